What follows belongs to an exercise in optimizing a design on an open flow for small area, a short achievable clock period and few clock cycles per item; a production flow would make more cautious choices. Where RTL was checked, it was by simulation tests only, not by an equivalence proof against the original. Order is by start time. A run may have started before the one above it ended, and the first run may already hold edits. The series may have gaps, and a smaller design here may also do less where the tests do not look. Function not checked in runs 2 to 10, 16 and 25: the RTL went through the layout flow alone. Power figures rest on the tool's default switching activity, not on a simulated workload.

`design/flow/run.sh`:
```
#!/bin/bash
# synth_recipe.tcl (not shown) runs the flow's synth.tcl, then flattens the netlist and writes it again
# the make line also repeats each setting of config.mk as NAME=value (left out here)
make -C /OpenROAD-flow-scripts/flow DESIGN_CONFIG=/design/flow/config.mk WORK_HOME=/design/flow/orfs CLKGATE_MAP_FILE= SYNTH_SCRIPT=/design/flow/synth_recipe.tcl finish
```
`design/flow/config.mk`:
```
export PLATFORM = sky130hd
export DESIGN_NAME = mul_div_unit
export DESIGN_NICKNAME = mul_div_unit
export VERILOG_FILES = /design/flow/design.v
export SDC_FILE = /design/flow/constraint.sdc
export NUM_CORES = 4
export LEC_CHECK = 0
export CAP_MARGIN = 20
export CORE_MARGIN = 2
export CORE_UTILIZATION = 40
export SLEW_MARGIN = 20
```
`design/flow/constraint.sdc`:
```
create_clock -name core_clock -period 6.5 [get_ports {clk}]
set_input_delay 1.3000 -clock core_clock [delete_from_list [all_inputs] [get_ports {clk}]]
set_output_delay 1.3000 -clock core_clock [all_outputs]
set_load 0.01 [all_outputs]
```
`design/flow/design.v`:
```
`default_nettype none
package md_pkg;
   typedef struct packed {
      logic                op;             
      logic                in_1_signed;
      logic                in_2_signed;
      logic                out_sel;        
      logic [32-1:0] in_1;
      logic [32-1:0] in_2;
   } md_req_t;
   typedef struct packed {
      logic [34-1:0] pp;
      logic                    neg;
   } booth_pp_t;
   typedef struct packed {
      logic [32-1:0] hi;
      logic [32-1:0] lo;
   } md_product_t;
   typedef struct packed {
      logic [32-1:0] rem;
      logic [32-1:0] quo;
   } md_division_t;
   typedef union packed {
      md_product_t  product;
      md_division_t division;
   } md_result_u;
endpackage
`default_nettype wire
`default_nettype none
module md_sequencer (
   input  logic                      clk,
   input  logic                      reset,
   input  logic                      req_valid,
   input  md_pkg::md_req_t           req,
   output logic                      req_ready,
   output logic                      resp_valid,
   output logic                      op,
   output logic                      out_sel,
   output logic                      mul_active,
   output logic [32-1:0]       multiplicand,
   output logic                      mul_signed,
   output logic [34-1:0]   multiplier,
   output logic                      div_start,
   output logic                      div_step,
   output logic                      div_by_zero
);
   localparam int SHIFT = 2 * 4;
   logic [5-1:0]     cnt_q;
   logic                     busy;
   logic                     accept;
   logic                     dbz_q;
   logic                     divisor_zero;
   logic [34-1:0]  mul_next;
   assign busy         = (cnt_q != '0);
   assign req_ready    = ~busy;
   assign accept       = req_valid & req_ready;
   assign divisor_zero = (req.in_2 == '0);
   assign div_start    = accept & (req.op == 1'b1);
   assign mul_active   = busy & (op == 1'b0);
   assign div_step     = (op == 1'b1) & (cnt_q > 5'd1);    
   assign div_by_zero  = busy & dbz_q;
   assign mul_next = {{SHIFT{multiplier[34-1]}}, multiplier[34-1:SHIFT]}
                     + 34'(multiplier[SHIFT-1]);
   always_ff @(posedge clk) begin
      if (reset) begin
         cnt_q      <= '0;
         resp_valid <= 1'b0;
         op         <= 1'b0;
         dbz_q      <= 1'b0;
      end else begin
         resp_valid <= 1'b0;
         if (accept) begin
            op    <= req.op;
            dbz_q <= (req.op == 1'b1) & divisor_zero;
            if (req.op == 1'b0) begin
               cnt_q <= 5'(5);
            end else if (divisor_zero) begin
               cnt_q <= 5'd1;    
            end else begin
               cnt_q <= 5'(16 + 1);
            end
         end else if (busy) begin
            cnt_q <= cnt_q - 5'd1;
            if (cnt_q == 5'd1) begin
               resp_valid <= 1'b1;
            end
         end
      end
   end
   always_ff @(posedge clk) begin
      if (accept) begin
         out_sel      <= req.out_sel;
         multiplicand <= req.in_2;
         mul_signed   <= req.in_2_signed;
         multiplier   <= {{(34 - 32){req.in_1_signed & req.in_1[32-1]}},
                          req.in_1};
      end else if (mul_active) begin
         multiplier   <= mul_next;
      end
   end
endmodule
`default_nettype wire
`default_nettype none
module booth_row (
   input  logic [2:0]           window,
   input  logic [32-1:0]  multiplicand,
   input  logic                 mul_signed,
   output md_pkg::booth_pp_t    row_pp
);
   logic                     ext;
   logic                     neg;
   logic [34-1:0]  one_x;
   logic [34-1:0]  two_x;
   logic [34-1:0]  mag;
   assign ext   = mul_signed & multiplicand[32-1];
   assign one_x = {{(34 - 32){ext}}, multiplicand};
   assign two_x = {ext, multiplicand, 1'b0};
   always_comb begin
      case (window)
         3'b001, 3'b010, 3'b101, 3'b110: mag = one_x;
         3'b011, 3'b100:                 mag = two_x;
         default:                        mag = '0;    
      endcase
   end
   assign neg = window[2] & ~(window[1] & window[0]);
   assign row_pp.pp  = neg ? ~mag : mag;
   assign row_pp.neg = neg;    
endmodule
`default_nettype wire
`default_nettype none
module pp_accumulator (
   input  logic                                         clk,
   input  logic                                         reset,
   input  logic                                         mul_start,
   input  logic                                         mul_active,
   input  logic [4*(34+1)-1:0] rows,
   output md_pkg::md_result_u                           product
);
   localparam int ACC_W = 42;                              
   localparam int SHIFT = 2 * 4;
   localparam int UP_W  = ACC_W - SHIFT;
   localparam int LOW_W = 5 * SHIFT;          
   logic [UP_W-1:0]   upper_q;                             
   logic [LOW_W-1:0]  lower_q;
   logic [ACC_W-1:0]  row_w [4];
   logic [ACC_W-1:0]  neg_w;
   logic [ACC_W-1:0]  run_w;
   logic [ACC_W-1:0]  s_a, c_a;
   logic [ACC_W-1:0]  s_b, c_b;
   logic [ACC_W-1:0]  s_c, c_c;
   logic [ACC_W-1:0]  s_d, c_d;
   logic [ACC_W-1:0]  total;
   function automatic void csa(
      input  logic [ACC_W-1:0] a,
      input  logic [ACC_W-1:0] b,
      input  logic [ACC_W-1:0] c,
      output logic [ACC_W-1:0] s,
      output logic [ACC_W-1:0] cy
   );
      s  = a ^ b ^ c;
      cy = ((a & b) | (b & c) | (a & c)) << 1;
   endfunction
   always_comb begin
      neg_w = '0;
      for (int k = 0; k < 4; k++) begin
         row_w[k] = {{(ACC_W - 34){rows[k*(34+1) + 34]}},
                     rows[k*(34+1) + 1 +: 34]}
                    << (2 * k);
         neg_w[2 * k] = rows[k*(34+1)];
      end
      run_w = {{(ACC_W - UP_W){upper_q[UP_W-1]}}, upper_q};
      csa(row_w[0], row_w[1], row_w[2], s_a, c_a);
      csa(row_w[3], run_w, neg_w, s_b, c_b);
      csa(s_a, c_a, s_b, s_c, c_c);
      csa(s_c, c_c, c_b, s_d, c_d);
   end
   assign total = s_d + c_d;
   always_ff @(posedge clk) begin
      if (reset || mul_start) begin
         upper_q <= '0;
         lower_q <= '0;
      end else if (mul_active) begin
         upper_q <= total[ACC_W-1:SHIFT];
         lower_q <= {total[SHIFT-1:0], lower_q[LOW_W-1:SHIFT]};    
      end
   end
   assign product = {upper_q[63-LOW_W:0], lower_q};
endmodule
`default_nettype wire
`default_nettype none
module div_core (
   input  logic                  clk,
   input  logic                  reset,
   input  logic                  div_start,
   input  logic                  div_step,
   input  logic                  div_by_zero,
   input  logic [32-1:0]   dividend,
   input  logic [32-1:0]   divisor,
   input  logic                  is_signed,
   output md_pkg::md_result_u    quotient_rem
);
   md_pkg::md_result_u    res_q;
   logic [32-1:0]   dvs_q;
   logic [32+1:0]   dvs3_q;
   logic                  rem_neg_q;
   logic                  quo_neg_q;
   logic                  step_q;
   logic                  dividend_neg;
   logic                  divisor_neg;
   logic [32-1:0]   dvs_mag;
   logic [32+1:0]   r_shift;
   logic [32+2:0]   d1;
   logic [32+2:0]   d2;
   logic [32+2:0]   d3;
   logic [1:0]            q_digit;
   logic [32-1:0]   r_next;
   logic                  fixup;
   assign dividend_neg = is_signed & dividend[32-1];
   assign divisor_neg  = is_signed & divisor[32-1];    
   assign dvs_mag      = divisor_neg ? -divisor : divisor;
   assign fixup = step_q & ~div_step;    
   assign r_shift = {res_q.division.rem, res_q.division.quo[32-1:32-2]};
   assign d1      = {1'b0, r_shift} - {3'b000, dvs_q};
   assign d2      = {1'b0, r_shift} - {2'b00, dvs_q, 1'b0};
   assign d3      = {1'b0, r_shift} - {1'b0, dvs3_q};
   always_comb begin
      if (!d3[32+2]) begin
         q_digit = 2'd3;
         r_next  = d3[32-1:0];
      end else if (!d2[32+2]) begin
         q_digit = 2'd2;
         r_next  = d2[32-1:0];
      end else if (!d1[32+2]) begin
         q_digit = 2'd1;
         r_next  = d1[32-1:0];
      end else begin
         q_digit = 2'd0;
         r_next  = r_shift[32-1:0];
      end
   end
   always_ff @(posedge clk) begin
      if (reset) begin
         step_q <= 1'b0;
      end else begin
         step_q <= div_step;
      end
   end
   always_ff @(posedge clk) begin
      if (div_start) begin
         res_q.division.rem <= '0;
         res_q.division.quo <= dividend_neg ? -dividend : dividend;
         dvs_q              <= dvs_mag;
         dvs3_q             <= {2'b00, dvs_mag} + {1'b0, dvs_mag, 1'b0};
         rem_neg_q          <= dividend_neg;
         quo_neg_q          <= dividend_neg ^ divisor_neg;
      end else if (div_by_zero) begin
         res_q.division.rem <= rem_neg_q ? -res_q.division.quo : res_q.division.quo;
         res_q.division.quo <= '1;
      end else if (div_step) begin
         res_q.division.rem <= r_next;
         res_q.division.quo <= {res_q.division.quo[32-3:0], q_digit};
      end else if (fixup) begin
         res_q.division.rem <= rem_neg_q ? -res_q.division.rem : res_q.division.rem;
         res_q.division.quo <= quo_neg_q ? -res_q.division.quo : res_q.division.quo;
      end
   end
   assign quotient_rem = res_q;
endmodule
`default_nettype wire
`default_nettype none
module mul_div_unit (
   input  logic                  clk,
   input  logic                  reset,
   input  logic                  req_valid,
   input  logic                  req_op,
   input  logic                  req_in_1_signed,
   input  logic                  req_in_2_signed,
   input  logic                  req_out_sel,
   input  logic [32-1:0]   req_in_1,
   input  logic [32-1:0]   req_in_2,
   output logic                  req_ready,
   output logic                  resp_valid,
   output logic [32-1:0]   resp_result
);
   md_pkg::md_req_t                           req;
   logic                                      op;
   logic                                      out_sel;
   logic                                      mul_active;
   logic                                      mul_start;
   logic [32-1:0]                       multiplicand;
   logic                                      mul_signed;
   logic [34-1:0]                   multiplier;
   logic                                      div_start;
   logic                                      div_step;
   logic                                      div_by_zero;
   logic [4*(34+1)-1:0] rows;
   md_pkg::md_result_u                        mul_res;
   md_pkg::md_result_u                        div_res;
   assign req = {req_op, req_in_1_signed, req_in_2_signed, req_out_sel, req_in_1, req_in_2};
   assign mul_start = req_valid & req_ready & (req.op == 1'b0);
   md_sequencer u_seq (
      .clk          (clk),
      .reset        (reset),
      .req_valid    (req_valid),
      .req          (req),
      .req_ready    (req_ready),
      .resp_valid   (resp_valid),
      .op           (op),
      .out_sel      (out_sel),
      .mul_active   (mul_active),
      .multiplicand (multiplicand),
      .mul_signed   (mul_signed),
      .multiplier   (multiplier),
      .div_start    (div_start),
      .div_step     (div_step),
      .div_by_zero  (div_by_zero)
   );
   for (genvar k = 0; k < 4; k++) begin : g_row
      logic [2:0] window;
      if (k == 0) begin : g_first
         assign window = {multiplier[1:0], 1'b0};
      end else begin : g_rest
         assign window = multiplier[2*k+1:2*k-1];
      end
      booth_row u_row (
         .window       (window),
         .multiplicand (multiplicand),
         .mul_signed   (mul_signed),
         .row_pp       (rows[k*(34+1) +: (34+1)])
      );
   end
   pp_accumulator u_acc (
      .clk        (clk),
      .reset      (reset),
      .mul_start  (mul_start),
      .mul_active (mul_active),
      .rows       (rows),
      .product    (mul_res)
   );
   div_core u_div (
      .clk          (clk),
      .reset        (reset),
      .div_start    (div_start),
      .div_step     (div_step),
      .div_by_zero  (div_by_zero),
      .dividend     (req.in_1),
      .divisor      (req.in_2),
      .is_signed    (req.in_1_signed),
      .quotient_rem (div_res)
   );
   always_comb begin
      if (op == 1'b1) begin
         resp_result = (out_sel == 1'b1) ? div_res.division.rem : div_res.division.quo;
      end else begin
         resp_result = (out_sel == 1'b1) ? mul_res.product.hi : mul_res.product.lo;
      end
   end
endmodule
`default_nettype wire
```
==> results by group, run 1 <==
Status
  – Status: timing/DRC/antenna clean

CTS
  – Post-CTS resize count: 0
  – Root Buffer Master: clkbuf_16
  – Hold-fix buffers, CTS: 0
  – Worst-Skew Late Latency: 0.58 ns
  – CTS Buf Count: 37
  – H-tree levels: 2
  – Clk buf depth: 3
  – # clock sinks: 281
  – Clk slew on worst S/H paths: 0.06 ns
  – TritonCTS clock tree: built
  – Post-CTS Setup Repair Bufs: 0

Timing
  – Final period utilization: 92.55%
  – Final min period: 6.016 ns
  – Clk_skew: 0.03354 ns
  – Final Hold Viols: 0
  – Worst-Margin Slew: 1.225 ns
  – Relative slew slack: 17.48%
  – Setup TNS: 0 ns
  – Setup violators final: 0
  – Slew Viols, Final: 0
  – F_max: 166.2 MHz
  – RSZ-0062 raised after global routing: false

Global route
  – Antenna violations before repair: 5
  – Total GRT Usage: 26.10%
  – Met1 usage: 38.06%
  – Largest net degree at the start of global routing: 85
  – First-pass GRT wire length: 156,800 um
  – Met2 Usage GRT: 38.82%
  – Grt ovf: 0
  – Met3 GRT Util: 5.329%
  – Vias in the first global route: 25,361
  – Most Used Layer, Global Route: met2

Worst setup path
  – Worst Path Buf+Inv: 3
  – Worst setup EP type: register
  – CP peak stage delay: 0.56 ns
  – Max FO, Critical Path: 13
  – Crit path max-delay family: adder cells
  – CP Launch Type: register
  – Crit path DAT: 6.44 ns
  – Cell chain of the critical path: nor2_1 -> nand2_1 -> buf_4 -> buf_4 -> nor2_1 -> a211oi_1 -> fa_1 -> fa_1 -> fa_1 -> inv_1 -> ha_1 -> and3_1 -> a221o_1 -> a2111o_1 -> a31oi_1 -> o21ai_0 -> a21oi_1 -> mux2i_1 -> nor3_1
  – Crit path top cell by count: fa_1
  – Critical path type: reg2reg
  – R2r setup slk: 0.48 ns
  – CP Data Required Time: 6.92 ns
  – Critical-path top delay cell: edfxtp_1

Synthesis
  – Seq/Total Area, Yosys: 24.03%
  – Async S/R FF share, synth: 0%
  – Post-synth top flop: edfxtp_1
  – Mean post-synth cell area: 8.226 um2
  – Mapped Cells: 3,686
  – Synth Warn #: 6
  – Synthesized flop and latch total: 281
  – Syn Nets: 4,091
  – Unique masters post-synth: 87
  – Post-synth EDFFs: 166
  – Cell Area, Synth: 30,320 um2

Route
  – Final WL: 103,700 um
  – 1st-iter DRT viols: 2,801
  – Drt wl/cell: 22.11 um
  – Vias: 27,490
  – DR vias/cell: 5.859
  – Post-route DRC violation count: 0
  – Routed Antenna Nets: 0
  – TritonRoute pass-1 iters: 7

Layout
  – Nets: 4,098
  – Highest-count cells in the layout ignoring fill and taps: nand2_1 (394), inv_1 (308), a21oi_1 (301)
  – Share of cells above drive strength 1: 5.700%
  – Area grow syn2layout: 10.49%
  – Most common cell after layout, fill and taps aside: nand2_1

Placed design
  – Half-perimeter wire length after placement: 82,640 um
  – IO Port Bufs: 104
  – Final RePlAce weighted congestion: 0.9462

Floorplan
  – DIE AREA: 78,030 um2
  – Chip width: 279.3 um
  – Die Ht: 279.3 um
  – # IOs: 105
  – # rows: 100
  – Starting Density: 40.59%
  – Core area: 74,700 um2

Hold path
  – Hold Crit Class: reg2reg

Job
  – Max Cap Viol: 0
-- per-layer routing --
layer / vias up / part of all wire (%)
met4: 2 / 2.7
met2: 1116 / 42
met1: 13103 / 46
met5: - / 0.011
met3: 129 / 9.3
li1: 13140 / -
-- Yosys cell counts (all sizes together) (18+ instances only) --
master  count  area, um2
nand3      78      390.4
mux2i      18      180.2
o21bai     20      150.1
nand2     394       1479
nand2b     37      231.5
a21o       89      668.1
a21boi     27      202.7
fa        113       2262
inv       310       1164
o211ai     26      195.2
nor2b      19      118.9
a31oi      38      237.7
clkbuf    183      760.7
nor3       53      276.5
edfxtp    166       4985
o21ai     234       1171
o21a       21      157.7
nor2      287       1077
dfxtp     115       2302
mux4       32      724.4
a22oi      43      322.8
a211oi     89      668.1
buf        27      121.4
a21oi     301       1506
and2       20      126.4
o221ai     40      350.3
o31ai      33      252.7
or3        32      211.5
xor2      147       1287
and3       24      150.1
xnor2     231       2023
ha        221       2765
-- worst register-to-register path, cell delays in order, from the launching register on --
cell and delay [ns]:
edfxtp_1 0.56, nor2_1 0.15, nand2_1 0.41, buf_4 0.31, buf_4 0.20, nor2_1 0.05
a211oi_1 0.27, fa_1 0.56, fa_1 0.54, fa_1 0.54, inv_1 0.04, ha_1 0.35
and3_1 0.19, a221o_1 0.40, a2111o_1 0.45, a31oi_1 0.23, o21ai_0 0.17, a21oi_1 0.21
mux2i_1 0.20, nor3_1 0.06
-- worst paths after layout --
check	to	cells after the start	from
worst max register to register	u_acc.upper_q[33]	19	u_seq.multiplier[4]
worst max-delay path	u_acc.upper_q[33]	19	u_seq.multiplier[4]
worst min register to register	u_acc.lower_q[11]	2	u_acc.lower_q[19]
worst min-delay path	u_acc.lower_q[11]	2	u_acc.lower_q[19]
-- state kept, by name, summed over array words and instances, names as in the netlist, 5 cells and up --
name,cells
u_div.res_q,64
u_seq.multiplicand,32
u_acc.lower_q,40
u_seq.multiplier,33
u_div.dvs_q,31
u_div.dvs3_q,34
u_seq.cnt_q,5
u_acc.upper_q,34
-- logic make-up after synthesis --
group	count (synthesis)	synth area share, %
AO/OA/AOI/OAI	1074	22.71
AND/OR/NAND/NOR	1036	15.61
buffers and inverters	523	6.804
XOR/XNOR	378	10.92
adder cells (fa/ha/maj)	334	16.58
flip-flops	281	24.03
multiplexers	60	3.355
-- stage by stage --
stage	hold WS [ns]	setup slack, ns	cells	util (%)	instance area (um2)
5_1_grt	0.4667	0.03182	4688	44.84	33490
4_1_cts	0.4576	0.4995	4688	44.84	33490
6_report	0.4575	0.4844	4692	44.85	33500
3_5_place_dp	0.4467	0.4005	4623	43.29	32340
3_3_place_gp	0.4422	0.4848	4623	43.29	32340
2_1_floorplan	0.4334	1.037	3686	-	30320
-- layout make-up --
class                           count  area (um2)
Multi-Input combinational cell   2882       21020
Fill cell                        7419       41190
Sequential cell                   281        7288
Timing Repair Buffer              179        1642
Antenna cell                        4       10.01
Clock buffer                       42       944.7
Tap cell                          969        1212
Clock inverter                     23       214.0
Inverter                          312        1175
Testbench counts, summed over its fixed seeds: cycles 25,272, items 2,400.
Power of run 1 is left out: the tool's default activity adds up to more than one toggle a clock period on the data nets, which glitch-free logic cannot reach.
==> inputs of run 2 (changes only) <==
==> design/flow/design.v (replaced) <==
`default_nettype none
module mul_div_unit (
   input  logic        clk,
   input  logic        reset,
   input  logic        req_valid,
   input  logic        req_op,
   input  logic        req_in_1_signed,
   input  logic        req_in_2_signed,
   input  logic        req_out_sel,
   input  logic [31:0] req_in_1,
   input  logic [31:0] req_in_2,
   output logic        req_ready,
   output logic        resp_valid,
   output logic [31:0] resp_result
);
   localparam logic [1:0] PH_STEP = 2'd0;
   localparam logic [1:0] PH_F1   = 2'd1;
   localparam logic [1:0] PH_F2   = 2'd2;
   localparam logic [1:0] PH_F3   = 2'd3;
   logic        busy_q;
   logic [1:0]  ph_q;
   logic [4:0]  cnt_q;
   logic        op_q;       
   logic        sel_q;      
   logic        fa_q;       
   logic        bx_q;       
   logic        nr_q;       
   logic        ys1_q, ys2_q, yneg_q, cin_q, xdiv_q;
   logic [33:0] acc_q;
   logic [31:0] lo_q;
   logic [31:0] b_q;
   logic        ys1_d, ys2_d, yneg_d, cin_d, xdiv_d;
   logic [33:0] acc_d;
   logic [31:0] lo_d;
   logic [31:0] b_d;
   logic [1:0]  ph_d;
   logic        done;
   logic        acc_force;
   function automatic logic [2:0] booth(input logic [2:0] w);
      booth[0] = w[1] ^ w[0];                        
      booth[1] = (w[2] ^ w[1]) & ~(w[1] ^ w[0]);     
      booth[2] = w[2] & ~(w[1] & w[0]);              
   endfunction
   logic [34:0] bext, ymag, y, x, s;
   logic [35:0] sum;
   logic        q;
   assign bext = {{3{bx_q}}, b_q};
   assign ymag = ({35{ys1_q}} & bext) | ({35{ys2_q}} & {bext[33:0], 1'b0});
   assign y    = ymag ^ {35{yneg_q}};
   assign x    = xdiv_q ? {acc_q[32], acc_q[32:0], lo_q[31]} : {acc_q[33], acc_q};
   assign sum  = {x, 1'b1} + {y, cin_q};
   assign s    = sum[35:1];
   assign q    = (s[34] == fa_q);
   logic       step, last, in_a_neg, in_b_neg;
   logic [2:0] bd_in, bd_lo;
   assign step     = (ph_q == PH_STEP);
   assign last     = step & (cnt_q == 5'd0);
   assign in_a_neg = req_in_1_signed & req_in_1[31];
   assign in_b_neg = req_in_1_signed & req_in_2[31];
   assign bd_in    = booth({req_in_1[1:0], 1'b0});
   assign bd_lo    = booth(lo_q[3:1]);
   logic zero_acc;
   assign zero_acc = (acc_q == 34'd0);
   always_comb begin
      ph_d      = ph_q;
      done      = 1'b0;
      ys1_d     = 1'b0;
      ys2_d     = 1'b0;
      yneg_d    = 1'b0;
      cin_d     = 1'b0;
      xdiv_d    = 1'b0;
      acc_force = 1'b0;
      b_d       = b_q;
      acc_d     = s[33:0];
      lo_d      = s[31:0];
      case (ph_q)
         PH_STEP: begin
            if (!op_q) begin
               acc_d = {s[34], s[34:2]};
               lo_d  = {s[1:0], lo_q[31:2]};
               {yneg_d, ys2_d, ys1_d} = bd_lo;
               cin_d = bd_lo[2];
            end else begin
               lo_d   = {lo_q[30:0], q};
               ys1_d  = 1'b1;
               yneg_d = (s[34] == bx_q);
               cin_d  = (s[34] == bx_q);
               xdiv_d = 1'b1;
            end
            if (last) begin
               xdiv_d = 1'b0;
               ys2_d  = 1'b0;
               ph_d   = PH_F1;
               if (!op_q) begin
                  ys1_d  = fa_q;
                  yneg_d = 1'b0;
                  cin_d  = 1'b0;
                  done   = ~sel_q;
               end else begin
                  ys1_d  = s[34];
                  yneg_d = s[34] & bx_q;
                  cin_d  = s[34] & bx_q;
                  done   = ~sel_q & ~fa_q & ~nr_q;
               end
            end
         end
         PH_F1: begin
            if (!op_q) begin
               done = 1'b1;
            end else if (sel_q) begin
               done = ~fa_q;
               ph_d = PH_F2;
            end else begin
               b_d = lo_q;
               if (fa_q) begin
                  ph_d = PH_F2;
               end else begin
                  ph_d      = PH_F3;
                  acc_force = 1'b1;
                  ys1_d     = 1'b1;
                  yneg_d    = nr_q;
                  cin_d     = nr_q;
               end
            end
         end
         PH_F2: begin
            ph_d = PH_F3;
            if (sel_q) begin
               ys1_d  = ~zero_acc;
               yneg_d = ~zero_acc & ~bx_q;
               cin_d  = ~zero_acc & ~bx_q;
            end else begin
               acc_force = 1'b1;
               ys1_d     = 1'b1;
               yneg_d    = nr_q;
               cin_d     = nr_q ^ zero_acc;
            end
         end
         default: begin
            done = 1'b1;
         end
      endcase
   end
   always_ff @(posedge clk) begin
      if (reset) begin
         busy_q     <= 1'b0;
         resp_valid <= 1'b0;
      end else if (!busy_q) begin
         busy_q     <= req_valid;
         resp_valid <= 1'b0;
      end else begin
         busy_q     <= ~done;
         resp_valid <= done;
      end
   end
   always_ff @(posedge clk) begin
      if (!busy_q) begin
         ph_q   <= PH_STEP;
         cnt_q  <= req_op ? 5'd31 : 5'd15;
         op_q   <= req_op;
         sel_q  <= req_out_sel;
         fa_q   <= req_op ? in_a_neg : (~req_in_1_signed & req_in_1[31]);
         bx_q   <= (req_op ? req_in_1_signed : req_in_2_signed) & req_in_2[31];
         nr_q   <= (in_a_neg ^ in_b_neg) & (req_in_2 != 32'd0);
         xdiv_q <= req_op;
         if (req_op) begin
            ys1_q  <= 1'b1;
            ys2_q  <= 1'b0;
            yneg_q <= ~(in_a_neg ^ in_b_neg);
            cin_q  <= ~(in_a_neg ^ in_b_neg);
         end else begin
            {yneg_q, ys2_q, ys1_q} <= bd_in;
            cin_q  <= bd_in[2];
         end
         acc_q  <= {34{req_op & in_a_neg}};
         lo_q   <= req_in_1;
         b_q    <= req_in_2;
      end else begin
         ph_q   <= ph_d;
         cnt_q  <= cnt_q - 5'd1;
         xdiv_q <= xdiv_d;
         ys1_q  <= ys1_d;
         ys2_q  <= ys2_d;
         yneg_q <= yneg_d;
         cin_q  <= cin_d;
         acc_q  <= acc_force ? 34'd0 : acc_d;
         lo_q   <= lo_d;
         b_q    <= b_d;
      end
   end
   assign req_ready   = ~busy_q;
   assign resp_result = lo_q;
endmodule
`default_nettype wire
==> run 2 against run 1 <==
Against the previous run:
- critical path depth is 3 lower
- clock skew is 0.023 ns lower
- sequential share of layout area is 5.0 points higher
- utilization is 5.2 points higher
- count of clock-buffer cells in the layout is 20 lower
- synthesized cell count is 75% lower
- fmax is 32% higher
- cell area is 70% lower
- die area is 72% lower
- register-to-register slack better by 1.5 ns
==> results by group, run 2 <==
CTS
  – # clock sinks: 117 (-58%)
  – CTS Buf Count: 17 (-54%)
  – Post-CTS resize count: 0 (unchanged)
  – Worst-Skew Late Latency: 0.43 ns (-0.15 ns)
  – Root Buffer Master: clkbuf_16
  – Hold-fix buffers, CTS: 0 (unchanged)
  – Clk buf depth: 2 (-1)
  – TritonCTS clock tree: built
  – Post-CTS Setup Repair Bufs: 0 (unchanged)
  – H-tree levels: 4 (+2)
  – Clk slew on worst S/H paths: 0.06 ns (about the same)

Placed design
  – Half-perimeter wire length after placement: 19,910 um (-76%)
  – IO Port Bufs: 104 (unchanged)
  – Final RePlAce weighted congestion: 0.8870 (-6.3%)
  – Placed Area: 9545 um2 (-70%)
  – Dpl ws: 2.047 ns (+1.647 ns)

Timing
  – RSZ-0062 raised after global routing: false
  – Final Hold Viols: 0 (unchanged)
  – Clk_skew: 0.01067 ns (-0.02287 ns)
  – Worst-Margin Slew: 1.232 ns (+0.007484 ns)
  – Relative slew slack: 17.08% (-0.39 points)
  – Final period utilization: 70.06% (-22 points)
  – Slew Viols, Final: 0 (unchanged)
  – F_max: 219.6 MHz (+32%)
  – Setup violators final: 0 (unchanged)
  – Worst Setup Slack, final: 1.946 ns (+1.462 ns)
  – Setup TNS: 0 ns (unchanged)
  – Final min period: 4.554 ns (-1.462 ns)

Synthesis
  – Cell Area, Synth: 8302 um2 (-73%)
  – Post-synth top cells: dfxtp_1 (80), mux2_2 (72), nand2_1 (69)
  – Mapped Cells: 917 (-75%)
  – Syn Nets: 1,032 (-75%)
  – Seq/Total Area, Yosys: 32.68% (+8.6 points)
  – Top-count cell post-synth: dfxtp_1
  – Post-synth top flop: dfxtp_1
  – Async S/R FF share, synth: 0% (unchanged)
  – Unique masters post-synth: 74 (-15%)
  – Mean post-synth cell area: 9.053 um2 (+10%)
  – Top cells by area, synth: dfxtp_1 (19%), edfxtp_1 (13%), mux2_2 (9.8%), ha_1 (6.5%), xnor2_1 (5.6%)
  – Leading area contributor after synthesis: dfxtp_1
  – Synthesized flop and latch total: 117 (-58%)
  – Area share of the largest cell type after synthesis: 19.29% (+2.9 points)
  – Post-synth EDFFs: 37 (-78%)
  – Synth Warn #: 1 (-5)

Worst setup path
  – R2r worst-path depth: 16 (-3)
  – CP Launch Type: register
  – Crit path DAT: 4.85 ns (-1.59 ns)
  – Max FO, Critical Path: 22 (+9)
  – Worst setup EP type: register
  – Critical path type: reg2reg
  – CP Data Required Time: 6.80 ns (-0.12 ns)

Route
  – Post-route DRC violation count: 0 (unchanged)
  – Routed Antenna Nets: 0 (unchanged)
  – TritonRoute pass-1 iters: 5 (-2)
  – DR vias/cell: 5.763 (-1.6%)
  – Vias: 7,353 (-73%)
  – Final WL: 26,740 um (-74%)
  – Drt wl/cell: 20.95 um (-5.2%)
  – 1st-iter DRT viols: 635 (-77%)

Power
  – Gate power share: 58.1%
  – Leak: 4.050 nW
  – P_sw: 0.002327 W
  – Seq pwr share: 22.4%
  – Clock power share: 19.5%
  – Power per Cell Area: 486.5 nW/um2
  – Peak supply drop: 0.2243 mV
  – Sw frac: 47.11%
  – Internal power: 0.002613 W

Floorplan
  – DIE AREA: 21,920 um2 (-72%)
  – Core area: 20,300 um2 (-73%)
  – Starting Density: 40.90% (+0.30 points)
  – # rows: 52 (-48%)
  – # IOs: 105 (unchanged)
  – Die Ht: 148.1 um (-47%)
  – Chip width: 148.1 um (-47%)

Global route
  – Vias in the first global route: 7,377 (-71%)
  – Total GRT Usage: 24.69% (-1.4 points)
  – Largest net degree at the start of global routing: 54 (-36%)
  – First-pass GRT wire length: 41,740 um (-73%)
  – Grt ovf: 0 (unchanged)
  – Antenna violations before repair: 0 (-5)

Job
  – Max Cap Viol: 0 (unchanged)

Layout
  – ANT cells: 0 (-4)
  – Highest-count cells in the layout ignoring fill and taps: clkdlybuf4s50_1 (104), dfxtp_1 (78), mux2_2 (72)
  – Largest regs: acc_q x34, b_q x32, lo_q x32
  – Share of cells above drive strength 1: 13.32% (+7.6 points)
  – Area grow syn2layout: 22.31%
  – Nets: 1,108 (-73%)
  – Most common cell after layout, fill and taps aside: clkdlybuf4s50_1
  – Design area: 10,150 um2 (-70%)
  – Top reg by flops: acc_q
  – Largest register FFs: 34 (-47%)

Hold path
  – Hold Crit Class: reg2reg
  – WHS Path Cells: 1 (-1)

Status
  – Status: timing/DRC/antenna clean
==> run 2: cell type report <==
class,count,area [um2]
Clock buffer,22,529.3
Fill cell,1938,10150
Clock inverter,10,78.83
Tap cell,270,337.8
Inverter,37,138.9
Sequential cell,117,2715
Multi-Input combinational cell,705,5230
Timing Repair Buffer,115,1124
==> run 2: metal layers <==
layer / vias up / routed length, um / track usage, %
met2: 203 / 11950 / 38.73
li1: 3572 / - / -
met5: - / 0 / 0
met4: 0 / 395 / 6.810
met1: 3548 / 13070 / 35.29
met3: 30 / 1326 / 4.018
==> run 2: metrics by stage <==
| step | util, % | hold WS, ns | cells | total power [W] |
|---|---|---|---|---|
| 2_1_floorplan | - | 0.3711 | 917 | 0.003012 |
| 3_3_place_gp | 47.02 | 0.3818 | 1244 | 0.003924 |
| 3_5_place_dp | 47.02 | 0.3852 | 1244 | 0.003911 |
| 4_1_cts | 50.02 | 0.3996 | 1276 | 0.004887 |
| 5_1_grt | 50.02 | 0.4093 | 1276 | 0.005227 |
| 6_report | 50.02 | 0.3960 | 1276 | 0.004940 |
==> run 2: cells by family (layout without fill, tap and decap cells) <==
logic type / count (synthesis) / in the layout / share of synthesized area [%]
AO/OA/AOI/OAI: 268 / 268 / 22.55
XOR/XNOR: 71 / 71 / 7.491
adder cells (fa/ha/maj): 44 / 44 / 6.722
buffers and inverters: 95 / 184 / 4.325
flip-flops: 117 / 117 / 32.68
multiplexers: 99 / 99 / 13.08
AND/OR/NAND/NOR: 223 / 223 / 13.16
==> run 2: final timing paths <==
check / from / to / slack, ns
max reg2reg: ys2_q / cin_q / 1.95
max: ys2_q / cin_q / 1.95
min reg2reg: cnt_q[0] / cnt_q[0] / 0.40
min: cnt_q[0] / cnt_q[0] / 0.40
==> run 2: worst max-delay path, cell delays in order, from the launching register on <==
cell and delay, ns:
dfxtp_1 0.90, buf_4 0.33, a22oi_1 0.10, xnor2_1 0.17
ha_1 0.39, o211ai_1 0.12, o211ai_1 0.34, nand3_1 0.19
a2111oi_0 0.43, nor2_1 0.16, o31a_1 0.42, ha_1 0.31
nand2_1 0.05, o2111ai_1 0.13, nand3_1 0.12, a21oi_1 0.14
o21bai_1 0.10
==> run 2: power groups by stage <==
stage          combinational [W]  clock, W  sequential [W]
2_1_floorplan            0.00199         0         0.00102
3_3_place_gp             0.00280         0         0.00112
3_5_place_dp             0.00279         0         0.00112
4_1_cts                  0.00282  0.000968         0.00110
5_1_grt                  0.00310  0.000996         0.00113
6_report                 0.00287  0.000962         0.00111
==> inputs of run 3 (changes only) <==
--- a/design/flow/config.mk
+++ b/design/flow/config.mk
@@ -9,3 +9,4 @@
 export CORE_MARGIN = 2
 export CORE_UTILIZATION = 40
+export SETUP_SLACK_MARGIN = 3.5
 export SLEW_MARGIN = 20
==> run 3 against run 2 <==
Against the previous run:
- flip-flop and latch count unchanged
- setup slack better by 0.95 ns
- wire length up 20%
- global-route usage increased by 3.4 points
- cell area grew 21%
- utilization increased by 10 points
- highest routed layer unchanged
- area after synthesis is the same
- clock skew fell by 0.0022 ns
==> results by group, run 3 <==
Job
  – Max Cap Viol: 0 (unchanged)

Floorplan
  – Chip width: 148.1 um (unchanged)
  – Starting Density: 40.90% (unchanged)
  – Core area: 20,300 um2 (unchanged)
  – # rows: 52 (unchanged)
  – # IOs: 105 (unchanged)
  – Die Ht: 148.1 um (unchanged)
  – DIE AREA: 21,920 um2 (unchanged)

Layout
  – Fillers: 1,609 (-17%)
  – Nets: 1,192 (+7.6%)
  – Highest-count cells in the layout ignoring fill and taps: clkdlybuf4s50_1 (104), dfxtp_1 (75), buf_4 (65)
  – Top reg by flops: acc_q
  – ANT cells: 0 (unchanged)
  – Largest regs: acc_q x34, b_q x32, lo_q x32
  – Most common cell after layout, fill and taps aside: clkdlybuf4s50_1
  – Design area: 12,260 um2 (+21%)
  – Share of cells above drive strength 1: 33.39% (+20 points)
  – Area grow syn2layout: 47.69%
  – Post-Layout Cell Count: 1,360 (+6.6%)
  – Largest register FFs: 34 (unchanged)

Timing
  – Setup TNS: 0 ns (unchanged)
  – Relative slew slack: 35.15% (+18 points)
  – Worst Setup Slack, final: 2.896 ns (+0.9496 ns)
  – Final Hold Viols: 0 (unchanged)
  – F_max: 277.5 MHz (+26%)
  – Final min period: 3.604 ns (-0.9496 ns)
  – Final period utilization: 55.45% (-15 points)
  – Setup violators final: 0 (unchanged)
  – RSZ-0062 raised after global routing: true
  – Worst-Margin Slew: 0.9704 ns (-0.2620 ns)
  – Clk_skew: 0.008455 ns (-0.002212 ns)
  – Slew Viols, Final: 0 (unchanged)

Placed design
  – IO Port Bufs: 104 (unchanged)
  – Final RePlAce weighted congestion: 0.9025 (+1.7%)
  – Dpl ws: 2.249 ns (+0.2014 ns)
  – Placed Area: 9664 um2 (+1.2%)
  – Placed insts: 1,242 (-0.16%)
  – Half-perimeter wire length after placement: 19,990 um (+0.42%)

Worst setup path
  – Reg2reg start: xdiv_q
  – Critical path type: reg2reg
  – CP Data Required Time: 6.78 ns (-0.02 ns)
  – Worst Path Buf+Inv: 5 (+4)
  – Critical-path top delay cell: dfxtp_4
  – Origin of the worst setup path: xdiv_q
  – Reg2reg end: acc_q[32]
  – CP peak stage delay: 0.43 ns (-0.47 ns)
  – R2r setup slk: 2.90 ns (+0.95 ns)
  – CP Launch Type: register
  – Max FO, Critical Path: 6 (-73%)
  – R2r worst-path depth: 16 (unchanged)
  – Crit path DAT: 3.88 ns (-0.97 ns)
  – Crit path capture: acc_q[32]
  – Cell chain of the critical path: buf_12 -> buf_16 -> mux2_4 -> ha_4 -> buf_12 -> a21oi_4 -> nand2_2 -> a221oi_4 -> o21ai_4 -> a2111oi_4 -> buf_4 -> o41ai_2 -> xor2_1 -> buf_4 -> a21oi_2 -> o21ai_1
  – Crit path max-delay family: compound AO/OA/AOI/OAI gates
  – Worst path depth: 16 (unchanged)
  – Worst setup EP type: register

Synthesis
  – Post-synth top cells: dfxtp_1 (80), mux2_2 (72), nand2_1 (69)
  – Area share of the largest cell type after synthesis: 19.29% (unchanged)
  – Async S/R FF share, synth: 0% (unchanged)
  – Post-synth EDFFs: 37 (unchanged)
  – Seq/Total Area, Yosys: 32.68% (unchanged)
  – Top-count cell post-synth: dfxtp_1
  – Leading area contributor after synthesis: dfxtp_1
  – Synthesized flop and latch total: 117 (unchanged)
  – Unique masters post-synth: 74 (unchanged)
  – Mean post-synth cell area: 9.053 um2 (unchanged)
  – Synth Warn #: 1 (unchanged)
  – Top cells by area, synth: dfxtp_1 (19%), edfxtp_1 (13%), mux2_2 (9.8%), ha_1 (6.5%), xnor2_1 (5.6%)
  – Mapped Cells: 917 (unchanged)
  – Cell Area, Synth: 8302 um2 (unchanged)
  – Post-synth top flop: dfxtp_1
  – Syn Nets: 1,032 (unchanged)

Global route
  – First-pass GRT wire length: 46,730 um (+12%)
  – Grt ovf: 0 (unchanged)
  – Vias in the first global route: 7,850 (+6.4%)
  – Total GRT Usage: 28.06% (+3.4 points)
  – Largest net degree at the start of global routing: 44 (-19%)
  – Antenna violations before repair: 0 (unchanged)

CTS
  – TritonCTS clock tree: built
  – Clk buf depth: 2 (unchanged)
  – # clock sinks: 117 (unchanged)
  – Root Buffer Master: clkbuf_16
  – CTS Buf Count: 17 (unchanged)
  – Worst-Skew Late Latency: 0.43 ns (about the same)
  – H-tree levels: 4 (unchanged)
  – Clk slew on worst S/H paths: 0.06 ns (about the same)

Power
  – Power per Cell Area: 564.3 nW/um2 (+16%)
  – Leak: 4.805 nW (+19%)
  – Peak supply drop: 0.2712 mV (+21%)
  – Total power draw: 0.006919 W (+40%)

Route
  – Post-route DRC violation count: 0 (unchanged)
  – DR vias/cell: 6.113 (+6.1%)
  – Met2 wire len: 14,200 um (+19%)
  – 1st-iter DRT viols: 837 (+32%)
  – Final WL: 32,010 um (+20%)
  – DR top layer: met4
  – DR WL met3: 2643 um (+99%)
  – Vias: 8,313 (+13%)
  – Drt wl/cell: 23.54 um (+12%)
  – Routed Antenna Nets: 0 (unchanged)
  – Met1 wire length: 13,620 um (+4.2%)
  – TritonRoute pass-1 iters: 6 (+1)

Status
  – Status: timing/DRC/antenna clean

Hold path
  – Hold Crit Class: reg2reg
==> run 3: how the worst min path moves through the flow <==
stage | endpoint | from | slack, ns | cells after the start
2_1_floorplan | cnt_q[0] | cnt_q[0] | 0.37 | 1
3_3_place_gp | cnt_q[0] | cnt_q[0] | 0.38 | 1
3_5_place_dp | cnt_q[0] | cnt_q[0] | 0.39 | 1
4_1_cts | cnt_q[0] | cnt_q[0] | 0.40 | 1
5_1_grt | cnt_q[0] | cnt_q[0] | 0.41 | 1
6_report | cnt_q[0] | cnt_q[0] | 0.39 | 1
==> run 3: metrics by stage <==
stage          utilization (%)  hold WS, ns
6_report                 60.40       0.3937
2_1_floorplan                -       0.3711
3_5_place_dp             47.61       0.3861
3_3_place_gp             47.60       0.3817
4_1_cts                  57.11       0.4008
5_1_grt                  60.40       0.4081
==> run 3: final cells by class <==
cell class / count / area [um2] / area share, %
multi-input cells: 705 / 6411 / 52.29
clock inverters: 12 / 102.6 / 0.8368
inverters: 37 / 138.9 / 1.133
flip-flops and latches: 117 / 2729 / 22.26
clock buffers: 20 / 489.2 / 3.990
well taps: 270 / 337.8 / 2.755
repair buffers: 199 / 2052 / 16.74
==> run 3: timing repair <==
item	4_1_cts	5_1_grt
gates resized for setup	144	85
cloned	5	0
hold buffers	0	0
pin swaps	57	46
setup buffers	49	32
endpoints found under the setup margin	62	62
==> run 3: report_power, final <==
part	switching (W)	total (W)	internal (W)	leakage, nW
sequential	0.000176	0.00110	0.000924	1.05
combinational	0.00264	0.00487	0.00223	3.46
clock	0.000394	0.000949	0.000555	0.296
total	0.00321	0.00692	0.00371	4.80
==> run 3: kinds of logic (layout without fill, tap and decap cells) <==
logic type	count (synthesis)	after routing	synth area share, %
AOI/OAI and AO/OA	268	268	22.55
xor gates and xnor gates	71	71	7.491
adders and majority gates	44	44	6.722
buffers and inverters	95	268	4.325
DFF	117	117	32.68
muxes	99	99	13.08
and+or+nand+nor	223	223	13.16
==> run 3: worst register-to-register path, stage by stage (launching register included) <==
cell	delay, ns
dfxtp_4	0.43
buf_12	0.14
buf_16	0.11
mux2_4	0.31
ha_4	0.27
buf_12	0.13
a21oi_4	0.18
nand2_2	0.09
a221oi_4	0.43
o21ai_4	0.15
a2111oi_4	0.39
buf_4	0.21
o41ai_2	0.10
xor2_1	0.20
buf_4	0.16
a21oi_2	0.10
o21ai_1	0.06
==> run 3: metal layers <==
| layer | GRT usage (%) | vias up |
|---|---|---|
| met5 | 0 | - |
| met4 | 11.71 | 0 |
| met3 | 6.626 | 117 |
| met2 | 42.52 | 451 |
| met1 | 38.50 | 4009 |
| li1 | - | 3736 |
==> inputs of run 4 (changes only) <==
--- a/design/flow/config.mk
+++ b/design/flow/config.mk
@@ -6,4 +6,5 @@
 export NUM_CORES = 4
 export LEC_CHECK = 0
+export ABC_CLOCK_PERIOD_IN_PS = 2500
 export CAP_MARGIN = 20
 export CORE_MARGIN = 2
==> run 4 against run 3 <==
Against the previous run:
- flip-flop and latch count unchanged
- global-route usage unchanged
- clock skew unchanged
- setup slack unchanged
- clock power about the same
- die area unchanged
- utilization unchanged
- critical path type unchanged
- highest routed layer unchanged
==> results by group, run 4 <==
Route
  – Vias: 8,313 (unchanged)
  – DR vias/cell: 6.113 (unchanged)
  – TritonRoute pass-1 iters: 6 (unchanged)
  – Final WL: 32,010 um (unchanged)
  – Post-route DRC violation count: 0 (unchanged)
  – Drt wl/cell: 23.54 um (unchanged)
  – 1st-iter DRT viols: 837 (unchanged)
  – Routed Antenna Nets: 0 (unchanged)

Layout
  – ANT cells: 0 (unchanged)
  – Top reg by flops: acc_q
  – Fillers: 1,609 (unchanged)
  – Post-Layout Cell Count: 1,360 (unchanged)
  – Most common cell after layout, fill and taps aside: clkdlybuf4s50_1
  – Final Util: 60.40% (unchanged)
  – Largest regs: acc_q x34, b_q x32, lo_q x32
  – Nets: 1,192 (unchanged)
  – Area grow syn2layout: 47.69% (unchanged)
  – Share of cells above drive strength 1: 33.39% (unchanged)
  – Highest-count cells in the layout ignoring fill and taps: clkdlybuf4s50_1 (104), dfxtp_1 (75), buf_4 (65)
  – Largest register FFs: 34 (unchanged)

Timing
  – Final Hold Viols: 0 (unchanged)
  – RSZ-0062 raised after global routing: true
  – Slew Viols, Final: 0 (unchanged)
  – Relative slew slack: 35.15% (unchanged)
  – Worst-Margin Slew: 0.9704 ns (unchanged)
  – F_max: 277.5 MHz (unchanged)
  – Clk_skew: 0.008455 ns (unchanged)
  – Final min period: 3.604 ns (unchanged)
  – Final period utilization: 55.45% (unchanged)
  – Setup violators final: 0 (unchanged)
  – Setup TNS: 0 ns (unchanged)

Worst setup path
  – CP Launch Type: register
  – Reg2reg start: xdiv_q
  – Worst setup EP type: register
  – Reg2reg end: acc_q[32]
  – R2r worst-path depth: 16 (unchanged)
  – Max FO, Critical Path: 6 (unchanged)
  – R2r setup slk: 2.90 ns (about the same)
  – Crit path DAT: 3.88 ns (about the same)
  – CP Data Required Time: 6.78 ns (about the same)
  – Critical path type: reg2reg

Synthesis
  – Top-count cell post-synth: dfxtp_1
  – Seq/Total Area, Yosys: 32.68% (unchanged)
  – Mean post-synth cell area: 9.053 um2 (unchanged)
  – Post-synth top flop: dfxtp_1
  – Synthesized flop and latch total: 117 (unchanged)
  – Post-synth EDFFs: 37 (unchanged)
  – Leading area contributor after synthesis: dfxtp_1
  – Mapped Cells: 917 (unchanged)
  – Syn Nets: 1,032 (unchanged)
  – Cell Area, Synth: 8302 um2 (unchanged)
  – Async S/R FF share, synth: 0% (unchanged)
  – Synth Warn #: 1 (unchanged)
  – Post-synth top cells: dfxtp_1 (80), mux2_2 (72), nand2_1 (69)
  – Top cells by area, synth: dfxtp_1 (19%), edfxtp_1 (13%), mux2_2 (9.8%), ha_1 (6.5%), xnor2_1 (5.6%)
  – Unique masters post-synth: 74 (unchanged)
  – Area share of the largest cell type after synthesis: 19.29% (unchanged)

Hold path
  – Hold Crit Class: reg2reg
  – Hold Path Origin: cnt_q[0]
  – Hold Path End: cnt_q[0]
  – WHS Path Cells: 1 (unchanged)

Status
  – Status: timing/DRC/antenna clean

CTS
  – # clock sinks: 117 (unchanged)
  – TritonCTS clock tree: built
  – Clk buf depth: 2 (unchanged)
  – Root Buffer Master: clkbuf_16
  – Worst-Skew Late Latency: 0.43 ns (about the same)
  – H-tree levels: 4 (unchanged)
  – Hold-fix buffers, CTS: 0 (unchanged)
  – CTS Buf Count: 17 (unchanged)
  – Clk slew on worst S/H paths: 0.06 ns (about the same)

Global route
  – Antenna violations before repair: 0 (unchanged)
  – First-pass GRT wire length: 46,730 um (unchanged)
  – Grt ovf: 0 (unchanged)
  – Vias in the first global route: 7,850 (unchanged)
  – Largest net degree at the start of global routing: 44 (unchanged)
  – Total GRT Usage: 28.06% (unchanged)

Floorplan
  – # rows: 52 (unchanged)
  – Die Ht: 148.1 um (unchanged)
  – Chip width: 148.1 um (unchanged)
  – # IOs: 105 (unchanged)
  – DIE AREA: 21,920 um2 (unchanged)
  – Core area: 20,300 um2 (unchanged)
  – Starting Density: 40.90% (unchanged)

Power
  – Peak supply drop: 0.2712 mV (unchanged)
  – Leak: 4.805 nW (unchanged)
  – Total power draw: 0.006919 W (unchanged)
  – Power per Cell Area: 564.3 nW/um2 (unchanged)

Placed design
  – Placed insts: 1,242 (unchanged)
  – Half-perimeter wire length after placement: 19,990 um (unchanged)
  – IO Port Bufs: 104 (unchanged)
  – Final RePlAce weighted congestion: 0.9025 (unchanged)

Job
  – Max Cap Viol: 0 (unchanged)
==> run 4: cell counts after synthesis <==
Identical to the previous run, type by type.
==> run 4: worst max-delay path by stage <==
| stage | startpoint | end |
|---|---|---|
| 6_report | xdiv_q | acc_q[32] |
| 5_1_grt | xdiv_q | acc_q[32] |
| 2_1_floorplan | ys1_q | acc_q[21] |
| 3_5_place_dp | xdiv_q | yneg_q |
| 3_3_place_gp | ys2_q | lo_q[21] |
| 4_1_cts | ys1_q | yneg_q |
==> run 4: layout make-up <==
cell class	count	area [um2]	share of cell area, %
tap	270	337.8	2.755
clock inverter	12	102.6	0.8368
inverter	37	138.9	1.133
clock buffer	20	489.2	3.990
sequential	117	2729	22.26
multi-input combinational	705	6411	52.29
timing repair buffer	199	2052	16.74
==> run 4: critical path: stages, from the launching register on <==
cell and delay [ns]:
dfxtp_4 0.43, buf_12 0.14, buf_16 0.11, mux2_4 0.31, ha_4 0.27, buf_12 0.13
a21oi_4 0.18, nand2_2 0.09, a221oi_4 0.43, o21ai_4 0.15, a2111oi_4 0.39, buf_4 0.21
o41ai_2 0.09, xor2_1 0.20, buf_4 0.16, a21oi_2 0.10, o21ai_1 0.06
==> run 4: power breakdown <==
part,internal [W],leakage [nW],switching (W)
Combinational,0.00223,3.46,0.00264
Clock,0.000555,0.296,0.000394
Sequential,0.000924,1.05,0.000176
==> run 4: what timing repair did <==
item                                    4_1_cts  5_1_grt
resized for setup                           144       85
endpoints found under the setup margin       62       62
endpoints found under the hold margin         0        0
setup buffers                                49       32
pin swaps                                    57       46
cloned                                        5        0
==> run 4: cells by family (layout without fill, tap and decap cells) <==
logic type      Yosys count  in the layout  share of synthesized area [%]
simple gates            223            223                          13.16
compound gates          268            268                          22.55
flops                   117            117                          32.68
xor+xnor                 71             71                          7.491
buf+inv                  95            268                          4.325
mux                      99             99                          13.08
fa+ha+maj                44             44                          6.722
==> run 4: layer usage <==
metal | vias up | part of all wire [%] | GRT usage, %
li1 | 3736 | - | -
met1 | 4009 | 43 | 38.50
met2 | 451 | 44 | 42.52
met3 | 117 | 8.3 | 6.626
met4 | 0 | 4.8 | 11.71
met5 | - | 0 | 0
==> run 4: metrics by stage <==
stage,setup slack [ns],hold WS (ns),cell area [um2]
detailed placement,2.249,0.3861,9664
global placement,2.138,0.3817,9663
global route,2.793,0.4081,12260
floorplan,3.216,0.3711,8527
CTS,3.028,0.4008,11590
finish,2.896,0.3937,12260
==> inputs of run 5 (changes only) <==
--- a/design/flow/design.v
+++ b/design/flow/design.v
@@ -26,4 +26,5 @@
    logic        bx_q;       
    logic        nr_q;       
+   logic        lead_q;     
    logic        ys1_q, ys2_q, yneg_q, cin_q, xdiv_q;
    logic [33:0] acc_q;
@@ -37,4 +38,7 @@
    logic        done;
    logic        acc_force;
+   logic [4:0]  cnt_d;
+   logic        lead_d;
+   logic        skip;
    function automatic logic [2:0] booth(input logic [2:0] w);
       booth[0] = w[1] ^ w[0];                        
@@ -62,6 +66,9 @@
    logic zero_acc;
    assign zero_acc = (acc_q == 34'd0);
+   assign skip = lead_q & (lo_q[31:28] == {4{fa_q}}) & (cnt_q[4:2] != 3'd0);
    always_comb begin
       ph_d      = ph_q;
+      cnt_d     = cnt_q - 5'd1;
+      lead_d    = 1'b0;
       done      = 1'b0;
       ys1_d     = 1'b0;
@@ -81,4 +88,13 @@
                {yneg_d, ys2_d, ys1_d} = bd_lo;
                cin_d = bd_lo[2];
+            end else if (skip) begin
+               lo_d      = {lo_q[27:0], 4'd0};
+               acc_force = 1'b1;
+               cnt_d     = cnt_q - 5'd4;
+               lead_d    = 1'b1;
+               ys1_d     = 1'b1;
+               yneg_d    = yneg_q;
+               cin_d     = cin_q;
+               xdiv_d    = 1'b1;
             end else begin
                lo_d   = {lo_q[30:0], q};
@@ -164,4 +180,5 @@
          nr_q   <= (in_a_neg ^ in_b_neg) & (req_in_2 != 32'd0);
          xdiv_q <= req_op;
+         lead_q <= req_op & (req_in_2 != 32'd0);
          if (req_op) begin
             ys1_q  <= 1'b1;
@@ -178,5 +195,6 @@
       end else begin
          ph_q   <= ph_d;
-         cnt_q  <= cnt_q - 5'd1;
+         cnt_q  <= cnt_d;
+         lead_q <= lead_d;
          xdiv_q <= xdiv_d;
          ys1_q  <= ys1_d;
@@ -184,5 +202,5 @@
          yneg_q <= yneg_d;
          cin_q  <= cin_d;
-         acc_q  <= acc_force ? 34'd0 : acc_d;
+         acc_q  <= acc_force ? {34{fa_q & step}} : acc_d;
          lo_q   <= lo_d;
          b_q    <= b_d;
--- a/design/flow/config.mk
+++ b/design/flow/config.mk
@@ -6,8 +6,7 @@
 export NUM_CORES = 4
 export LEC_CHECK = 0
-export ABC_CLOCK_PERIOD_IN_PS = 2500
 export CAP_MARGIN = 20
 export CORE_MARGIN = 2
 export CORE_UTILIZATION = 40
-export SETUP_SLACK_MARGIN = 3.5
+export CTS_BUF_LIST = sky130_fd_sc_hd__clkbuf_4
 export SLEW_MARGIN = 20
==> run 5 against run 4 <==
Against the previous run:
- non-clock buffer count down 84
- combinational power down 41%
- area after synthesis up 6.6%
- utilization down 13 points
- sequential share of layout area up 4.6 points
- register-to-register slack worse by 1.1 ns
- total power down 34%
- cell count up 1.9%
==> results by group, run 5 <==
Status
  – Status: timing/DRC/antenna clean

Placed design
  – IO Port Bufs: 104 (unchanged)
  – Placed Area: 10,050 um2 (+3.9%)
  – Final RePlAce weighted congestion: 0.8885 (-1.6%)
  – Half-perimeter wire length after placement: 21,490 um (+7.5%)

Synthesis
  – Seq/Total Area, Yosys: 31.32% (-1.4 points)
  – Syn Nets: 1,143 (+11%)
  – Top cells by area, synth: dfxtp_1 (17%), edfxtp_1 (14%), mux2_2 (8.8%), ha_1 (6.2%), xnor2_1 (5.8%)
  – Post-synth top flop: dfxtp_1
  – Synthesized flop and latch total: 118 (+0.85%)
  – Leading area contributor after synthesis: dfxtp_1
  – Unique masters post-synth: 71 (-4.1%)
  – Post-synth EDFFs: 41 (+11%)
  – Synth Warn #: 1 (unchanged)
  – Async S/R FF share, synth: 0% (unchanged)
  – Mean post-synth cell area: 8.621 um2 (-4.8%)
  – Cell Area, Synth: 8853 um2 (+6.6%)
  – Top-count cell post-synth: nor2_1
  – Mapped Cells: 1,027 (+12%)
  – Post-synth top cells: nor2_1 (114), a21oi_1 (96), dfxtp_1 (77)
  – Area share of the largest cell type after synthesis: 17.41% (-1.9 points)

Hold path
  – Hold Crit Class: reg2reg

Power
  – Peak supply drop: 0.1843 mV (-32%)
  – P_sw: 0.002243 W (-30%)
  – Clock power share: 12.2% (-1.5 points)
  – Sw frac: 49.35% (+2.9 points)
  – Seq pwr share: 24.7% (+8.8 points)
  – Gate power share: 63.1% (-7.3 points)
  – Power per Cell Area: 440.0 nW/um2 (-22%)
  – Internal power: 0.002302 W (-38%)
  – Leak: 4.149 nW (-14%)

Worst setup path
  – Crit path top cell by count: a21oi_1
  – Critical path type: reg2reg
  – R2r setup slk: 1.75 ns (-1.14 ns)
  – R2r worst-path depth: 14 (-2)
  – CP peak stage delay: 0.85 ns (+0.42 ns)
  – Critical-path top delay cell: dfxtp_1
  – Worst setup EP type: register
  – Origin of the worst setup path: xdiv_q
  – Reg2reg end: yneg_q
  – CP Launch Type: register
  – Crit path DAT: 5.05 ns (+1.17 ns)
  – Cell chain of the critical path: buf_4 -> mux2_2 -> ha_1 -> a21oi_1 -> o21ai_0 -> a221oi_1 -> nand2_1 -> a41o_1 -> o311ai_2 -> ha_1 -> a21oi_1 -> a21oi_1 -> a21oi_1 -> or2_2
  – Worst path depth: 14 (-2)
  – CP Data Required Time: 6.80 ns (+0.02 ns)
  – Max FO, Critical Path: 19 (+13)
  – Worst Path Buf+Inv: 1 (-4)
  – Crit path capture: yneg_q
  – Crit path max-delay family: compound AO/OA/AOI/OAI gates
  – Reg2reg start: xdiv_q

Layout
  – Largest register FFs: 34 (unchanged)
  – Top reg by flops: acc_q
  – Nets: 1,208 (+1.3%)
  – Largest regs: acc_q x34, b_q x32, lo_q x32
  – Highest-count cells in the layout ignoring fill and taps: nor2_1 (114), clkdlybuf4s50_1 (104), a21oi_1 (96)
  – Design area: 10,330 um2 (-16%)
  – Share of cells above drive strength 1: 12.31% (-21 points)
  – Most common cell after layout, fill and taps aside: nor2_1
  – Area grow syn2layout: 16.66%

Timing
  – Relative slew slack: 31.68% (-3.5 points)
  – Final period utilization: 73.00% (+18 points)
  – Setup violators final: 0 (unchanged)
  – F_max: 210.7 MHz (-24%)
  – Setup TNS: 0 ns (unchanged)
  – Final Hold Viols: 0 (unchanged)
  – Clk_skew: 0.02032 ns (+0.01187 ns)
  – RSZ-0062 raised after global routing: false
  – Final min period: 4.745 ns (+1.141 ns)
  – Slew Viols, Final: 0 (unchanged)
  – Worst-Margin Slew: 1.015 ns (+0.04495 ns)

Global route
  – Vias in the first global route: 7,818 (-0.41%)
  – Grt ovf: 0 (unchanged)
  – First-pass GRT wire length: 45,190 um (-3.3%)
  – Antenna violations before repair: 1 (+1)
  – Total GRT Usage: 24.57% (-3.5 points)
  – Largest net degree at the start of global routing: 66 (+50%)

CTS
  – # clock sinks: 118 (+0.85%)
  – Post-CTS resize count: 0 (-100%)
  – Clk slew on worst S/H paths: 0.11 ns (+0.05 ns)
  – H-tree levels: 4 (unchanged)
  – Worst-Skew Late Latency: 0.55 ns (+0.12 ns)
  – CTS Buf Count: 17 (unchanged)
  – Post-CTS Setup Repair Bufs: 0 (-100%)
  – Hold-fix buffers, CTS: 0 (unchanged)
  – Clk buf depth: 2 (unchanged)
  – Root Buffer Master: clkbuf_4
  – TritonCTS clock tree: built

Route
  – Post-route DRC violation count: 0 (unchanged)
  – Routed Antenna Nets: 0 (unchanged)
  – TritonRoute pass-1 iters: 5 (-1)
  – Vias: 8,249 (-0.77%)
  – Drt wl/cell: 20.90 um (-11%)
  – 1st-iter DRT viols: 752 (-10%)
  – DR vias/cell: 5.952 (-2.6%)
  – Final WL: 28,970 um (-9.5%)

Floorplan
  – # rows: 54 (+3.8%)
  – DIE AREA: 23,340 um2 (+6.5%)
  – Core area: 21,760 um2 (+7.2%)
  – # IOs: 105 (unchanged)
  – Chip width: 152.8 um (+3.2%)
  – Die Ht: 152.8 um (+3.2%)
  – Starting Density: 40.69% (-0.20 points)

Job
  – Max Cap Viol: 0 (unchanged)
[run 5: logic make-up after synthesis]
kind of cell    synth area share [%]
buf+inv                        4.522
flops                          31.32
fa+ha+maj                      6.444
compound gates                 23.21
simple gates                   14.44
xor+xnor                       7.222
mux                            12.85
[run 5: layer usage]
layer  track usage [%]  part of all wire, %
met5                 0                    0
met4             6.702                  2.0
met3             3.641                  5.5
met2             37.65                   45
met1             36.03                   48
[run 5: power groups by stage]
stage | Combinational [W] | Sequential [W] | Clock (W)
2_1_floorplan | 0.00202 | 0.00104 | 0
3_3_place_gp | 0.00279 | 0.00113 | 0
3_5_place_dp | 0.00278 | 0.00113 | 0
4_1_cts | 0.00280 | 0.00112 | 0.000563
5_1_grt | 0.00312 | 0.00115 | 0.000595
6_report | 0.00287 | 0.00112 | 0.000555
[run 5: through the flow]
step           setup slack (ns)  cells  total power [W]  util [%]  hold slack (ns)
6_report                  1.755   1386         0.004544     47.48           0.5533
5_1_grt                   1.388   1386         0.004856     47.48           0.6008
4_1_cts                   1.830   1385         0.004484     47.46           0.5617
3_5_place_dp              1.863   1353         0.003911     46.18           0.5357
3_3_place_gp              1.844   1353         0.003921     46.16           0.5349
2_1_floorplan             2.491   1027         0.003055         -           0.5065
[run 5: cell type report]
type | instances | area [um2]
sequential | 118 | 2779
multi-input combinational | 811 | 5684
clock inverter | 13 | 137.6
antenna | 1 | 2.502
timing repair buffer | 115 | 1124
tap | 280 | 350.3
inverter | 29 | 108.9
fill | 2148 | 11430
clock buffer | 19 | 142.6
[run 5: how the worst min path moves through the flow]
stage	startpoint	to	slack, ns	cells after the start
final	cnt_q[2]	cnt_q[2]	0.55	3
after global routing	cnt_q[2]	cnt_q[2]	0.60	3
after CTS	cnt_q[2]	cnt_q[2]	0.56	3
after detailed placement	cnt_q[2]	cnt_q[2]	0.54	3
after global placement	cnt_q[2]	cnt_q[2]	0.53	3
after floorplan	cnt_q[2]	cnt_q[2]	0.51	3
[run 5: worst reg2reg max path: cells and delay by family (launching register included)]
| kind | cells | cell delay (ns) |
|---|---|---|
| compound gates | 8 | 1.84 |
| fa+ha+maj | 2 | 0.57 |
| buf+inv | 1 | 0.41 |
| flops | 1 | 0.85 |
| mux | 1 | 0.38 |
| simple gates | 2 | 0.46 |
==> inputs of run 6 (changes only) <==
--- a/design/flow/config.mk
+++ b/design/flow/config.mk
@@ -10,3 +10,4 @@
 export CORE_UTILIZATION = 40
 export CTS_BUF_LIST = sky130_fd_sc_hd__clkbuf_4
+export SETUP_SLACK_MARGIN = 2.5
 export SLEW_MARGIN = 20
==> run 6 against run 5 <==
Against the previous run:
- first-iteration DRC count decreased by 8.4%
- setup slack gained 0.86 ns
- utilization increased by 0.89 points
- flip-flop and latch count is the same
- count of clock-buffer cells in the layout fell by 2
- cell count rose by 0.36%
- clock skew is essentially flat
- die area did not move
- hold slack improved by 0.0042 ns
- area after synthesis did not move
- wire length up 0.84%
- fmax up 22%
- largest cell class unchanged
==> results by group, run 6 <==
Synthesis
  – Cell Area, Synth: 8853 um2 (unchanged)
  – Synth Warn #: 1 (unchanged)
  – Seq/Total Area, Yosys: 31.32% (unchanged)
  – Unique masters post-synth: 71 (unchanged)
  – Post-synth EDFFs: 41 (unchanged)
  – Syn Nets: 1,143 (unchanged)
  – Area share of the largest cell type after synthesis: 17.41% (unchanged)
  – Post-synth top cells: nor2_1 (114), a21oi_1 (96), dfxtp_1 (77)
  – Post-synth top flop: dfxtp_1
  – Mean post-synth cell area: 8.621 um2 (unchanged)
  – Top-count cell post-synth: nor2_1
  – Leading area contributor after synthesis: dfxtp_1
  – Synthesized flop and latch total: 118 (unchanged)
  – Async S/R FF share, synth: 0% (unchanged)
  – Top cells by area, synth: dfxtp_1 (17%), edfxtp_1 (14%), mux2_2 (8.8%), ha_1 (6.2%), xnor2_1 (5.8%)
  – Mapped Cells: 1,027 (unchanged)

Layout
  – Most common cell after layout, fill and taps aside: nor2_1
  – Share of cells above drive strength 1: 14.23% (+1.9 points)
  – Register area: 2788 um2 (+0.31%)
  – Nets: 1,213 (+0.41%)
  – Top reg by flops: acc_q
  – Area grow syn2layout: 18.84%
  – Largest register FFs: 34 (unchanged)
  – Largest regs: acc_q x34, b_q x32, lo_q x32
  – Highest-count cells in the layout ignoring fill and taps: nor2_1 (114), clkdlybuf4s50_1 (104), a21oi_1 (92)
  – Fillers: 2,153 (+0.23%)
  – Multi-input logic area: 5744 um2 (+1.1%)

Floorplan
  – # rows: 54 (unchanged)
  – Chip width: 152.8 um (unchanged)
  – Starting Density: 40.69% (unchanged)
  – Core area: 21,760 um2 (unchanged)
  – Die Ht: 152.8 um (unchanged)
  – DIE AREA: 23,340 um2 (unchanged)
  – # IOs: 105 (unchanged)

Route
  – 1st-iter DRT viols: 689 (-8.4%)
  – Vias: 8,297 (+0.58%)
  – Routed Antenna Nets: 0 (unchanged)
  – Post-route DRC violation count: 0 (unchanged)
  – Final WL: 29,210 um (+0.84%)
  – TritonRoute pass-1 iters: 7 (+2)
  – DR vias/cell: 5.965 (+0.22%)
  – Drt wl/cell: 21.00 um (+0.48%)

Timing
  – Final Hold Viols: 0 (unchanged)
  – Clk_skew: 0.02042 ns (+0.0001026 ns)
  – Relative slew slack: 28.04% (-3.6 points)
  – Worst-Margin Slew: 1.069 ns (+0.05410 ns)
  – F_max: 257.5 MHz (+22%)
  – Final min period: 3.884 ns (-0.8612 ns)
  – Worst Setup Slack, final: 2.616 ns (+0.8612 ns)
  – Fin Hold WS: 0.5575 ns (+0.004153 ns)
  – RSZ-0062 raised after global routing: false
  – Setup violators final: 0 (unchanged)
  – Setup TNS: 0 ns (unchanged)
  – Slew Viols, Final: 0 (unchanged)
  – Final period utilization: 59.75% (-13 points)

Power
  – Gate power share: 63.5% (+0.4 points)
  – Power per Cell Area: 442.7 nW/um2 (+0.63%)
  – Leak: 4.229 nW (+1.9%)
  – Peak supply drop: 0.1638 mV (-11%)
  – P_sw: 0.002276 W (+1.5%)
  – Sw frac: 48.86% (-0.49 points)
  – Internal power: 0.002382 W (+3.5%)
  – Clock power share: 12.9% (+0.7 points)
  – Seq pwr share: 23.6% (-1.1 points)

CTS
  – Worst-Skew Late Latency: 0.55 ns (about the same)
  – CTS Buf Count: 17 (unchanged)
  – TritonCTS clock tree: built
  – # clock sinks: 118 (unchanged)
  – Root Buffer Master: clkbuf_4
  – Hold-fix buffers, CTS: 0 (unchanged)
  – Clk slew on worst S/H paths: 0.11 ns (about the same)
  – Clk buf depth: 2 (unchanged)
  – H-tree levels: 4 (unchanged)

Status
  – Status: timing/DRC/antenna clean

Worst setup path
  – R2r setup slk: 2.62 ns (+0.86 ns)
  – Critical-path top delay cell: dfxtp_4
  – Max FO, Critical Path: 17 (-2)
  – Crit path capture: yneg_q
  – Reg2reg end: yneg_q
  – CP Launch Type: register
  – Critical path type: reg2reg
  – Worst setup EP type: register
  – CP Data Required Time: 6.79 ns (about the same)
  – Cell chain of the critical path: buf_12 -> mux2_2 -> ha_1 -> a21o_1 -> o21bai_2 -> o2111a_2 -> o21ai_2 -> nand2_2 -> a41o_1 -> o311ai_4 -> ha_1 -> a21oi_1 -> a21oi_2 -> a21oi_1 -> or2_2
  – Reg2reg start: xdiv_q
  – CP peak stage delay: 0.40 ns (-0.45 ns)
  – Crit path DAT: 4.17 ns (-0.88 ns)
  – Origin of the worst setup path: xdiv_q
  – R2r worst-path depth: 15 (+1)

Global route
  – Total GRT Usage: 24.65% (+0.080 points)
  – First-pass GRT wire length: 45,630 um (+0.98%)
  – Grt ovf: 0 (unchanged)
  – Vias in the first global route: 7,961 (+1.8%)
  – Largest net degree at the start of global routing: 66 (unchanged)
  – Antenna violations before repair: 0 (-1)

Placed design
  – Dpl ws: 2.125 ns (+0.2614 ns)
  – IO Port Bufs: 104 (unchanged)
  – Final RePlAce weighted congestion: 0.9057 (+1.9%)
  – Half-perimeter wire length after placement: 21,330 um (-0.75%)

Job
  – Max Cap Viol: 0 (unchanged)

Hold path
  – Hold Crit Class: reg2reg
-- run 6: changes by cell type in the layout (fill, tap and decap cells not counted), sizes merged --
| cell | previous run | this run |
|---|---|---|
| bufinv | 3 | 4 |
| clkinvlp | 2 | 1 |
| clkbuf | 19 | 17 |
| clkinv | 9 | 11 |
| buf | 11 | 15 |
| bufbuf | 0 | 1 |
-- run 6: power by group through the flow --
stage | combinational, W | sequential [W] | clock, W
floorplan | 0.00202 | 0.00104 | 0
CTS | 0.00284 | 0.00110 | 0.000608
detailed placement | 0.00278 | 0.00111 | 0
global route | 0.00320 | 0.00112 | 0.000643
finish | 0.00296 | 0.00110 | 0.000601
global placement | 0.00279 | 0.00111 | 0
-- run 6: worst min-delay path by stage --
stage | start | depth (start not counted) | endpoint
floorplan | cnt_q[2] | 3 | cnt_q[2]
global placement | cnt_q[2] | 3 | cnt_q[2]
detailed placement | cnt_q[2] | 3 | cnt_q[2]
CTS | ph_q[0] | 2 | ph_q[0]
global route | cnt_q[2] | 3 | cnt_q[2]
finish | cnt_q[2] | 3 | cnt_q[2]
-- run 6: layout make-up --
class / instances / share of cell area (%)
Clock buffer: 17 / 1.213
Clock inverter: 15 / 1.772
Tap cell: 280 / 3.330
Antenna cell: 1 / 0.02378
Multi-Input combinational cell: 811 / 54.60
Timing Repair Buffer: 120 / 11.54
Sequential cell: 118 / 26.50
Inverter: 29 / 1.035
-- run 6: metrics by stage --
| stage | utilization, % | instance area, um2 | power, W | instances |
|---|---|---|---|---|
| 2_1_floorplan | - | 8855 | 0.003055 | 1027 |
| 3_3_place_gp | 46.16 | 10040 | 0.003899 | 1353 |
| 3_5_place_dp | 46.17 | 10040 | 0.003891 | 1353 |
| 4_1_cts | 47.96 | 10430 | 0.004542 | 1387 |
| 5_1_grt | 48.35 | 10520 | 0.004963 | 1390 |
| 6_report | 48.36 | 10520 | 0.004658 | 1391 |
-- run 6: routing by layer --
metal	track usage, %	part of all wire [%]	up-vias
li1	-	-	3955
met1	34.59	47	4029
met2	39.38	46	280
met3	3.982	5.3	33
met4	6.834	2.0	0
met5	0	0	-
-- run 6: cells by family after synthesis --
logic type / count (synthesis) / share of synthesized area (%)
AO/OA/AOI/OAI: 312 / 23.21
flip-flops: 118 / 31.32
adder cells (fa/ha/maj): 45 / 6.444
AND/OR/NAND/NOR: 276 / 14.44
multiplexers: 105 / 12.85
buffers and inverters: 98 / 4.522
XOR/XNOR: 73 / 7.222
-- run 6: critical path, delay by kind of cell, from the launching register on --
| kind | cells | cell delay, ns |
|---|---|---|
| buffers and inverters | 1 | 0.17 |
| muxes | 1 | 0.35 |
| and+or+nand+nor | 2 | 0.37 |
| adders and majority gates | 2 | 0.52 |
| AOI/OAI and AO/OA | 9 | 1.80 |
| DFF | 1 | 0.40 |
-- run 6: repair_timing --
| item | in CTS | in global routing |
|---|---|---|
| gates resized for setup | 10 | 12 |
| setup buffers | 1 | 3 |
| cloned | 1 | 0 |
| pin swaps | 1 | 3 |
| setup endpoints to repair | 9 | 10 |
==> inputs of run 7 (changes only) <==
--- a/design/flow/config.mk
+++ b/design/flow/config.mk
@@ -6,8 +6,9 @@
 export NUM_CORES = 4
 export LEC_CHECK = 0
+export ABC_AREA = 1
 export CAP_MARGIN = 20
 export CORE_MARGIN = 2
 export CORE_UTILIZATION = 40
-export CTS_BUF_LIST = sky130_fd_sc_hd__clkbuf_4
-export SETUP_SLACK_MARGIN = 2.5
+export CTS_BUF_LIST = sky130_fd_sc_hd__clkbuf_8
+export SETUP_SLACK_MARGIN = 3.0
 export SLEW_MARGIN = 20
==> run 7 against run 6 <==
Against the previous run:
- still clean on timing, DRC and antenna
- critical path depth rose by 3
- cell count up 44%
- wire length increased by 27%
- utilization grew 0.11 points
- critical endpoint unchanged
- largest cell class unchanged
==> results by group, run 7 <==
Layout
  – Nets: 1,779 (+47%)
  – Register area: 2788 um2 (unchanged)
  – Multi-input logic area: 6053 um2 (+5.4%)
  – Highest-count cells in the layout ignoring fill and taps: nand2_1 (553), inv_1 (192), nand3_1 (158)
  – ANT cells: 0 (-1)
  – Most common cell after layout, fill and taps aside: nand2_1
  – Share of cells above drive strength 1: 6.921% (-7.3 points)
  – Area grow syn2layout: 20.00%
  – Post-Layout Cell Count: 2,000 (+44%)
  – Largest register FFs: 34 (unchanged)
  – Top reg by flops: acc_q
  – Fillers: 2,546 (+18%)
  – Largest regs: acc_q x34, b_q x32, lo_q x32

Worst setup path
  – CP Launch Type: register
  – Reg2reg start: ys1_q
  – Worst setup EP type: register
  – R2r setup slk: 3.21 ns (+0.59 ns)
  – Max FO, Critical Path: 15 (-2)
  – Reg2reg end: yneg_q
  – Critical path type: reg2reg
  – CP Data Required Time: 6.72 ns (-0.07 ns)
  – R2r worst-path depth: 18 (+3)
  – Crit path DAT: 3.51 ns (-0.66 ns)

Synthesis
  – Top-count cell post-synth: nand2_1
  – Mean post-synth cell area: 6.208 um2 (-28%)
  – Area share of the largest cell type after synthesis: 21.45% (+4.0 points)
  – Simple-Gate Fraction of Synth Area: 36.95% (+23 points)
  – Synthesized flop and latch total: 118 (unchanged)
  – Async S/R FF share, synth: 0% (unchanged)
  – Mapped Cells: 1,573 (+53%)
  – Post-synth top flop: dfxtp_1
  – Largest family of logic cells by synthesized area: simple AND/OR/NAND/NOR gates
  – Syn Nets: 1,689 (+48%)
  – Top cells by area, synth: nand2_1 (21%), dfxtp_1 (16%), edfxtp_1 (13%), nand3_1 (8.1%), inv_1 (7.5%)
  – Xor and xnor area share after synthesis: 4.305% (-2.9 points)
  – Post-synthesis adder-cell area fraction: 5.842% (-0.60 points)
  – Multiplexer area fraction after synthesis: 0.4612% (-12 points)
  – Leading area contributor after synthesis: nand2_1
  – Cell Area, Synth: 9766 um2 (+10%)
  – Post-synth top cells: nand2_1 (558), inv_1 (194), nand3_1 (159)
  – Synth Warn #: 1 (unchanged)
  – Compound-cell area share of the yosys netlist: 13.35% (-9.9 points)
  – Unique masters post-synth: 46 (-35%)
  – Seq/Total Area, Yosys: 28.39% (-2.9 points)
  – Post-synth EDFFs: 41 (unchanged)

Global route
  – Most Used Layer, Global Route: met2
  – Antenna violations before repair: 0 (unchanged)
  – Met3 GRT Util: 3.558% (-0.42 points)
  – Largest net degree at the start of global routing: 85 (+29%)
  – First-pass GRT wire length: 57,320 um (+26%)
  – Met1 usage: 41.76% (+7.2 points)
  – Vias in the first global route: 10,084 (+27%)
  – Grt ovf: 0 (unchanged)
  – Met2 Usage GRT: 45.69% (+6.3 points)
  – Total GRT Usage: 28.91% (+4.3 points)

Route
  – Final WL: 37,010 um (+27%)
  – 1st-iter DRT viols: 966 (+40%)
  – Routed Antenna Nets: 0 (unchanged)
  – Post-route DRC violation count: 0 (unchanged)
  – Drt wl/cell: 18.50 um (-12%)
  – Vias: 10,748 (+30%)
  – TritonRoute pass-1 iters: 6 (-1)
  – DR vias/cell: 5.374 (-9.9%)

Timing
  – Relative slew slack: 35.55% (+7.5 points)
  – Final period utilization: 50.61% (-9.1 points)
  – Worst-Margin Slew: 0.9657 ns (-0.1038 ns)
  – F_max: 304.0 MHz (+18%)
  – Final min period: 3.290 ns (-0.5943 ns)
  – RSZ-0062 raised after global routing: false
  – Final Hold Viols: 0 (unchanged)
  – Slew Viols, Final: 0 (unchanged)
  – Setup violators final: 0 (unchanged)
  – Worst Setup Slack, final: 3.210 ns (+0.5943 ns)
  – Clk_skew: 0.02650 ns (+0.006078 ns)
  – Setup TNS: 0 ns (unchanged)

Floorplan
  – Die Ht: 160.3 um (+4.9%)
  – DIE AREA: 25,680 um2 (+10%)
  – Core area: 24,180 um2 (+11%)
  – # rows: 57 (+5.6%)
  – # IOs: 105 (unchanged)
  – Chip width: 160.3 um (+4.9%)
  – Starting Density: 40.39% (-0.30 points)

Placed design
  – Final RePlAce weighted congestion: 0.9387 (+3.6%)
  – Placed insts: 1,943 (+44%)
  – Dpl ws: 2.514 ns (+0.3894 ns)
  – IO Port Bufs: 104 (unchanged)
  – Half-perimeter wire length after placement: 27,620 um (+29%)

Hold path
  – Hold Path End: cnt_q[2]
  – Hold Crit Class: reg2reg
  – Hold Path Origin: cnt_q[2]
  – WHS Path Cells: 2 (-1)

CTS
  – Clk slew on worst S/H paths: 0.10 ns (about the same)
  – Root Buffer Master: clkbuf_8
  – # clock sinks: 118 (unchanged)
  – Hold-fix buffers, CTS: 0 (unchanged)
  – CTS Buf Count: 17 (unchanged)
  – Worst-Skew Late Latency: 0.47 ns (-0.08 ns)
  – Clk buf depth: 2 (unchanged)
  – H-tree levels: 4 (unchanged)
  – TritonCTS clock tree: built

Power
  – Power per Cell Area: 395.4 nW/um2 (-11%)
  – Total power draw: 0.004634 W (-0.53%)
  – Leak: 5.771 nW (+36%)
  – Peak supply drop: 0.1597 mV (-2.5%)

Job
  – Max Cap Viol: 0 (unchanged)

Status
  – Status: timing/DRC/antenna clean
run 7: critical path, stage by stage, from the launching register on:
cell and delay, ns:
dfxtp_4 0.40, clkinvlp_4 0.12, buf_12 0.16, o22ai_1 0.21
xor2_1 0.10, ha_2 0.41, nand2_1 0.11, nor2_2 0.17
inv_1 0.08, nor3_1 0.24, nand2_2 0.10, nand3_1 0.13
nand2_1 0.12, ha_1 0.29, o22ai_1 0.10, a21oi_2 0.15
nand2_1 0.07, nand2_1 0.05, nand2_1 0.05
run 7: how the worst max path moves through the flow:
stage	from	end	slack (ns)	cells past startpoint
4_1_cts	ys1_q	cin_q	3.02	19
6_report	ys1_q	yneg_q	3.21	18
3_5_place_dp	ys1_q	cin_q	2.51	18
2_1_floorplan	yneg_q	cin_q	3.21	18
5_1_grt	ys1_q	yneg_q	3.00	19
3_3_place_gp	ys1_q	yneg_q	2.58	18
run 7: stage by stage:
step | cell area [um2] | utilization [%] | hold WS (ns)
after floorplan | 9771 | - | 0.4418
after global placement | 11010 | 45.55 | 0.4542
after detailed placement | 11010 | 45.55 | 0.4626
after CTS | 11510 | 47.62 | 0.4867
after global routing | 11720 | 48.47 | 0.5309
final | 11720 | 48.47 | 0.4865
run 7: cell type report:
cell class | instances | area share (%)
repair buffers | 138 | 11.40
inverters | 197 | 6.385
multi-input cells | 1189 | 51.66
well taps | 324 | 3.459
flip-flops and latches | 118 | 23.79
clock buffers | 17 | 1.997
clock inverters | 15 | 1.185
repair inverters | 2 | 0.1281
run 7: logic make-up after synthesis:
family	Yosys count
buffers and inverters	266
muxes	4
AOI/OAI and AO/OA	227
adders and majority gates	45
DFF	118
xor gates and xnor gates	48
and+or+nand+nor	865
run 7: power by group:
| group | switching [W] | internal (W) |
|---|---|---|
| sequential | 0.000129 | 0.000906 |
| combinational | 0.00190 | 0.00101 |
| clock | 0.000378 | 0.000311 |
run 7: timing repair:
item,in CTS,in global routing
pin swaps,0,17
setup endpoints to repair,38,5
resized for setup,8,28
setup buffers,9,14
gates cloned,2,0
run 7: metal layers:
metal  up-vias  routed length (um)
li1       5324                   -
met1      4928               17210
met2       447               16210
met3        49                2886
met4         0                 707
met5         -                   0
==> inputs of run 8 (changes only) <==
--- a/design/flow/config.mk
+++ b/design/flow/config.mk
@@ -6,5 +6,4 @@
 export NUM_CORES = 4
 export LEC_CHECK = 0
-export ABC_AREA = 1
 export CAP_MARGIN = 20
 export CORE_MARGIN = 2
==> run 8 against run 7 <==
Against the previous run:
- still clean on timing, DRC and antenna
- flip-flop and latch count unchanged
- clock skew decreased by 0.010 ns
- total power rose by 18%
==> results by group, run 8 <==
Power
  – Sw frac: 47.78% (-4.1 points)
  – Clock power share: 11.9% (-3.0 points)
  – P_sw: 0.002606 W (+8.4%)
  – Internal power: 0.002849 W (+28%)
  – Gate power share: 67.9% (+5.1 points)
  – Seq pwr share: 20.2% (-2.1 points)
  – Peak supply drop: 0.1846 mV (+16%)
  – Total power draw: 0.005455 W (+18%)
  – Power per Cell Area: 470.8 nW/um2 (+19%)
  – Leak: 4.606 nW (-20%)

Synthesis
  – Area share of the largest cell type after synthesis: 17.41% (-4.0 points)
  – Async S/R FF share, synth: 0% (unchanged)
  – Top cells by area, synth: dfxtp_1 (17%), edfxtp_1 (14%), mux2_2 (8.8%), ha_1 (6.2%), xnor2_1 (5.8%)
  – Post-synth top flop: dfxtp_1
  – Cell Area, Synth: 8853 um2 (-9.3%)
  – Top-count cell post-synth: nor2_1
  – Syn Nets: 1,143 (-32%)
  – Synth Warn #: 1 (unchanged)
  – Mapped Cells: 1,027 (-35%)
  – Unique masters post-synth: 71 (+54%)
  – Post-synth top cells: nor2_1 (114), a21oi_1 (96), dfxtp_1 (77)
  – Seq/Total Area, Yosys: 31.32% (+2.9 points)
  – Post-synth EDFFs: 41 (unchanged)
  – Mean post-synth cell area: 8.621 um2 (+39%)
  – Synthesized flop and latch total: 118 (unchanged)
  – Leading area contributor after synthesis: dfxtp_1

Placed design
  – Half-perimeter wire length after placement: 22,030 um (-20%)
  – Final RePlAce weighted congestion: 0.9437 (+0.53%)
  – IO Port Bufs: 104 (unchanged)

Layout
  – Top reg by flops: acc_q
  – Most common cell after layout, fill and taps aside: nor2_1
  – Multi-input logic area: 6321 um2 (+4.4%)
  – Nets: 1,257 (-29%)
  – Area grow syn2layout: 30.86%
  – Largest regs: acc_q x34, b_q x32, lo_q x32
  – Fillers: 2,038 (-20%)
  – Register area: 2788 um2 (unchanged)
  – Largest register FFs: 34 (unchanged)
  – Highest-count cells in the layout ignoring fill and taps: nor2_1 (113), clkdlybuf4s50_1 (104), a21oi_1 (84)
  – Share of cells above drive strength 1: 23.74% (+17 points)

Worst setup path
  – Cell chain of the critical path: buf_4 -> buf_12 -> xnor2_2 -> ha_1 -> o211ai_1 -> o21bai_4 -> o2111a_2 -> o21ai_2 -> nand2_2 -> a41o_4 -> o311ai_4 -> ha_1 -> a21oi_2 -> a21oi_2 -> a21oi_1 -> or2_4
  – Reg2reg start: yneg_q
  – CP peak stage delay: 0.39 ns (-0.02 ns)
  – Critical path type: reg2reg
  – Worst Path Buf+Inv: 2 (-1)
  – Crit path max-delay family: compound AO/OA/AOI/OAI gates
  – R2r worst-path depth: 16 (-2)
  – CP Data Required Time: 6.70 ns (-0.02 ns)
  – Max FO, Critical Path: 8 (-7)
  – R2r setup slk: 2.91 ns (-0.30 ns)
  – Crit path DAT: 3.80 ns (+0.29 ns)
  – Reg2reg end: cin_q
  – Worst setup EP type: register
  – Critical-path top delay cell: edfxtp_1
  – CP Launch Type: register
  – Worst path depth: 16 (-2)

Hold path
  – WHS Path Cells: 3 (+1)
  – Hold Path End: cnt_q[2]
  – Hold Path Origin: cnt_q[2]
  – Hold Crit Class: reg2reg

Timing
  – F_max: 278.4 MHz (-8.4%)
  – Relative slew slack: 24.85% (-11 points)
  – Final period utilization: 55.27% (+4.7 points)
  – Setup violators final: 0 (unchanged)
  – RSZ-0062 raised after global routing: true
  – Final Hold Viols: 0 (unchanged)
  – Worst-Margin Slew: 1.117 ns (+0.1513 ns)
  – Slew Viols, Final: 0 (unchanged)
  – Setup TNS: 0 ns (unchanged)
  – Final min period: 3.592 ns (+0.3026 ns)
  – Clk_skew: 0.01609 ns (-0.01041 ns)

CTS
  – Clk slew on worst S/H paths: 0.08 ns (-0.02 ns)
  – CTS Buf Count: 17 (unchanged)
  – Worst-Skew Late Latency: 0.46 ns (about the same)
  – H-tree levels: 4 (unchanged)
  – TritonCTS clock tree: built
  – # clock sinks: 118 (unchanged)
  – Clk buf depth: 2 (unchanged)
  – Root Buffer Master: clkbuf_8

Route
  – Routed Antenna Nets: 0 (unchanged)
  – 1st-iter DRT viols: 698 (-28%)
  – Vias: 8,652 (-20%)
  – Final WL: 31,450 um (-15%)
  – Drt wl/cell: 21.92 um (+18%)
  – TritonRoute pass-1 iters: 7 (+1)
  – Post-route DRC violation count: 0 (unchanged)
  – DR vias/cell: 6.029 (+12%)

Global route
  – Vias in the first global route: 8,154 (-19%)
  – First-pass GRT wire length: 47,170 um (-18%)
  – Total GRT Usage: 25.85% (-3.1 points)
  – Largest net degree at the start of global routing: 66 (-22%)
  – Antenna violations before repair: 0 (unchanged)
  – Grt ovf: 0 (unchanged)

Floorplan
  – # rows: 54 (-5.3%)
  – # IOs: 105 (unchanged)
  – Starting Density: 40.69% (+0.30 points)
  – Core area: 21,760 um2 (-10%)
  – Die Ht: 152.8 um (-4.7%)
  – DIE AREA: 23,340 um2 (-9.1%)
  – Chip width: 152.8 um (-4.7%)

Status
  – Status: timing/DRC/antenna clean

Job
  – Max Cap Viol: 0 (unchanged)
run 8: cell types whose count changed after synthesis, sizes merged, moves of 27 or more:
cell / change
nand3: -146
inv: -168
o22ai: -34
nor2: +27
xnor2: +49
mux2: +65
nand2: -491
mux2i: +36
run 8: how the worst max path moves through the flow:
stage | from | to | slack [ns]
after global routing | xdiv_q | yneg_q | 2.80
after global placement | yneg_q | cin_q | 2.01
after CTS | yneg_q | cin_q | 2.91
after detailed placement | yneg_q | cin_q | 1.95
final | yneg_q | cin_q | 2.91
after floorplan | xdiv_q | cin_q | 2.95
run 8: worst register-to-register path: stages (launching register included):
cell	delay (ns)
edfxtp_1	0.39
buf_4	0.16
buf_12	0.15
xnor2_2	0.15
ha_1	0.33
o211ai_1	0.28
o21bai_4	0.09
o2111a_2	0.29
o21ai_2	0.15
nand2_2	0.09
a41o_4	0.25
o311ai_4	0.31
ha_1	0.21
a21oi_2	0.06
a21oi_2	0.15
a21oi_1	0.08
or2_4	0.22
run 8: logic make-up (layout without fill, tap and decap cells):
kind of cell,count (synthesis),in the layout,share of synthesized area [%]
xor+xnor,73,73,7.222
simple gates,276,276,14.44
other cells,0,1,0
flops,118,118,31.32
compound gates,312,312,23.21
fa+ha+maj,45,45,6.444
mux,105,105,12.85
buf+inv,98,225,4.522
run 8: cell type report:
class	count	area share, %
multi-input combinational	811	54.56
sequential	118	24.06
timing repair buffer	164	14.27
tap	280	3.024
clock buffer	20	2.376
inverter	29	0.9395
clock inverter	12	0.7559
antenna	1	0.02160
run 8: layer usage:
| metal | part of all wire, % | global-route usage (%) | wire length [um] |
|---|---|---|---|
| met2 | 45 | 40.72 | 14170 |
| met1 | 45 | 36.71 | 14140 |
| met5 | 0 | 0 | 0 |
| met3 | 7.1 | 3.840 | 2229 |
| met4 | 2.9 | 7.716 | 909 |
run 8: stage by stage:
step | cells | area, um2 | hold slack [ns] | setup WS, ns | util [%]
after CTS | 1413 | 11090 | 0.5603 | 2.914 | 50.97
final | 1435 | 11590 | 0.5576 | 2.908 | 53.26
after global routing | 1434 | 11580 | 0.5900 | 2.803 | 53.24
after detailed placement | 1354 | 10210 | 0.5433 | 1.955 | 46.92
after global placement | 1354 | 10210 | 0.5347 | 2.011 | 46.92
after floorplan | 1027 | 9153 | 0.5065 | 2.952 | -
run 8: power groups by stage:
stage / Combinational, W / Sequential (W) / Clock (W)
final: 0.00370 / 0.00110 / 0.000651
after global routing: 0.00393 / 0.00112 / 0.000679
after CTS: 0.00321 / 0.00110 / 0.000652
after detailed placement: 0.00290 / 0.00112 / 0
after global placement: 0.00292 / 0.00113 / 0
after floorplan: 0.00215 / 0.00104 / 0
run 8: repair_timing:
item / CTS / global route
cloned: 1 / 1
gates resized for setup: 59 / 58
setup buffers: 26 / 20
pin swaps: 20 / 16
hold buffers: 0 / 0
endpoints found under the setup margin: 46 / 30
==> inputs of run 9 (changes only) <==
--- a/design/flow/design.v
+++ b/design/flow/design.v
@@ -27,9 +27,9 @@
    logic        nr_q;       
    logic        lead_q;     
-   logic        ys1_q, ys2_q, yneg_q, cin_q, xdiv_q;
+   logic        ys1_q, ys2_q, yneg_q, cin_q;
    logic [33:0] acc_q;
    logic [31:0] lo_q;
    logic [31:0] b_q;
-   logic        ys1_d, ys2_d, yneg_d, cin_d, xdiv_d;
+   logic        ys1_d, ys2_d, yneg_d, cin_d;
    logic [33:0] acc_d;
    logic [31:0] lo_d;
@@ -52,5 +52,5 @@
    assign ymag = ({35{ys1_q}} & bext) | ({35{ys2_q}} & {bext[33:0], 1'b0});
    assign y    = ymag ^ {35{yneg_q}};
-   assign x    = xdiv_q ? {acc_q[32], acc_q[32:0], lo_q[31]} : {acc_q[33], acc_q};
+   assign x    = {acc_q[33], acc_q};
    assign sum  = {x, 1'b1} + {y, cin_q};
    assign s    = sum[35:1];
@@ -66,5 +66,13 @@
    logic zero_acc;
    assign zero_acc = (acc_q == 34'd0);
-   assign skip = lead_q & (lo_q[31:28] == {4{fa_q}}) & (cnt_q[4:2] != 3'd0);
+   logic [31:0] dlen;       
+   logic [33:0] vmag;
+   always_comb begin
+      dlen[31] = b_q[31] ^ bx_q;
+      for (int j = 30; j >= 0; j--) dlen[j] = dlen[j+1] | (b_q[j] ^ bx_q);
+   end
+   assign vmag = acc_q ^ {34{fa_q}};
+   assign skip = lead_q & (cnt_q[4:2] != 3'd0) & dlen[3] & (vmag[33:28] == 6'd0) &
+                 ((vmag[27:0] & ~dlen[31:4]) == 28'd0);
    always_comb begin
       ph_d      = ph_q;
@@ -76,5 +84,4 @@
       yneg_d    = 1'b0;
       cin_d     = 1'b0;
-      xdiv_d    = 1'b0;
       acc_force = 1'b0;
       b_d       = b_q;
@@ -89,21 +96,19 @@
                cin_d = bd_lo[2];
             end else if (skip) begin
+               acc_d     = {acc_q[29:0], lo_q[30:27]};
                lo_d      = {lo_q[27:0], 4'd0};
-               acc_force = 1'b1;
                cnt_d     = cnt_q - 5'd4;
                lead_d    = 1'b1;
                ys1_d     = 1'b1;
-               yneg_d    = yneg_q;
-               cin_d     = cin_q;
-               xdiv_d    = 1'b1;
+               yneg_d    = (fa_q == bx_q);
+               cin_d     = (fa_q == bx_q);
             end else begin
+               acc_d  = {s[32:0], lo_q[30]};
                lo_d   = {lo_q[30:0], q};
                ys1_d  = 1'b1;
                yneg_d = (s[34] == bx_q);
                cin_d  = (s[34] == bx_q);
-               xdiv_d = 1'b1;
             end
             if (last) begin
-               xdiv_d = 1'b0;
                ys2_d  = 1'b0;
                ph_d   = PH_F1;
@@ -114,4 +119,5 @@
                   done   = ~sel_q;
                end else begin
+                  acc_d  = s[33:0];
                   ys1_d  = s[34];
                   yneg_d = s[34] & bx_q;
@@ -179,5 +185,4 @@
          bx_q   <= (req_op ? req_in_1_signed : req_in_2_signed) & req_in_2[31];
          nr_q   <= (in_a_neg ^ in_b_neg) & (req_in_2 != 32'd0);
-         xdiv_q <= req_op;
          lead_q <= req_op & (req_in_2 != 32'd0);
          if (req_op) begin
@@ -190,5 +195,5 @@
             cin_q  <= bd_in[2];
          end
-         acc_q  <= {34{req_op & in_a_neg}};
+         acc_q  <= {{33{req_op & in_a_neg}}, req_op & req_in_1[31]};
          lo_q   <= req_in_1;
          b_q    <= req_in_2;
@@ -197,10 +202,9 @@
          cnt_q  <= cnt_d;
          lead_q <= lead_d;
-         xdiv_q <= xdiv_d;
          ys1_q  <= ys1_d;
          ys2_q  <= ys2_d;
          yneg_q <= yneg_d;
          cin_q  <= cin_d;
-         acc_q  <= acc_force ? {34{fa_q & step}} : acc_d;
+         acc_q  <= acc_force ? 34'd0 : acc_d;
          lo_q   <= lo_d;
          b_q    <= b_d;
==> run 9 against run 8 <==
Against the previous run:
- critical endpoint is now lo_q[30]
- highest routed layer unchanged
- sequential power up 13%
- still clean on timing, DRC and antenna
- global-route usage up 2.8 points
- count of clock-buffer cells in the layout down 1
- setup slack worse by 0.016 ns
- combinational power up 28%
- critical path type unchanged
==> results by group, run 9 <==
Floorplan
  – Starting Density: 40.95% (+0.26 points)
  – # IOs: 105 (unchanged)
  – Chip width: 159.5 um (+4.4%)
  – DIE AREA: 25,440 um2 (+9.0%)
  – # rows: 56 (+3.7%)
  – Die Ht: 159.5 um (+4.4%)
  – Core area: 23,610 um2 (+8.5%)

Synthesis
  – Leading area contributor after synthesis: dfxtp_1
  – Cell Area, Synth: 9671 um2 (+9.2%)
  – Top cells by area, synth: dfxtp_1 (16%), edfxtp_1 (12%), xnor2_1 (7.2%), a21oi_1 (5.6%), ha_1 (5.6%)
  – Unique masters post-synth: 68 (-4.2%)
  – Syn Nets: 1,332 (+17%)
  – Area share of the largest cell type after synthesis: 16.15% (-1.3 points)
  – Mapped Cells: 1,217 (+19%)
  – Synthesized flop and latch total: 117 (-0.85%)
  – Synth Warn #: 1 (unchanged)
  – Post-synth top flop: dfxtp_1
  – Top-count cell post-synth: nand2_1
  – Async S/R FF share, synth: 0% (unchanged)
  – Seq/Total Area, Yosys: 28.26% (-3.1 points)
  – Post-synth top cells: nand2_1 (137), nor2_1 (118), a21oi_1 (109)
  – Post-synth EDFFs: 39 (-4.9%)
  – Mean post-synth cell area: 7.946 um2 (-7.8%)

Route
  – TritonRoute pass-1 iters: 5 (-2)
  – Routed Antenna Nets: 0 (unchanged)
  – Final WL: 37,770 um (+20%)
  – Drt wl/cell: 22.64 um (+3.3%)
  – Post-route DRC violation count: 0 (unchanged)
  – 1st-iter DRT viols: 1,138 (+63%)
  – Vias: 10,412 (+20%)
  – DR vias/cell: 6.242 (+3.5%)

Global route
  – Antenna violations before repair: 0 (unchanged)
  – Grt ovf: 0 (unchanged)
  – Total GRT Usage: 28.67% (+2.8 points)
  – Largest net degree at the start of global routing: 89 (+35%)
  – Vias in the first global route: 9,720 (+19%)
  – First-pass GRT wire length: 56,910 um (+21%)

Layout
  – ANT cells: 0 (-1)
  – Largest regs: acc_q x34, b_q x32, lo_q x32
  – Largest register FFs: 34 (unchanged)
  – Share of cells above drive strength 1: 18.24% (-5.5 points)
  – Top reg by flops: acc_q
  – Multi-input logic area: 7002 um2 (+11%)
  – Nets: 1,451 (+15%)
  – Highest-count cells in the layout ignoring fill and taps: nand2_1 (136), nor2_1 (116), clkdlybuf4s50_1 (104)
  – Most common cell after layout, fill and taps aside: nand2_1
  – Register area: 2748 um2 (-1.4%)
  – Area grow syn2layout: 28.58%
  – Final Util: 52.66% (-0.60 points)
  – Fillers: 2,277 (+12%)

CTS
  – # clock sinks: 117 (-0.85%)
  – Clk slew on worst S/H paths: 0.08 ns (about the same)
  – Hold-fix buffers, CTS: 0 (unchanged)
  – Clk buf depth: 2 (unchanged)
  – TritonCTS clock tree: built
  – Worst-Skew Late Latency: 0.47 ns (about the same)
  – H-tree levels: 4 (unchanged)
  – Root Buffer Master: clkbuf_8
  – CTS Buf Count: 17 (unchanged)

Timing
  – Worst-Margin Slew: 1.105 ns (-0.01187 ns)
  – RSZ-0062 raised after global routing: true
  – Final Hold Viols: 0 (unchanged)
  – Fin Hold WS: 0.5739 ns (+0.01634 ns)
  – Slew Viols, Final: 0 (unchanged)
  – Setup violators final: 0 (unchanged)
  – Relative slew slack: 25.55% (+0.70 points)
  – Final period utilization: 55.51% (+0.25 points)
  – Setup TNS: 0 ns (unchanged)
  – F_max: 277.1 MHz (-0.44%)
  – Final min period: 3.608 ns (+0.01602 ns)
  – Clk_skew: 0.01445 ns (-0.001643 ns)

Worst setup path
  – Reg2reg start: b_q[12]
  – R2r setup slk: 2.89 ns (-0.02 ns)
  – Max FO, Critical Path: 4 (-4)
  – Crit path DAT: 3.94 ns (+0.14 ns)
  – Reg2reg end: lo_q[30]
  – R2r worst-path depth: 12 (-4)
  – CP Launch Type: register
  – CP Data Required Time: 6.84 ns (+0.14 ns)
  – Critical path type: reg2reg
  – Worst setup EP type: register

Hold path
  – Hold Path End: cnt_q[2]
  – Hold Crit Class: reg2reg
  – WHS Path Cells: 3 (unchanged)
  – Hold Path Origin: cnt_q[2]

Power
  – Power per Cell Area: 545.2 nW/um2 (+16%)
  – Peak supply drop: 0.2356 mV (+28%)
  – Leak: 4.843 nW (+5.1%)
  – Total power draw: 0.006779 W (+24%)

Placed design
  – Final RePlAce weighted congestion: 0.9664 (+2.4%)
  – Half-perimeter wire length after placement: 25,750 um (+17%)
  – IO Port Bufs: 104 (unchanged)

Job
  – Max Cap Viol: 0 (unchanged)

Status
  – Status: timing/DRC/antenna clean
[run 9: cell count changes in the layout (fill, tap and decap cells not counted), moves of 15 or more]
cell / before / now
o21ai_2: 17 / 1
nand2_1: 63 / 136
a21oi_1: 84 / 99
mux2i_1: 36 / 14
xor2_1: 12 / 27
mux2_2: 65 / 34
o21ai_0: 43 / 61
xnor2_1: 43 / 70
buf_4: 46 / 69
a311oi_1: 2 / 23
[run 9: worst max-delay path: stages, from the launching register on]
cell and delay, ns:
edfxtp_1 0.55, a22oi_2 0.23, xnor2_1 0.10, ha_2 0.33
nand2_1 0.10, o31ai_2 0.24, or4b_4 0.51, a211o_1 0.30
and3_4 0.21, xnor2_1 0.49, nor2_1 0.17, a21oi_1 0.15
a21oi_1 0.07
[run 9: final cells by class]
class,instances,area share [%]
inverters,29,0.9056
clock buffers,19,2.103
multi-input cells,989,56.31
well taps,319,3.210
clock inverters,13,1.580
repair buffers,182,13.80
flip-flops and latches,117,22.10
[run 9: cells by family (layout without fill, tap and decap cells)]
| family | Yosys count | after routing | synth area share, % |
|---|---|---|---|
| AOI/OAI and AO/OA | 404 | 405 | 27.36 |
| adders and majority gates | 44 | 44 | 5.771 |
| buffers and inverters | 112 | 243 | 4.981 |
| DFF | 117 | 117 | 28.26 |
| muxes | 52 | 52 | 5.861 |
| and+or+nand+nor | 374 | 374 | 17.44 |
| xor gates and xnor gates | 114 | 114 | 10.32 |
[run 9: worst max path at each step]
stage | start | to | slack, ns | cells past startpoint
global placement | ys2_q | acc_q[25] | 2.04 | 14
detailed placement | ys2_q | acc_q[25] | 1.91 | 14
finish | b_q[12] | lo_q[30] | 2.89 | 12
floorplan | ys1_q | acc_q[32] | 3.00 | 14
global route | b_q[20] | cin_q | 2.82 | 13
CTS | b_q[12] | acc_q[25] | 2.88 | 14
[run 9: metrics by stage]
step / std cells / setup WS [ns] / area [um2]
global route: 1668 / 2.821 / 12430
global placement: 1572 / 2.038 / 10860
detailed placement: 1572 / 1.914 / 10860
finish: 1668 / 2.892 / 12430
floorplan: 1217 / 3.002 / 9696
CTS: 1652 / 2.885 / 11940
[run 9: layer usage]
metal  global-route usage, %  share of wire (%)  vias up
met5                       0                  0        -
met1                   40.47                 44     4960
met2                   43.41                 43      575
li1                        -                  -     4765
met4                   11.28                3.7        0
met3                   4.923                9.2      112
[run 9: report_power, final]
group          switching (W)  internal, W
Clock               0.000346     0.000444
Sequential          0.000309     0.000929
Combinational        0.00273      0.00202
[run 9: what timing repair did]
item	in CTS	in global routing
setup buffers	47	16
resized for setup	50	76
pin swaps	29	35
setup endpoints to repair	74	52
endpoints found under the hold margin	0	0
gates cloned	1	0
==> inputs of run 10 (changes only) <==
--- a/design/flow/config.mk
+++ b/design/flow/config.mk
@@ -6,4 +6,5 @@
 export NUM_CORES = 4
 export LEC_CHECK = 0
+export ABC_AREA = 1
 export CAP_MARGIN = 20
 export CORE_MARGIN = 2
==> run 10 against run 9 <==
Against the previous run:
- hold slack got worse by 0.067 ns
- sequential power decreased by 9%
- cell area increased by 5.6%
- via count increased by 15%
- combinational power decreased by 21%
- global-route usage increased by 1.4 points
- clock skew about the same
- wire length increased by 11%
- utilization decreased by 1.8 points
- total power decreased by 18%
- largest power group unchanged
==> results by group, run 10 <==
Layout
  – Nets: 1,855 (+28%)
  – Area grow syn2layout: 26.16%
  – Highest-count cells in the layout ignoring fill and taps: nand2_1 (409), inv_1 (208), nor2_1 (108)
  – Fillers: 2,646 (+16%)
  – Largest regs: acc_q x34, b_q x32, lo_q x32
  – Design area: 13,140 um2 (+5.6%)
  – ANT cells: 0 (unchanged)
  – Register area: 2745 um2 (about the same)
  – Share of cells above drive strength 1: 14.66% (-3.6 points)
  – Top reg by flops: acc_q
  – Largest register FFs: 34 (unchanged)
  – Most common cell after layout, fill and taps aside: nand2_1
  – Post-Layout Cell Count: 2,088 (+25%)
  – Multi-input logic area: 7237 um2 (+3.4%)

Worst setup path
  – CP Data Required Time: 6.90 ns (+0.06 ns)
  – CP peak stage delay: 0.39 ns (-0.16 ns)
  – R2r worst-path depth: 20 (+8)
  – Critical-path top delay cell: dfxtp_4
  – Crit path top cell by count: nand2_1
  – Worst Path Buf+Inv: 3 (+3)
  – Critical path type: reg2reg
  – Crit path max-delay family: compound AO/OA/AOI/OAI gates
  – Worst setup EP type: register
  – Crit path DAT: 3.92 ns (-0.02 ns)
  – Max FO, Critical Path: 8 (+4)
  – CP Launch Type: register
  – Cell chain of the critical path: clkinvlp_4 -> buf_6 -> o22ai_1 -> xor2_1 -> ha_4 -> a21oi_1 -> o21ai_0 -> a21oi_1 -> nand3_2 -> nand2_1 -> nand2_2 -> a21oi_2 -> xnor2_2 -> buf_4 -> nand2_1 -> nand3_1 -> nand2_1 -> nand2_1 -> nand2_1 -> nand2_1
  – Reg2reg end: acc_q[26]
  – Reg2reg start: ys1_q
  – R2r setup slk: 2.98 ns (+0.09 ns)

Power
  – Sw frac: 52.46% (+2.5 points)
  – Power per Cell Area: 423.6 nW/um2 (-22%)
  – Peak supply drop: 0.1699 mV (-28%)
  – Seq pwr share: 20.3% (+2.0 points)
  – Clock power share: 12.2% (+0.6 points)
  – P_sw: 0.002919 W (-14%)
  – Internal power: 0.002645 W (-22%)
  – Gate power share: 67.5% (-2.6 points)
  – Leak: 5.950 nW (+23%)
  – Total power draw: 0.005564 W (-18%)

Synthesis
  – Syn Nets: 1,747 (+31%)
  – Top cells by area, synth: nand2_1 (16%), dfxtp_1 (15%), edfxtp_1 (11%), inv_1 (7.5%), o21ai_0 (5.6%)
  – Post-synth top flop: dfxtp_1
  – Cell Area, Synth: 10,410 um2 (+7.7%)
  – Synthesized flop and latch total: 117 (unchanged)
  – Mean post-synth cell area: 6.379 um2 (-20%)
  – Mapped Cells: 1,632 (+34%)
  – Top-count cell post-synth: nand2_1
  – Leading area contributor after synthesis: nand2_1
  – Multiplexer area fraction after synthesis: 0% (-5.9 points)
  – Simple-Gate Fraction of Synth Area: 27.85% (+10 points)
  – Async S/R FF share, synth: 0% (unchanged)
  – Post-synth top cells: nand2_1 (435), inv_1 (209), nor2_1 (124)
  – Post-synthesis adder-cell area fraction: 5.360% (-0.41 points)
  – Compound-cell area share of the yosys netlist: 23.55% (-3.8 points)
  – Synth Warn #: 1 (unchanged)
  – Largest family of logic cells by synthesized area: simple AND/OR/NAND/NOR gates
  – Seq/Total Area, Yosys: 26.25% (-2.0 points)
  – Xor and xnor area share after synthesis: 5.468% (-4.9 points)
  – Unique masters post-synth: 53 (-22%)
  – Area share of the largest cell type after synthesis: 15.68% (-0.46 points)
  – Post-synth EDFFs: 39 (unchanged)

Floorplan
  – Chip width: 165.3 um (+3.7%)
  – # IOs: 105 (unchanged)
  – # rows: 59 (+5.4%)
  – DIE AREA: 27,330 um2 (+7.5%)
  – Starting Density: 40.30% (-0.66 points)
  – Die Ht: 165.3 um (+3.7%)
  – Core area: 25,840 um2 (+9.4%)

Route
  – Drt wl/cell: 20.15 um (-11%)
  – Post-route DRC violation count: 0 (unchanged)
  – Final WL: 42,070 um (+11%)
  – Vias: 12,014 (+15%)
  – Routed Antenna Nets: 0 (unchanged)
  – 1st-iter DRT viols: 1,410 (+24%)
  – DR vias/cell: 5.754 (-7.8%)
  – TritonRoute pass-1 iters: 6 (+1)

Job
  – Max Cap Viol: 0 (unchanged)

Timing
  – F_max: 283.9 MHz (+2.4%)
  – Setup violators final: 0 (unchanged)
  – Worst-Margin Slew: 0.8959 ns (-0.2092 ns)
  – Worst Setup Slack, final: 2.977 ns (+0.08542 ns)
  – Clk_skew: 0.01424 ns (-0.0002068 ns)
  – RSZ-0062 raised after global routing: true
  – Slew Viols, Final: 0 (unchanged)
  – Final Hold Viols: 0 (unchanged)
  – Final min period: 3.523 ns (-0.08542 ns)
  – Relative slew slack: 40.27% (+15 points)
  – Setup TNS: 0 ns (unchanged)
  – Final period utilization: 54.20% (-1.3 points)

CTS
  – # clock sinks: 117 (unchanged)
  – Root Buffer Master: clkbuf_8
  – Clk slew on worst S/H paths: 0.07 ns (about the same)
  – H-tree levels: 4 (unchanged)
  – Clk buf depth: 2 (unchanged)
  – TritonCTS clock tree: built
  – CTS Buf Count: 17 (unchanged)
  – Worst-Skew Late Latency: 0.46 ns (about the same)
  – Hold-fix buffers, CTS: 0 (unchanged)

Global route
  – Largest net degree at the start of global routing: 73 (-18%)
  – Antenna violations before repair: 0 (unchanged)
  – Vias in the first global route: 10,972 (+13%)
  – Total GRT Usage: 30.09% (+1.4 points)
  – First-pass GRT wire length: 61,960 um (+8.9%)
  – Grt ovf: 0 (unchanged)

Placed design
  – Final RePlAce weighted congestion: 0.9518 (-1.5%)
  – IO Port Bufs: 104 (unchanged)
  – Half-perimeter wire length after placement: 31,210 um (+21%)
  – Placed Area: 11,610 um2 (+6.9%)
  – Dpl ws: 2.333 ns (+0.4189 ns)
  – Placed insts: 2,011 (+28%)

Hold path
  – Hold Path End: cnt_q[2]
  – Hold Crit Class: reg2reg
  – Hold Path Origin: cnt_q[2]
  – WHS Path Cells: 2 (-1)

Status
  – Status: timing/DRC/antenna clean
-- run 10: changes by cell type after synthesis, sizes merged, moves of 17 or more --
| cell | delta |
|---|---|
| nand3 | +52 |
| a22oi | -33 |
| a311oi | -25 |
| mux2 | -37 |
| clkbuf | -17 |
| o211ai | +27 |
| xnor2 | -70 |
| xor2 | +21 |
| o21ai | +86 |
| inv | +185 |
| o22ai | +26 |
| nand2 | +300 |
-- run 10: area by class of cell --
type | instances | share of cell area [%]
repair inverters | 2 | 0.1143
inverters | 219 | 6.392
flip-flops and latches | 117 | 20.90
clock buffers | 17 | 1.781
multi-input cells | 1223 | 55.10
clock inverters | 15 | 1.124
well taps | 335 | 3.191
repair buffers | 160 | 11.40
-- run 10: kinds of logic after synthesis --
logic type      Yosys count
compound gates          414
xor+xnor                 65
simple gates            700
buf+inv                 292
fa+ha+maj                44
flops                   117
-- run 10: power by group through the flow --
stage          Clock, W  Combinational (W)  Sequential [W]
6_report       0.000679            0.00375         0.00113
5_1_grt        0.000714            0.00406         0.00114
4_1_cts        0.000685            0.00302         0.00111
3_5_place_dp          0            0.00292         0.00113
3_3_place_gp          0            0.00292         0.00113
2_1_floorplan         0            0.00206         0.00103
-- run 10: worst max path at each step --
| stage | cells after the start | start | end |
|---|---|---|---|
| after CTS | 19 | ys1_q | acc_q[25] |
| after global routing | 20 | ys1_q | acc_q[26] |
| after detailed placement | 16 | ys1_q | lo_q[31] |
| after floorplan | 17 | yneg_q | acc_q[22] |
| after global placement | 20 | ys1_q | acc_q[30] |
| final | 20 | ys1_q | acc_q[26] |
-- run 10: routing by layer --
metal | global-route usage [%] | vias to the layer above | wire, um
met4 | 12.19 | 0 | 1655
met3 | 4.071 | 91 | 3280
li1 | - | 5689 | -
met2 | 45.87 | 599 | 18440
met5 | 0 | - | 0
met1 | 42.80 | 5635 | 18690
-- run 10: worst register-to-register path: stages (launching register included) --
cell	delay [ns]
dfxtp_4	0.39
clkinvlp_4	0.22
buf_6	0.22
o22ai_1	0.19
xor2_1	0.25
ha_4	0.26
a21oi_1	0.24
o21ai_0	0.17
a21oi_1	0.24
nand3_2	0.16
nand2_1	0.10
nand2_2	0.11
a21oi_2	0.23
xnor2_2	0.13
buf_4	0.17
nand2_1	0.06
nand3_1	0.07
nand2_1	0.06
nand2_1	0.05
nand2_1	0.05
nand2_1	0.09
-- run 10: stage by stage --
| step | util (%) | hold slack, ns |
|---|---|---|
| finish | 50.84 | 0.5073 |
| detailed placement | 44.95 | 0.4972 |
| CTS | 47.30 | 0.5132 |
| global placement | 44.95 | 0.4882 |
| global route | 50.84 | 0.5291 |
| floorplan | - | 0.4681 |
-- run 10: timing repair --
| action | 4_1_cts | 5_1_grt |
|---|---|---|
| gates resized for setup | 28 | 162 |
| setup buffers | 14 | 29 |
| gates cloned | 2 | 0 |
| endpoints found under the setup margin | 76 | 63 |
| pin swaps | 0 | 45 |
==> inputs of run 11 (changes only) <==
--- a/design/flow/design.v
+++ b/design/flow/design.v
@@ -28,8 +28,10 @@
    logic        lead_q;     
    logic        ys1_q, ys2_q, yneg_q, cin_q;
+   logic        zs1_q, zs2_q, zneg_q;        
    logic [33:0] acc_q;
    logic [31:0] lo_q;
    logic [31:0] b_q;
    logic        ys1_d, ys2_d, yneg_d, cin_d;
+   logic        zs1_d, zs2_d, zneg_d;
    logic [33:0] acc_d;
    logic [31:0] lo_d;
@@ -46,16 +48,21 @@
       booth[2] = w[2] & ~(w[1] & w[0]);              
    endfunction
-   logic [34:0] bext, ymag, y, x, s;
-   logic [35:0] sum;
+   logic [34:0] bext, ymag, zmag, y, z;
+   logic [36:0] x, y37, z37, cs_s, cs_c, s;
    logic        q;
    assign bext = {{3{bx_q}}, b_q};
    assign ymag = ({35{ys1_q}} & bext) | ({35{ys2_q}} & {bext[33:0], 1'b0});
+   assign zmag = ({35{zs1_q}} & bext) | ({35{zs2_q}} & {bext[33:0], 1'b0});
    assign y    = ymag ^ {35{yneg_q}};
-   assign x    = {acc_q[33], acc_q};
-   assign sum  = {x, 1'b1} + {y, cin_q};
-   assign s    = sum[35:1];
+   assign z    = zmag ^ {35{zneg_q}};
+   assign x    = {{3{acc_q[33]}}, acc_q};
+   assign y37  = {{2{y[34]}}, y};
+   assign z37  = {z, zneg_q, cin_q};
+   assign cs_s = x ^ y37 ^ z37;
+   assign cs_c = {(x[35:0] & y37[35:0]) | (x[35:0] & z37[35:0]) | (y37[35:0] & z37[35:0]), zneg_q};
+   assign s    = cs_s + cs_c + {36'd0, zneg_q};
    assign q    = (s[34] == fa_q);
    logic       step, last, in_a_neg, in_b_neg;
-   logic [2:0] bd_in, bd_lo;
+   logic [2:0] bd_in, bd_lo, bd_in2, bd_lo2;
    assign step     = (ph_q == PH_STEP);
    assign last     = step & (cnt_q == 5'd0);
@@ -63,5 +70,7 @@
    assign in_b_neg = req_in_1_signed & req_in_2[31];
    assign bd_in    = booth({req_in_1[1:0], 1'b0});
-   assign bd_lo    = booth(lo_q[3:1]);
+   assign bd_in2   = booth(req_in_1[3:1]);
+   assign bd_lo    = booth(lo_q[5:3]);
+   assign bd_lo2   = booth(lo_q[7:5]);
    logic zero_acc;
    assign zero_acc = (acc_q == 34'd0);
@@ -84,4 +93,7 @@
       yneg_d    = 1'b0;
       cin_d     = 1'b0;
+      zs1_d     = 1'b0;
+      zs2_d     = 1'b0;
+      zneg_d    = 1'b0;
       acc_force = 1'b0;
       b_d       = b_q;
@@ -91,8 +103,9 @@
          PH_STEP: begin
             if (!op_q) begin
-               acc_d = {s[34], s[34:2]};
-               lo_d  = {s[1:0], lo_q[31:2]};
+               acc_d = {s[36], s[36:4]};
+               lo_d  = {s[3:0], lo_q[31:4]};
                {yneg_d, ys2_d, ys1_d} = bd_lo;
                cin_d = bd_lo[2];
+               {zneg_d, zs2_d, zs1_d} = bd_lo2;
             end else if (skip) begin
                acc_d     = {acc_q[29:0], lo_q[30:27]};
@@ -112,4 +125,7 @@
             if (last) begin
                ys2_d  = 1'b0;
+               zs1_d  = 1'b0;
+               zs2_d  = 1'b0;
+               zneg_d = 1'b0;
                ph_d   = PH_F1;
                if (!op_q) begin
@@ -179,5 +195,5 @@
       if (!busy_q) begin
          ph_q   <= PH_STEP;
-         cnt_q  <= req_op ? 5'd31 : 5'd15;
+         cnt_q  <= req_op ? 5'd31 : 5'd7;
          op_q   <= req_op;
          sel_q  <= req_out_sel;
@@ -191,7 +207,9 @@
             yneg_q <= ~(in_a_neg ^ in_b_neg);
             cin_q  <= ~(in_a_neg ^ in_b_neg);
+            {zneg_q, zs2_q, zs1_q} <= 3'b000;
          end else begin
             {yneg_q, ys2_q, ys1_q} <= bd_in;
             cin_q  <= bd_in[2];
+            {zneg_q, zs2_q, zs1_q} <= bd_in2;
          end
          acc_q  <= {{33{req_op & in_a_neg}}, req_op & req_in_1[31]};
@@ -206,4 +224,7 @@
          yneg_q <= yneg_d;
          cin_q  <= cin_d;
+         zs1_q  <= zs1_d;
+         zs2_q  <= zs2_d;
+         zneg_q <= zneg_d;
          acc_q  <= acc_force ? 34'd0 : acc_d;
          lo_q   <= lo_d;
==> run 11 against run 10 <==
Against the previous run:
- global-route usage rose by 5.3 points
- clock skew fell by 0.00072 ns
- cell area rose by 32%
- cell count rose by 18%
- fmax fell by 9.1%
- still clean
- area after synthesis rose by 19%
- hold slack got worse by 0.017 ns
- utilization rose by 6.2 points
- register-to-register slack got worse by 0.35 ns
- first-iteration DRC count rose by 9.9%
- setup slack got worse by 0.35 ns
- synthesized cell count rose by 16%
==> results by group, run 11 <==
Status
  – Status: timing/DRC/antenna clean

Synthesis
  – Simple-Gate Fraction of Synth Area: 27.42% (-0.42 points)
  – Top-count cell post-synth: nand2_1
  – Syn Nets: 2,058 (+18%)
  – Post-synthesis adder-cell area fraction: 10.87% (+5.5 points)
  – Mapped Cells: 1,901 (+16%)
  – Seq/Total Area, Yosys: 22.55% (-3.7 points)
  – Post-synth EDFFs: 39 (unchanged)
  – Synth Warn #: 1 (unchanged)
  – Top cells by area, synth: nand2_1 (15%), dfxtp_1 (13%), edfxtp_1 (9.5%), inv_1 (7.1%), xor2_1 (6.3%)
  – Largest family of logic cells by synthesized area: simple AND/OR/NAND/NOR gates
  – Async S/R FF share, synth: 0% (unchanged)
  – Xor and xnor area share after synthesis: 7.000% (+1.5 points)
  – Cell Area, Synth: 12,390 um2 (+19%)
  – Leading area contributor after synthesis: nand2_1
  – Synthesized flop and latch total: 120 (+2.6%)
  – Unique masters post-synth: 49 (-7.5%)
  – Post-synth top flop: dfxtp_1
  – Compound-cell area share of the yosys netlist: 21.47% (-2.1 points)
  – Post-synth top cells: nand2_1 (507), inv_1 (234), nor2_1 (126)
  – Multiplexer area fraction after synthesis: 0% (unchanged)
  – Mean post-synth cell area: 6.516 um2 (+2.1%)
  – Area share of the largest cell type after synthesis: 15.36% (-0.32 points)

Global route
  – First-pass GRT wire length: 86,380 um (+39%)
  – Vias in the first global route: 14,105 (+29%)
  – Met3 GRT Util: 6.037% (+2.0 points)
  – Met2 Usage GRT: 57.90% (+12 points)
  – Most Used Layer, Global Route: met2
  – Antenna violations before repair: 1 (+1)
  – Total GRT Usage: 35.37% (+5.3 points)
  – Grt ovf: 0 (unchanged)
  – Met1 usage: 44.47% (+1.7 points)
  – Largest net degree at the start of global routing: 86 (+18%)

Timing
  – Final min period: 3.874 ns (+0.3516 ns)
  – RSZ-0062 raised after global routing: true
  – Worst-Margin Slew: 1.145 ns (+0.2489 ns)
  – Final Hold Viols: 0 (unchanged)
  – F_max: 258.1 MHz (-9.1%)
  – Final period utilization: 59.61% (+5.4 points)
  – Clk_skew: 0.01352 ns (-0.0007236 ns)
  – Relative slew slack: 23.60% (-17 points)
  – Setup TNS: 0 ns (unchanged)
  – Slew Viols, Final: 0 (unchanged)
  – Setup violators final: 0 (unchanged)

Worst setup path
  – Crit path DAT: 4.23 ns (+0.31 ns)
  – CP Data Required Time: 6.86 ns (-0.04 ns)
  – Reg2reg start: ys1_q
  – Origin of the worst setup path: ys1_q
  – CP Launch Type: register
  – Critical path type: reg2reg
  – Max FO, Critical Path: 8 (unchanged)
  – Worst setup EP type: register

Route
  – DR vias/cell: 5.867 (+2.0%)
  – Routed Antenna Nets: 0 (unchanged)
  – TritonRoute pass-1 iters: 5 (-1)
  – Drt wl/cell: 24.17 um (+20%)
  – Final WL: 59,670 um (+42%)
  – Post-route DRC violation count: 0 (unchanged)
  – 1st-iter DRT viols: 1,549 (+9.9%)
  – Vias: 14,486 (+21%)

CTS
  – H-tree levels: 4 (unchanged)
  – TritonCTS clock tree: built
  – Hold-fix buffers, CTS: 0 (unchanged)
  – Clk buf depth: 2 (unchanged)
  – Worst-Skew Late Latency: 0.48 ns (+0.02 ns)
  – Clk slew on worst S/H paths: 0.09 ns (+0.02 ns)
  – CTS Buf Count: 17 (unchanged)
  – # clock sinks: 120 (+2.6%)
  – Root Buffer Master: clkbuf_8

Floorplan
  – # IOs: 105 (unchanged)
  – Starting Density: 40.60% (+0.30 points)
  – # rows: 64 (+8.5%)
  – DIE AREA: 32,390 um2 (+19%)
  – Chip width: 180.0 um (+8.9%)
  – Die Ht: 180.0 um (+8.9%)
  – Core area: 30,510 um2 (+18%)

Layout
  – Most common cell after layout, fill and taps aside: nand2_1
  – Highest-count cells in the layout ignoring fill and taps: nand2_1 (435), inv_1 (198), clkdlybuf4s50_1 (104)
  – Nets: 2,216 (+19%)
  – Largest regs: acc_q x34, b_q x32, lo_q x32
  – Largest register FFs: 34 (unchanged)
  – Top reg by flops: acc_q
  – Share of cells above drive strength 1: 26.06% (+11 points)
  – Area grow syn2layout: 40.37%
  – Fillers: 2,894 (+9.4%)

Job
  – Max Cap Viol: 0 (unchanged)

Placed design
  – Half-perimeter wire length after placement: 43,890 um (+41%)
  – Final RePlAce weighted congestion: 0.9875 (+3.8%)
  – IO Port Bufs: 104 (unchanged)

Hold path
  – Hold Path Origin: cnt_q[2]
  – Hold Crit Class: reg2reg
run 11: kinds of logic (layout without fill, tap and decap cells):
logic type,after synthesis,after routing
XOR/XNOR,99,99
AND/OR/NAND/NOR,815,816
flip-flops,120,120
other,0,1
adder cells (fa/ha/maj),86,86
buffers and inverters,329,499
AO/OA/AOI/OAI,452,452
run 11: critical path: stages (launching register included):
cell and delay, ns:
dfxtp_4 0.41, clkinvlp_4 0.22, buf_8 0.22, o22ai_2 0.17
xor2_1 0.20, fa_1 0.51, ha_4 0.27, inv_1 0.10
o21bai_1 0.09, a31oi_1 0.24, buf_4 0.16, o21ai_1 0.10
a21oi_2 0.18, o21ai_4 0.12, xor2_4 0.21, or2_1 0.24
o21ai_0 0.09, nand2_1 0.07, o2111ai_1 0.08, nand2_1 0.06
run 11: layout make-up:
class | instances | area, um2 | area share (%)
Antenna cell | 1 | 2.502 | 0.01439
Clock buffer | 18 | 247.7 | 1.425
Clock inverter | 14 | 221.5 | 1.274
Inverter | 240 | 927.1 | 5.332
Multi-Input combinational cell | 1453 | 10580 | 60.82
Sequential cell | 120 | 2813 | 16.18
Tap cell | 396 | 495.5 | 2.850
Timing Repair Buffer | 225 | 2091 | 12.02
Timing Repair inverter | 2 | 15.01 | 0.08635
run 11: through the flow:
step	setup slack [ns]	utilization (%)	hold slack [ns]	cell area, um2	cells
finish	2.626	56.99	0.4901	17390	2469
global route	2.457	56.99	0.5224	17390	2469
CTS	2.686	53.99	0.4951	16470	2433
detailed placement	1.378	44.90	0.4798	13700	2335
global placement	1.247	44.90	0.4754	13700	2335
floorplan	3.038	-	0.4594	12400	1901
run 11: worst paths after layout:
kind | depth (start not counted) | to | slack (ns)
worst max-delay path | 19 | acc_q[26] | 2.63
worst max register to register | 19 | acc_q[26] | 2.63
worst min-delay path | 2 | cnt_q[2] | 0.49
worst min register to register | 2 | cnt_q[2] | 0.49
run 11: layer usage:
layer / share of wire (%) / vias to the layer above / routed length [um]
met2: 46 / 830 / 27230
met5: 0 / - / 0
met3: 8.5 / 207 / 5098
met4: 6.2 / 0 / 3673
li1: - / 6642 / -
met1: 40 / 6807 / 23660
run 11: repair_timing:
item	in CTS	in global routing
gates cloned	2	1
endpoints found under the setup margin	67	69
setup buffers	64	34
gates resized for setup	410	138
pin swaps	132	89
Testbench counts for the RTL of run 11, summed over its fixed seeds: cycles 32,397, items 2,400.
Power of run 11 is not shown: the default activity estimate is doubtful for this run.
==> inputs of run 12 (changes only) <==
==> design/flow/flow/run.sh (new file) <==
#!/bin/bash
# The standard layout (standard.sh: ORFS synthesis to final layout), with the
# input and output port buffers made from sky130_fd_sc_hd__buf_1 instead of the cell
# buffer_ports picks on its own. Everything else is the standard flow unchanged.
set -euo pipefail
export BUFFER_PORTS_ARGS="-buffer_cell sky130_fd_sc_hd__buf_1"
bash standard.sh > standard_flow.log 2>&1
==> design/flow/standard.sh (new file) <==
#!/bin/bash
# synth_recipe.tcl (not shown) runs the flow's synth.tcl, then flattens the netlist and writes it again
# the make line also repeats each setting of config.mk as NAME=value (left out here)
make -C /OpenROAD-flow-scripts/flow DESIGN_CONFIG=/design/flow/config.mk WORK_HOME=/design/flow/orfs CLKGATE_MAP_FILE= SYNTH_SCRIPT=/design/flow/synth_recipe.tcl "${@:-finish}"
removed: design/flow/run.sh
==> run 12 against run 11 <==
Against the previous run:
- critical path depth increased by 8
- largest cell class unchanged
- first-iteration DRC count is 22% higher
- sequential share of layout area is 0.50 points lower
- via count is 4.1% higher
- setup slack worse by 0.19 ns
- fmax is 4.8% lower
==> results by group, run 12 <==
Worst setup path
  – Critical-path top delay cell: fa_1
  – Critical path type: reg2reg
  – R2r setup slk: 2.43 ns (-0.19 ns)
  – Reg2reg start: ys2_q
  – Worst Path Buf+Inv: 4 (unchanged)
  – CP Launch Type: register
  – R2r worst-path depth: 27 (+8)
  – Worst path depth: 27 (+8)
  – CP Data Required Time: 6.84 ns (-0.02 ns)
  – Origin of the worst setup path: ys2_q
  – Crit path DAT: 4.41 ns (+0.18 ns)
  – Crit path top cell by count: nand2_1
  – Worst setup EP type: register
  – Reg2reg end: yneg_q
  – CP peak stage delay: 0.53 ns (+0.02 ns)
  – Max FO, Critical Path: 6 (-2)
  – Crit path max-delay family: simple AND/OR/NAND/NOR gates
  – Crit path capture: yneg_q

Hold path
  – Hold Crit Class: reg2reg

CTS
  – Root Buffer Master: clkbuf_8
  – Clk buf depth: 2 (unchanged)
  – Clk slew on worst S/H paths: 0.08 ns (about the same)
  – Worst-Skew Late Latency: 0.48 ns (about the same)
  – CTS Buf Count: 17 (unchanged)
  – H-tree levels: 4 (unchanged)
  – TritonCTS clock tree: built
  – Hold-fix buffers, CTS: 0 (unchanged)
  – # clock sinks: 120 (unchanged)

Global route
  – Antenna violations before repair: 0 (-1)
  – Largest net degree at the start of global routing: 95 (+10%)
  – Total GRT Usage: 33.78% (-1.6 points)
  – Grt ovf: 0 (unchanged)
  – First-pass GRT wire length: 83,840 um (-2.9%)
  – Vias in the first global route: 13,899 (-1.5%)

Status
  – Status: timing/DRC/antenna clean

Synthesis
  – Simple-Gate Fraction of Synth Area: 27.42% (unchanged)
  – Mean post-synth cell area: 6.516 um2 (unchanged)
  – Seq/Total Area, Yosys: 22.55% (unchanged)
  – Async S/R FF share, synth: 0% (unchanged)
  – Mapped Cells: 1,901 (unchanged)
  – Compound-cell area share of the yosys netlist: 21.47% (unchanged)
  – Post-synthesis adder-cell area fraction: 10.87% (unchanged)
  – Area share of the largest cell type after synthesis: 15.36% (unchanged)
  – Unique masters post-synth: 49 (unchanged)
  – Top cells by area, synth: nand2_1 (15%), dfxtp_1 (13%), edfxtp_1 (9.5%), inv_1 (7.1%), xor2_1 (6.3%)
  – Xor and xnor area share after synthesis: 7.000% (unchanged)
  – Top-count cell post-synth: nand2_1
  – Post-synth top flop: dfxtp_1
  – Syn Nets: 2,058 (unchanged)
  – Largest family of logic cells by synthesized area: simple AND/OR/NAND/NOR gates
  – Post-synth EDFFs: 39 (unchanged)
  – Cell Area, Synth: 12,390 um2 (unchanged)
  – Synth Warn #: 1 (unchanged)
  – Synthesized flop and latch total: 120 (unchanged)
  – Multiplexer area fraction after synthesis: 0% (unchanged)
  – Leading area contributor after synthesis: nand2_1
  – Post-synth top cells: nand2_1 (507), inv_1 (234), nor2_1 (126)

Route
  – DR vias/cell: 6.010 (+2.4%)
  – Final WL: 59,370 um (-0.50%)
  – Vias: 15,085 (+4.1%)
  – Routed Antenna Nets: 0 (unchanged)
  – 1st-iter DRT viols: 1,890 (+22%)
  – Post-route DRC violation count: 0 (unchanged)
  – TritonRoute pass-1 iters: 6 (+1)
  – Drt wl/cell: 23.65 um (-2.1%)

Placed design
  – Half-perimeter wire length after placement: 41,850 um (-4.6%)
  – IO Port Bufs: 104 (unchanged)
  – Final RePlAce weighted congestion: 1.015 (+2.8%)

Floorplan
  – Chip width: 180.0 um (unchanged)
  – # IOs: 105 (unchanged)
  – # rows: 64 (unchanged)
  – Die Ht: 180.0 um (unchanged)
  – Core area: 30,510 um2 (unchanged)
  – DIE AREA: 32,390 um2 (unchanged)
  – Starting Density: 40.60% (unchanged)

Layout
  – Highest-count cells in the layout ignoring fill and taps: nand2_1 (421), inv_1 (193), buf_4 (110)
  – Area grow syn2layout: 44.75%
  – ANT cells: 0 (-1)
  – Final Util: 58.77% (+1.8 points)
  – Most common cell after layout, fill and taps aside: nand2_1
  – Share of cells above drive strength 1: 30.46% (+4.4 points)
  – Top reg by flops: acc_q
  – Largest regs: acc_q x34, b_q x32, lo_q x32
  – Largest register FFs: 34 (unchanged)
  – Nets: 2,258 (+1.9%)

Timing
  – Clk_skew: 0.01382 ns (+0.0003043 ns)
  – Fin Hold WS: 0.4960 ns (+0.005848 ns)
  – Relative slew slack: 24.69% (+1.1 points)
  – Setup TNS: 0 ns (unchanged)
  – Final min period: 4.069 ns (+0.1947 ns)
  – Worst-Margin Slew: 1.128 ns (-0.01646 ns)
  – Final Hold Viols: 0 (unchanged)
  – Slew Viols, Final: 0 (unchanged)
  – Setup violators final: 0 (unchanged)
  – F_max: 245.8 MHz (-4.8%)
  – RSZ-0062 raised after global routing: true
  – Final period utilization: 62.60% (+3.0 points)

Job
  – Max Cap Viol: 0 (unchanged)
-- run 12: changes by cell type in the layout (fill, tap and decap cells not counted), moves of 8 or more --
cell,change
o22ai_4,+16
nand2_2,+8
buf_1,+104
o21ai_1,-10
buf_12,+11
nand2_1,-14
buf_6,+16
o22ai_1,-11
xor2_1,-13
nor2_4,+8
xor2_2,+9
clkdlybuf4s50_1,-104
buf_4,+10
-- run 12: worst min path at each step --
stage / endpoint / slack, ns / cells past startpoint / start
final: cnt_q[2] / 0.50 / 2 / cnt_q[2]
after global placement: cnt_q[2] / 0.47 / 2 / cnt_q[2]
after detailed placement: cnt_q[2] / 0.48 / 2 / cnt_q[2]
after CTS: cnt_q[2] / 0.50 / 2 / cnt_q[2]
after floorplan: cnt_q[2] / 0.46 / 2 / cnt_q[2]
after global routing: cnt_q[2] / 0.55 / 1 / busy_q
-- run 12: logic make-up (layout without fill, tap and decap cells) --
logic type               count (synthesis)  in the layout
AND/OR/NAND/NOR                        815            816
AO/OA/AOI/OAI                          452            452
buffers and inverters                  329            541
flip-flops                             120            120
XOR/XNOR                                99             99
adder cells (fa/ha/maj)                 86             86
-- run 12: worst register-to-register path: stages (launching register included) --
cell and delay, ns:
dfxtp_2 0.35, clkinvlp_4 0.19, buf_8 0.19, o22ai_2 0.16, xor2_1 0.31, fa_1 0.53
ha_4 0.29, nand2_1 0.07, nand2_1 0.05, inv_2 0.10, o21ai_4 0.08, buf_4 0.14
nand2_1 0.05, nand2_1 0.05, nand2_1 0.08, nand2_2 0.09, nand2_2 0.10, nand4_1 0.22
nand2_4 0.18, nand2_2 0.08, nand2_2 0.08, nand2_1 0.06, nand2_1 0.07, nand2_1 0.06
nand3_2 0.11, nand3_2 0.08, nand2_1 0.07, nand2_2 0.07
-- run 12: layer usage --
metal / vias up / share of wire, % / wire length (um) / GRT usage [%]
li1: 6724 / - / - / -
met2: 992 / 46 / 27070 / 54.36
met1: 7126 / 39 / 23280 / 44.19
met3: 243 / 9.3 / 5502 / 5.956
met5: - / 0 / 0 / 0
met4: 0 / 5.9 / 3512 / 15.41
-- run 12: cell type report --
| class | count | area, um2 |
|---|---|---|
| clock buffer | 18 | 247.7 |
| tap | 396 | 495.5 |
| clock inverter | 14 | 195.2 |
| multi-input combinational | 1453 | 11150 |
| timing repair buffer | 269 | 2073 |
| sequential | 120 | 2811 |
| inverter | 240 | 960.9 |
| fill | 2714 | 12580 |
-- run 12: repair_timing --
| action | CTS | global route |
|---|---|---|
| setup buffers | 72 | 69 |
| endpoints found under the setup margin | 67 | 69 |
| cloned | 4 | 1 |
| gates resized for setup | 340 | 326 |
| pin swaps | 108 | 184 |
-- run 12: stage by stage --
stage                     instances  setup slack [ns]  cell area, um2
final                          2510             2.431           17930
after global routing           2510             2.312           17930
after floorplan                1901             3.038           12400
after detailed placement       2332             1.504           13030
after CTS                      2440             2.672           15910
after global placement         2332             1.429           13030
Power of run 12 is left out: the tool's default activity adds up to more than one toggle a clock period on the data nets, which glitch-free logic cannot reach.
==> inputs of run 13 (changes only) <==
==> design/flow/run.sh (new file) <==
#!/bin/bash
# synth_recipe.tcl (not shown) runs the flow's synth.tcl, then flattens the netlist and writes it again
# the make line also repeats each setting of config.mk as NAME=value (left out here)
make -C /OpenROAD-flow-scripts/flow DESIGN_CONFIG=/design/flow/config.mk WORK_HOME=/design/flow/orfs CLKGATE_MAP_FILE= SYNTH_SCRIPT=/design/flow/synth_recipe.tcl finish
--- a/design/flow/config.mk
+++ b/design/flow/config.mk
@@ -6,5 +6,4 @@
 export NUM_CORES = 4
 export LEC_CHECK = 0
-export ABC_AREA = 1
 export CAP_MARGIN = 20
 export CORE_MARGIN = 2
@@ -13,2 +12,3 @@
 export SETUP_SLACK_MARGIN = 3.0
 export SLEW_MARGIN = 20
+export TNS_END_PERCENT = 0
removed: design/flow/flow/run.sh
removed: design/flow/standard.sh
==> run 13 against run 12 <==
Against the previous run:
- via count down 23%
- utilization down 8.8 points
- critical path depth down 11
- fmax down 2.7%
- count of clock-buffer cells in the layout unchanged
- cell area down 22%
- wire length down 27%
- synthesized cell count down 28%
- register-to-register slack worse by 0.11 ns
- flip-flop and latch count unchanged
- cell count down 26%
- area after synthesis down 7.6%
==> results by group, run 13 <==
Synthesis
  – Synth Warn #: 1 (unchanged)
  – Post-synth top flop: dfxtp_1
  – Unique masters post-synth: 71 (+45%)
  – Synthesized flop and latch total: 120 (unchanged)
  – Mean post-synth cell area: 8.312 um2 (+28%)
  – Async S/R FF share, synth: 0% (unchanged)
  – Top-count cell post-synth: a21oi_1
  – Syn Nets: 1,534 (-25%)
  – Leading area contributor after synthesis: dfxtp_1
  – Post-synth EDFFs: 39 (unchanged)
  – Top cells by area, synth: dfxtp_1 (14%), edfxtp_1 (10%), xnor2_1 (7.9%), fa_1 (6.3%), ha_1 (5.5%)
  – Cell Area, Synth: 11,450 um2 (-7.6%)
  – Seq/Total Area, Yosys: 24.40% (+1.9 points)
  – Post-synth top cells: a21oi_1 (124), nor2_1 (123), xnor2_1 (103)
  – Mapped Cells: 1,377 (-28%)
  – Area share of the largest cell type after synthesis: 14.17% (-1.2 points)

Global route
  – Grt ovf: 0 (unchanged)
  – Total GRT Usage: 27.80% (-6.0 points)
  – Antenna violations before repair: 0 (unchanged)
  – First-pass GRT wire length: 64,830 um (-23%)
  – Vias in the first global route: 10,914 (-21%)
  – Largest net degree at the start of global routing: 88 (-7.4%)

Layout
  – Post-Layout Cell Count: 1,854 (-26%)
  – Nets: 1,620 (-28%)
  – Largest regs: acc_q x34, b_q x32, lo_q x32
  – Design area: 13,990 um2 (-22%)
  – Top reg by flops: acc_q
  – Share of cells above drive strength 1: 14.91% (-16 points)
  – Fillers: 2,641 (-2.7%)
  – Area grow syn2layout: 22.20%
  – Highest-count cells in the layout ignoring fill and taps: nor2_1 (121), a21oi_1 (118), clkdlybuf4s50_1 (104)
  – Largest register FFs: 34 (unchanged)
  – Most common cell after layout, fill and taps aside: nor2_1
  – ANT cells: 0 (unchanged)

Placed design
  – Final RePlAce weighted congestion: 0.9318 (-8.2%)
  – Half-perimeter wire length after placement: 31,770 um (-24%)
  – Placed Area: 12,970 um2 (-0.44%)
  – Placed insts: 1,778 (-24%)
  – IO Port Bufs: 104 (unchanged)

Floorplan
  – DIE AREA: 29,980 um2 (-7.4%)
  – Die Ht: 173.2 um (-3.8%)
  – Core area: 28,010 um2 (-8.2%)
  – Chip width: 173.2 um (-3.8%)
  – # rows: 61 (-4.7%)
  – Starting Density: 40.86% (+0.26 points)
  – # IOs: 105 (unchanged)

Route
  – Post-route DRC violation count: 0 (unchanged)
  – TritonRoute pass-1 iters: 6 (unchanged)
  – Drt wl/cell: 23.33 um (-1.4%)
  – Final WL: 43,260 um (-27%)
  – Vias: 11,630 (-23%)
  – 1st-iter DRT viols: 1,202 (-36%)
  – Routed Antenna Nets: 0 (unchanged)
  – DR vias/cell: 6.273 (+4.4%)

CTS
  – CTS Buf Count: 17 (unchanged)
  – Worst-Skew Late Latency: 0.47 ns (about the same)
  – Root Buffer Master: clkbuf_8
  – # clock sinks: 120 (unchanged)
  – Clk buf depth: 2 (unchanged)
  – H-tree levels: 4 (unchanged)
  – Clk slew on worst S/H paths: 0.08 ns (about the same)
  – TritonCTS clock tree: built

Timing
  – Relative slew slack: 28.49% (+3.8 points)
  – RSZ-0062 raised after global routing: true
  – Setup violators final: 0 (unchanged)
  – Final min period: 4.183 ns (+0.1138 ns)
  – Clk_skew: 0.01637 ns (+0.002545 ns)
  – F_max: 239.1 MHz (-2.7%)
  – Final period utilization: 64.35% (+1.8 points)
  – Final Hold Viols: 0 (unchanged)
  – Setup TNS: 0 ns (unchanged)
  – Slew Viols, Final: 0 (unchanged)
  – Worst-Margin Slew: 1.069 ns (-0.05960 ns)

Status
  – Status: timing/DRC/antenna clean

Hold path
  – Hold Crit Class: reg2reg

Job
  – Max Cap Viol: 0 (unchanged)

Worst setup path
  – Crit path DAT: 4.53 ns (+0.12 ns)
  – Critical path type: reg2reg
  – Worst setup EP type: register
  – CP Data Required Time: 6.85 ns (about the same)
  – CP Launch Type: register
  – Max FO, Critical Path: 7 (+1)
run 13: changes by cell type after synthesis, moves of 63 or more:
| cell | delta |
|---|---|
| xor2_1 | -67 |
| xnor2_1 | +93 |
| inv_1 | -191 |
| nand3_1 | -63 |
| a22oi_1 | +79 |
| nand2_1 | -439 |
run 13: cells by family after synthesis:
logic type / after synthesis / share of synthesized area [%]
XOR/XNOR: 125 / 9.565
flip-flops: 120 / 24.40
adder cells (fa/ha/maj): 86 / 11.76
multiplexers: 82 / 7.641
buffers and inverters: 150 / 5.651
AND/OR/NAND/NOR: 343 / 14.21
AO/OA/AOI/OAI: 471 / 26.77
run 13: final cells by class:
type                       instances  area (um2)  area share, %
clock buffer                      18       247.7          1.771
clock inverter                    14       95.09         0.6798
inverter                          46       172.7          1.234
multi-input combinational       1109        8588          61.40
sequential                       120        2819          20.15
tap                              378       473.0          3.381
timing repair buffer             169        1592          11.38
run 13: stage by stage:
step | worst slack [ns] | hold slack [ns] | utilization [%]
6_report | 2.317 | 0.5884 | 49.94
2_1_floorplan | 2.746 | 0.5319 | -
3_5_place_dp | 1.597 | 0.5797 | 46.30
5_1_grt | 2.186 | 0.6270 | 49.94
4_1_cts | 2.369 | 0.5927 | 49.22
3_3_place_gp | 1.637 | 0.5659 | 46.30
run 13: metal layers:
| layer | vias to the layer above | track usage, % | part of all wire [%] |
|---|---|---|---|
| met5 | - | 0 | 0 |
| li1 | 5309 | - | - |
| met1 | 5612 | 39.62 | 45 |
| met4 | 0 | 10.28 | 3.8 |
| met2 | 617 | 42.00 | 43 |
| met3 | 92 | 4.837 | 9.1 |
run 13: final timing paths:
check	start	endpoint	slack [ns]	depth (start not counted)
worst min-delay path	busy_q	cnt_q[2]	0.59	1
worst max-delay path	b_q[17]	acc_q[29]	2.32	16
worst max register to register	b_q[17]	acc_q[29]	2.32	16
worst min register to register	busy_q	cnt_q[2]	0.59	1
run 13: worst max-delay path, stage by stage, from the launching register on:
cell      delay [ns]
edfxtp_1        0.57
buf_4           0.22
a22oi_2         0.13
xnor2_1         0.17
fa_1            0.50
ha_4            0.33
nand4_1         0.10
o21bai_1        0.19
a211o_1         0.31
nor2b_1         0.16
a211oi_4        0.25
nor2_4          0.08
buf_4           0.15
xnor2_2         0.22
o21ai_0         0.28
a21oi_1         0.11
a211o_1         0.30
run 13: timing repair:
item | 4_1_cts | 5_1_grt
pin swaps | 26 | 8
setup endpoints to repair | 75 | 78
gates cloned | 1 | 1
setup buffers | 27 | 15
hold buffers | 0 | 0
resized for setup | 47 | 11
Power of run 13 is not shown: the default activity estimate is doubtful for this run.
==> inputs of run 14 (changes only) <==
==> design/flow/flow/run.sh (new file) <==
#!/bin/bash
# The standard layout (standard.sh: ORFS synthesis to final layout), with the
# input and output port buffers made from sky130_fd_sc_hd__buf_1 instead of the cell
# buffer_ports picks on its own. Everything else is the standard flow unchanged.
set -euo pipefail
export BUFFER_PORTS_ARGS="-buffer_cell sky130_fd_sc_hd__buf_1"
bash standard.sh > standard_flow.log 2>&1
==> design/flow/standard.sh (new file) <==
#!/bin/bash
# synth_recipe.tcl (not shown) runs the flow's synth.tcl, then flattens the netlist and writes it again
# the make line also repeats each setting of config.mk as NAME=value (left out here)
make -C /OpenROAD-flow-scripts/flow DESIGN_CONFIG=/design/flow/config.mk WORK_HOME=/design/flow/orfs CLKGATE_MAP_FILE= SYNTH_SCRIPT=/design/flow/synth_recipe.tcl "${@:-finish}"
removed: design/flow/run.sh
==> run 14 against run 13 <==
Against the previous run:
- critical endpoint is now ys1_q
- setup slack got worse by 0.084 ns
- die area unchanged
- sequential share of layout area increased by 1.3 points
- utilization decreased by 3.1 points
- fmax decreased by 2.0%
- highest routed layer unchanged
- largest cell class unchanged
- still clean
==> results by group, run 14 <==
Status
  – Status: timing/DRC/antenna clean

Worst setup path
  – Crit path DAT: 4.57 ns (+0.04 ns)
  – CP Launch Type: register
  – Reg2reg start: b_q[7]
  – Worst setup EP type: register
  – R2r worst-path depth: 15 (-1)
  – Reg2reg end: ys1_q
  – R2r setup slk: 2.23 ns (-0.08 ns)
  – CP Data Required Time: 6.81 ns (-0.04 ns)
  – Max FO, Critical Path: 6 (-1)
  – Critical path type: reg2reg

Timing
  – Setup violators final: 0 (unchanged)
  – Fin Hold WS: 0.5872 ns (-0.001197 ns)
  – F_max: 234.4 MHz (-2.0%)
  – Final Hold Viols: 0 (unchanged)
  – RSZ-0062 raised after global routing: true
  – Final min period: 4.267 ns (+0.08371 ns)
  – Clk_skew: 0.02206 ns (+0.005699 ns)
  – Worst-Margin Slew: 0.9727 ns (-0.09608 ns)
  – Relative slew slack: 34.92% (+6.4 points)
  – Setup TNS: 0 ns (unchanged)
  – Final period utilization: 65.64% (+1.3 points)
  – Slew Viols, Final: 0 (unchanged)

Layout
  – Multi-input logic area: 8469 um2 (-1.4%)
  – Design area: 13,110 um2 (-6.3%)
  – Nets: 1,592 (-1.7%)
  – Register area: 2819 um2 (unchanged)
  – Fillers: 2,771 (+4.9%)
  – Share of cells above drive strength 1: 12.98% (-1.9 points)
  – Largest regs: acc_q x34, b_q x32, lo_q x32
  – Largest register FFs: 34 (unchanged)
  – ANT cells: 0 (unchanged)
  – Area grow syn2layout: 14.54%
  – Highest-count cells in the layout ignoring fill and taps: nor2_1 (121), a21oi_1 (121), buf_1 (104)
  – Top reg by flops: acc_q
  – Final Util: 46.80% (-3.1 points)

Floorplan
  – # rows: 61 (unchanged)
  – Chip width: 173.2 um (unchanged)
  – Core area: 28,010 um2 (unchanged)
  – Die Ht: 173.2 um (unchanged)
  – # IOs: 105 (unchanged)
  – Starting Density: 40.86% (unchanged)
  – DIE AREA: 29,980 um2 (unchanged)

Synthesis
  – Leading area contributor after synthesis: dfxtp_1
  – Top-count cell post-synth: a21oi_1
  – Mapped Cells: 1,377 (unchanged)
  – Syn Nets: 1,534 (unchanged)
  – Synth Warn #: 1 (unchanged)
  – Post-synth top flop: dfxtp_1
  – Unique masters post-synth: 71 (unchanged)
  – Synthesized flop and latch total: 120 (unchanged)
  – Top cells by area, synth: dfxtp_1 (14%), edfxtp_1 (10%), xnor2_1 (7.9%), fa_1 (6.3%), ha_1 (5.5%)
  – Mean post-synth cell area: 8.312 um2 (unchanged)
  – Cell Area, Synth: 11,450 um2 (unchanged)
  – Seq/Total Area, Yosys: 24.40% (unchanged)
  – Async S/R FF share, synth: 0% (unchanged)
  – Area share of the largest cell type after synthesis: 14.17% (unchanged)
  – Post-synth top cells: a21oi_1 (124), nor2_1 (123), xnor2_1 (103)
  – Post-synth EDFFs: 39 (unchanged)

CTS
  – Root Buffer Master: clkbuf_8
  – Clk slew on worst S/H paths: 0.07 ns (about the same)
  – TritonCTS clock tree: built
  – # clock sinks: 120 (unchanged)
  – Clk buf depth: 2 (unchanged)
  – CTS Buf Count: 17 (unchanged)
  – H-tree levels: 4 (unchanged)
  – Worst-Skew Late Latency: 0.47 ns (about the same)

Route
  – TritonRoute pass-1 iters: 6 (unchanged)
  – DR vias/cell: 6.359 (+1.4%)
  – Post-route DRC violation count: 0 (unchanged)
  – Drt wl/cell: 22.93 um (-1.7%)
  – Final WL: 41,870 um (-3.2%)
  – Vias: 11,611 (-0.16%)
  – 1st-iter DRT viols: 1,204 (+0.17%)
  – Routed Antenna Nets: 0 (unchanged)

Placed design
  – Placed Area: 12,310 um2 (-5.1%)
  – Final RePlAce weighted congestion: 0.9482 (+1.8%)
  – Half-perimeter wire length after placement: 31,000 um (-2.4%)
  – IO Port Bufs: 104 (unchanged)

Hold path
  – Hold Path End: cnt_q[2]
  – Hold Crit Class: reg2reg
  – Hold Path Origin: cnt_q[2]
  – WHS Path Cells: 3 (+2)

Global route
  – Grt ovf: 0 (unchanged)
  – Largest net degree at the start of global routing: 81 (-8.0%)
  – First-pass GRT wire length: 63,780 um (-1.6%)
  – Antenna violations before repair: 0 (unchanged)
  – Total GRT Usage: 27.16% (-0.64 points)
  – Vias in the first global route: 10,879 (-0.32%)

Job
  – Max Cap Viol: 0 (unchanged)
-- run 14: cell types whose count changed in the layout (fill, tap and decap cells not counted), sizes merged --
cell           previous run  this run
clkinvlp                  3         1
clkdlybuf4s50           104         0
nand4bb                   4         3
buf                      64       142
bufinv                    1         5
clkbuf                   19        17
inv                      47        46
-- run 14: critical path, cell delays in order (launching register included) --
cell	delay, ns
edfxtp_1	0.53
buf_4	0.20
a22oi_2	0.18
xnor2_1	0.17
fa_1	0.49
ha_4	0.33
nand4_1	0.19
o41ai_4	0.30
a211oi_2	0.15
a211oi_2	0.24
buf_4	0.17
nor2_4	0.06
o31ai_4	0.24
xor2_2	0.29
o21ai_0	0.15
a31oi_2	0.42
-- run 14: per-stage QoR --
| step | worst slack (ns) | cells |
|---|---|---|
| floorplan | 2.746 | 1377 |
| global placement | 1.483 | 1776 |
| detailed placement | 1.476 | 1776 |
| CTS | 2.333 | 1822 |
| global route | 2.109 | 1826 |
| finish | 2.233 | 1826 |
-- run 14: logic make-up after synthesis --
kind of cell	synth area share, %
simple gates	14.21
mux	7.641
buf+inv	5.651
compound gates	26.77
fa+ha+maj	11.76
flops	24.40
xor+xnor	9.565
-- run 14: cell type report --
cell class                 count  area share, %
clock buffer                  17          1.785
clock inverter                15          1.708
inverter                      46          1.317
multi-input combinational   1108          64.60
sequential                   120          21.50
tap                          378          3.608
timing repair buffer         142          5.478
-- run 14: routing by layer --
layer / share of wire [%] / up-vias / track usage, %
li1: - / 5240 / -
met1: 44 / 5582 / 38.37
met2: 43 / 677 / 40.82
met3: 9.1 / 112 / 3.980
met4: 4.6 / 0 / 12.50
met5: 0 / - / 0
-- run 14: repair_timing --
action | in CTS | in global routing
endpoints found under the setup margin | 76 | 74
setup buffers | 13 | 4
pin swaps | 6 | 3
hold buffers | 0 | 0
resized for setup | 34 | 7
cloned | 1 | 0
-- run 14: how the worst max path moves through the flow --
stage | start | endpoint | slack, ns
after CTS | b_q[7] | acc_q[33] | 2.33
after detailed placement | zs1_q | ys1_q | 1.48
after global placement | zs1_q | ys1_q | 1.48
after floorplan | ys2_q | lo_q[0] | 2.75
after global routing | b_q[7] | cin_q | 2.11
final | b_q[7] | ys1_q | 2.23
Power of run 14 is not shown: the default activity estimate is doubtful for this run.
==> inputs of run 15 (changes only) <==
--- a/design/flow/design.v
+++ b/design/flow/design.v
@@ -82,6 +82,6 @@
    end
    assign vmag = acc_q ^ {34{fa_q}};
-   assign skip = lead_q & (cnt_q[4:2] != 3'd0) & dlen[3] & (vmag[33:28] == 6'd0) &
-                 ((vmag[27:0] & ~dlen[31:4]) == 28'd0);
+   assign skip = lead_q & (cnt_q >= 5'd5) & dlen[4] & (vmag[33:27] == 7'd0) &
+                 ((vmag[26:0] & ~dlen[31:5]) == 27'd0);
    always_comb begin
       ph_d      = ph_q;
@@ -109,7 +109,7 @@
                {zneg_d, zs2_d, zs1_d} = bd_lo2;
             end else if (skip) begin
-               acc_d     = {acc_q[29:0], lo_q[30:27]};
-               lo_d      = {lo_q[27:0], 4'd0};
-               cnt_d     = cnt_q - 5'd4;
+               acc_d     = {acc_q[28:0], lo_q[30:26]};
+               lo_d      = {lo_q[26:0], 5'd0};
+               cnt_d     = cnt_q - 5'd5;
                lead_d    = 1'b1;
                ys1_d     = 1'b1;
@@ -183,10 +183,13 @@
       if (reset) begin
          busy_q     <= 1'b0;
+         req_ready  <= 1'b1;
          resp_valid <= 1'b0;
       end else if (!busy_q) begin
          busy_q     <= req_valid;
+         req_ready  <= ~req_valid;
          resp_valid <= 1'b0;
       end else begin
          busy_q     <= ~done;
+         req_ready  <= done;
          resp_valid <= done;
       end
@@ -232,5 +235,4 @@
       end
    end
-   assign req_ready   = ~busy_q;
    assign resp_result = lo_q;
 endmodule
--- a/design/flow/config.mk
+++ b/design/flow/config.mk
@@ -10,5 +10,5 @@
 export CORE_UTILIZATION = 40
 export CTS_BUF_LIST = sky130_fd_sc_hd__clkbuf_8
-export SETUP_SLACK_MARGIN = 3.0
+export SETUP_SLACK_MARGIN = 3.5
 export SLEW_MARGIN = 20
 export TNS_END_PERCENT = 0
==> run 15 against run 14 <==
Against the previous run:
- flip-flop and latch count increased by 1
- utilization increased by 1.6 points
- clock skew decreased by 0.0050 ns
- cell area increased by 3.5%
- still clean
==> results by group, run 15 <==
Status
  – Status: timing/DRC/antenna clean

Timing
  – Final min period: 4.085 ns (-0.1818 ns)
  – Final period utilization: 62.84% (-2.8 points)
  – Setup TNS: 0 ns (unchanged)
  – Relative slew slack: 15.20% (-20 points)
  – RSZ-0062 raised after global routing: true
  – Clk_skew: 0.01706 ns (-0.005008 ns)
  – Slew Viols, Final: 0 (unchanged)
  – Setup violators final: 0 (unchanged)
  – F_max: 244.8 MHz (+4.5%)
  – Final Hold Viols: 0 (unchanged)
  – Worst-Margin Slew: 1.267 ns (+0.2946 ns)
  – Fin Hold WS: 0.4001 ns (-0.1871 ns)

Worst setup path
  – Critical path type: reg2reg
  – Worst setup EP type: register
  – CP Launch Type: register
  – Max FO, Critical Path: 7 (+1)
  – Crit path DAT: 4.37 ns (-0.20 ns)
  – CP Data Required Time: 6.79 ns (-0.02 ns)

Synthesis
  – Cell Area, Synth: 11,440 um2 (about the same)
  – Synthesized flop and latch total: 121 (+0.83%)
  – Synth Warn #: 1 (unchanged)
  – Area share of the largest cell type after synthesis: 14.69% (+0.53 points)
  – Syn Nets: 1,500 (-2.2%)
  – Mean post-synth cell area: 8.514 um2 (+2.4%)
  – Post-synth top flop: dfxtp_1
  – Mapped Cells: 1,344 (-2.4%)
  – Post-synth EDFFs: 37 (-5.1%)
  – Async S/R FF share, synth: 0% (unchanged)
  – Unique masters post-synth: 77 (+8.5%)
  – Top cells by area, synth: dfxtp_1 (15%), edfxtp_1 (9.7%), xnor2_1 (8.1%), fa_1 (6.3%), ha_1 (5.4%)
  – Leading area contributor after synthesis: dfxtp_1
  – Post-synth top cells: xnor2_1 (106), nor2_1 (101), nand2_1 (92)
  – Seq/Total Area, Yosys: 24.40% (about the same)
  – Top-count cell post-synth: xnor2_1

Global route
  – Total GRT Usage: 27.03% (-0.13 points)
  – Grt ovf: 0 (unchanged)
  – Vias in the first global route: 10,729 (-1.4%)
  – Antenna violations before repair: 0 (unchanged)
  – First-pass GRT wire length: 63,620 um (-0.25%)
  – Largest net degree at the start of global routing: 83 (+2.5%)

CTS
  – # clock sinks: 121 (+0.83%)
  – Root Buffer Master: clkbuf_8
  – TritonCTS clock tree: built
  – CTS Buf Count: 17 (unchanged)
  – Hold-fix buffers, CTS: 0 (unchanged)
  – Clk buf depth: 2 (unchanged)
  – H-tree levels: 4 (unchanged)
  – Clk slew on worst S/H paths: 0.07 ns (about the same)
  – Worst-Skew Late Latency: 0.45 ns (-0.02 ns)

Layout
  – Largest register FFs: 34 (unchanged)
  – Most common cell after layout, fill and taps aside: buf_1
  – Share of cells above drive strength 1: 17.42% (+4.4 points)
  – Final Util: 48.44% (+1.6 points)
  – Design area: 13,570 um2 (+3.5%)
  – Area grow syn2layout: 18.57%
  – ANT cells: 0 (unchanged)
  – Largest regs: acc_q x34, b_q x32, lo_q x32
  – Highest-count cells in the layout ignoring fill and taps: buf_1 (104), nor2_1 (100), xnor2_1 (92)
  – Top reg by flops: acc_q
  – Nets: 1,584 (-0.50%)
  – Fillers: 2,719 (-1.9%)

Placed design
  – IO Port Bufs: 104 (unchanged)
  – Placed Area: 12,130 um2 (-1.4%)
  – Final RePlAce weighted congestion: 0.9105 (-4.0%)
  – Half-perimeter wire length after placement: 30,500 um (-1.6%)

Floorplan
  – Core area: 28,010 um2 (unchanged)
  – # rows: 61 (unchanged)
  – Die Ht: 173.1 um (about the same)
  – # IOs: 105 (unchanged)
  – Starting Density: 40.85% (about the same)
  – Chip width: 173.1 um (about the same)
  – DIE AREA: 29,980 um2 (about the same)

Route
  – 1st-iter DRT viols: 1,141 (-5.2%)
  – Drt wl/cell: 23.19 um (+1.1%)
  – Post-route DRC violation count: 0 (unchanged)
  – DR top layer: met4
  – Met1 wire length: 18,450 um (+0.85%)
  – Final WL: 42,180 um (+0.74%)
  – DR vias/cell: 6.300 (-0.93%)
  – Met2 wire len: 18,870 um (+5.8%)
  – DR WL met3: 3585 um (-5.6%)
  – Vias: 11,459 (-1.3%)
  – TritonRoute pass-1 iters: 5 (-1)
  – Routed Antenna Nets: 0 (unchanged)

Hold path
  – Hold Crit Class: reg2reg

Job
  – Max Cap Viol: 0 (unchanged)
-- run 15: path summary, 6_finish.rpt --
path / from / depth (start not counted) / slack [ns] / to
setup / recovery: b_q[14] / 16 / 2.42 / acc_q[32]
hold / removal: cnt_q[0] / 1 / 0.40 / cnt_q[0]
setup reg to reg: b_q[14] / 16 / 2.42 / acc_q[32]
hold reg to reg: cnt_q[0] / 1 / 0.40 / cnt_q[0]
-- run 15: what timing repair did --
action | in CTS | in global routing
pin swaps | 36 | 29
setup buffers | 26 | 16
gates resized for setup | 84 | 49
setup endpoints to repair | 73 | 73
gates cloned | 1 | 0
-- run 15: cell type report --
class | count | area, um2 | area share, %
clock buffers | 20 | 275.3 | 2.029
clock inverters | 12 | 131.4 | 0.9683
inverters | 50 | 187.7 | 1.383
multi-input cells | 1073 | 8743 | 64.44
flip-flops and latches | 121 | 2809 | 20.70
well taps | 378 | 473.0 | 3.486
repair buffers | 165 | 948.4 | 6.990
-- run 15: logic make-up (layout without fill, tap and decap cells) --
| kind of cell | count (synthesis) | count (layout) | share of synthesized area (%) |
|---|---|---|---|
| AO/OA/AOI/OAI | 450 | 450 | 27.09 |
| XOR/XNOR | 135 | 135 | 10.40 |
| adder cells (fa/ha/maj) | 87 | 87 | 11.84 |
| buffers and inverters | 151 | 247 | 5.642 |
| flip-flops | 121 | 121 | 24.40 |
| multiplexers | 76 | 76 | 7.096 |
| AND/OR/NAND/NOR | 324 | 325 | 13.53 |
-- run 15: worst max-delay path: stages, from the launching register on --
cell       delay [ns]
edfxtp_1         0.55
buf_6            0.19
a22oi_2          0.20
xnor2_2          0.17
fa_2             0.49
ha_4             0.33
nand2_4          0.06
nor4_4           0.29
buf_4            0.18
nand2_2          0.07
o21ai_4          0.26
o2111ai_2        0.16
and3_1           0.20
a311o_2          0.44
and2_4           0.17
o22ai_2          0.10
a21oi_2          0.04
-- run 15: metrics by stage --
step,worst slack (ns),instances
finish,2.415,1819
global route,2.322,1819
CTS,2.596,1803
detailed placement,1.451,1744
global placement,1.422,1744
floorplan,2.815,1344
-- run 15: per-layer routing --
layer	GRT usage, %	vias to the layer above
met5	0	-
met4	9.710	0
met3	3.430	77
met2	42.17	629
met1	38.33	5590
li1	-	5163
Testbench counts for the RTL of run 15, summed over its fixed seeds: cycles 31,433, items 2,400.
Power of run 15 is not shown: the default activity estimate is doubtful for this run.
==> inputs of run 16 (changes only) <==
--- a/design/flow/design.v
+++ b/design/flow/design.v
@@ -28,10 +28,8 @@
    logic        lead_q;     
    logic        ys1_q, ys2_q, yneg_q, cin_q;
-   logic        zs1_q, zs2_q, zneg_q;        
    logic [33:0] acc_q;
    logic [31:0] lo_q;
    logic [31:0] b_q;
    logic        ys1_d, ys2_d, yneg_d, cin_d;
-   logic        zs1_d, zs2_d, zneg_d;
    logic [33:0] acc_d;
    logic [31:0] lo_d;
@@ -48,21 +46,16 @@
       booth[2] = w[2] & ~(w[1] & w[0]);              
    endfunction
-   logic [34:0] bext, ymag, zmag, y, z;
-   logic [36:0] x, y37, z37, cs_s, cs_c, s;
+   logic [34:0] bext, ymag, y, x, s;
+   logic [35:0] sum;
    logic        q;
    assign bext = {{3{bx_q}}, b_q};
    assign ymag = ({35{ys1_q}} & bext) | ({35{ys2_q}} & {bext[33:0], 1'b0});
-   assign zmag = ({35{zs1_q}} & bext) | ({35{zs2_q}} & {bext[33:0], 1'b0});
    assign y    = ymag ^ {35{yneg_q}};
-   assign z    = zmag ^ {35{zneg_q}};
-   assign x    = {{3{acc_q[33]}}, acc_q};
-   assign y37  = {{2{y[34]}}, y};
-   assign z37  = {z, zneg_q, cin_q};
-   assign cs_s = x ^ y37 ^ z37;
-   assign cs_c = {(x[35:0] & y37[35:0]) | (x[35:0] & z37[35:0]) | (y37[35:0] & z37[35:0]), zneg_q};
-   assign s    = cs_s + cs_c + {36'd0, zneg_q};
+   assign x    = {acc_q[33], acc_q};
+   assign sum  = {x, 1'b1} + {y, cin_q};
+   assign s    = sum[35:1];
    assign q    = (s[34] == fa_q);
    logic       step, last, in_a_neg, in_b_neg;
-   logic [2:0] bd_in, bd_lo, bd_in2, bd_lo2;
+   logic [2:0] bd_in, bd_lo;
    assign step     = (ph_q == PH_STEP);
    assign last     = step & (cnt_q == 5'd0);
@@ -70,7 +63,5 @@
    assign in_b_neg = req_in_1_signed & req_in_2[31];
    assign bd_in    = booth({req_in_1[1:0], 1'b0});
-   assign bd_in2   = booth(req_in_1[3:1]);
-   assign bd_lo    = booth(lo_q[5:3]);
-   assign bd_lo2   = booth(lo_q[7:5]);
+   assign bd_lo    = booth(lo_q[3:1]);
    logic zero_acc;
    assign zero_acc = (acc_q == 34'd0);
@@ -93,7 +84,4 @@
       yneg_d    = 1'b0;
       cin_d     = 1'b0;
-      zs1_d     = 1'b0;
-      zs2_d     = 1'b0;
-      zneg_d    = 1'b0;
       acc_force = 1'b0;
       b_d       = b_q;
@@ -103,9 +91,8 @@
          PH_STEP: begin
             if (!op_q) begin
-               acc_d = {s[36], s[36:4]};
-               lo_d  = {s[3:0], lo_q[31:4]};
+               acc_d = {s[34], s[34:2]};
+               lo_d  = {s[1:0], lo_q[31:2]};
                {yneg_d, ys2_d, ys1_d} = bd_lo;
                cin_d = bd_lo[2];
-               {zneg_d, zs2_d, zs1_d} = bd_lo2;
             end else if (skip) begin
                acc_d     = {acc_q[28:0], lo_q[30:26]};
@@ -125,7 +112,4 @@
             if (last) begin
                ys2_d  = 1'b0;
-               zs1_d  = 1'b0;
-               zs2_d  = 1'b0;
-               zneg_d = 1'b0;
                ph_d   = PH_F1;
                if (!op_q) begin
@@ -198,5 +182,5 @@
       if (!busy_q) begin
          ph_q   <= PH_STEP;
-         cnt_q  <= req_op ? 5'd31 : 5'd7;
+         cnt_q  <= req_op ? 5'd31 : 5'd15;
          op_q   <= req_op;
          sel_q  <= req_out_sel;
@@ -210,9 +194,7 @@
             yneg_q <= ~(in_a_neg ^ in_b_neg);
             cin_q  <= ~(in_a_neg ^ in_b_neg);
-            {zneg_q, zs2_q, zs1_q} <= 3'b000;
          end else begin
             {yneg_q, ys2_q, ys1_q} <= bd_in;
             cin_q  <= bd_in[2];
-            {zneg_q, zs2_q, zs1_q} <= bd_in2;
          end
          acc_q  <= {{33{req_op & in_a_neg}}, req_op & req_in_1[31]};
@@ -227,7 +209,4 @@
          yneg_q <= yneg_d;
          cin_q  <= cin_d;
-         zs1_q  <= zs1_d;
-         zs2_q  <= zs2_d;
-         zneg_q <= zneg_d;
          acc_q  <= acc_force ? 34'd0 : acc_d;
          lo_q   <= lo_d;
--- a/design/flow/config.mk
+++ b/design/flow/config.mk
@@ -10,5 +10,5 @@
 export CORE_UTILIZATION = 40
 export CTS_BUF_LIST = sky130_fd_sc_hd__clkbuf_8
-export SETUP_SLACK_MARGIN = 3.5
+export SETUP_SLACK_MARGIN = 3.0
 export SLEW_MARGIN = 20
 export TNS_END_PERCENT = 0
==> run 16 against run 15 <==
Against the previous run:
- critical endpoint is now acc_q[1]
- critical path type unchanged
- first-iteration DRC count grew 9.1%
- wire length down 10%
- die area shrank 14%
- hold slack improved by 0.0048 ns
- clock skew barely moved
==> results by group, run 16 <==
Status
  – Status: timing/DRC/antenna clean

CTS
  – TritonCTS clock tree: built
  – H-tree levels: 4 (unchanged)
  – CTS Buf Count: 17 (unchanged)
  – Hold-fix buffers, CTS: 0 (unchanged)
  – # clock sinks: 118 (-2.5%)
  – Clk slew on worst S/H paths: 0.08 ns (about the same)
  – Worst-Skew Late Latency: 0.45 ns (about the same)
  – Clk buf depth: 2 (unchanged)
  – Root Buffer Master: clkbuf_8

Synthesis
  – Largest family of logic cells by synthesized area: compound AO/OA/AOI/OAI gates
  – Multiplexer area fraction after synthesis: 9.142% (+2.0 points)
  – Post-synth top flop: dfxtp_1
  – Cell Area, Synth: 9841 um2 (-14%)
  – Area share of the largest cell type after synthesis: 16.48% (+1.8 points)
  – Post-synthesis adder-cell area fraction: 5.887% (-6.0 points)
  – Synth Warn #: 1 (unchanged)
  – Leading area contributor after synthesis: dfxtp_1
  – Top cells by area, synth: dfxtp_1 (16%), edfxtp_1 (11%), xnor2_1 (6.0%), ha_1 (5.5%), o21ai_0 (5.1%)
  – Mean post-synth cell area: 8.535 um2 (+0.24%)
  – Async S/R FF share, synth: 0% (unchanged)
  – Unique masters post-synth: 82 (+6.5%)
  – Seq/Total Area, Yosys: 27.77% (+3.4 points)
  – Xor and xnor area share after synthesis: 7.209% (-3.2 points)
  – Top-count cell post-synth: o21ai_0
  – Syn Nets: 1,268 (-15%)
  – Post-synth top cells: o21ai_0 (100), a21oi_1 (87), dfxtp_1 (81)
  – Synthesized flop and latch total: 118 (-2.5%)
  – Simple-Gate Fraction of Synth Area: 13.44% (-0.086 points)
  – Mapped Cells: 1,153 (-14%)
  – Compound-cell area share of the yosys netlist: 30.91% (+3.8 points)
  – Post-synth EDFFs: 37 (unchanged)

Worst setup path
  – Crit path DAT: 3.96 ns (-0.41 ns)
  – Worst Path Buf+Inv: 2 (unchanged)
  – Max FO, Critical Path: 14 (+7)
  – Critical-path top delay cell: or4_4
  – Origin of the worst setup path: bx_q
  – R2r setup slk: 2.87 ns (+0.46 ns)
  – CP Data Required Time: 6.83 ns (+0.04 ns)
  – Worst setup EP type: register
  – R2r worst-path depth: 11 (-5)
  – Reg2reg end: acc_q[1]
  – Crit path max-delay family: compound AO/OA/AOI/OAI gates
  – Reg2reg start: bx_q
  – Cell chain of the critical path: buf_12 -> or4_4 -> mux2i_4 -> o211ai_2 -> o311ai_2 -> a211oi_4 -> o21ai_4 -> buf_4 -> mux2i_1 -> a21oi_1 -> a311o_1
  – CP Launch Type: register
  – Crit path capture: acc_q[1]
  – Critical path type: reg2reg
  – CP peak stage delay: 0.55 ns (about the same)
  – Worst path depth: 11 (-5)

Timing
  – RSZ-0062 raised after global routing: true
  – Setup TNS: 0 ns (unchanged)
  – Slew Viols, Final: 0 (unchanged)
  – F_max: 275.6 MHz (+13%)
  – Worst-Margin Slew: 1.037 ns (-0.2305 ns)
  – Relative slew slack: 30.69% (+15 points)
  – Final min period: 3.629 ns (-0.4560 ns)
  – Final Hold Viols: 0 (unchanged)
  – Setup violators final: 0 (unchanged)
  – Final period utilization: 55.83% (-7.0 points)
  – Clk_skew: 0.01711 ns (+0.00005000 ns)

Layout
  – Post-Layout Cell Count: 1,588 (-13%)
  – Top reg by flops: acc_q
  – Area grow syn2layout: 17.62%
  – ANT cells: 0 (unchanged)
  – Highest-count cells in the layout ignoring fill and taps: buf_1 (104), o21ai_0 (93), a21oi_1 (85)
  – Nets: 1,366 (-14%)
  – Share of cells above drive strength 1: 15.59% (-1.8 points)
  – Largest register FFs: 34 (unchanged)
  – Largest regs: acc_q x34, b_q x32, lo_q x32
  – Most common cell after layout, fill and taps aside: buf_1

Floorplan
  – DIE AREA: 25,870 um2 (-14%)
  – # rows: 57 (-6.6%)
  – Chip width: 160.9 um (-7.1%)
  – # IOs: 105 (unchanged)
  – Core area: 24,250 um2 (-13%)
  – Die Ht: 160.9 um (-7.1%)
  – Starting Density: 40.58% (-0.27 points)

Route
  – Drt wl/cell: 23.90 um (+3.1%)
  – Final WL: 37,950 um (-10%)
  – 1st-iter DRT viols: 1,245 (+9.1%)
  – DR vias/cell: 6.465 (+2.6%)
  – Vias: 10,266 (-10%)
  – TritonRoute pass-1 iters: 6 (+1)
  – Post-route DRC violation count: 0 (unchanged)
  – Routed Antenna Nets: 0 (unchanged)

Power
  – Leak: 4.237 nW
  – Gate power share: 65.3%
  – Clock power share: 13.2%
  – P_sw: 0.002902 W
  – Internal power: 0.002747 W
  – Power per Cell Area: 488.0 nW/um2
  – Peak supply drop: 0.1908 mV
  – Seq pwr share: 21.4%
  – Sw frac: 51.37%

Placed design
  – Half-perimeter wire length after placement: 27,410 um (-10%)
  – Final RePlAce weighted congestion: 0.9066 (-0.43%)
  – IO Port Bufs: 104 (unchanged)
  – Placed insts: 1,520 (-13%)

Global route
  – First-pass GRT wire length: 56,900 um (-11%)
  – Met3 GRT Util: 4.959% (+1.5 points)
  – Largest net degree at the start of global routing: 58 (-30%)
  – Grt ovf: 0 (unchanged)
  – Met2 Usage GRT: 43.27% (+1.1 points)
  – Most Used Layer, Global Route: met2
  – Total GRT Usage: 28.44% (+1.4 points)
  – Vias in the first global route: 9,258 (-14%)
  – Antenna violations before repair: 0 (unchanged)
  – Met1 usage: 40.34% (+2.0 points)

Job
  – Max Cap Viol: 0 (unchanged)

Hold path
  – Hold Crit Class: reg2reg
[run 16: changes by cell type after synthesis, moves of 33 or more]
cell / previous run / this run
nor2_1: 101 / 67
a22oi_1: 80 / 36
nand2_1: 92 / 47
fa_1: 36 / 1
o21ai_0: 67 / 100
xnor2_1: 106 / 67
[run 16: timing repair]
action	4_1_cts	5_1_grt
cloned	1	0
gates resized for setup	41	28
endpoints found under the setup margin	73	51
pin swaps	8	14
setup buffers	18	16
[run 16: layout make-up]
| cell class | instances | area [um2] |
|---|---|---|
| Fill cell | 2410 | 12670 |
| Clock inverter | 11 | 147.6 |
| Inverter | 43 | 161.4 |
| Timing Repair Buffer | 155 | 912.1 |
| Sequential cell | 118 | 2745 |
| Multi-Input combinational cell | 916 | 6914 |
| Clock buffer | 21 | 289.0 |
| Tap cell | 324 | 405.4 |
[run 16: worst min-delay path by stage]
stage,startpoint,to,depth (start not counted)
floorplan,cnt_q[0],cnt_q[0],1
global placement,cnt_q[0],cnt_q[0],1
detailed placement,cnt_q[0],cnt_q[0],1
CTS,cnt_q[0],cnt_q[0],1
global route,cnt_q[0],cnt_q[0],1
finish,cnt_q[0],cnt_q[0],1
[run 16: through the flow]
step	power, W	util, %	setup WS [ns]	hold slack, ns	cell area (um2)
after floorplan	0.003343	-	2.913	0.3753	9841
after global placement	0.004340	42.81	1.700	0.3872	10380
after detailed placement	0.004337	42.81	1.659	0.3898	10380
after CTS	0.005298	46.37	2.932	0.4102	11240
after global routing	0.005913	47.73	2.792	0.4403	11570
final	0.005648	47.73	2.871	0.4049	11570
[run 16: routing by layer]
metal | up-vias | share of wire, %
li1 | 4652 | -
met1 | 4954 | 43
met2 | 570 | 44
met3 | 90 | 9.0
met4 | 0 | 3.7
met5 | - | 0
[run 16: power by group through the flow]
stage	sequential [W]	clock, W	combinational [W]
finish	0.00121	0.000747	0.00369
global route	0.00122	0.000783	0.00391
CTS	0.00121	0.000749	0.00334
detailed placement	0.00125	0	0.00309
global placement	0.00125	0	0.00309
floorplan	0.00107	0	0.00227
[run 16: cells by family after synthesis]
logic type,Yosys count
adder cells (fa/ha/maj),46
buffers and inverters,120
AND/OR/NAND/NOR,262
multiplexers,83
AO/OA/AOI/OAI,443
XOR/XNOR,81
flip-flops,118
==> inputs of run 17 (changes only) <==
==> design/flow/design.v: back to that of run 15 <==
--- a/design/flow/config.mk
+++ b/design/flow/config.mk
@@ -10,5 +10,5 @@
 export CORE_UTILIZATION = 40
 export CTS_BUF_LIST = sky130_fd_sc_hd__clkbuf_8
-export SETUP_SLACK_MARGIN = 3.0
+export SETUP_SLACK_MARGIN = 2.5
 export SLEW_MARGIN = 20
 export TNS_END_PERCENT = 0
==> run 17 against run 16 <==
Against the previous run:
- register-to-register slack got worse by 0.46 ns
- clock skew hardly changed
- critical path depth up 5
- non-clock buffer count is 9 higher
- hold slack better by 0.0025 ns
- area after synthesis is 16% higher
- cell count grew 14%
- critical path type unchanged
==> results by group, run 17 <==
Status
  – Status: timing/DRC/antenna clean

Worst setup path
  – Worst setup EP type: register
  – Crit path DAT: 4.41 ns (+0.45 ns)
  – R2r worst-path depth: 16 (+5)
  – CP Launch Type: register
  – Critical path type: reg2reg
  – R2r setup slk: 2.41 ns (-0.46 ns)
  – Critical-path top delay cell: edfxtp_1
  – Reg2reg start: b_q[1]
  – Crit path top cell by count: inv_1
  – CP Data Required Time: 6.82 ns (about the same)
  – Worst Path Buf+Inv: 2 (unchanged)
  – CP peak stage delay: 0.49 ns (-0.06 ns)
  – Crit path capture: acc_q[12]
  – Reg2reg end: acc_q[12]
  – Cell chain of the critical path: a22oi_1 -> xnor2_1 -> inv_1 -> fa_1 -> inv_1 -> ha_1 -> o211ai_1 -> a21oi_2 -> o21ai_2 -> o21bai_1 -> a21o_1 -> a211oi_2 -> nor2_1 -> mux2i_1 -> a211oi_1 -> or3_1
  – Max FO, Critical Path: 3 (-11)
  – Crit path max-delay family: compound AO/OA/AOI/OAI gates
  – Worst path depth: 16 (+5)
  – Origin of the worst setup path: b_q[1]

Layout
  – Nets: 1,583 (+16%)
  – Register area: 2816 um2 (+2.6%)
  – Area grow syn2layout: 16.73%
  – Top reg by flops: acc_q
  – Multi-input logic area: 8512 um2 (+23%)
  – Highest-count cells in the layout ignoring fill and taps: buf_1 (104), nor2_1 (100), xnor2_1 (98)
  – Largest regs: acc_q x34, b_q x32, lo_q x32
  – Design area: 13,360 um2 (+15%)
  – ANT cells: 0 (unchanged)
  – Largest register FFs: 34 (unchanged)
  – Most common cell after layout, fill and taps aside: buf_1
  – Share of cells above drive strength 1: 15.35% (-0.24 points)
  – Final Util: 47.69% (about the same)
  – Fillers: 2,693 (+12%)

CTS
  – # clock sinks: 121 (+2.5%)
  – Clk slew on worst S/H paths: 0.08 ns (about the same)
  – Clk buf depth: 2 (unchanged)
  – Root Buffer Master: clkbuf_8
  – Hold-fix buffers, CTS: 0 (unchanged)
  – CTS Buf Count: 17 (unchanged)
  – Worst-Skew Late Latency: 0.45 ns (about the same)
  – H-tree levels: 4 (unchanged)
  – TritonCTS clock tree: built

Synthesis
  – Syn Nets: 1,500 (+18%)
  – Unique masters post-synth: 77 (-6.1%)
  – Post-synth top flop: dfxtp_1
  – Mean post-synth cell area: 8.514 um2 (-0.24%)
  – Area share of the largest cell type after synthesis: 14.69% (-1.8 points)
  – Mapped Cells: 1,344 (+17%)
  – Post-synth EDFFs: 37 (unchanged)
  – Synth Warn #: 1 (unchanged)
  – Leading area contributor after synthesis: dfxtp_1
  – Cell Area, Synth: 11,440 um2 (+16%)
  – Async S/R FF share, synth: 0% (unchanged)
  – Top-count cell post-synth: xnor2_1
  – Top cells by area, synth: dfxtp_1 (15%), edfxtp_1 (9.7%), xnor2_1 (8.1%), fa_1 (6.3%), ha_1 (5.4%)
  – Post-synth top cells: xnor2_1 (106), nor2_1 (101), nand2_1 (92)
  – Seq/Total Area, Yosys: 24.40% (-3.4 points)
  – Synthesized flop and latch total: 121 (+2.5%)

Route
  – Drt wl/cell: 23.19 um (-2.9%)
  – Routed Antenna Nets: 0 (unchanged)
  – TritonRoute pass-1 iters: 6 (unchanged)
  – 1st-iter DRT viols: 1,110 (-11%)
  – DR vias/cell: 6.287 (-2.7%)
  – Post-route DRC violation count: 0 (unchanged)
  – Final WL: 42,170 um (+11%)
  – Vias: 11,430 (+11%)

Global route
  – Largest net degree at the start of global routing: 85 (+47%)
  – Vias in the first global route: 10,651 (+15%)
  – Grt ovf: 0 (unchanged)
  – Total GRT Usage: 27.01% (-1.4 points)
  – First-pass GRT wire length: 63,690 um (+12%)
  – Antenna violations before repair: 1 (+1)

Job
  – Max Cap Viol: 0 (unchanged)

Hold path
  – Hold Crit Class: reg2reg
  – Hold Path Origin: cnt_q[0]

Timing
  – Relative slew slack: 36.01% (+5.3 points)
  – Clk_skew: 0.01752 ns (+0.0004106 ns)
  – Fin Hold WS: 0.4074 ns (+0.002525 ns)
  – F_max: 244.4 MHz (-11%)
  – Setup violators final: 0 (unchanged)
  – Setup TNS: 0 ns (unchanged)
  – Worst-Margin Slew: 0.9576 ns (-0.07917 ns)
  – Slew Viols, Final: 0 (unchanged)
  – RSZ-0062 raised after global routing: true
  – Final min period: 4.091 ns (+0.4622 ns)
  – Final Hold Viols: 0 (unchanged)
  – Final period utilization: 62.94% (+7.1 points)

Placed design
  – Half-perimeter wire length after placement: 30,560 um (+12%)
  – IO Port Bufs: 104 (unchanged)
  – Placed Area: 12,030 um2 (+16%)
  – Final RePlAce weighted congestion: 0.9211 (+1.6%)

Floorplan
  – Chip width: 173.1 um (+7.6%)
  – Core area: 28,010 um2 (+16%)
  – # IOs: 105 (unchanged)
  – # rows: 61 (+7.0%)
  – Die Ht: 173.1 um (+7.6%)
  – DIE AREA: 29,980 um2 (+16%)
  – Starting Density: 40.85% (+0.27 points)
==> run 17: cell types whose count changed after synthesis, moves of 33 or more <==
cell     previous run  this run
nand2_1            47        92
a22oi_1            36        80
xnor2_1            67       106
fa_1                1        36
nor2_1             67       101
o21ai_0           100        67
==> run 17: layout make-up <==
class	count	area share, %
flip-flops and latches	121	21.08
inverters	50	1.405
clock buffers	17	1.752
clock inverters	15	1.517
repair buffers	164	6.978
well taps	378	3.541
multi-input cells	1073	63.72
==> run 17: worst min-delay path by stage <==
stage | to | slack (ns) | depth (start not counted)
5_1_grt | cnt_q[0] | 0.47 | 1
3_5_place_dp | cnt_q[0] | 0.39 | 1
3_3_place_gp | cnt_q[0] | 0.39 | 1
2_1_floorplan | cnt_q[0] | 0.38 | 1
6_report | cnt_q[0] | 0.41 | 1
4_1_cts | cnt_q[0] | 0.41 | 1
==> run 17: cell families (layout without fill, tap and decap cells) <==
| logic type | Yosys count | in the layout | synth area share, % |
|---|---|---|---|
| AND/OR/NAND/NOR | 324 | 325 | 13.53 |
| multiplexers | 76 | 76 | 7.096 |
| buffers and inverters | 151 | 246 | 5.642 |
| XOR/XNOR | 135 | 135 | 10.40 |
| flip-flops | 121 | 121 | 24.40 |
| adder cells (fa/ha/maj) | 87 | 87 | 11.84 |
| AO/OA/AOI/OAI | 450 | 450 | 27.09 |
==> run 17: layer usage <==
metal | GRT usage, % | up-vias | routed length [um]
met5 | 0 | - | 10
met4 | 10.03 | 2 | 1419
met3 | 3.496 | 89 | 3616
met2 | 41.72 | 621 | 18620
met1 | 38.46 | 5559 | 18500
li1 | - | 5159 | -
==> run 17: what timing repair did <==
item / in CTS / in global routing
cloned: 1 / 0
setup buffers: 19 / 20
pin swaps: 8 / 16
gates resized for setup: 65 / 39
endpoints found under the hold margin: 0 / 0
setup endpoints to repair: 65 / 43
==> run 17: stage by stage <==
stage | setup WS (ns) | std cells
after floorplan | 2.496 | 1344
after global placement | 1.537 | 1745
after detailed placement | 1.497 | 1745
after CTS | 2.426 | 1797
after global routing | 2.267 | 1818
final | 2.409 | 1818
Testbench counts for the RTL of run 17, summed over its fixed seeds: cycles 31,433, items 2,400.
Power of run 17 is not shown: the default activity estimate is doubtful for this run.
==> inputs of run 18 (changes only) <==
--- a/design/flow/config.mk
+++ b/design/flow/config.mk
@@ -10,5 +10,5 @@
 export CORE_UTILIZATION = 40
 export CTS_BUF_LIST = sky130_fd_sc_hd__clkbuf_8
-export SETUP_SLACK_MARGIN = 2.5
+export SETUP_SLACK_MARGIN = 3.0
 export SLEW_MARGIN = 20
 export TNS_END_PERCENT = 0
==> run 18 against run 17 <==
Against the previous run:
- fmax rose by 0.15%
- first-iteration DRC count is 2.8% higher
- synthesized cell count unchanged
- cell count about the same
- register-to-register slack is essentially flat
- die area stayed put
- sequential share of layout area shrank 0.38 points
- wire length is essentially flat
- setup slack improved by 0.0062 ns
- utilization up 0.75 points
==> results by group, run 18 <==
CTS
  – Hold-fix buffers, CTS: 0 (unchanged)
  – # clock sinks: 121 (unchanged)
  – Clk slew on worst S/H paths: 0.07 ns (about the same)
  – CTS Buf Count: 17 (unchanged)
  – H-tree levels: 4 (unchanged)
  – Root Buffer Master: clkbuf_8
  – TritonCTS clock tree: built
  – Worst-Skew Late Latency: 0.45 ns (about the same)
  – Clk buf depth: 2 (unchanged)

Worst setup path
  – Reg2reg start: b_q[14]
  – CP Launch Type: register
  – CP Data Required Time: 6.79 ns (-0.03 ns)
  – Origin of the worst setup path: b_q[14]
  – Crit path DAT: 4.37 ns (-0.04 ns)
  – Max FO, Critical Path: 7 (+4)
  – R2r worst-path depth: 16 (unchanged)
  – Worst setup EP type: register
  – Critical path type: reg2reg

Layout
  – Top reg by flops: acc_q
  – ANT cells: 0 (unchanged)
  – Area grow syn2layout: 18.57%
  – Design area: 13,570 um2 (+1.6%)
  – Largest regs: acc_q x34, b_q x32, lo_q x32
  – Highest-count cells in the layout ignoring fill and taps: buf_1 (104), nor2_1 (100), xnor2_1 (92)
  – Share of cells above drive strength 1: 17.42% (+2.1 points)
  – Most common cell after layout, fill and taps aside: buf_1
  – Largest register FFs: 34 (unchanged)
  – Nets: 1,584 (+0.063%)

Hold path
  – Hold Path Origin: cnt_q[0]
  – Hold Crit Class: reg2reg
  – WHS Path Cells: 1 (unchanged)

Timing
  – Setup TNS: 0 ns (unchanged)
  – Clk_skew: 0.01706 ns (-0.0004606 ns)
  – Relative slew slack: 15.20% (-21 points)
  – Final Hold Viols: 0 (unchanged)
  – Final min period: 4.085 ns (-0.006170 ns)
  – F_max: 244.8 MHz (+0.15%)
  – Setup violators final: 0 (unchanged)
  – Final period utilization: 62.84% (-0.095 points)
  – Slew Viols, Final: 0 (unchanged)
  – Worst-Margin Slew: 1.267 ns (+0.3097 ns)
  – RSZ-0062 raised after global routing: true

Global route
  – Vias in the first global route: 10,729 (+0.73%)
  – Antenna violations before repair: 0 (-1)
  – Total GRT Usage: 27.03% (about the same)
  – First-pass GRT wire length: 63,620 um (about the same)
  – Grt ovf: 0 (unchanged)
  – Largest net degree at the start of global routing: 83 (-2.4%)

Synthesis
  – Area share of the largest cell type after synthesis: 14.69% (unchanged)
  – Post-synth top cells: xnor2_1 (106), nor2_1 (101), nand2_1 (92)
  – Top cells by area, synth: dfxtp_1 (15%), edfxtp_1 (9.7%), xnor2_1 (8.1%), fa_1 (6.3%), ha_1 (5.4%)
  – Synth Warn #: 1 (unchanged)
  – Post-synth EDFFs: 37 (unchanged)
  – Synthesized flop and latch total: 121 (unchanged)
  – Cell Area, Synth: 11,440 um2 (unchanged)
  – Post-synth top flop: dfxtp_1
  – Mapped Cells: 1,344 (unchanged)
  – Syn Nets: 1,500 (unchanged)
  – Async S/R FF share, synth: 0% (unchanged)
  – Seq/Total Area, Yosys: 24.40% (unchanged)
  – Mean post-synth cell area: 8.514 um2 (unchanged)
  – Top-count cell post-synth: xnor2_1
  – Leading area contributor after synthesis: dfxtp_1
  – Unique masters post-synth: 77 (unchanged)

Floorplan
  – Core area: 28,010 um2 (unchanged)
  – # rows: 61 (unchanged)
  – DIE AREA: 29,980 um2 (unchanged)
  – # IOs: 105 (unchanged)
  – Starting Density: 40.85% (unchanged)
  – Chip width: 173.1 um (unchanged)
  – Die Ht: 173.1 um (unchanged)

Job
  – Max Cap Viol: 0 (unchanged)

Route
  – DR vias/cell: 6.300 (+0.20%)
  – Vias: 11,459 (+0.25%)
  – Post-route DRC violation count: 0 (unchanged)
  – Routed Antenna Nets: 0 (unchanged)
  – TritonRoute pass-1 iters: 5 (-1)
  – Drt wl/cell: 23.19 um (about the same)
  – 1st-iter DRT viols: 1,141 (+2.8%)
  – Final WL: 42,180 um (about the same)

Placed design
  – Placed Area: 12,130 um2 (+0.89%)
  – Half-perimeter wire length after placement: 30,500 um (-0.22%)
  – Final RePlAce weighted congestion: 0.9105 (-1.2%)
  – IO Port Bufs: 104 (unchanged)

Status
  – Status: timing/DRC/antenna clean
[run 18: worst max-delay path: stages, from the launching register on]
cell,delay (ns)
edfxtp_1,0.55
buf_6,0.19
a22oi_2,0.20
xnor2_2,0.17
fa_2,0.49
ha_4,0.33
nand2_4,0.06
nor4_4,0.29
buf_4,0.18
nand2_2,0.07
o21ai_4,0.26
o2111ai_2,0.16
and3_1,0.20
a311o_2,0.44
and2_4,0.17
o22ai_2,0.10
a21oi_2,0.04
[run 18: metal layers]
layer / GRT usage, % / share of wire (%) / vias up
li1: - / - / 5163
met1: 38.33 / 44 / 5590
met2: 42.17 / 45 / 629
met3: 3.430 / 8.5 / 77
met4: 9.710 / 3.0 / 0
met5: 0 / 0 / -
[run 18: per-stage QoR]
step	util [%]	worst slack, ns	hold WS (ns)	cells
final	48.44	2.415	0.4001	1819
after global routing	48.44	2.322	0.4243	1819
after CTS	47.16	2.596	0.4072	1803
after detailed placement	43.32	1.451	0.3911	1744
after global placement	43.32	1.422	0.3889	1744
after floorplan	-	2.815	0.3753	1344
[run 18: logic make-up after synthesis]
| kind of cell | count (synthesis) | synth area share [%] |
|---|---|---|
| xor gates and xnor gates | 135 | 10.40 |
| and+or+nand+nor | 324 | 13.53 |
| DFF | 121 | 24.40 |
| AOI/OAI and AO/OA | 450 | 27.09 |
| muxes | 76 | 7.096 |
| adders and majority gates | 87 | 11.84 |
| buffers and inverters | 151 | 5.642 |
[run 18: path summary, 6_finish.rpt]
path	to	slack (ns)
setup reg to reg	acc_q[32]	2.42
hold reg to reg	cnt_q[0]	0.40
hold / removal	cnt_q[0]	0.40
setup / recovery	acc_q[32]	2.42
[run 18: what timing repair did]
action                                  CTS  global route
setup buffers                            26            16
gates resized for setup                  84            49
endpoints found under the setup margin   73            65
pin swaps                                36            29
cloned                                    1             0
[run 18: area by class of cell]
cell class	count	area [um2]
Multi-Input combinational cell	1073	8743
Clock inverter	12	131.4
Clock buffer	20	275.3
Inverter	50	187.7
Sequential cell	121	2809
Timing Repair Buffer	165	948.4
Fill cell	2719	14440
Tap cell	378	473.0
Power of run 18 is not shown: the default activity estimate is doubtful for this run.
==> inputs of run 19 (changes only) <==
--- a/design/flow/config.mk
+++ b/design/flow/config.mk
@@ -8,5 +8,5 @@
 export CAP_MARGIN = 20
 export CORE_MARGIN = 2
-export CORE_UTILIZATION = 40
+export CORE_UTILIZATION = 60
 export CTS_BUF_LIST = sky130_fd_sc_hd__clkbuf_8
 export SETUP_SLACK_MARGIN = 3.0
==> run 19 against run 18 <==
Against the previous run:
- area after synthesis unchanged
- highest routed layer unchanged
- clock skew shrank 0.0039 ns
- wire length fell by 0.85%
- via count rose by 2.8%
- sequential share of layout area about the same
- still clean
- register-to-register slack better by 0.09 ns
==> results by group, run 19 <==
Floorplan
  – Core area: 18,710 um2 (-33%)
  – # IOs: 105 (unchanged)
  – Chip width: 142.1 um (-18%)
  – DIE AREA: 20,190 um2 (-33%)
  – # rows: 50 (-18%)
  – Die Ht: 142.1 um (-18%)
  – Starting Density: 61.18% (+20 points)

Route
  – Vias: 11,785 (+2.8%)
  – TritonRoute pass-1 iters: 7 (+2)
  – DR vias/cell: 7.002 (+11%)
  – Routed Antenna Nets: 0 (unchanged)
  – Post-route DRC violation count: 0 (unchanged)
  – 1st-iter DRT viols: 1,493 (+31%)
  – Final WL: 41,820 um (-0.85%)
  – Drt wl/cell: 24.85 um (+7.2%)

CTS
  – Hold-fix buffers, CTS: 0 (unchanged)
  – Root Buffer Master: clkbuf_8
  – Clk buf depth: 2 (unchanged)
  – # clock sinks: 121 (unchanged)
  – CTS Buf Count: 17 (unchanged)
  – TritonCTS clock tree: built
  – H-tree levels: 4 (unchanged)
  – Clk slew on worst S/H paths: 0.08 ns (about the same)
  – Worst-Skew Late Latency: 0.45 ns (about the same)

Placed design
  – Half-perimeter wire length after placement: 29,250 um (-4.1%)
  – IO Port Bufs: 104 (unchanged)
  – Final RePlAce weighted congestion: 0.9673 (+6.2%)
  – Placed insts: 1,602 (-8.1%)

Layout
  – Area grow syn2layout: 18.54% (about the same)
  – Highest-count cells in the layout ignoring fill and taps: buf_1 (104), nor2_1 (99), xnor2_1 (91)
  – Largest register FFs: 34 (unchanged)
  – Top reg by flops: acc_q
  – ANT cells: 0 (unchanged)
  – Nets: 1,592 (+0.51%)
  – Post-Layout Cell Count: 1,683 (-7.5%)
  – Fillers: 1,488 (-45%)
  – Most common cell after layout, fill and taps aside: buf_1
  – Share of cells above drive strength 1: 18.22% (+0.80 points)
  – Largest regs: acc_q x34, b_q x32, lo_q x32

Synthesis
  – Post-synth EDFFs: 37 (unchanged)
  – Top-count cell post-synth: xnor2_1
  – Post-synth top flop: dfxtp_1
  – Cell Area, Synth: 11,440 um2 (unchanged)
  – Top cells by area, synth: dfxtp_1 (15%), edfxtp_1 (9.7%), xnor2_1 (8.1%), fa_1 (6.3%), ha_1 (5.4%)
  – Syn Nets: 1,500 (unchanged)
  – Area share of the largest cell type after synthesis: 14.69% (unchanged)
  – Post-synth top cells: xnor2_1 (106), nor2_1 (101), nand2_1 (92)
  – Mapped Cells: 1,344 (unchanged)
  – Leading area contributor after synthesis: dfxtp_1
  – Synth Warn #: 1 (unchanged)
  – Synthesized flop and latch total: 121 (unchanged)
  – Unique masters post-synth: 77 (unchanged)
  – Mean post-synth cell area: 8.514 um2 (unchanged)
  – Async S/R FF share, synth: 0% (unchanged)
  – Seq/Total Area, Yosys: 24.40% (unchanged)

Hold path
  – Hold Path End: cnt_q[0]
  – Hold Path Origin: cnt_q[0]
  – Hold Crit Class: reg2reg
  – WHS Path Cells: 1 (unchanged)

Timing
  – F_max: 250.1 MHz (+2.2%)
  – Clk_skew: 0.01317 ns (-0.003888 ns)
  – Setup TNS: 0 ns (unchanged)
  – Final min period: 3.998 ns (-0.08713 ns)
  – RSZ-0062 raised after global routing: true
  – Relative slew slack: 29.95% (+15 points)
  – Final Hold Viols: 0 (unchanged)
  – Setup violators final: 0 (unchanged)
  – Final period utilization: 61.50% (-1.3 points)
  – Worst-Margin Slew: 1.050 ns (-0.2176 ns)
  – Slew Viols, Final: 0 (unchanged)

Worst setup path
  – Crit path DAT: 4.32 ns (-0.05 ns)
  – CP Launch Type: register
  – Reg2reg start: b_q[17]
  – Worst Path Buf+Inv: 1 (-1)
  – R2r setup slk: 2.50 ns (+0.09 ns)
  – R2r worst-path depth: 15 (-1)
  – Cell chain of the critical path: a22oi_1 -> xnor2_1 -> fa_1 -> ha_4 -> nand2_2 -> nor4_4 -> buf_4 -> nand2_1 -> o21ai_4 -> o2111ai_2 -> and3_1 -> a311o_2 -> and2_1 -> o22ai_1 -> a21oi_1
  – CP Data Required Time: 6.82 ns (+0.03 ns)
  – Crit path max-delay family: compound AO/OA/AOI/OAI gates
  – Worst setup EP type: register
  – CP peak stage delay: 0.57 ns (+0.02 ns)
  – Max FO, Critical Path: 8 (+1)
  – Reg2reg end: acc_q[32]
  – Critical-path top delay cell: edfxtp_1
  – Critical path type: reg2reg
  – Origin of the worst setup path: b_q[17]

Global route
  – Antenna violations before repair: 0 (unchanged)
  – Largest net degree at the start of global routing: 67 (-19%)
  – First-pass GRT wire length: 63,310 um (-0.49%)
  – Total GRT Usage: 41.01% (+14 points)
  – Vias in the first global route: 10,919 (+1.8%)
  – Grt ovf: 0 (unchanged)

Job
  – Max Cap Viol: 0 (unchanged)

Status
  – Status: timing/DRC/antenna clean
run 19: cell count changes in the layout (fill, tap and decap cells not counted), sizes merged:
cell and delta:
bufbuf +1, clkbuf -3, buf +7, clkinvlp +6
clkinv +1, inv -4
run 19: per-layer routing:
layer | global-route usage [%] | part of all wire, % | vias up
met3 | 9.892 | 13 | 121
met1 | 58.91 | 41 | 5595
met5 | 0 | 0 | -
li1 | - | - | 5191
met4 | 14.58 | 3.9 | 0
met2 | 60.13 | 42 | 878
run 19: worst reg2reg max path, stage by stage, from the launching register on:
cell and delay [ns]:
edfxtp_1 0.57, a22oi_1 0.27, xnor2_1 0.19, fa_1 0.51
ha_4 0.34, nand2_2 0.11, nor4_4 0.24, buf_4 0.16
nand2_1 0.08, o21ai_4 0.25, o2111ai_2 0.15, and3_1 0.17
a311o_2 0.44, and2_1 0.19, o22ai_1 0.14, a21oi_1 0.07
run 19: stage by stage:
step	util [%]	hold slack [ns]	setup WS, ns	cell area [um2]
after global placement	63.96	0.3845	1.762	11960
after detailed placement	64.02	0.3933	1.754	11980
after floorplan	-	0.3753	2.815	11650
after CTS	71.39	0.4116	2.632	13350
final	72.52	0.4057	2.502	13570
after global routing	72.52	0.4356	2.365	13570
run 19: worst max-delay path by stage:
stage,endpoint,slack (ns),depth (start not counted)
finish,acc_q[32],2.50,15
global route,acc_q[27],2.37,14
CTS,ys1_q,2.63,15
detailed placement,ys1_q,1.75,15
global placement,ys1_q,1.76,15
floorplan,acc_q[27],2.81,16
run 19: repair_timing:
action / CTS / global route
pin swaps: 41 / 12
setup buffers: 38 / 9
cloned: 2 / 0
gates resized for setup: 108 / 24
setup endpoints to repair: 66 / 70
run 19: final cells by class:
class / instances / area [um2] / share of cell area [%]
tap: 234 / 292.8 / 2.158
inverter: 50 / 191.4 / 1.411
multi-input combinational: 1073 / 8801 / 64.88
sequential: 121 / 2813 / 20.73
clock inverter: 15 / 176.4 / 1.300
timing repair buffer: 173 / 1057 / 7.794
clock buffer: 17 / 234.0 / 1.725
run 19: cell families (layout without fill, tap and decap cells):
kind of cell               after synthesis  count (layout)  synth area share, %
AOI/OAI and AO/OA                      450             450                27.09
and+or+nand+nor                        324             325                13.53
buffers and inverters                  151             255                5.642
xor gates and xnor gates               135             135                10.40
DFF                                    121             121                24.40
adders and majority gates               87              87                11.84
muxes                                   76              76                7.096
Power of run 19 is not shown: default switching activity piles up to over one toggle a cycle in this logic, so the estimate is an artifact.
==> inputs of run 20 (changes only) <==
--- a/design/flow/config.mk
+++ b/design/flow/config.mk
@@ -8,6 +8,7 @@
 export CAP_MARGIN = 20
 export CORE_MARGIN = 2
-export CORE_UTILIZATION = 60
+export CORE_UTILIZATION = 40
 export CTS_BUF_LIST = sky130_fd_sc_hd__clkbuf_8
+export GPL_TIMING_DRIVEN = 1
 export SETUP_SLACK_MARGIN = 3.0
 export SLEW_MARGIN = 20
==> run 20 against run 19 <==
Against the previous run:
- utilization fell by 24 points
- global-route usage fell by 14 points
- non-clock buffer count fell by 8
- area after synthesis did not move
- cell area barely moved
- hold slack got worse by 0.0056 ns
- die area rose by 48%
- register-to-register slack got worse by 0.09 ns
- synthesized cell count did not move
==> results by group, run 20 <==
Status
  – Status: timing/DRC/antenna clean

Synthesis
  – Leading area contributor after synthesis: dfxtp_1
  – Simple-Gate Fraction of Synth Area: 13.53% (unchanged)
  – Top-count cell post-synth: xnor2_1
  – Post-synth top cells: xnor2_1 (106), nor2_1 (101), nand2_1 (92)
  – Top cells by area, synth: dfxtp_1 (15%), edfxtp_1 (9.7%), xnor2_1 (8.1%), fa_1 (6.3%), ha_1 (5.4%)
  – Post-synth top flop: dfxtp_1
  – Synth Warn #: 1 (unchanged)
  – Cell Area, Synth: 11,440 um2 (unchanged)
  – Synthesized flop and latch total: 121 (unchanged)
  – Multiplexer area fraction after synthesis: 7.096% (unchanged)
  – Syn Nets: 1,500 (unchanged)
  – Mapped Cells: 1,344 (unchanged)
  – Async S/R FF share, synth: 0% (unchanged)
  – Compound-cell area share of the yosys netlist: 27.09% (unchanged)
  – Largest family of logic cells by synthesized area: compound AO/OA/AOI/OAI gates
  – Area share of the largest cell type after synthesis: 14.69% (unchanged)
  – Post-synthesis adder-cell area fraction: 11.84% (unchanged)
  – Post-synth EDFFs: 37 (unchanged)
  – Unique masters post-synth: 77 (unchanged)
  – Mean post-synth cell area: 8.514 um2 (unchanged)
  – Seq/Total Area, Yosys: 24.40% (unchanged)
  – Xor and xnor area share after synthesis: 10.40% (unchanged)

CTS
  – Hold-fix buffers, CTS: 0 (unchanged)
  – Root Buffer Master: clkbuf_8
  – Worst-Skew Late Latency: 0.45 ns (about the same)
  – CTS Buf Count: 17 (unchanged)
  – Clk buf depth: 2 (unchanged)
  – TritonCTS clock tree: built
  – H-tree levels: 4 (unchanged)
  – # clock sinks: 121 (unchanged)
  – Clk slew on worst S/H paths: 0.07 ns (about the same)

Floorplan
  – Core area: 28,010 um2 (+50%)
  – # rows: 61 (+22%)
  – Chip width: 173.1 um (+22%)
  – # IOs: 105 (unchanged)
  – Die Ht: 173.1 um (+22%)
  – Starting Density: 40.85% (-20 points)
  – DIE AREA: 29,980 um2 (+48%)

Layout
  – Post-Layout Cell Count: 1,819 (+8.1%)
  – Highest-count cells in the layout ignoring fill and taps: buf_1 (104), nor2_1 (100), xnor2_1 (92)
  – ANT cells: 0 (unchanged)
  – Top reg by flops: acc_q
  – Share of cells above drive strength 1: 17.42% (-0.80 points)
  – Area grow syn2layout: 18.57% (about the same)
  – Nets: 1,584 (-0.50%)
  – Largest register FFs: 34 (unchanged)
  – Final Util: 48.44% (-24 points)
  – Largest regs: acc_q x34, b_q x32, lo_q x32
  – Most common cell after layout, fill and taps aside: buf_1

Timing
  – Clk_skew: 0.01706 ns (+0.003888 ns)
  – Worst Setup Slack, final: 2.415 ns (-0.08713 ns)
  – Slew Viols, Final: 0 (unchanged)
  – Setup violators final: 0 (unchanged)
  – Setup TNS: 0 ns (unchanged)
  – Final Hold Viols: 0 (unchanged)
  – F_max: 244.8 MHz (-2.1%)
  – RSZ-0062 raised after global routing: true
  – Final min period: 4.085 ns (+0.08713 ns)
  – Worst-Margin Slew: 1.267 ns (+0.2176 ns)
  – Relative slew slack: 15.20% (-15 points)
  – Final period utilization: 62.84% (+1.3 points)

Route
  – DR vias/cell: 6.300 (-10%)
  – Drt wl/cell: 23.19 um (-6.7%)
  – Routed Antenna Nets: 0 (unchanged)
  – 1st-iter DRT viols: 1,141 (-24%)
  – Vias: 11,459 (-2.8%)
  – Post-route DRC violation count: 0 (unchanged)
  – TritonRoute pass-1 iters: 5 (-2)
  – Final WL: 42,180 um (+0.86%)

Worst setup path
  – R2r worst-path depth: 16 (+1)
  – Reg2reg end: acc_q[32]
  – CP Launch Type: register
  – Critical path type: reg2reg
  – CP Data Required Time: 6.79 ns (-0.03 ns)
  – R2r setup slk: 2.42 ns (-0.09 ns)
  – Crit path DAT: 4.37 ns (+0.05 ns)
  – Reg2reg start: b_q[14]
  – Max FO, Critical Path: 7 (-1)
  – Worst setup EP type: register

Hold path
  – Hold Crit Class: reg2reg
  – WHS Path Cells: 1 (unchanged)
  – Hold Path Origin: cnt_q[0]
  – Hold Path End: cnt_q[0]

Placed design
  – Dpl ws: 1.451 ns (-0.3031 ns)
  – IO Port Bufs: 104 (unchanged)
  – Final RePlAce weighted congestion: 0.9105 (-5.9%)
  – Half-perimeter wire length after placement: 30,500 um (+4.3%)
  – Placed insts: 1,744 (+8.9%)

Global route
  – Largest net degree at the start of global routing: 83 (+24%)
  – Most Used Layer, Global Route: met2
  – Antenna violations before repair: 0 (unchanged)
  – Total GRT Usage: 27.03% (-14 points)
  – Grt ovf: 0 (unchanged)
  – Met3 GRT Util: 3.430% (-6.5 points)
  – Vias in the first global route: 10,729 (-1.7%)
  – Met1 usage: 38.33% (-21 points)
  – Met2 Usage GRT: 42.17% (-18 points)
  – First-pass GRT wire length: 63,620 um (+0.49%)

Job
  – Max Cap Viol: 0 (unchanged)
==> run 20: cell counts after synthesis <==
Identical to the previous run, type by type.
==> run 20: repair_timing <==
| item | 4_1_cts | 5_1_grt |
|---|---|---|
| endpoints found under the setup margin | 73 | 65 |
| setup buffers | 26 | 16 |
| cloned | 1 | 0 |
| pin swaps | 36 | 29 |
| resized for setup | 84 | 49 |
==> run 20: worst max-delay path, cell delays in order (launching register included) <==
cell and delay (ns):
edfxtp_1 0.55, buf_6 0.19, a22oi_2 0.20, xnor2_2 0.17, fa_2 0.49, ha_4 0.33
nand2_4 0.06, nor4_4 0.29, buf_4 0.18, nand2_2 0.07, o21ai_4 0.26, o2111ai_2 0.16
and3_1 0.20, a311o_2 0.44, and2_4 0.17, o22ai_2 0.10, a21oi_2 0.04
==> run 20: per-layer routing <==
| layer | wire length [um] | share of wire (%) |
|---|---|---|
| met1 | 18450 | 44 |
| met5 | 0 | 0 |
| met3 | 3585 | 8.5 |
| met4 | 1273 | 3.0 |
| met2 | 18870 | 45 |
==> run 20: kinds of logic after synthesis <==
kind of cell               count (synthesis)
adders and majority gates                 87
buffers and inverters                    151
AOI/OAI and AO/OA                        450
xor gates and xnor gates                 135
and+or+nand+nor                          324
DFF                                      121
muxes                                     76
==> run 20: area by class of cell <==
type	instances	area, um2
fillers	2719	14440
multi-input cells	1073	8743
flip-flops and latches	121	2809
repair buffers	165	948.4
well taps	378	473.0
clock buffers	20	275.3
inverters	50	187.7
clock inverters	12	131.4
==> run 20: how the worst max path moves through the flow <==
stage	start	endpoint	slack (ns)	depth (start not counted)
2_1_floorplan	ys1_q	acc_q[27]	2.81	16
3_3_place_gp	zs2_q	acc_q[17]	1.42	14
3_5_place_dp	zs2_q	acc_q[17]	1.45	14
4_1_cts	b_q[11]	acc_q[32]	2.60	16
5_1_grt	b_q[23]	acc_q[32]	2.32	14
6_report	b_q[14]	acc_q[32]	2.42	16
==> run 20: through the flow <==
stage / hold slack (ns) / cell area (um2)
final: 0.4001 / 13570
after global placement: 0.3889 / 12130
after CTS: 0.4072 / 13210
after global routing: 0.4243 / 13570
after floorplan: 0.3753 / 11650
after detailed placement: 0.3911 / 12130
Power of run 20 is not shown: the default activity estimate is doubtful for this run.
==> inputs of run 21 (changes only) <==
--- a/design/flow/config.mk
+++ b/design/flow/config.mk
@@ -6,9 +6,9 @@
 export NUM_CORES = 4
 export LEC_CHECK = 0
+export ABC_AREA = 1
 export CAP_MARGIN = 20
 export CORE_MARGIN = 2
 export CORE_UTILIZATION = 40
 export CTS_BUF_LIST = sky130_fd_sc_hd__clkbuf_8
-export GPL_TIMING_DRIVEN = 1
 export SETUP_SLACK_MARGIN = 3.0
 export SLEW_MARGIN = 20
==> run 21 against run 20 <==
Against the previous run:
- die area is 5.2% higher
- synthesized cell count is 35% higher
- register-to-register slack better by 0.03 ns
- sequential share of layout area is 1.5 points lower
- critical path depth is 4 higher
- area after synthesis is 5.3% higher
- clock skew is 0.0014 ns lower
- non-clock buffer count is 15 higher
==> results by group, run 21 <==
Status
  – Status: timing/DRC/antenna clean

Route
  – DR vias/cell: 5.970 (-5.2%)
  – 1st-iter DRT viols: 1,379 (+21%)
  – TritonRoute pass-1 iters: 6 (+1)
  – Routed Antenna Nets: 0 (unchanged)
  – Final WL: 50,850 um (+21%)
  – Post-route DRC violation count: 0 (unchanged)
  – Vias: 13,892 (+21%)
  – Drt wl/cell: 21.85 um (-5.8%)

Synthesis
  – Mapped Cells: 1,809 (+35%)
  – Syn Nets: 1,965 (+31%)
  – Synth Warn #: 1 (unchanged)
  – Post-synth top flop: dfxtp_1
  – Leading area contributor after synthesis: nand2_1
  – Post-synth top cells: nand2_1 (456), inv_1 (182), nor2_1 (149)
  – Synthesized flop and latch total: 121 (unchanged)
  – Mean post-synth cell area: 6.663 um2 (-22%)
  – Area share of the largest cell type after synthesis: 14.20% (-0.49 points)
  – Top cells by area, synth: nand2_1 (14%), dfxtp_1 (14%), edfxtp_1 (9.2%), xor2_1 (7.0%), fa_1 (6.0%)
  – Post-synth EDFFs: 37 (unchanged)
  – Seq/Total Area, Yosys: 23.17% (-1.2 points)
  – Async S/R FF share, synth: 0% (unchanged)
  – Unique masters post-synth: 54 (-30%)
  – Cell Area, Synth: 12,050 um2 (+5.3%)
  – Top-count cell post-synth: nand2_1

Placed design
  – Final RePlAce weighted congestion: 0.9828 (+7.9%)
  – Half-perimeter wire length after placement: 36,960 um (+21%)
  – IO Port Bufs: 104 (unchanged)

Timing
  – Fin Hold WS: 0.4203 ns (+0.02019 ns)
  – Final Hold Viols: 0 (unchanged)
  – Worst-Margin Slew: 0.9085 ns (-0.3587 ns)
  – RSZ-0062 raised after global routing: true
  – Relative slew slack: 39.24% (+24 points)
  – Slew Viols, Final: 0 (unchanged)
  – Final min period: 4.055 ns (-0.02978 ns)
  – Final period utilization: 62.39% (-0.46 points)
  – Setup violators final: 0 (unchanged)
  – F_max: 246.6 MHz (+0.73%)
  – Setup TNS: 0 ns (unchanged)
  – Clk_skew: 0.01565 ns (-0.001406 ns)

Hold path
  – Hold Crit Class: reg2reg

Floorplan
  – Die Ht: 177.6 um (+2.6%)
  – Starting Density: 40.67% (-0.19 points)
  – Chip width: 177.6 um (+2.6%)
  – DIE AREA: 31,540 um2 (+5.2%)
  – Core area: 29,640 um2 (+5.8%)
  – # IOs: 105 (unchanged)
  – # rows: 63 (+3.3%)

Layout
  – Final Util: 49.47% (+1.0 points)
  – Largest regs: acc_q x34, b_q x32, lo_q x32
  – Nets: 2,080 (+31%)
  – Most common cell after layout, fill and taps aside: nand2_1
  – ANT cells: 0 (unchanged)
  – Highest-count cells in the layout ignoring fill and taps: nand2_1 (440), inv_1 (179), nor2_1 (131)
  – Largest register FFs: 34 (unchanged)
  – Area grow syn2layout: 21.64%
  – Top reg by flops: acc_q
  – Share of cells above drive strength 1: 15.07% (-2.3 points)

Worst setup path
  – Worst setup EP type: register
  – Crit path top cell by count: nand2_1
  – Worst Path Buf+Inv: 4 (+2)
  – Crit path DAT: 4.45 ns (+0.08 ns)
  – Crit path max-delay family: simple AND/OR/NAND/NOR gates
  – Cell chain of the critical path: clkinvlp_4 -> buf_4 -> o22ai_1 -> xor2_1 -> fa_1 -> ha_4 -> nand2_1 -> nor2_2 -> inv_1 -> nor3_4 -> nand2_1 -> nor2_2 -> nor2_2 -> o21ai_2 -> xor2_2 -> buf_4 -> o221ai_1 -> o21ai_1 -> nand2_1 -> nand2_1
  – Critical-path top delay cell: fa_1
  – CP Launch Type: register
  – R2r setup slk: 2.44 ns (+0.03 ns)
  – CP peak stage delay: 0.51 ns (-0.04 ns)
  – Max FO, Critical Path: 5 (-2)
  – Critical path type: reg2reg
  – CP Data Required Time: 6.89 ns (+0.10 ns)

Global route
  – Largest net degree at the start of global routing: 76 (-8.4%)
  – First-pass GRT wire length: 75,470 um (+19%)
  – Vias in the first global route: 12,945 (+21%)
  – Grt ovf: 0 (unchanged)
  – Total GRT Usage: 31.71% (+4.7 points)
  – Antenna violations before repair: 0 (unchanged)

CTS
  – CTS Buf Count: 17 (unchanged)
  – Hold-fix buffers, CTS: 0 (unchanged)
  – Root Buffer Master: clkbuf_8
  – TritonCTS clock tree: built
  – H-tree levels: 4 (unchanged)
  – Worst-Skew Late Latency: 0.46 ns (about the same)
  – Clk buf depth: 2 (unchanged)
  – Clk slew on worst S/H paths: 0.07 ns (about the same)
  – # clock sinks: 121 (unchanged)

Job
  – Max Cap Viol: 0 (unchanged)
run 21: changes by cell type after synthesis, moves of 33 or more:
cell / delta
nand2_1: +364
inv_1: +133
xnor2_1: -92
a22oi_1: -77
nand3_1: +77
xor2_1: +68
o21ai_0: +54
o22ai_1: +50
nor2_1: +48
mux2_2: -41
o21ai_1: +40
mux2i_1: -35
a211oi_1: -33
run 21: final cells by class:
cell class,count,area [um2]
clock buffer,17,234.0
clock inverter,15,188.9
fill,3041,14980
inverter,187,716.9
multi-input combinational,1413,9155
sequential,121,2819
tap,390,488.0
timing repair buffer,180,1030
timing repair inverter,4,30.03
run 21: final timing paths:
| kind | cells after the start | endpoint | start |
|---|---|---|---|
| worst max-delay path | 20 | acc_q[18] | zs1_q |
| worst min-delay path | 1 | cnt_q[0] | cnt_q[0] |
| worst max register to register | 20 | acc_q[18] | zs1_q |
| worst min register to register | 1 | cnt_q[0] | cnt_q[0] |
run 21: timing repair:
item	in CTS	in global routing
setup endpoints to repair	69	66
pin swaps	30	50
gates resized for setup	135	74
gates cloned	5	1
setup buffers	35	22
run 21: per-layer routing:
layer  part of all wire (%)  track usage (%)  wire length (um)  vias to the layer above
li1                       -                -                 -                     6318
met1                     41            42.79             20810                     6576
met2                     44            48.76             22310                      854
met3                    9.5            4.606              4848                      144
met4                    5.7            17.14              2879                        0
met5                      0                0                 0                        -
run 21: logic make-up after synthesis:
| group | share of synthesized area, % |
|---|---|
| AO/OA/AOI/OAI | 21.91 |
| adder cells (fa/ha/maj) | 11.07 |
| XOR/XNOR | 7.993 |
| flip-flops | 23.17 |
| buffers and inverters | 9.436 |
| AND/OR/NAND/NOR | 26.42 |
run 21: through the flow:
step           instance area, um2  setup WS, ns  instances
2_1_floorplan               12060         2.895       1809
3_3_place_gp                12640         1.719       2231
3_5_place_dp                12640         1.683       2231
4_1_cts                     14080         2.671       2303
5_1_grt                     14660         2.267       2327
6_report                    14660         2.445       2327
Power of run 21 is not shown: the default activity estimate is doubtful for this run.
==> inputs of run 22 (changes only) <==
--- a/design/flow/config.mk
+++ b/design/flow/config.mk
@@ -6,9 +6,10 @@
 export NUM_CORES = 4
 export LEC_CHECK = 0
-export ABC_AREA = 1
 export CAP_MARGIN = 20
 export CORE_MARGIN = 2
 export CORE_UTILIZATION = 40
 export CTS_BUF_LIST = sky130_fd_sc_hd__clkbuf_8
+export CTS_CLUSTER_DIAMETER = 150
+export CTS_CLUSTER_SIZE = 40
 export SETUP_SLACK_MARGIN = 3.0
 export SLEW_MARGIN = 20
==> run 22 against run 21 <==
Against the previous run:
- fmax down 0.73%
- global-route usage down 4.7 points
- cell count down 22%
- synthesized cell count down 26%
- clock skew up 0.0014 ns
- wire length down 17%
- cell area down 7.5%
- utilization down 1.0 points
- count of clock-buffer cells in the layout up 3
- critical path depth down 4
==> results by group, run 22 <==
Status
  – Status: timing/DRC/antenna clean

Synthesis
  – Cell Area, Synth: 11,440 um2 (-5.1%)
  – Top-count cell post-synth: xnor2_1
  – Leading area contributor after synthesis: dfxtp_1
  – Seq/Total Area, Yosys: 24.40% (+1.2 points)
  – Syn Nets: 1,500 (-24%)
  – Top cells by area, synth: dfxtp_1 (15%), edfxtp_1 (9.7%), xnor2_1 (8.1%), fa_1 (6.3%), ha_1 (5.4%)
  – Synthesized flop and latch total: 121 (unchanged)
  – Mean post-synth cell area: 8.514 um2 (+28%)
  – Unique masters post-synth: 77 (+43%)
  – Area share of the largest cell type after synthesis: 14.69% (+0.49 points)
  – Async S/R FF share, synth: 0% (unchanged)
  – Post-synth EDFFs: 37 (unchanged)
  – Post-synth top cells: xnor2_1 (106), nor2_1 (101), nand2_1 (92)
  – Post-synth top flop: dfxtp_1
  – Mapped Cells: 1,344 (-26%)
  – Synth Warn #: 1 (unchanged)

Layout
  – Top reg by flops: acc_q
  – Share of cells above drive strength 1: 17.42% (+2.3 points)
  – Largest register FFs: 34 (unchanged)
  – Nets: 1,584 (-24%)
  – Area grow syn2layout: 18.57%
  – Fillers: 2,719 (-11%)
  – Multi-input logic area: 8743 um2 (-4.5%)
  – Largest regs: acc_q x34, b_q x32, lo_q x32
  – Register area: 2809 um2 (-0.36%)
  – Most common cell after layout, fill and taps aside: buf_1
  – Highest-count cells in the layout ignoring fill and taps: buf_1 (104), nor2_1 (100), xnor2_1 (92)
  – Final Util: 48.44% (-1.0 points)
  – ANT cells: 0 (unchanged)

CTS
  – CTS Buf Count: 17 (unchanged)
  – Worst-Skew Late Latency: 0.45 ns (about the same)
  – # clock sinks: 121 (unchanged)
  – Root Buffer Master: clkbuf_8
  – Clk slew on worst S/H paths: 0.07 ns (about the same)
  – Hold-fix buffers, CTS: 0 (unchanged)
  – H-tree levels: 4 (unchanged)
  – Clk buf depth: 2 (unchanged)
  – TritonCTS clock tree: built

Floorplan
  – DIE AREA: 29,980 um2 (-4.9%)
  – # rows: 61 (-3.2%)
  – Starting Density: 40.85% (+0.19 points)
  – Die Ht: 173.1 um (-2.5%)
  – # IOs: 105 (unchanged)
  – Chip width: 173.1 um (-2.5%)
  – Core area: 28,010 um2 (-5.5%)

Route
  – Drt wl/cell: 23.19 um (+6.1%)
  – Routed Antenna Nets: 0 (unchanged)
  – Final WL: 42,180 um (-17%)
  – 1st-iter DRT viols: 1,141 (-17%)
  – Post-route DRC violation count: 0 (unchanged)
  – DR vias/cell: 6.300 (+5.5%)
  – Vias: 11,459 (-18%)
  – TritonRoute pass-1 iters: 5 (-1)

Timing
  – Worst-Margin Slew: 1.267 ns (+0.3587 ns)
  – Setup TNS: 0 ns (unchanged)
  – Setup violators final: 0 (unchanged)
  – Slew Viols, Final: 0 (unchanged)
  – Final min period: 4.085 ns (+0.02978 ns)
  – Final Hold Viols: 0 (unchanged)
  – RSZ-0062 raised after global routing: true
  – Relative slew slack: 15.20% (-24 points)
  – Clk_skew: 0.01706 ns (+0.001406 ns)
  – Final period utilization: 62.84% (+0.46 points)
  – F_max: 244.8 MHz (-0.73%)
  – Fin Hold WS: 0.4001 ns (-0.02019 ns)

Worst setup path
  – Origin of the worst setup path: b_q[14]
  – Crit path capture: acc_q[32]
  – R2r worst-path depth: 16 (-20%)
  – Crit path DAT: 4.37 ns (-0.08 ns)
  – Max FO, Critical Path: 7 (+2)
  – Reg2reg start: b_q[14]
  – R2r setup slk: 2.42 ns (-0.03 ns)
  – CP Launch Type: register
  – Reg2reg end: acc_q[32]
  – Critical path type: reg2reg
  – Worst setup EP type: register
  – CP Data Required Time: 6.79 ns (-0.10 ns)

Global route
  – Most Used Layer, Global Route: met2
  – Met3 GRT Util: 3.430% (-1.2 points)
  – Grt ovf: 0 (unchanged)
  – Vias in the first global route: 10,729 (-17%)
  – Met1 usage: 38.33% (-4.5 points)
  – Largest net degree at the start of global routing: 83 (+9.2%)
  – Total GRT Usage: 27.03% (-4.7 points)
  – Antenna violations before repair: 0 (unchanged)
  – First-pass GRT wire length: 63,620 um (-16%)
  – Met2 Usage GRT: 42.17% (-6.6 points)

Placed design
  – Final RePlAce weighted congestion: 0.9105 (-7.4%)
  – Half-perimeter wire length after placement: 30,500 um (-17%)
  – IO Port Bufs: 104 (unchanged)

Hold path
  – Hold Crit Class: reg2reg

Job
  – Max Cap Viol: 0 (unchanged)
run 22: changes by cell type in the layout (fill, tap and decap cells not counted), sizes merged, moves of 34 or more:
cell,delta
inv,-130
xnor2,+93
o22ai,-50
a22oi,+77
mux2,+41
nand2,-367
nand3,-76
mux2i,+35
a211oi,+34
o21ai,-97
nor2,-49
xor2,-68
run 22: layout make-up:
class,count,share of cell area (%)
repair buffers,165,6.990
clock buffers,20,2.029
well taps,378,3.486
flip-flops and latches,121,20.70
clock inverters,12,0.9683
inverters,50,1.383
multi-input cells,1073,64.44
run 22: how the worst min path moves through the flow:
stage	slack (ns)	cells after the start	from	endpoint
3_5_place_dp	0.39	1	cnt_q[0]	cnt_q[0]
2_1_floorplan	0.38	1	cnt_q[0]	cnt_q[0]
3_3_place_gp	0.39	1	cnt_q[0]	cnt_q[0]
4_1_cts	0.41	1	cnt_q[0]	cnt_q[0]
6_report	0.40	1	cnt_q[0]	cnt_q[0]
5_1_grt	0.42	1	cnt_q[0]	cnt_q[0]
run 22: metrics by stage:
stage	std cells	cell area, um2	setup slack, ns
final	1819	13570	2.415
after global routing	1819	13570	2.322
after CTS	1803	13210	2.596
after detailed placement	1744	12130	1.451
after global placement	1744	12130	1.422
after floorplan	1344	11650	2.815
run 22: logic make-up (layout without fill, tap and decap cells):
group	after synthesis	count (layout)	share of synthesized area, %
simple gates	324	325	13.53
mux	76	76	7.096
flops	121	121	24.40
compound gates	450	450	27.09
buf+inv	151	247	5.642
fa+ha+maj	87	87	11.84
xor+xnor	135	135	10.40
run 22: critical path: stages, from the launching register on:
cell and delay, ns:
edfxtp_1 0.55, buf_6 0.19, a22oi_2 0.20, xnor2_2 0.17, fa_2 0.49, ha_4 0.33
nand2_4 0.06, nor4_4 0.29, buf_4 0.18, nand2_2 0.07, o21ai_4 0.26, o2111ai_2 0.16
and3_1 0.20, a311o_2 0.44, and2_4 0.17, o22ai_2 0.10, a21oi_2 0.04
run 22: layer usage:
metal,wire (um),up-vias
met5,0,-
met1,18450,5590
li1,-,5163
met3,3585,77
met2,18870,629
met4,1273,0
run 22: repair_timing:
| action | 4_1_cts | 5_1_grt |
|---|---|---|
| pin swaps | 36 | 29 |
| resized for setup | 84 | 49 |
| cloned | 1 | 0 |
| endpoints found under the hold margin | 0 | 0 |
| setup buffers | 26 | 16 |
| endpoints found under the setup margin | 73 | 65 |
Power of run 22 is not shown: the default activity estimate is doubtful for this run.
==> inputs of run 23 (changes only) <==
--- a/design/flow/config.mk
+++ b/design/flow/config.mk
@@ -10,7 +10,5 @@
 export CORE_UTILIZATION = 40
 export CTS_BUF_LIST = sky130_fd_sc_hd__clkbuf_8
-export CTS_CLUSTER_DIAMETER = 150
-export CTS_CLUSTER_SIZE = 40
 export SETUP_SLACK_MARGIN = 3.0
 export SLEW_MARGIN = 20
-export TNS_END_PERCENT = 0
+export TNS_END_PERCENT = 5
==> run 23 against run 22 <==
Against the previous run:
- synthesized cell count is the same
- utilization grew 2.3 points
- largest cell class unchanged
- still clean on timing, DRC and antenna
- fmax grew 0.84%
==> results by group, run 23 <==
Worst setup path
  – R2r setup slk: 2.45 ns (+0.03 ns)
  – Worst setup EP type: register
  – Reg2reg end: ys1_q
  – Reg2reg start: b_q[3]
  – Crit path DAT: 4.35 ns (-0.02 ns)
  – Critical path type: reg2reg
  – Origin of the worst setup path: b_q[3]
  – CP Data Required Time: 6.80 ns (about the same)
  – R2r worst-path depth: 15 (-1)
  – Max FO, Critical Path: 5 (-2)
  – CP Launch Type: register

CTS
  – Root Buffer Master: clkbuf_8
  – Clk buf depth: 2 (unchanged)
  – CTS Buf Count: 17 (unchanged)
  – Worst-Skew Late Latency: 0.43 ns (-0.02 ns)
  – TritonCTS clock tree: built
  – Clk slew on worst S/H paths: 0.08 ns (about the same)
  – # clock sinks: 121 (unchanged)
  – Hold-fix buffers, CTS: 0 (unchanged)
  – H-tree levels: 4 (unchanged)

Floorplan
  – DIE AREA: 29,980 um2 (unchanged)
  – Die Ht: 173.1 um (unchanged)
  – Starting Density: 40.85% (unchanged)
  – Chip width: 173.1 um (unchanged)
  – # IOs: 105 (unchanged)
  – Core area: 28,010 um2 (unchanged)
  – # rows: 61 (unchanged)

Route
  – Final WL: 44,220 um (+4.8%)
  – Drt wl/cell: 23.66 um (+2.0%)
  – DR vias/cell: 6.363 (+1.0%)
  – Routed Antenna Nets: 0 (unchanged)
  – Vias: 11,892 (+3.8%)
  – TritonRoute pass-1 iters: 7 (+2)
  – 1st-iter DRT viols: 1,197 (+4.9%)
  – Post-route DRC violation count: 0 (unchanged)

Hold path
  – Hold Crit Class: reg2reg
  – Hold Path Origin: cnt_q[0]
  – Hold Path End: cnt_q[0]
  – WHS Path Cells: 1 (unchanged)

Synthesis
  – Mean post-synth cell area: 8.514 um2 (unchanged)
  – Post-synth top flop: dfxtp_1
  – Unique masters post-synth: 77 (unchanged)
  – Seq/Total Area, Yosys: 24.40% (unchanged)
  – Area share of the largest cell type after synthesis: 14.69% (unchanged)
  – Cell Area, Synth: 11,440 um2 (unchanged)
  – Syn Nets: 1,500 (unchanged)
  – Synthesized flop and latch total: 121 (unchanged)
  – Top cells by area, synth: dfxtp_1 (15%), edfxtp_1 (9.7%), xnor2_1 (8.1%), fa_1 (6.3%), ha_1 (5.4%)
  – Leading area contributor after synthesis: dfxtp_1
  – Post-synth EDFFs: 37 (unchanged)
  – Async S/R FF share, synth: 0% (unchanged)
  – Synth Warn #: 1 (unchanged)
  – Top-count cell post-synth: xnor2_1
  – Mapped Cells: 1,344 (unchanged)
  – Post-synth top cells: xnor2_1 (106), nor2_1 (101), nand2_1 (92)

Layout
  – Largest register FFs: 34 (unchanged)
  – Nets: 1,634 (+3.2%)
  – Share of cells above drive strength 1: 22.00% (+4.6 points)
  – Area grow syn2layout: 24.13%
  – Top reg by flops: acc_q
  – Most common cell after layout, fill and taps aside: buf_1
  – Largest regs: acc_q x34, b_q x32, lo_q x32
  – Fillers: 2,599 (-4.4%)
  – Highest-count cells in the layout ignoring fill and taps: buf_1 (104), nor2_1 (99), buf_4 (95)
  – ANT cells: 0 (unchanged)

Timing
  – Final period utilization: 62.32% (-0.52 points)
  – Final Hold Viols: 0 (unchanged)
  – Relative slew slack: 30.74% (+16 points)
  – Worst-Margin Slew: 1.028 ns (-0.2393 ns)
  – Final min period: 4.051 ns (-0.03412 ns)
  – RSZ-0062 raised after global routing: true
  – F_max: 246.9 MHz (+0.84%)
  – Setup violators final: 0 (unchanged)
  – Setup TNS: 0 ns (unchanged)
  – Clk_skew: 0.01479 ns (-0.002269 ns)
  – Slew Viols, Final: 0 (unchanged)

Status
  – Status: timing/DRC/antenna clean

Global route
  – Total GRT Usage: 28.38% (+1.4 points)
  – First-pass GRT wire length: 67,090 um (+5.4%)
  – Largest net degree at the start of global routing: 86 (+3.6%)
  – Antenna violations before repair: 0 (unchanged)
  – Grt ovf: 0 (unchanged)
  – Vias in the first global route: 11,308 (+5.4%)

Placed design
  – Half-perimeter wire length after placement: 30,470 um (-0.10%)
  – Final RePlAce weighted congestion: 0.9343 (+2.6%)
  – IO Port Bufs: 104 (unchanged)

Job
  – Max Cap Viol: 0 (unchanged)
run 23: logic make-up after synthesis:
family / count (synthesis) / synth area share [%]
flip-flops: 121 / 24.40
multiplexers: 76 / 7.096
AO/OA/AOI/OAI: 450 / 27.09
AND/OR/NAND/NOR: 324 / 13.53
adder cells (fa/ha/maj): 87 / 11.84
buffers and inverters: 151 / 5.642
XOR/XNOR: 135 / 10.40
run 23: through the flow:
| stage | setup slack, ns | area [um2] | utilization, % | hold slack (ns) | cells |
|---|---|---|---|---|---|
| 2_1_floorplan | 2.815 | 11690 | - | 0.3753 | 1344 |
| 3_3_place_gp | 1.433 | 12160 | 43.40 | 0.3865 | 1742 |
| 3_5_place_dp | 1.460 | 12160 | 43.40 | 0.3972 | 1742 |
| 4_1_cts | 2.659 | 13810 | 49.31 | 0.4141 | 1847 |
| 5_1_grt | 2.357 | 14200 | 50.71 | 0.4262 | 1869 |
| 6_report | 2.449 | 14200 | 50.71 | 0.4079 | 1869 |
run 23: timing repair:
item	4_1_cts	5_1_grt
pin swaps	75	33
cloned	1	0
resized for setup	114	41
setup buffers	72	21
setup endpoints to repair	70	65
run 23: worst max path at each step:
stage,slack [ns],endpoint
after floorplan,2.81,acc_q[27]
after global placement,1.43,acc_q[17]
after detailed placement,1.46,acc_q[17]
after CTS,2.66,ys1_q
after global routing,2.36,acc_q[24]
final,2.45,ys1_q
run 23: layout make-up:
| type | count | area (um2) | share of cell area [%] |
|---|---|---|---|
| Timing Repair Buffer | 215 | 1341 | 9.442 |
| Multi-Input combinational cell | 1073 | 8939 | 62.93 |
| Clock buffer | 20 | 275.3 | 1.938 |
| Sequential cell | 121 | 2816 | 19.83 |
| Tap cell | 378 | 473.0 | 3.330 |
| Clock inverter | 12 | 172.7 | 1.216 |
| Inverter | 50 | 187.7 | 1.321 |
run 23: worst max-delay path, cell delays in order (launching register included):
cell and delay (ns):
edfxtp_1 0.51, buf_4 0.20, a22oi_1 0.20, xnor2_1 0.21
fa_1 0.52, ha_4 0.32, o21ai_2 0.06, a21oi_2 0.20
o211ai_4 0.14, a21o_1 0.22, a31o_4 0.25, o21ai_4 0.26
xnor2_4 0.20, a31oi_1 0.13, a221oi_1 0.36, o31ai_1 0.12
run 23: routing by layer:
metal | up-vias | share of wire (%) | GRT usage (%)
met5 | - | 0 | 0
met4 | 0 | 3.9 | 10.77
met3 | 111 | 9.0 | 3.870
met2 | 754 | 44 | 44.30
met1 | 5764 | 43 | 39.81
li1 | 5263 | - | -
Power of run 23 is not shown: the default activity estimate is doubtful for this run.
==> inputs of run 24 (changes only) <==
--- a/design/flow/config.mk
+++ b/design/flow/config.mk
@@ -8,7 +8,8 @@
 export CAP_MARGIN = 20
 export CORE_MARGIN = 2
-export CORE_UTILIZATION = 40
+export CORE_UTILIZATION = 55
 export CTS_BUF_LIST = sky130_fd_sc_hd__clkbuf_8
+export PLACE_DENSITY = 0.75
 export SETUP_SLACK_MARGIN = 3.0
 export SLEW_MARGIN = 20
-export TNS_END_PERCENT = 5
+export TNS_END_PERCENT = 0
==> run 24 against run 23 <==
Against the previous run:
- global-route usage rose by 7.9 points
- critical endpoint unchanged
- critical path depth did not move
- synthesized cell count did not move
- register-to-register slack got worse by 0.09 ns
- cell count fell by 6.5%
- via count rose by 3.7%
- utilization rose by 17 points
- cell area fell by 2.7%
==> results by group, run 24 <==
Layout
  – Top reg by flops: acc_q
  – Area grow syn2layout: 20.82%
  – Most common cell after layout, fill and taps aside: buf_1
  – Largest register FFs: 34 (unchanged)
  – Largest regs: acc_q x34, b_q x32, lo_q x32
  – ANT cells: 0 (unchanged)
  – Highest-count cells in the layout ignoring fill and taps: buf_1 (104), nor2_1 (101), nand2_1 (90), xnor2_1 (90), buf_4 (78)
  – Share of cells above drive strength 1: 20.11% (-1.9 points)
  – Nets: 1,620 (-0.86%)
  – Fillers: 1,577 (-39%)

Floorplan
  – Core area: 20,300 um2 (-28%)
  – Die Ht: 148.2 um (-14%)
  – # rows: 52 (-15%)
  – Chip width: 148.2 um (-14%)
  – DIE AREA: 21,980 um2 (-27%)
  – # IOs: 105 (unchanged)
  – Starting Density: 56.37% (+16 points)

Worst setup path
  – Reg2reg end: ys1_q
  – CP Data Required Time: 6.82 ns (+0.02 ns)
  – Crit path DAT: 4.46 ns (+0.11 ns)
  – R2r setup slk: 2.36 ns (-0.09 ns)
  – Worst setup EP type: register
  – Critical path type: reg2reg
  – Reg2reg start: b_q[15]
  – Max FO, Critical Path: 5 (unchanged)
  – Origin of the worst setup path: b_q[15]
  – CP Launch Type: register
  – R2r worst-path depth: 15 (unchanged)

Route
  – Post-route DRC violation count: 0 (unchanged)
  – 1st-iter DRT viols: 1,707 (+43%)
  – Vias: 12,337 (+3.7%)
  – TritonRoute pass-1 iters: 6 (-1)
  – Routed Antenna Nets: 0 (unchanged)
  – Final WL: 43,560 um (-1.5%)
  – DR vias/cell: 7.062 (+11%)
  – Drt wl/cell: 24.93 um (+5.4%)

Timing
  – Clk_skew: 0.01739 ns (+0.002601 ns)
  – Final period utilization: 63.75% (+1.4 points)
  – Relative slew slack: 28.82% (-1.9 points)
  – Slew Viols, Final: 0 (unchanged)
  – Final Hold Viols: 0 (unchanged)
  – Worst-Margin Slew: 1.060 ns (+0.03210 ns)
  – Setup TNS: 0 ns (unchanged)
  – Setup violators final: 0 (unchanged)
  – F_max: 241.3 MHz (-2.2%)
  – Final min period: 4.143 ns (+0.09274 ns)
  – RSZ-0062 raised after global routing: true

Synthesis
  – Post-synth top cells: xnor2_1 (106), nor2_1 (101), nand2_1 (92)
  – Mean post-synth cell area: 8.514 um2 (unchanged)
  – Post-synth top flop: dfxtp_1
  – Top-count cell post-synth: xnor2_1
  – Async S/R FF share, synth: 0% (unchanged)
  – Leading area contributor after synthesis: dfxtp_1
  – Synth Warn #: 1 (unchanged)
  – Top cells by area, synth: dfxtp_1 (15%), edfxtp_1 (9.7%), xnor2_1 (8.1%), fa_1 (6.3%), ha_1 (5.4%)
  – Area share of the largest cell type after synthesis: 14.69% (unchanged)
  – Cell Area, Synth: 11,440 um2 (unchanged)
  – Synthesized flop and latch total: 121 (unchanged)
  – Mapped Cells: 1,344 (unchanged)
  – Unique masters post-synth: 77 (unchanged)
  – Post-synth EDFFs: 37 (unchanged)
  – Seq/Total Area, Yosys: 24.40% (unchanged)
  – Syn Nets: 1,500 (unchanged)

Hold path
  – Hold Path Origin: cnt_q[0]
  – WHS Path Cells: 1 (unchanged)
  – Hold Path End: cnt_q[0]
  – Hold Crit Class: reg2reg

CTS
  – Clk slew on worst S/H paths: 0.08 ns (about the same)
  – Worst-Skew Late Latency: 0.45 ns (+0.02 ns)
  – H-tree levels: 4 (unchanged)
  – Root Buffer Master: clkbuf_8
  – Clk buf depth: 2 (unchanged)
  – TritonCTS clock tree: built
  – CTS Buf Count: 17 (unchanged)
  – # clock sinks: 121 (unchanged)
  – Hold-fix buffers, CTS: 0 (unchanged)

Global route
  – Vias in the first global route: 10,970 (-3.0%)
  – Total GRT Usage: 36.26% (+7.9 points)
  – Largest net degree at the start of global routing: 65 (-24%)
  – Antenna violations before repair: 1 (+1)
  – Grt ovf: 0 (unchanged)
  – First-pass GRT wire length: 61,840 um (-7.8%)

Status
  – Status: timing/DRC/antenna clean

Placed design
  – IO Port Bufs: 104 (unchanged)
  – Half-perimeter wire length after placement: 28,460 um (-6.6%)
  – Final RePlAce weighted congestion: 0.9499 (+1.7%)

Job
  – Max Cap Viol: 0 (unchanged)
==> run 24: cell counts after synthesis <==
Identical to the previous run, type by type.
==> run 24: metal layers <==
metal	global-route usage, %	vias up	share of wire [%]
met4	16.81	2	6.7
met1	50.27	5728	37
li1	-	5235	-
met3	6.718	254	13
met2	55.02	1118	43
met5	0	-	0.069
==> run 24: logic make-up after synthesis <==
family,after synthesis,share of synthesized area (%)
AO/OA/AOI/OAI,450,27.09
AND/OR/NAND/NOR,324,13.53
buffers and inverters,151,5.642
XOR/XNOR,135,10.40
flip-flops,121,24.40
adder cells (fa/ha/maj),87,11.84
multiplexers,76,7.096
==> run 24: how the worst max path moves through the flow <==
stage / to / slack (ns) / cells after the start
after global routing: ys1_q / 2.20 / 15
after CTS: ys1_q / 2.52 / 17
after global placement: acc_q[17] / 1.61 / 14
after detailed placement: acc_q[17] / 1.59 / 14
after floorplan: acc_q[27] / 2.81 / 16
final: ys1_q / 2.36 / 15
==> run 24: final cells by class <==
type,count,area [um2],area share (%)
Timing Repair Buffer,200,1239,8.959
Multi-Input combinational cell,1074,8806,63.69
Tap cell,270,337.8,2.443
Sequential cell,121,2816,20.37
Clock buffer,17,234.0,1.692
Inverter,50,191.4,1.385
Clock inverter,15,201.4,1.457
==> run 24: what timing repair did <==
item | in CTS | in global routing
gates resized for setup | 60 | 70
gates cloned | 2 | 0
pin swaps | 21 | 54
setup endpoints to repair | 73 | 71
setup buffers | 34 | 43
==> run 24: metrics by stage <==
stage               hold slack, ns  area (um2)  util, %  setup WS [ns]  std cells
detailed placement          0.4006       11990    59.07          1.595       1635
global route                0.4305       13830    68.11          2.199       1747
CTS                         0.4192       13110    64.56          2.520       1703
floorplan                   0.3753       11650        -          2.815       1344
finish                      0.4137       13830    68.11          2.357       1747
global placement            0.3881       11990    59.07          1.614       1635
==> run 24: critical path, cell delays in order, from the launching register on <==
cell and delay, ns:
edfxtp_1 0.54, a22oi_2 0.30, xnor2_2 0.16, fa_1 0.53
ha_4 0.35, clkinvlp_4 0.13, nor4_4 0.38, nand2_1 0.08
a21o_1 0.21, a31o_4 0.27, o21ai_4 0.20, xnor2_2 0.14
buf_6 0.16, a31oi_4 0.09, a221oi_2 0.35, o31ai_2 0.12
Power of run 24 is not shown: default switching activity piles up to over one toggle a cycle in this logic, so the estimate is an artifact.
==> inputs of run 25 (changes only) <==
--- a/design/flow/design.v
+++ b/design/flow/design.v
@@ -42,5 +42,5 @@
    logic [4:0]  cnt_d;
    logic        lead_d;
-   logic        skip;
+   logic        skip, skip10;
    function automatic logic [2:0] booth(input logic [2:0] w);
       booth[0] = w[1] ^ w[0];                        
@@ -84,4 +84,6 @@
    assign skip = lead_q & (cnt_q >= 5'd5) & dlen[4] & (vmag[33:27] == 7'd0) &
                  ((vmag[26:0] & ~dlen[31:5]) == 27'd0);
+   assign skip10 = lead_q & (cnt_q >= 5'd10) & dlen[9] & (vmag[33:22] == 12'd0) &
+                   ((vmag[21:0] & ~dlen[31:10]) == 22'd0);
    always_comb begin
       ph_d      = ph_q;
@@ -109,7 +111,13 @@
                {zneg_d, zs2_d, zs1_d} = bd_lo2;
             end else if (skip) begin
-               acc_d     = {acc_q[28:0], lo_q[30:26]};
-               lo_d      = {lo_q[26:0], 5'd0};
-               cnt_d     = cnt_q - 5'd5;
+               if (skip10) begin
+                  acc_d  = {acc_q[23:0], lo_q[30:21]};
+                  lo_d   = {lo_q[21:0], 10'd0};
+                  cnt_d  = cnt_q - 5'd10;
+               end else begin
+                  acc_d  = {acc_q[28:0], lo_q[30:26]};
+                  lo_d   = {lo_q[26:0], 5'd0};
+                  cnt_d  = cnt_q - 5'd5;
+               end
                lead_d    = 1'b1;
                ys1_d     = 1'b1;
--- a/design/flow/config.mk
+++ b/design/flow/config.mk
@@ -8,7 +8,6 @@
 export CAP_MARGIN = 20
 export CORE_MARGIN = 2
-export CORE_UTILIZATION = 55
+export CORE_UTILIZATION = 40
 export CTS_BUF_LIST = sky130_fd_sc_hd__clkbuf_8
-export PLACE_DENSITY = 0.75
 export SETUP_SLACK_MARGIN = 3.0
 export SLEW_MARGIN = 20
==> run 25 against run 24 <==
Against the previous run:
- still clean on timing, DRC and antenna
- clock skew up 0.0025 ns
- sequential share of layout area down 1.9 points
- fmax down 2.1%
- wire length up 21%
- register-to-register slack worse by 0.09 ns
- utilization down 18 points
- global-route usage down 5.4 points
- cell area up 11%
- area after synthesis up 9.7%
- count of clock-buffer cells in the layout up 1
- die area up 49%
==> results by group, run 25 <==
Status
  – Status: timing/DRC/antenna clean

Timing
  – Final period utilization: 65.10% (+1.4 points)
  – Clk_skew: 0.01993 ns (+0.002540 ns)
  – Slew Viols, Final: 0 (unchanged)
  – Setup violators final: 0 (unchanged)
  – Worst-Margin Slew: 1.031 ns (-0.02888 ns)
  – F_max: 236.3 MHz (-2.1%)
  – Worst Setup Slack, final: 2.268 ns (-0.08836 ns)
  – Final Hold Viols: 0 (unchanged)
  – RSZ-0062 raised after global routing: true
  – Final min period: 4.232 ns (+0.08836 ns)
  – Relative slew slack: 30.72% (+1.9 points)
  – Setup TNS: 0 ns (unchanged)

Layout
  – Share of cells above drive strength 1: 18.39% (-1.7 points)
  – Most common cell after layout, fill and taps aside: nand2_1
  – Largest regs: acc_q x34, b_q x32, lo_q x32
  – Largest register FFs: 34 (unchanged)
  – Nets: 1,812 (+12%)
  – ANT cells: 0 (unchanged)
  – Area grow syn2layout: 22.02%
  – Post-Layout Cell Count: 2,060 (+18%)
  – Final Util: 49.80% (-18 points)
  – Top reg by flops: acc_q
  – Highest-count cells in the layout ignoring fill and taps: nand2_1 (111), nor2_1 (107), a21oi_1 (105)

Synthesis
  – Async S/R FF share, synth: 0% (unchanged)
  – Mean post-synth cell area: 8.154 um2 (-4.2%)
  – Post-synth top flop: dfxtp_1
  – Synth Warn #: 1 (unchanged)
  – Post-synth top cells: nand2_1 (114), a21oi_1 (113), nor2_1 (110)
  – Unique masters post-synth: 74 (-3.9%)
  – Leading area contributor after synthesis: dfxtp_1
  – Mapped Cells: 1,539 (+15%)
  – Cell Area, Synth: 12,550 um2 (+9.7%)
  – Top-count cell post-synth: nand2_1
  – Syn Nets: 1,700 (+13%)
  – Post-synth EDFFs: 38 (+2.7%)
  – Seq/Total Area, Yosys: 22.33% (-2.1 points)
  – Top cells by area, synth: dfxtp_1 (13%), edfxtp_1 (9.1%), xnor2_1 (7.4%), fa_1 (5.7%), ha_1 (5.4%)
  – Synthesized flop and latch total: 121 (unchanged)
  – Area share of the largest cell type after synthesis: 13.24% (-1.5 points)

Worst setup path
  – CP Data Required Time: 6.81 ns (about the same)
  – CP Launch Type: register
  – Worst setup EP type: register
  – Critical-path top delay cell: fa_1
  – Crit path max-delay family: compound AO/OA/AOI/OAI gates
  – Worst Path Buf+Inv: 1 (-1)
  – Critical path type: reg2reg
  – Cell chain of the critical path: buf_4 -> a22oi_2 -> xnor2_1 -> fa_1 -> ha_4 -> nand4_1 -> nor3_4 -> nand2_2 -> a2111oi_4 -> a211oi_4 -> a2bb2oi_2 -> a21oi_2 -> xor2_1 -> a311oi_1 -> a21oi_1
  – CP peak stage delay: 0.52 ns (-0.02 ns)
  – Max FO, Critical Path: 5 (unchanged)
  – Crit path DAT: 4.54 ns (+0.08 ns)

Global route
  – Met2 Usage GRT: 48.90% (-6.1 points)
  – Vias in the first global route: 12,787 (+17%)
  – Total GRT Usage: 30.81% (-5.4 points)
  – Met1 usage: 41.68% (-8.6 points)
  – Largest net degree at the start of global routing: 113 (+74%)
  – Grt ovf: 0 (unchanged)
  – Most Used Layer, Global Route: met2
  – First-pass GRT wire length: 78,120 um (+26%)
  – Antenna violations before repair: 0 (-1)
  – Met3 GRT Util: 5.039% (-1.7 points)

CTS
  – CTS Buf Count: 17 (unchanged)
  – TritonCTS clock tree: built
  – Clk buf depth: 2 (unchanged)
  – # clock sinks: 121 (unchanged)
  – H-tree levels: 4 (unchanged)
  – Root Buffer Master: clkbuf_8
  – Clk slew on worst S/H paths: 0.09 ns (about the same)
  – Worst-Skew Late Latency: 0.47 ns (+0.02 ns)

Floorplan
  – # rows: 64 (+23%)
  – Core area: 30,750 um2 (+51%)
  – Chip width: 181.1 um (+22%)
  – # IOs: 105 (unchanged)
  – Starting Density: 40.81% (-16 points)
  – DIE AREA: 32,810 um2 (+49%)
  – Die Ht: 181.1 um (+22%)

Placed design
  – IO Port Bufs: 104 (unchanged)
  – Dpl ws: 1.326 ns (-0.2690 ns)
  – Half-perimeter wire length after placement: 36,330 um (+28%)
  – Placed insts: 1,947 (+19%)
  – Final RePlAce weighted congestion: 0.9752 (+2.7%)

Hold path
  – Hold Crit Class: reg2reg

Route
  – Final WL: 52,570 um (+21%)
  – Drt wl/cell: 25.52 um (+2.4%)
  – DR vias/cell: 6.562 (-7.1%)
  – TritonRoute pass-1 iters: 8 (+2)
  – Vias: 13,518 (+9.6%)
  – Post-route DRC violation count: 0 (unchanged)
  – 1st-iter DRT viols: 1,425 (-17%)
  – Routed Antenna Nets: 0 (unchanged)

Job
  – Max Cap Viol: 0 (unchanged)
[run 25: logic make-up (layout without fill, tap and decap cells)]
group,count (synthesis),in the layout,share of synthesized area (%)
and+or+nand+nor,390,390,14.85
muxes,99,99,8.275
AOI/OAI and AO/OA,526,526,28.27
xor gates and xnor gates,137,137,9.561
adders and majority gates,90,90,11.13
buffers and inverters,176,301,5.593
DFF,121,121,22.33
[run 25: what timing repair did]
action	4_1_cts	5_1_grt
hold buffers	0	0
setup endpoints to repair	76	75
pin swaps	42	31
gates resized for setup	89	60
cloned	4	2
setup buffers	55	20
[run 25: worst register-to-register path: cells and delay by family (launching register included)]
kind            cells  cell delay (ns)
xor+xnor            2             0.28
buf+inv             1             0.21
flops               1             0.50
compound gates      7             1.60
fa+ha+maj           2             0.84
simple gates        3             0.65
[run 25: routing by layer]
metal  up-vias  routed length [um]  share of wire (%)
li1       5973                   -                  -
met1      6520               21160                 40
met2       863               23770                 45
met3       162                5438                 10
met4         0                2209                4.2
met5         -                   0                  0
[run 25: cell type report]
class / count / area (um2)
fill: 2971 / 15440
multi-input combinational: 1242 / 9889
sequential: 121 / 2830
timing repair buffer: 212 / 1486
tap: 396 / 495.5
clock buffer: 18 / 247.7
inverter: 57 / 214.0
clock inverter: 14 / 150.1
[run 25: final timing paths]
check | depth (start not counted) | slack (ns) | start | endpoint
setup / recovery | 15 | 2.27 | b_q[17] | acc_q[29]
hold / removal | 2 | 0.60 | ph_q[0] | ph_q[0]
setup reg to reg | 15 | 2.27 | b_q[17] | acc_q[29]
hold reg to reg | 2 | 0.60 | ph_q[0] | ph_q[0]
[run 25: metrics by stage]
| stage | hold slack, ns | area [um2] |
|---|---|---|
| after floorplan | 0.5361 | 12840 |
| after CTS | 0.5963 | 14800 |
| after global routing | 0.6140 | 15310 |
| after global placement | 0.5691 | 13340 |
| after detailed placement | 0.5808 | 13340 |
| final | 0.6017 | 15310 |
Power of run 25 is not shown: the default activity estimate is doubtful for this run.
==> inputs of run 26 (changes only) <==
--- a/design/flow/design.v
+++ b/design/flow/design.v
@@ -42,5 +42,5 @@
    logic [4:0]  cnt_d;
    logic        lead_d;
-   logic        skip, skip10;
+   logic        skip;
    function automatic logic [2:0] booth(input logic [2:0] w);
       booth[0] = w[1] ^ w[0];                        
@@ -84,6 +84,4 @@
    assign skip = lead_q & (cnt_q >= 5'd5) & dlen[4] & (vmag[33:27] == 7'd0) &
                  ((vmag[26:0] & ~dlen[31:5]) == 27'd0);
-   assign skip10 = lead_q & (cnt_q >= 5'd10) & dlen[9] & (vmag[33:22] == 12'd0) &
-                   ((vmag[21:0] & ~dlen[31:10]) == 22'd0);
    always_comb begin
       ph_d      = ph_q;
@@ -111,13 +109,7 @@
                {zneg_d, zs2_d, zs1_d} = bd_lo2;
             end else if (skip) begin
-               if (skip10) begin
-                  acc_d  = {acc_q[23:0], lo_q[30:21]};
-                  lo_d   = {lo_q[21:0], 10'd0};
-                  cnt_d  = cnt_q - 5'd10;
-               end else begin
-                  acc_d  = {acc_q[28:0], lo_q[30:26]};
-                  lo_d   = {lo_q[26:0], 5'd0};
-                  cnt_d  = cnt_q - 5'd5;
-               end
+               acc_d     = {acc_q[28:0], lo_q[30:26]};
+               lo_d      = {lo_q[26:0], 5'd0};
+               cnt_d     = cnt_q - 5'd5;
                lead_d    = 1'b1;
                ys1_d     = 1'b1;
--- a/design/flow/config.mk
+++ b/design/flow/config.mk
@@ -8,5 +8,5 @@
 export CAP_MARGIN = 20
 export CORE_MARGIN = 2
-export CORE_UTILIZATION = 40
+export CORE_UTILIZATION = 50
 export CTS_BUF_LIST = sky130_fd_sc_hd__clkbuf_8
 export SETUP_SLACK_MARGIN = 3.0
==> run 26 against run 25 <==
Against the previous run:
- largest cell class unchanged
- setup slack better by 0.32 ns
- critical endpoint is now lo_q[25]
- clock skew is 0.0022 ns lower
- cell count shrank 14%
==> results by group, run 26 <==
Status
  – Status: timing/DRC/antenna clean

Timing
  – Final period utilization: 60.15% (-5.0 points)
  – Final Hold Viols: 0 (unchanged)
  – Fin Hold WS: 0.4088 ns (-0.1930 ns)
  – Final min period: 3.910 ns (-0.3222 ns)
  – RSZ-0062 raised after global routing: true
  – Worst-Margin Slew: 1.124 ns (+0.09231 ns)
  – Relative slew slack: 24.82% (-5.9 points)
  – Setup violators final: 0 (unchanged)
  – Clk_skew: 0.01771 ns (-0.002221 ns)
  – Setup TNS: 0 ns (unchanged)
  – Slew Viols, Final: 0 (unchanged)
  – F_max: 255.8 MHz (+8.2%)

CTS
  – # clock sinks: 121 (unchanged)
  – Clk buf depth: 2 (unchanged)
  – Worst-Skew Late Latency: 0.46 ns (about the same)
  – TritonCTS clock tree: built
  – Clk slew on worst S/H paths: 0.07 ns (-0.02 ns)
  – H-tree levels: 4 (unchanged)
  – CTS Buf Count: 17 (unchanged)
  – Root Buffer Master: clkbuf_8

Worst setup path
  – CP peak stage delay: 0.55 ns (+0.03 ns)
  – R2r setup slk: 2.59 ns (+0.32 ns)
  – Critical-path top delay cell: edfxtp_1
  – Cell chain of the critical path: a22oi_1 -> xnor2_1 -> fa_1 -> ha_4 -> nand2_2 -> nor4_4 -> buf_4 -> nand2_2 -> o21ai_4 -> buf_4 -> o41ai_4 -> o21ai_2 -> nor2_2 -> buf_4 -> xnor2_4 -> a211o_1
  – Critical path type: reg2reg
  – Crit path DAT: 4.26 ns (-0.28 ns)
  – CP Data Required Time: 6.85 ns (+0.04 ns)
  – Crit path top cell by count: buf_4
  – Worst Path Buf+Inv: 3 (+2)
  – Crit path capture: lo_q[25]
  – R2r worst-path depth: 16 (+1)
  – Worst setup EP type: register
  – Reg2reg start: b_q[15]
  – Worst path depth: 16 (+1)
  – Origin of the worst setup path: b_q[15]
  – CP Launch Type: register
  – Reg2reg end: lo_q[25]
  – Max FO, Critical Path: 5 (unchanged)
  – Crit path max-delay family: compound AO/OA/AOI/OAI gates

Global route
  – Antenna violations before repair: 0 (unchanged)
  – Grt ovf: 0 (unchanged)
  – First-pass GRT wire length: 64,580 um (-17%)
  – Vias in the first global route: 10,717 (-16%)
  – Total GRT Usage: 34.96% (+4.1 points)
  – Largest net degree at the start of global routing: 65 (-42%)

Layout
  – Nets: 1,627 (-10%)
  – Most common cell after layout, fill and taps aside: buf_1
  – Area grow syn2layout: 24.16%
  – Largest regs: acc_q x34, b_q x32, lo_q x32
  – ANT cells: 0 (unchanged)
  – Design area: 14,210 um2 (-7.2%)
  – Share of cells above drive strength 1: 23.32% (+4.9 points)
  – Largest register FFs: 34 (unchanged)
  – Top reg by flops: acc_q
  – Highest-count cells in the layout ignoring fill and taps: buf_1 (104), nor2_1 (97), nand2_1 (87)

Floorplan
  – Starting Density: 50.70% (+9.9 points)
  – # rows: 55 (-14%)
  – Core area: 22,570 um2 (-27%)
  – DIE AREA: 24,110 um2 (-26%)
  – Chip width: 155.3 um (-14%)
  – Die Ht: 155.3 um (-14%)
  – # IOs: 105 (unchanged)

Synthesis
  – Mapped Cells: 1,344 (-13%)
  – Seq/Total Area, Yosys: 24.40% (+2.1 points)
  – Post-synth EDFFs: 37 (-2.6%)
  – Leading area contributor after synthesis: dfxtp_1
  – Top-count cell post-synth: xnor2_1
  – Syn Nets: 1,500 (-12%)
  – Area share of the largest cell type after synthesis: 14.69% (+1.5 points)
  – Synth Warn #: 1 (unchanged)
  – Unique masters post-synth: 77 (+4.1%)
  – Post-synth top flop: dfxtp_1
  – Top cells by area, synth: dfxtp_1 (15%), edfxtp_1 (9.7%), xnor2_1 (8.1%), fa_1 (6.3%), ha_1 (5.4%)
  – Async S/R FF share, synth: 0% (unchanged)
  – Post-synth top cells: xnor2_1 (106), nor2_1 (101), nand2_1 (92)
  – Cell Area, Synth: 11,440 um2 (-8.8%)
  – Synthesized flop and latch total: 121 (unchanged)
  – Mean post-synth cell area: 8.514 um2 (+4.4%)

Route
  – Final WL: 44,240 um (-16%)
  – Routed Antenna Nets: 0 (unchanged)
  – 1st-iter DRT viols: 1,414 (-0.77%)
  – Drt wl/cell: 25.01 um (-2.0%)
  – TritonRoute pass-1 iters: 8 (unchanged)
  – Vias: 11,842 (-12%)
  – Post-route DRC violation count: 0 (unchanged)
  – DR vias/cell: 6.694 (+2.0%)

Placed design
  – Placed Area: 12,040 um2 (-9.7%)
  – IO Port Bufs: 104 (unchanged)
  – Final RePlAce weighted congestion: 0.8976 (-8.0%)
  – Half-perimeter wire length after placement: 30,360 um (-16%)

Job
  – Max Cap Viol: 0 (unchanged)

Hold path
  – Hold Crit Class: reg2reg
-- run 26: cell types whose count changed in the layout (fill, tap and decap cells not counted), moves of 11 or more --
cell / previous run / this run
xnor2_2: 13 / 27
nand2_1: 111 / 87
xnor2_1: 92 / 78
a211oi_1: 19 / 30
o21ai_0: 90 / 58
mux2i_1: 60 / 35
a21oi_1: 105 / 71
o221ai_1: 30 / 9
a22oi_2: 19 / 31
-- run 26: per-stage QoR --
stage | util (%) | worst slack (ns) | std cells
4_1_cts | 59.07 | 2.632 | 1727
3_3_place_gp | 53.35 | 1.806 | 1654
5_1_grt | 62.95 | 2.469 | 1769
6_report | 62.95 | 2.590 | 1769
2_1_floorplan | - | 2.815 | 1344
3_5_place_dp | 53.35 | 1.613 | 1654
-- run 26: cell families after synthesis --
group / Yosys count / share of synthesized area, %
compound gates: 450 / 27.09
simple gates: 324 / 13.53
buf+inv: 151 / 5.642
xor+xnor: 135 / 10.40
flops: 121 / 24.40
fa+ha+maj: 87 / 11.84
mux: 76 / 7.096
-- run 26: per-layer routing --
metal	track usage, %	routed length [um]	vias to the layer above	part of all wire, %
met1	53.27	19520	5722	44
met5	0	0	-	0
li1	-	-	5247	-
met3	5.292	4504	107	10
met2	49.50	18690	766	42
met4	13.19	1529	0	3.5
-- run 26: worst min path at each step --
stage	start	endpoint	slack [ns]	cells after the start
floorplan	cnt_q[0]	cnt_q[0]	0.38	1
global placement	cnt_q[0]	cnt_q[0]	0.38	1
detailed placement	cnt_q[0]	cnt_q[0]	0.39	1
CTS	cnt_q[0]	cnt_q[0]	0.41	1
global route	cnt_q[0]	cnt_q[0]	0.43	1
finish	cnt_q[0]	cnt_q[0]	0.41	1
-- run 26: repair_timing --
action / CTS / global route
setup buffers: 39 / 41
pin swaps: 40 / 77
endpoints found under the hold margin: 0 / 0
cloned: 2 / 1
endpoints found under the setup margin: 70 / 65
resized for setup: 103 / 95
hold buffers: 0 / 0
-- run 26: cell type report --
class,instances,area [um2]
tap,285,356.6
inverter,50,191.4
sequential,121,2816
multi-input combinational,1073,9130
fill,1921,8363
timing repair buffer,208,1310
clock inverter,10,101.3
clock buffer,22,302.8
Testbench counts for the RTL of run 26, summed over its fixed seeds: cycles 31,433, items 2,400.
Power of run 26 is left out: the tool's default activity adds up to more than one toggle a clock period on the data nets, which glitch-free logic cannot reach.
==> inputs of run 27 (changes only) <==
--- a/design/flow/config.mk
+++ b/design/flow/config.mk
@@ -8,6 +8,7 @@
 export CAP_MARGIN = 20
 export CORE_MARGIN = 2
-export CORE_UTILIZATION = 50
+export CORE_UTILIZATION = 40
 export CTS_BUF_LIST = sky130_fd_sc_hd__clkbuf_8
+export PLACE_DENSITY = 0.45
 export SETUP_SLACK_MARGIN = 3.0
 export SLEW_MARGIN = 20
==> run 27 against run 26 <==
Against the previous run:
- still clean on timing, DRC and antenna
- fmax fell by 2.3%
- utilization fell by 13 points
- count of clock-buffer cells in the layout fell by 5
- sequential share of layout area rose by 0.40 points
- critical path type unchanged
==> results by group, run 27 <==
Status
  – Status: timing/DRC/antenna clean

CTS
  – Root Buffer Master: clkbuf_8
  – # clock sinks: 121 (unchanged)
  – Clk buf depth: 2 (unchanged)
  – Clk slew on worst S/H paths: 0.09 ns (+0.02 ns)
  – Hold-fix buffers, CTS: 0 (unchanged)
  – CTS Buf Count: 17 (unchanged)
  – TritonCTS clock tree: built
  – H-tree levels: 4 (unchanged)
  – Worst-Skew Late Latency: 0.46 ns (about the same)

Synthesis
  – Async S/R FF share, synth: 0% (unchanged)
  – Post-synth top cells: xnor2_1 (106), nor2_1 (101), nand2_1 (92)
  – Seq/Total Area, Yosys: 24.40% (unchanged)
  – Syn Nets: 1,500 (unchanged)
  – Top cells by area, synth: dfxtp_1 (15%), edfxtp_1 (9.7%), xnor2_1 (8.1%), fa_1 (6.3%), ha_1 (5.4%)
  – Synthesized flop and latch total: 121 (unchanged)
  – Leading area contributor after synthesis: dfxtp_1
  – Mean post-synth cell area: 8.514 um2 (unchanged)
  – Synth Warn #: 1 (unchanged)
  – Mapped Cells: 1,344 (unchanged)
  – Cell Area, Synth: 11,440 um2 (unchanged)
  – Post-synth top flop: dfxtp_1
  – Top-count cell post-synth: xnor2_1
  – Unique masters post-synth: 77 (unchanged)
  – Post-synth EDFFs: 37 (unchanged)
  – Area share of the largest cell type after synthesis: 14.69% (unchanged)

Timing
  – Final Hold Viols: 0 (unchanged)
  – Fin Hold WS: 0.4116 ns (+0.002869 ns)
  – Slew Viols, Final: 0 (unchanged)
  – Relative slew slack: 35.37% (+11 points)
  – Setup TNS: 0 ns (unchanged)
  – Final period utilization: 61.58% (+1.4 points)
  – Setup violators final: 0 (unchanged)
  – RSZ-0062 raised after global routing: true
  – Final min period: 4.003 ns (+0.09304 ns)
  – Worst-Margin Slew: 0.9593 ns (-0.1642 ns)
  – F_max: 249.8 MHz (-2.3%)
  – Clk_skew: 0.01041 ns (-0.007294 ns)

Worst setup path
  – Crit path DAT: 4.41 ns (+0.15 ns)
  – CP Launch Type: register
  – Critical path type: reg2reg
  – Origin of the worst setup path: b_q[2]
  – CP Data Required Time: 6.91 ns (+0.06 ns)
  – Max FO, Critical Path: 5 (unchanged)
  – Reg2reg start: b_q[2]
  – Worst setup EP type: register

Layout
  – Area grow syn2layout: 21.70%
  – Most common cell after layout, fill and taps aside: buf_1
  – Post-Layout Cell Count: 1,843 (+4.2%)
  – Largest register FFs: 34 (unchanged)
  – Fillers: 2,807 (+46%)
  – Largest regs: acc_q x34, b_q x32, lo_q x32
  – Nets: 1,608 (-1.2%)
  – ANT cells: 0 (unchanged)
  – Highest-count cells in the layout ignoring fill and taps: buf_1 (104), nor2_1 (99), nand2_1 (90), xnor2_1 (90)
  – Share of cells above drive strength 1: 19.80% (-3.5 points)
  – Top reg by flops: acc_q

Job
  – Max Cap Viol: 0 (unchanged)

Global route
  – Grt ovf: 0 (unchanged)
  – First-pass GRT wire length: 70,810 um (+9.6%)
  – Antenna violations before repair: 0 (unchanged)
  – Largest net degree at the start of global routing: 60 (-7.7%)
  – Vias in the first global route: 11,059 (+3.2%)
  – Total GRT Usage: 31.08% (-3.9 points)

Floorplan
  – # rows: 61 (+11%)
  – Core area: 28,010 um2 (+24%)
  – Chip width: 173.1 um (+11%)
  – DIE AREA: 29,980 um2 (+24%)
  – # IOs: 105 (unchanged)
  – Starting Density: 40.85% (-9.8 points)
  – Die Ht: 173.1 um (+11%)

Route
  – 1st-iter DRT viols: 1,031 (-27%)
  – DR top layer: met4
  – Met2 wire len: 20,190 um (+8.0%)
  – Vias: 11,411 (-3.6%)
  – TritonRoute pass-1 iters: 5 (-3)
  – Final WL: 47,370 um (+7.1%)
  – Routed Antenna Nets: 0 (unchanged)
  – Met1 wire length: 22,890 um (+17%)
  – DR WL met3: 3428 um (-24%)
  – Drt wl/cell: 25.70 um (+2.8%)
  – DR vias/cell: 6.192 (-7.5%)
  – Post-route DRC violation count: 0 (unchanged)

Hold path
  – Hold Crit Class: reg2reg
  – Hold Path Origin: cnt_q[0]

Placed design
  – Half-perimeter wire length after placement: 34,030 um (+12%)
  – Final RePlAce weighted congestion: 0.8565 (-4.6%)
  – Placed insts: 1,749 (+5.7%)
  – IO Port Bufs: 104 (unchanged)
[run 27: cells by family after synthesis]
family	count (synthesis)	synth area share [%]
buf+inv	151	5.642
simple gates	324	13.53
fa+ha+maj	87	11.84
flops	121	24.40
compound gates	450	27.09
xor+xnor	135	10.40
mux	76	7.096
[run 27: final cells by class]
| cell class | count | area, um2 | share of cell area [%] |
|---|---|---|---|
| repair buffers | 188 | 1160 | 8.328 |
| well taps | 378 | 473.0 | 3.396 |
| inverters | 50 | 187.7 | 1.348 |
| clock buffers | 17 | 234.0 | 1.680 |
| multi-input cells | 1074 | 8862 | 63.63 |
| flip-flops and latches | 121 | 2816 | 20.22 |
| clock inverters | 15 | 193.9 | 1.393 |
[run 27: timing repair]
| item | 4_1_cts | 5_1_grt |
|---|---|---|
| cloned | 2 | 0 |
| setup buffers | 56 | 4 |
| endpoints found under the setup margin | 73 | 70 |
| gates resized for setup | 120 | 21 |
| pin swaps | 54 | 18 |
[run 27: stage by stage]
stage          setup WS (ns)  util [%]  instance area (um2)
2_1_floorplan          2.815         -                11650
3_3_place_gp           1.508     43.46                12170
3_5_place_dp           1.577     43.46                12170
4_1_cts                2.603     49.21                13780
5_1_grt                2.376     49.72                13930
6_report               2.497     49.72                13930
[run 27: final timing paths]
check,slack [ns],cells past startpoint,end
max,2.50,13,acc_q[15]
min,0.41,1,cnt_q[0]
max reg2reg,2.50,13,acc_q[15]
min reg2reg,0.41,1,cnt_q[0]
[run 27: critical path, cell delays in order, from the launching register on]
cell and delay (ns):
edfxtp_1 0.57, a22oi_2 0.26, xnor2_1 0.16, fa_1 0.45, ha_1 0.38, a41o_2 0.33, o211ai_4 0.28, a21oi_1 0.15
o21a_1 0.23, nor2_1 0.64, mux2i_1 0.18, nand2_1 0.11, o2111ai_1 0.11, nand2_1 0.09
[run 27: routing by layer]
| layer | vias to the layer above | GRT usage, % |
|---|---|---|
| li1 | 5213 | - |
| met1 | 5658 | 46.80 |
| met2 | 473 | 46.30 |
| met3 | 67 | 5.013 |
| met4 | 0 | 6.921 |
| met5 | - | 0 |
Power of run 27 is not shown: the default activity estimate is doubtful for this run.

port drivers added, routing unchanged:
No port has a modelled driver above. Below, the same layouts with a new extraction and two added sets of constraints.
Step 1 (the two cells are an assumption about what drives the block):
set clk [get_ports {clk}]
set_driving_cell -lib_cell sky130_fd_sc_hd__clkbuf_16 $clk
set_driving_cell -lib_cell sky130_fd_sc_hd__buf_2 [delete_from_list [all_inputs] $clk]
Step 2 times the ports against the registers' clock, not the clock port: input delays grow and output delays shrink by t, the midpoint of the rising clock arrivals with the driver on.
Slacks: ideal ports / drivers / drivers and shift; pairs: ideal ports / drivers.
| run | shift t [ns] | setup slack, ns | worst register clock-pin slew, ns |
|---|---|---|---|
| run 1 | 0.624 | 0.484 / 0.484 / 0.339 | 0.07 / 0.07 |
| run 2 | 0.474 | 1.946 / 1.946 / 1.946 | 0.06 / 0.06 |
| run 3 | 0.469 | 2.896 / 2.896 / 2.896 | 0.06 / 0.06 |
| run 4 | 0.469 | 2.896 / 2.896 / 2.896 | 0.06 / 0.06 |
| run 5 | 0.578 | 1.755 / 1.755 / 1.755 | 0.11 / 0.11 |
| run 6 | 0.577 | 2.616 / 2.616 / 2.616 | 0.12 / 0.12 |
| run 7 | 0.507 | 3.210 / 3.210 / 3.210 | 0.10 / 0.10 |
| run 8 | 0.496 | 2.908 / 2.908 / 2.782 | 0.08 / 0.08 |
| run 9 | 0.509 | 2.892 / 2.892 / 2.892 | 0.08 / 0.08 |
| run 10 | 0.496 | 2.977 / 2.977 / 2.977 | 0.08 / 0.08 |
| run 11 | 0.517 | 2.626 / 2.626 / 2.626 | 0.09 / 0.09 |
| run 12 | 0.519 | 2.431 / 2.431 / 2.431 | 0.09 / 0.09 |
| run 13 | 0.498 | 2.317 / 2.317 / 2.317 | 0.08 / 0.08 |
| run 14 | 0.495 | 2.233 / 2.233 / 2.233 | 0.09 / 0.09 |
| run 15 | 0.486 | 2.415 / 2.415 / 2.415 | 0.08 / 0.08 |
| run 16 | 0.482 | 2.871 / 2.871 / 2.871 | 0.08 / 0.08 |
| run 17 | 0.477 | 2.409 / 2.409 / 2.409 | 0.09 / 0.09 |
| run 18 | 0.486 | 2.415 / 2.415 / 2.415 | 0.08 / 0.08 |
| run 19 | 0.486 | 2.502 / 2.502 / 2.502 | 0.08 / 0.08 |
| run 20 | 0.486 | 2.415 / 2.415 / 2.415 | 0.08 / 0.08 |
| run 21 | 0.490 | 2.445 / 2.445 / 2.445 | 0.08 / 0.08 |
| run 22 | 0.486 | 2.415 / 2.415 / 2.415 | 0.08 / 0.08 |
| run 23 | 0.466 | 2.449 / 2.449 / 2.449 | 0.08 / 0.08 |
| run 24 | 0.479 | 2.357 / 2.357 / 2.357 | 0.09 / 0.09 |
| run 25 | 0.503 | 2.268 / 2.268 / 2.268 | 0.10 / 0.10 |
| run 26 | 0.489 | 2.590 / 2.590 / 2.590 | 0.08 / 0.08 |
| run 27 | 0.499 | 2.497 / 2.497 / 2.497 | 0.09 / 0.09 |
After both steps setup and hold are still met in every run listed. The setup slack of run 1, which loses most, moves by 0.000 ns with the drivers and by -0.145 ns with both steps.
